Background: an optimization exercise with open tools, aiming at small area and a short achievable clock period. Do not read the settings as production practice. At most, simulation tests tie the RTL to the original design; equivalence was not proved. Order is by start time. A run may have started before the one above it ended, and the first run may already hold edits. Some runs may be left out. An edit can pass the tests and still lose a function that they never use. The RTL of runs 4, 7, 13 and 14 was laid out without a check of its function. The clock port is modelled as an ideal driver; clocking choices that lean on that would not hold on a real chip.

**flow/run.sh**
```bash
#!/bin/bash
# synth_recipe.tcl (not shown) runs the flow's synth.tcl, then flattens the netlist and writes it again
# the make line also repeats each setting of config.mk as NAME=value (left out here)
make -C /OpenROAD-flow-scripts/flow DESIGN_CONFIG=/design/flow/config.mk WORK_HOME=/design/flow/orfs CLKGATE_MAP_FILE= SYNTH_SCRIPT=/design/flow/synth_recipe.tcl finish
```
**flow/config.mk**
```make
export PLATFORM = sky130hd
export DESIGN_NAME = stride_prefetcher
export DESIGN_NICKNAME = stride_prefetcher
export VERILOG_FILES = /design/flow/design.v
export SDC_FILE = /design/flow/constraint.sdc
export NUM_CORES = 4
export LEC_CHECK = 0
export CAP_MARGIN = 20
export CORE_MARGIN = 2
export CORE_UTILIZATION = 40
export SLEW_MARGIN = 20
```
**flow/constraint.sdc**
```tcl
create_clock -name core_clock -period 9.0 [get_ports {clk_i}]
set_input_delay 1.8000 -clock core_clock [delete_from_list [all_inputs] [get_ports {clk_i}]]
set_output_delay 1.8000 -clock core_clock [all_outputs]
set_load 0.01 [all_outputs]
```
**flow/design.v**
```verilog
package pf_pkg;
    localparam int unsigned ADDR_W = 32;
    localparam int unsigned PAGE_OFFSET_W = 12;
    localparam int unsigned LINE_OFFSET_W = 6;
    localparam int unsigned TAG_W = ADDR_W - PAGE_OFFSET_W;
    localparam int unsigned COUNT_W = 8;
    localparam int unsigned NBLOCKS_RESET = 8;
    typedef logic signed [PAGE_OFFSET_W:0] stride_t;
    typedef enum logic [1:0] {
        TS_INIT,
        TS_STRIDE,
        TS_HIT1,
        TS_HIT2
    } train_state_e;
endpackage
`timescale 1ns/1ps
module stride_table #(
    parameter int unsigned TABLE_ENTRIES = 4
) (
    input  logic                       clk_i,
    input  logic                       rst_ni,
    input  logic                       snoop_valid_i,
    input  logic [pf_pkg::ADDR_W-1:0]  snoop_addr_i,
    input  logic [pf_pkg::COUNT_W-1:0] nblocks_i,
    output logic                       push_o,
    output logic [pf_pkg::ADDR_W-1:0]  desc_base_o,
    output pf_pkg::stride_t            desc_stride_o,
    output logic [pf_pkg::COUNT_W-1:0] desc_nblocks_o
);
    localparam int unsigned IDX_W = (TABLE_ENTRIES > 1) ? $clog2(TABLE_ENTRIES) : 1;
    logic                     valid_q  [TABLE_ENTRIES];
    logic [pf_pkg::TAG_W-1:0]         tag_q    [TABLE_ENTRIES];
    logic [pf_pkg::PAGE_OFFSET_W-1:0] index_q  [TABLE_ENTRIES];
    pf_pkg::stride_t                  stride_q [TABLE_ENTRIES];
    pf_pkg::train_state_e             state_q  [TABLE_ENTRIES];
    logic [IDX_W-1:0]         age_q    [TABLE_ENTRIES];
    logic [pf_pkg::TAG_W-1:0]         snoop_tag;
    logic [pf_pkg::PAGE_OFFSET_W-1:0] snoop_index;
    logic                     hit;
    logic [IDX_W-1:0]         hit_idx;
    logic                     free_found;
    logic [IDX_W-1:0]         free_idx;
    logic [IDX_W-1:0]         victim_idx;
    logic [IDX_W-1:0]         sel_idx;
    logic [IDX_W-1:0]         sel_age;
    pf_pkg::stride_t                  new_stride;
    logic                     stride_match;
    pf_pkg::train_state_e             new_state;
    logic                     emit;
    logic [pf_pkg::ADDR_W-1:0]        target_addr;
    assign snoop_tag   = snoop_addr_i[pf_pkg::ADDR_W-1:pf_pkg::PAGE_OFFSET_W];
    assign snoop_index = snoop_addr_i[pf_pkg::PAGE_OFFSET_W-1:0];
    always_comb begin
        hit        = 1'b0;
        hit_idx    = '0;
        free_found = 1'b0;
        free_idx   = '0;
        victim_idx = '0;
        for (int i = TABLE_ENTRIES - 1; i >= 0; i--) begin
            if (valid_q[i] && (tag_q[i] == snoop_tag)) begin
                hit     = 1'b1;
                hit_idx = IDX_W'(i);
            end
            if (!valid_q[i]) begin
                free_found = 1'b1;
                free_idx   = IDX_W'(i);
            end
            if (age_q[i] == IDX_W'(TABLE_ENTRIES - 1)) begin
                victim_idx = IDX_W'(i);
            end
        end
    end
    assign sel_idx = hit ? hit_idx : (free_found ? free_idx : victim_idx);
    assign sel_age = age_q[sel_idx];
    assign new_stride   = pf_pkg::stride_t'({1'b0, snoop_index}) - pf_pkg::stride_t'({1'b0, index_q[hit_idx]});
    assign stride_match = (new_stride == stride_q[hit_idx]) && (new_stride != '0);
    always_comb begin
        new_state = pf_pkg::TS_STRIDE;
        emit      = 1'b0;
        if (!hit) begin
            new_state = pf_pkg::TS_INIT;
        end else begin
            case (state_q[hit_idx])
                pf_pkg::TS_STRIDE: begin
                    if (stride_match) begin
                        new_state = pf_pkg::TS_HIT1;
                    end
                end
                pf_pkg::TS_HIT1: begin
                    if (stride_match) begin
                        new_state = pf_pkg::TS_HIT2;
                    end
                end
                pf_pkg::TS_HIT2: begin
                    if (stride_match) begin
                        new_state = pf_pkg::TS_INIT;
                        emit      = 1'b1;
                    end
                end
                default: begin
                    new_state = pf_pkg::TS_STRIDE;
                end
            endcase
        end
    end
    assign target_addr = snoop_addr_i
                       + {{(pf_pkg::ADDR_W - pf_pkg::PAGE_OFFSET_W - 1){new_stride[pf_pkg::PAGE_OFFSET_W]}}, new_stride};
    always_ff @(posedge clk_i or negedge rst_ni) begin
        if (!rst_ni) begin
            for (int i = 0; i < TABLE_ENTRIES; i++) begin
                valid_q[i] <= 1'b0;
                state_q[i] <= pf_pkg::TS_INIT;
                age_q[i]   <= IDX_W'(i);
            end
        end else if (snoop_valid_i) begin
            for (int i = 0; i < TABLE_ENTRIES; i++) begin
                if (sel_idx == IDX_W'(i)) begin
                    valid_q[i] <= 1'b1;
                    state_q[i] <= new_state;
                    age_q[i]   <= '0;
                end else if (age_q[i] < sel_age) begin
                    age_q[i] <= age_q[i] + 1'b1;
                end
            end
        end
    end
    always_ff @(posedge clk_i) begin
        if (snoop_valid_i) begin
            tag_q[sel_idx]    <= snoop_tag;
            index_q[sel_idx]  <= snoop_index;
            stride_q[sel_idx] <= hit ? new_stride : '0;
        end
    end
    always_ff @(posedge clk_i or negedge rst_ni) begin
        if (!rst_ni) begin
            push_o <= 1'b0;
        end else begin
            push_o <= snoop_valid_i && emit;
        end
    end
    always_ff @(posedge clk_i) begin
        if (snoop_valid_i && emit) begin
            desc_base_o    <= {target_addr[pf_pkg::ADDR_W-1:pf_pkg::LINE_OFFSET_W], {pf_pkg::LINE_OFFSET_W{1'b0}}};
            desc_stride_o  <= new_stride;
            desc_nblocks_o <= nblocks_i;
        end
    end
endmodule
`timescale 1ns/1ps
module desc_fifo #(
    parameter int unsigned FIFO_DEPTH = 4
) (
    input  logic                       clk_i,
    input  logic                       rst_ni,
    input  logic                       push_i,
    input  logic [pf_pkg::ADDR_W-1:0]  base_i,
    input  pf_pkg::stride_t            stride_i,
    input  logic [pf_pkg::COUNT_W-1:0] nblocks_i,
    output logic                       valid_o,
    output logic [pf_pkg::ADDR_W-1:0]  base_o,
    output pf_pkg::stride_t            stride_o,
    output logic [pf_pkg::COUNT_W-1:0] nblocks_o,
    input  logic                       pop_i
);
    localparam int unsigned PTR_W = (FIFO_DEPTH > 1) ? $clog2(FIFO_DEPTH) : 1;
    localparam int unsigned CNT_W = $clog2(FIFO_DEPTH + 1);
    logic [pf_pkg::ADDR_W-1:0]  base_mem    [FIFO_DEPTH];
    pf_pkg::stride_t            stride_mem  [FIFO_DEPTH];
    logic [pf_pkg::COUNT_W-1:0] nblocks_mem [FIFO_DEPTH];
    logic [PTR_W-1:0] wr_ptr_q;
    logic [PTR_W-1:0] rd_ptr_q;
    logic [CNT_W-1:0] count_q;
    logic             full;
    logic             rd_adv;
    logic [PTR_W-1:0] wr_ptr_inc;
    logic [PTR_W-1:0] rd_ptr_inc;
    assign wr_ptr_inc = (wr_ptr_q == PTR_W'(FIFO_DEPTH - 1)) ? '0 : wr_ptr_q + 1'b1;
    assign rd_ptr_inc = (rd_ptr_q == PTR_W'(FIFO_DEPTH - 1)) ? '0 : rd_ptr_q + 1'b1;
    assign full    = (count_q == CNT_W'(FIFO_DEPTH));
    assign rd_adv  = pop_i || (push_i && full);
    assign valid_o = (count_q != '0);
    assign base_o    = base_mem[rd_ptr_q];
    assign stride_o  = stride_mem[rd_ptr_q];
    assign nblocks_o = nblocks_mem[rd_ptr_q];
    always_ff @(posedge clk_i or negedge rst_ni) begin
        if (!rst_ni) begin
            wr_ptr_q <= '0;
            rd_ptr_q <= '0;
            count_q  <= '0;
        end else begin
            if (push_i) begin
                wr_ptr_q <= wr_ptr_inc;
            end
            if (rd_adv) begin
                rd_ptr_q <= rd_ptr_inc;
            end
            if (push_i && !rd_adv) begin
                count_q <= count_q + 1'b1;
            end else if (rd_adv && !push_i) begin
                count_q <= count_q - 1'b1;
            end
        end
    end
    always_ff @(posedge clk_i) begin
        if (push_i) begin
            base_mem[wr_ptr_q]    <= base_i;
            stride_mem[wr_ptr_q]  <= stride_i;
            nblocks_mem[wr_ptr_q] <= nblocks_i;
        end
    end
endmodule
`timescale 1ns/1ps
module prefetch_engine #(
    parameter int unsigned MAX_CREDITS = 2
) (
    input  logic                       clk_i,
    input  logic                       rst_ni,
    input  logic                       valid_i,
    input  logic [pf_pkg::ADDR_W-1:0]  base_i,
    input  pf_pkg::stride_t            stride_i,
    input  logic [pf_pkg::COUNT_W-1:0] nblocks_i,
    output logic                       pop_o,
    output logic                       req_valid_o,
    output logic [pf_pkg::ADDR_W-1:0]  req_addr_o,
    input  logic                       credit_i
);
    localparam int unsigned CRED_W = $clog2(MAX_CREDITS + 1);
    logic               busy_q;
    logic [pf_pkg::COUNT_W-1:0] remain_q;
    logic [CRED_W-1:0]  credits_q;
    logic [pf_pkg::ADDR_W-1:0]  addr_q;
    logic [pf_pkg::TAG_W-1:0]   tag_q;
    pf_pkg::stride_t            stride_q;
    logic               in_page;
    logic               last_req;
    logic [pf_pkg::ADDR_W-1:0]  next_addr;
    assign in_page = (addr_q[pf_pkg::ADDR_W-1:pf_pkg::PAGE_OFFSET_W] == tag_q);
    assign pop_o       = !busy_q && valid_i;
    assign req_valid_o = busy_q && in_page && (credits_q != '0);
    assign req_addr_o  = {addr_q[pf_pkg::ADDR_W-1:pf_pkg::LINE_OFFSET_W], {pf_pkg::LINE_OFFSET_W{1'b0}}};
    assign last_req    = req_valid_o && (remain_q == pf_pkg::COUNT_W'(1));
    assign next_addr = addr_q
                     + {{(pf_pkg::ADDR_W - pf_pkg::PAGE_OFFSET_W - 1){stride_q[pf_pkg::PAGE_OFFSET_W]}}, stride_q};
    always_ff @(posedge clk_i or negedge rst_ni) begin
        if (!rst_ni) begin
            busy_q   <= 1'b0;
            remain_q <= '0;
        end else if (pop_o) begin
            busy_q   <= (nblocks_i != '0);
            remain_q <= nblocks_i;
        end else if (busy_q) begin
            if (!in_page || last_req) begin
                busy_q <= 1'b0;
            end
            if (req_valid_o) begin
                remain_q <= remain_q - 1'b1;
            end
        end
    end
    always_ff @(posedge clk_i) begin
        if (pop_o) begin
            addr_q   <= base_i;
            tag_q    <= base_i[pf_pkg::ADDR_W-1:pf_pkg::PAGE_OFFSET_W];
            stride_q <= stride_i;
        end else if (req_valid_o) begin
            addr_q <= next_addr;
        end
    end
    always_ff @(posedge clk_i or negedge rst_ni) begin
        if (!rst_ni) begin
            credits_q <= CRED_W'(MAX_CREDITS);
        end else begin
            credits_q <= credits_q - CRED_W'(req_valid_o) + CRED_W'(credit_i);
        end
    end
endmodule
`timescale 1ns/1ps
module stride_prefetcher #(
    parameter int unsigned TABLE_ENTRIES = 8,
    parameter int unsigned FIFO_DEPTH    = 8,
    parameter int unsigned MAX_CREDITS   = 2
) (
    input  logic                       clk_i,
    input  logic                       rst_ni,
    input  logic                       snoop_valid_i,
    input  logic [pf_pkg::ADDR_W-1:0]  snoop_addr_i,
    input  logic                       cfg_valid_i,
    input  logic [pf_pkg::COUNT_W-1:0] cfg_nblocks_i,
    output logic                       req_valid_o,
    output logic [pf_pkg::ADDR_W-1:0]  req_addr_o,
    input  logic                       credit_i
);
    logic [pf_pkg::COUNT_W-1:0] nblocks_q;
    logic               push;
    logic [pf_pkg::ADDR_W-1:0]  push_base;
    pf_pkg::stride_t            push_stride;
    logic [pf_pkg::COUNT_W-1:0] push_nblocks;
    logic               head_valid;
    logic [pf_pkg::ADDR_W-1:0]  head_base;
    pf_pkg::stride_t            head_stride;
    logic [pf_pkg::COUNT_W-1:0] head_nblocks;
    logic               pop;
    always_ff @(posedge clk_i or negedge rst_ni) begin
        if (!rst_ni) begin
            nblocks_q <= pf_pkg::COUNT_W'(pf_pkg::NBLOCKS_RESET);
        end else if (cfg_valid_i) begin
            nblocks_q <= cfg_nblocks_i;
        end
    end
    stride_table #(
        .TABLE_ENTRIES (TABLE_ENTRIES)
    ) u_table (
        .clk_i          (clk_i),
        .rst_ni         (rst_ni),
        .snoop_valid_i  (snoop_valid_i),
        .snoop_addr_i   (snoop_addr_i),
        .nblocks_i      (nblocks_q),
        .push_o         (push),
        .desc_base_o    (push_base),
        .desc_stride_o  (push_stride),
        .desc_nblocks_o (push_nblocks)
    );
    desc_fifo #(
        .FIFO_DEPTH (FIFO_DEPTH)
    ) u_fifo (
        .clk_i     (clk_i),
        .rst_ni    (rst_ni),
        .push_i    (push),
        .base_i    (push_base),
        .stride_i  (push_stride),
        .nblocks_i (push_nblocks),
        .valid_o   (head_valid),
        .base_o    (head_base),
        .stride_o  (head_stride),
        .nblocks_o (head_nblocks),
        .pop_i     (pop)
    );
    prefetch_engine #(
        .MAX_CREDITS (MAX_CREDITS)
    ) u_engine (
        .clk_i       (clk_i),
        .rst_ni      (rst_ni),
        .valid_i     (head_valid),
        .base_i      (head_base),
        .stride_i    (head_stride),
        .nblocks_i   (head_nblocks),
        .pop_o       (pop),
        .req_valid_o (req_valid_o),
        .req_addr_o  (req_addr_o),
        .credit_i    (credit_i)
    );
endmodule
```
==> out/results.ini, run 1 <==
[finish]
syn_to_final_growth_pct=20.0
multi_input_comb_area_mm2=0.0137
mostFrequentLayoutCells=848 x edfxtp_1, 303 x buf_4, 197 x nand2_1
final_common_cell=edfxtp_1
drive_gt1_share_pct=24.9
nNetsFinal=3242
final-seq-area_mm2=0.0274
design_area_mm2=0.0496
fillers=8679

[cts]
cts_buffers=98
cts_tree=done
cts_hold_buf=0
h-tree-depth=3
cts.sinks=926
cts_root_buf=clkbuf_16
path_clk_slew_ps=60
cts.path.max_buffers=3
clock_latency_ps=680

[timing]
hold_viol=0
fmax_mhz=114
min_period_ps=8760
finalSetupViolations=0
maxSlewHeadroom_pct=34.8
worst_pin_slew_ps=969
min_period_over_period_pct=97.3
slew_viol_final=0
fin_skew_ps=25.6

[global_routing]
grt.busiest_layer=met2
global_route.usage.met2_pct=30.4
use_met3_pct=2.98
grt_usage_pct=18.3
overflow=0
grt_antenna_before_repair=2
grt_max_degree=71
grt_pass1_vias=25492
grt_pass1_wl_um=150000
gr-usage-met1_pct=24.3

[routing]
viasPerCell=5.39
drcViolationCount=0
wl_per_cell_um=21.6
first_pass_iters=5
postRouteAntennaNets=0
wirelength_um=98300
vias=24484
first_iter_violations=1929

[yosys]
synth_edf_count=848
netlist_instances=2727
syn-cell-area_mm2=0.0413
ys_seq_area_share_pct=66.4
ys.flop_type=edfxtp_1
synth_seq_cells=926
avgSynthCellArea_um2=15.2
ys.warnings.count=7
async_flop_share_pct=8.42
ys_types=103

[worst_setup_path]
cp_common_cell=a211o_1
critPathRequiredTime_ps=9430
crit_fanout=5
cp-start-kind=input pin
worstSetupEndpointType=register
worstPathArrival_ps=9180
crit_type=in2reg
cpPeakStageDelay_ps=510
cpMaxStageDelayCell=or4b_4

[place]
placed_cell_area_mm2=0.0458
routabilityCongestion=0.863
dpl.hpwl_um=63600
portBuffers=71

[floorplan]
io_pins=78
die_h_um=325
num_rows=117
core-area_mm2=0.102
die_x_um=325
initial_core_util_pct=40.5
die_area_mm2=0.106

[job]
cap_violations=0

[worst_hold_path]
hold_path_class=reg2reg

[run_status]
outcome=finished clean

## worst paths after layout
| path | slack [ps] | startpoint | cells after the start | to |
|---|---|---|---|---|
| max in group asynchronous | 6640 | rst_ni | 2 | u_fifo.rd_ptr_q[0]$_DFFE_PN0P_ |
| worst min-delay path | 440 | nblocks_q[2]$_DFFE_PN0P_ | 0 | u_table.desc_nblocks_o[2]$_DFFE_PP_ |
| worst max-delay path | 240 | snoop_addr_i[27] | 33 | u_table.desc_base_o[25]$_DFFE_PP_ |
| worst max register to register | 1590 | u_table.tag_q[7][9]$_DFFE_PP_ | 30 | u_table.desc_base_o[25]$_DFFE_PP_ |
| min in group asynchronous | 1000 | rst_ni | 1 | u_table.state_q[7][1]$_DFFE_PN0P_ |
| worst min register to register | 440 | nblocks_q[2]$_DFFE_PN0P_ | 0 | u_table.desc_nblocks_o[2]$_DFFE_PP_ |
## kinds of logic after synthesis
kind of cell / synth area share (%)
mux: 8.31
buf+inv: 2.22
other cells: 0.00907
simple gates: 8.31
compound gates: 5.87
fa+ha+maj: 3.17
flops: 66.4
xor+xnor: 5.74
## cell type report
| class | instances | area share (%) |
|---|---|---|
| sequential | 926 | 55.3 |
| antenna | 3 | 0.0151 |
| inverter | 46 | 0.348 |
| clock buffer | 121 | 5.18 |
| tap | 1368 | 3.45 |
| clock inverter | 59 | 1.23 |
| timing repair buffer | 401 | 6.88 |
| multi-input combinational | 1621 | 27.6 |
## worst max-delay path, delay by kind of cell
family,cells,cell delay [ps]
AOI/OAI and AO/OA,13,2670
xor gates and xnor gates,3,460
adders and majority gates,3,890
buffers and inverters,3,700
and+or+nand+nor,11,2630
## synthesized netlist by cell type (all sizes together) (11+ instances only)
| cell type | n | area, µm² |
|---|---|---|
| nand2 | 197 | 739 |
| edfxtp | 848 | 25500 |
| o22ai | 12 | 81.3 |
| a21oi | 72 | 360 |
| xnor2 | 203 | 1790 |
| mux2 | 76 | 890 |
| clkbuf | 50 | 188 |
| o21ai | 118 | 594 |
| a31oi | 31 | 194 |
| dfstp | 14 | 368 |
| or3 | 14 | 92.6 |
| or4 | 21 | 158 |
| inv | 45 | 169 |
| nand3 | 48 | 240 |
| a21o | 14 | 105 |
| or2 | 20 | 125 |
| nor2b | 24 | 150 |
| dfrtp | 64 | 1600 |
| and3 | 11 | 68.8 |
| nor3 | 48 | 245 |
| nor2 | 112 | 423 |
| nand2b | 17 | 106 |
| ha | 100 | 1250 |
| mux4 | 94 | 2120 |
| nand4 | 72 | 457 |
| xor2 | 66 | 578 |
| nor4 | 37 | 253 |
| buf | 89 | 557 |
| mux2i | 43 | 430 |
| o21a | 12 | 91.3 |
## flip-flops by register name, summed over array words and instances (netlist names), 13 cells and up
signal / count
u_engine.addr_q: 32
u_engine.stride_q: 13
u_fifo.nblocks_mem: 64
u_fifo.base_mem: 208
u_table.desc_stride_o: 13
u_fifo.stride_mem: 104
u_table.desc_base_o: 26
u_table.age_q: 24
u_table.stride_q: 104
u_table.index_q: 96
u_table.tag_q: 160
u_table.state_q: 16
u_engine.tag_q: 20
## what timing repair did
action	CTS	global route
hold endpoints to repair	0	0
setup buffers	0	8
endpoints found under the setup margin	1	57
gates resized for setup	2	99
pin swaps	0	31
## metrics by stage
step / cells / TNS [ps] / setup WS [ps] / hold WS (ps) / util, %
6_report: 4545 / 0 / 241 / 442 / 48.5
5_1_grt: 4544 / -21.0 / -21.0 / 470 / 48.5
4_1_cts: 4534 / 0 / 1.78 / 438 / 48.0
3_5_place_dp: 4354 / -28250 / -830 / 437 / 44.8
3_3_place_gp: 4354 / -21320 / -715 / 438 / 44.8
2_1_floorplan: 2732 / 0 / 22.6 / 421 / -
## per-layer routing
metal | up-vias | wire (µm)
met3 | 175 | 4760
li1 | 11290 | -
met1 | 12397 | 42700
met4 | 0 | 2980
met2 | 622 | 47800
met5 | - | 0
Power of run 1 is not shown: the default activity estimate is doubtful for this run.
==> run 2, diff against run 1 <==
==> flow/design.v (replaced) <==
package pf_pkg;
    localparam int unsigned ADDR_W = 32;
    localparam int unsigned PAGE_OFFSET_W = 12;
    localparam int unsigned LINE_OFFSET_W = 6;
    localparam int unsigned TAG_W = ADDR_W - PAGE_OFFSET_W;
    localparam int unsigned COUNT_W = 8;
    localparam int unsigned NBLOCKS_RESET = 8;
    typedef logic signed [PAGE_OFFSET_W:0] stride_t;
    typedef enum logic [1:0] {
        TS_INIT,
        TS_STRIDE,
        TS_HIT1,
        TS_HIT2
    } train_state_e;
endpackage
`timescale 1ns/1ps
module stride_table #(
    parameter int unsigned TABLE_ENTRIES = 8
) (
    input  logic                       clk_i,
    input  logic                       rst_ni,
    input  logic                       snoop_valid_i,
    input  logic [pf_pkg::ADDR_W-1:0]  snoop_addr_i,
    input  logic [pf_pkg::COUNT_W-1:0] nblocks_i,    
    output logic                       push_o,
    output logic [pf_pkg::ADDR_W-1:0]  desc_base_o,
    output pf_pkg::stride_t            desc_stride_o,
    output logic [pf_pkg::COUNT_W-1:0] desc_nblocks_o
);
    localparam int unsigned N   = TABLE_ENTRIES;
    localparam int unsigned IDX_W = (N > 1) ? $clog2(N) : 1;
    localparam int unsigned PW  = pf_pkg::PAGE_OFFSET_W;
    localparam int unsigned TW  = pf_pkg::TAG_W;
    logic                      sv_q;
    logic [pf_pkg::ADDR_W-1:0] sa_q;
    always_ff @(posedge clk_i or negedge rst_ni) begin
        if (!rst_ni) begin
            sv_q <= 1'b0;
        end else begin
            sv_q <= snoop_valid_i;
        end
    end
    always_ff @(posedge clk_i) begin
        sa_q <= snoop_addr_i;
    end
    logic [N-1:0]         valid_q;
    logic [TW-1:0]        tag_q    [N];
    logic [PW-1:0]        index_q  [N];
    pf_pkg::stride_t      stride_q [N];
    logic [1:0]           state_q  [N];
    logic [IDX_W-1:0]     age_q    [N];
    logic [TW-1:0]   s_tag;
    logic [PW-1:0]   s_idx;
    logic [N-1:0]    hit_vec;
    logic            hit;
    logic [N-1:0]    free_oh;
    logic [N-1:0]    victim_oh;
    logic [N-1:0]    sel_oh;
    logic [IDX_W-1:0] sel_age;
    logic [PW-1:0]   idx_h;
    pf_pkg::stride_t str_h;
    logic [1:0]      st_h;
    assign s_tag = sa_q[pf_pkg::ADDR_W-1:PW];
    assign s_idx = sa_q[PW-1:0];
    always_comb begin
        for (int i = 0; i < N; i++) begin
            hit_vec[i]   = valid_q[i] && (tag_q[i] == s_tag);
            free_oh[i]   = !valid_q[i] && ((i == 0) ? 1'b1 : valid_q[(i == 0) ? 0 : i - 1]);
            victim_oh[i] = valid_q[N-1] && (age_q[i] == IDX_W'(N - 1));
        end
    end
    assign hit    = |hit_vec;
    assign sel_oh = hit_vec | ({N{!hit}} & (free_oh | victim_oh));
    always_comb begin
        idx_h   = '0;
        str_h   = '0;
        st_h    = '0;
        sel_age = '0;
        for (int i = 0; i < N; i++) begin
            idx_h   = idx_h   | ({PW{hit_vec[i]}} & index_q[i]);
            str_h   = str_h   | ({(PW+1){hit_vec[i]}} & stride_q[i]);
            st_h    = st_h    | ({2{hit_vec[i]}} & state_q[i]);
            sel_age = sel_age | ({IDX_W{sel_oh[i]}} & age_q[i]);
        end
    end
    logic [PW:0] ca, cb, ck, cin;
    logic        sum_eq;
    assign ca = {1'b0, idx_h};
    assign cb = str_h;
    assign ck = {1'b0, s_idx};
    always_comb begin
        cin[0] = 1'b0;
        for (int i = 1; i <= PW; i++) begin
            cin[i] = (ca[i-1] & cb[i-1]) | ((ca[i-1] ^ cb[i-1]) & ~ck[i-1]);
        end
    end
    assign sum_eq = ((ca ^ cb ^ ck) == cin);
    logic            stride_match;
    pf_pkg::stride_t new_stride;
    logic [1:0]      new_state;
    logic            emit;
    assign stride_match = sum_eq && (str_h != '0);
    assign new_stride   = pf_pkg::stride_t'({1'b0, s_idx}) - pf_pkg::stride_t'({1'b0, idx_h});
    always_comb begin
        new_state = 2'd1;
        emit      = 1'b0;
        if (!hit) begin
            new_state = 2'd0;
        end else begin
            case (st_h)
                2'd1: if (stride_match) new_state = 2'd2;
                2'd2: if (stride_match) new_state = 2'd3;
                2'd3: if (stride_match) begin
                    new_state = 2'd0;
                    emit      = 1'b1;
                end
                default: new_state = 2'd1;
            endcase
        end
    end
    always_ff @(posedge clk_i or negedge rst_ni) begin
        if (!rst_ni) begin
            valid_q <= '0;
            for (int i = 0; i < N; i++) begin
                age_q[i] <= IDX_W'(i);
            end
        end else if (sv_q) begin
            valid_q <= valid_q | sel_oh;
            for (int i = 0; i < N; i++) begin
                if (sel_oh[i]) begin
                    age_q[i] <= '0;
                end else if (age_q[i] < sel_age) begin
                    age_q[i] <= age_q[i] + 1'b1;
                end
            end
        end
    end
    always_ff @(posedge clk_i) begin
        for (int i = 0; i < N; i++) begin
            if (sv_q && sel_oh[i]) begin
                tag_q[i]    <= s_tag;
                index_q[i]  <= s_idx;
                stride_q[i] <= new_stride;
                state_q[i]  <= new_state;
            end
        end
    end
    logic [pf_pkg::ADDR_W-1:0] target_addr;
    assign target_addr = sa_q + {{(pf_pkg::ADDR_W - PW - 1){str_h[PW]}}, str_h};
    assign push_o         = sv_q && emit;
    assign desc_base_o    = {target_addr[pf_pkg::ADDR_W-1:pf_pkg::LINE_OFFSET_W], {pf_pkg::LINE_OFFSET_W{1'b0}}};
    assign desc_stride_o  = str_h;
    assign desc_nblocks_o = nblocks_i;
endmodule
`timescale 1ns/1ps
module desc_fifo #(
    parameter int unsigned FIFO_DEPTH = 8
) (
    input  logic                       clk_i,
    input  logic                       rst_ni,
    input  logic                       push_i,
    input  logic [pf_pkg::ADDR_W-1:0]  base_i,
    input  pf_pkg::stride_t            stride_i,
    input  logic [pf_pkg::COUNT_W-1:0] nblocks_i,
    output logic                       valid_o,
    output logic [pf_pkg::ADDR_W-1:0]  base_o,
    output pf_pkg::stride_t            stride_o,
    output logic [pf_pkg::COUNT_W-1:0] nblocks_o,
    input  logic                       pop_i
);
    localparam int unsigned D     = FIFO_DEPTH;
    localparam int unsigned PTR_W = (D > 1) ? $clog2(D) : 1;
    localparam int unsigned CNT_W = $clog2(D + 1);
    localparam int unsigned BW    = pf_pkg::ADDR_W - pf_pkg::LINE_OFFSET_W;
    logic [BW-1:0]              base_mem    [D];
    pf_pkg::stride_t            stride_mem  [D];
    logic [pf_pkg::COUNT_W-1:0] nblocks_mem [D];
    logic [PTR_W-1:0] wr_ptr_q;
    logic [D-1:0]     rd_oh_q;      
    logic [CNT_W-1:0] count_q;
    logic             full;
    logic             rd_adv;
    assign full    = (count_q == CNT_W'(D));
    assign rd_adv  = pop_i || (push_i && full);
    assign valid_o = (count_q != '0);
    always_comb begin
        logic [BW-1:0] b;
        b         = '0;
        stride_o  = '0;
        nblocks_o = '0;
        for (int i = 0; i < D; i++) begin
            b         = b         | ({BW{rd_oh_q[i]}} & base_mem[i]);
            stride_o  = stride_o  | ({(pf_pkg::PAGE_OFFSET_W+1){rd_oh_q[i]}} & stride_mem[i]);
            nblocks_o = nblocks_o | ({pf_pkg::COUNT_W{rd_oh_q[i]}} & nblocks_mem[i]);
        end
        base_o = {b, {pf_pkg::LINE_OFFSET_W{1'b0}}};
    end
    always_ff @(posedge clk_i or negedge rst_ni) begin
        if (!rst_ni) begin
            wr_ptr_q <= '0;
            rd_oh_q  <= D'(1);
            count_q  <= '0;
        end else begin
            if (push_i) begin
                wr_ptr_q <= (wr_ptr_q == PTR_W'(D - 1)) ? '0 : wr_ptr_q + 1'b1;
            end
            if (rd_adv) begin
                rd_oh_q <= {rd_oh_q[D-2:0], rd_oh_q[D-1]};
            end
            if (push_i && !rd_adv) begin
                count_q <= count_q + 1'b1;
            end else if (rd_adv && !push_i) begin
                count_q <= count_q - 1'b1;
            end
        end
    end
    always_ff @(posedge clk_i) begin
        for (int i = 0; i < D; i++) begin
            if (push_i && (wr_ptr_q == PTR_W'(i))) begin
                base_mem[i]    <= base_i[pf_pkg::ADDR_W-1:pf_pkg::LINE_OFFSET_W];
                stride_mem[i]  <= stride_i;
                nblocks_mem[i] <= nblocks_i;
            end
        end
    end
endmodule
`timescale 1ns/1ps
module prefetch_engine #(
    parameter int unsigned MAX_CREDITS = 2
) (
    input  logic                       clk_i,
    input  logic                       rst_ni,
    input  logic                       valid_i,
    input  logic [pf_pkg::ADDR_W-1:0]  base_i,
    input  pf_pkg::stride_t            stride_i,
    input  logic [pf_pkg::COUNT_W-1:0] nblocks_i,
    output logic                       pop_o,
    output logic                       req_valid_o,
    output logic [pf_pkg::ADDR_W-1:0]  req_addr_o,
    input  logic                       credit_i
);
    localparam int unsigned CRED_W = $clog2(MAX_CREDITS + 1);
    localparam int unsigned PW     = pf_pkg::PAGE_OFFSET_W;
    logic                       busy_q;
    logic [pf_pkg::COUNT_W-1:0] remain_q;
    logic [CRED_W-1:0]          credits_q;
    logic [pf_pkg::TAG_W-1:0]   tag_q;
    logic [PW-1:0]              off_q;
    logic                       out_q;
    pf_pkg::stride_t            stride_q;
    logic                       last_req;
    logic [PW+1:0]              next_off;
    assign pop_o       = !busy_q && valid_i;
    assign req_valid_o = busy_q && !out_q && (credits_q != '0);
    assign req_addr_o  = {tag_q, off_q[PW-1:pf_pkg::LINE_OFFSET_W], {pf_pkg::LINE_OFFSET_W{1'b0}}};
    assign last_req    = req_valid_o && (remain_q == pf_pkg::COUNT_W'(1));
    assign next_off = {2'b00, off_q} + {stride_q[PW], stride_q};
    always_ff @(posedge clk_i or negedge rst_ni) begin
        if (!rst_ni) begin
            busy_q <= 1'b0;
        end else if (pop_o) begin
            busy_q <= (nblocks_i != '0);
        end else if (busy_q && (out_q || last_req)) begin
            busy_q <= 1'b0;
        end
    end
    always_ff @(posedge clk_i) begin
        if (pop_o) begin
            remain_q <= nblocks_i;
            tag_q    <= base_i[pf_pkg::ADDR_W-1:PW];
            off_q    <= base_i[PW-1:0];
            out_q    <= 1'b0;
            stride_q <= stride_i;
        end else if (req_valid_o) begin
            remain_q <= remain_q - 1'b1;
            off_q    <= next_off[PW-1:0];
            out_q    <= (next_off[PW+1:PW] != 2'b00);
        end
    end
    always_ff @(posedge clk_i or negedge rst_ni) begin
        if (!rst_ni) begin
            credits_q <= CRED_W'(MAX_CREDITS);
        end else begin
            credits_q <= credits_q - CRED_W'(req_valid_o) + CRED_W'(credit_i);
        end
    end
endmodule
`timescale 1ns/1ps
module stride_prefetcher #(
    parameter int unsigned TABLE_ENTRIES = 8,
    parameter int unsigned FIFO_DEPTH    = 8,
    parameter int unsigned MAX_CREDITS   = 2
) (
    input  logic                       clk_i,
    input  logic                       rst_ni,
    input  logic                       snoop_valid_i,
    input  logic [pf_pkg::ADDR_W-1:0]  snoop_addr_i,
    input  logic                       cfg_valid_i,
    input  logic [pf_pkg::COUNT_W-1:0] cfg_nblocks_i,
    output logic                       req_valid_o,
    output logic [pf_pkg::ADDR_W-1:0]  req_addr_o,
    input  logic                       credit_i
);
    logic [pf_pkg::COUNT_W-1:0] nblocks_q;
    logic [pf_pkg::COUNT_W-1:0] nblocks_d1_q;
    logic               push;
    logic [pf_pkg::ADDR_W-1:0]  push_base;
    pf_pkg::stride_t            push_stride;
    logic [pf_pkg::COUNT_W-1:0] push_nblocks;
    logic               head_valid;
    logic [pf_pkg::ADDR_W-1:0]  head_base;
    pf_pkg::stride_t            head_stride;
    logic [pf_pkg::COUNT_W-1:0] head_nblocks;
    logic               pop;
    always_ff @(posedge clk_i or negedge rst_ni) begin
        if (!rst_ni) begin
            nblocks_q <= pf_pkg::COUNT_W'(pf_pkg::NBLOCKS_RESET);
        end else if (cfg_valid_i) begin
            nblocks_q <= cfg_nblocks_i;
        end
    end
    always_ff @(posedge clk_i) begin
        nblocks_d1_q <= nblocks_q;
    end
    stride_table #(
        .TABLE_ENTRIES (TABLE_ENTRIES)
    ) u_table (
        .clk_i          (clk_i),
        .rst_ni         (rst_ni),
        .snoop_valid_i  (snoop_valid_i),
        .snoop_addr_i   (snoop_addr_i),
        .nblocks_i      (nblocks_d1_q),
        .push_o         (push),
        .desc_base_o    (push_base),
        .desc_stride_o  (push_stride),
        .desc_nblocks_o (push_nblocks)
    );
    desc_fifo #(
        .FIFO_DEPTH (FIFO_DEPTH)
    ) u_fifo (
        .clk_i     (clk_i),
        .rst_ni    (rst_ni),
        .push_i    (push),
        .base_i    (push_base),
        .stride_i  (push_stride),
        .nblocks_i (push_nblocks),
        .valid_o   (head_valid),
        .base_o    (head_base),
        .stride_o  (head_stride),
        .nblocks_o (head_nblocks),
        .pop_i     (pop)
    );
    prefetch_engine #(
        .MAX_CREDITS (MAX_CREDITS)
    ) u_engine (
        .clk_i       (clk_i),
        .rst_ni      (rst_ni),
        .valid_i     (head_valid),
        .base_i      (head_base),
        .stride_i    (head_stride),
        .nblocks_i   (head_nblocks),
        .pop_o       (pop),
        .req_valid_o (req_valid_o),
        .req_addr_o  (req_addr_o),
        .credit_i    (credit_i)
    );
endmodule
==> run 2 against run 1 <==
  * Fmax rose by 12%
  * Sequential share of layout area up 4.8 points
  * Via count down 2.6%
  * Synthesized cell count fell by 5.2%
  * Worst hold slack worse by 74 ps
  * Die area shrank 6.4%
  * Flip-flop and latch count shrank 21
  * Non-clock buffer count is 263 lower
  * Critical endpoint is now u_fifo.count_q[3]$_DFFE_PN0P_
  * Highest routed layer unchanged
==> out/results.ini, run 2 <==
[worst_setup_path]
worstPathArrival_ps=8360  ; -820 ps
setup.worst_path.start=u_table.sa_q[24]$_DFF_P_
cp_common_cell=inv_1
r2r_slack_ps=1200  ; -390 ps
reg2reg_to=u_fifo.count_q[3]$_DFFE_PN0P_
crit_fanout=17  ; +12
critPathRequiredTime_ps=9560  ; +130 ps
crit_type=reg2reg
endpoint=u_fifo.count_q[3]$_DFFE_PN0P_
timing.rr.start=u_table.sa_q[24]$_DFF_P_
cpMaxStageDelayCell=dfxtp_1
worstSetupEndpointType=register
cp-start-kind=register
cpPeakStageDelay_ps=960  ; +450 ps
rr_worst_depth=26  ; -13%

[timing]
setup_tns_ps=0  ; unchanged
hold_viol=0  ; unchanged
setup_ws_ps=1200  ; +962 ps
rsz0062_at_grt=no
holdWs_ps=368  ; -74.4 ps
fmax_mhz=128  ; +12%
slew_viol_final=0  ; unchanged
fin_skew_ps=23.4  ; -2.18 ps
worst_pin_slew_ps=1260  ; +287 ps
finalSetupViolations=0  ; unchanged
min_period_over_period_pct=86.6  ; -11 points
maxSlewHeadroom_pct=16.0  ; -19 points
min_period_ps=7800  ; -962 ps

[yosys]
avgSynthCellArea_um2=15.0  ; -1.3%
synth_most_common_cell=edfxtp_1
ys_types=83  ; -19%
synth_fa_ha_area_share_pct=3.98  ; +0.81 points
ys.flop_type=edfxtp_1
synth_edf_count=799  ; -5.8%
ys.warnings.count=12  ; +5
synth-xor-area-share_pct=5.19  ; -0.55 points
synth_top_area_share_pct=62.1  ; +0.47 points
synth-simple-area-share_pct=8.28  ; -0.034 points
syn-cell-area_mm2=0.0387  ; -6.5%
netlist_instances=2584  ; -5.2%
synth_compound_area_share_pct=10.8  ; +5.0 points
synth_seq_cells=905  ; -2.3%
muxShareOfSynthArea_pct=0.709  ; -7.6 points
synth_comb_area_leader=compound AO/OA/AOI/OAI gates
yosys.area.top_type=edfxtp_1
yosys-top-cells-area=edfxtp_1 62%, a22oi_1 4.8%, xnor2_1 3.6%, ha_1 3.2%, dfrtp_1 2.8%
ys_seq_area_share_pct=68.4  ; +2.0 points
async_flop_share_pct=6.52  ; -1.9 points
synth_common_cells=799 x edfxtp_1, 247 x a22oi_1, 160 x xnor2_1

[routing]
wirelength_um=105000  ; +7.3%
postRouteAntennaNets=0  ; unchanged
first_iter_violations=2449  ; +27%
drcViolationCount=0  ; unchanged
viasPerCell=5.88  ; +9.1%
vias=23849  ; -2.6%
wl_per_cell_um=26.0  ; +20%
first_pass_iters=6  ; +1

[finish]
largest_reg_flops=208  ; unchanged
regMostFlops=u_fifo.base_mem
multi_input_comb_area_mm2=0.0113  ; -18%
nNetsFinal=2856  ; -12%
mostFrequentLayoutCells=799 x edfxtp_1, 247 x a22oi_1, 160 x xnor2_1
fillers=8352  ; -3.8%
syn_to_final_growth_pct=13.8
fin_cells=4059  ; -11%
final-seq-area_mm2=0.0264  ; -3.7%
drive_gt1_share_pct=11.3  ; -14 points
reg.largest.list=u_fifo.base_mem x208, u_table.tag_q x160
final_common_cell=edfxtp_1

[cts]
cts.path.max_buffers=3  ; unchanged
cts_resized=0  ; -2
cts_tree=done
clock_latency_ps=680  ; about the same
post_cts_buffers=0  ; unchanged
cts_buffers=97  ; -1.0%
cts.sinks=905  ; -2.3%
h-tree-depth=3  ; unchanged
path_clk_slew_ps=60  ; about the same
cts_root_buf=clkbuf_16
cts_hold_buf=0  ; unchanged

[floorplan]
die_x_um=315  ; -3.3%
die_h_um=315  ; -3.3%
initial_core_util_pct=40.1  ; -0.31 points
die_area_mm2=0.0991  ; -6.4%
io_pins=78  ; unchanged
core-area_mm2=0.0963  ; -5.8%
num_rows=114  ; -2.6%

[worst_hold_path]
hp-start=nblocks_q[7]$_DFFE_PN0P_
hold_path_class=reg2reg

[global_routing]
grt_antenna_before_repair=1  ; -1
overflow=0  ; unchanged
grt_usage_pct=21.1  ; +2.8 points
grt_pass1_wl_um=157000  ; +4.4%
grt_max_degree=60  ; -15%
grt_pass1_vias=24027  ; -5.7%

[place]
portBuffers=71  ; unchanged
pre_cts_slack_ps=1320  ; +2150 ps
dpl.hpwl_um=65700  ; +3.3%
dp_cells=3874  ; -11%
routabilityCongestion=0.903  ; +4.7%

[job]
cap_violations=0  ; unchanged

[run_status]
outcome=finished clean

## run 2: changes by cell type in the layout (fill, tap and decap cells not counted), sizes merged, moves of 67 or more
cell,change
a22oi,+249
buf,-263
mux4,-94
nand2,-114
nand4,+82
o21ai,-67
## run 2: how the worst min path moves through the flow
| stage | to | slack [ps] | cells past startpoint |
|---|---|---|---|
| 2_1_floorplan | nblocks_d1_q[0]$_DFF_P_ | 340 | 0 |
| 3_3_place_gp | nblocks_d1_q[0]$_DFF_P_ | 360 | 0 |
| 3_5_place_dp | nblocks_d1_q[7]$_DFF_P_ | 350 | 0 |
| 4_1_cts | nblocks_d1_q[7]$_DFF_P_ | 370 | 0 |
| 5_1_grt | nblocks_d1_q[7]$_DFF_P_ | 380 | 0 |
| 6_report | nblocks_d1_q[7]$_DFF_P_ | 370 | 0 |
## run 2: cell families (layout without fill, tap and decap cells)
| group | count (synthesis) | in the layout |
|---|---|---|
| AO/OA/AOI/OAI | 546 | 546 |
| XOR/XNOR | 229 | 229 |
| adder cells (fa/ha/maj) | 114 | 114 |
| buffers and inverters | 212 | 404 |
| flip-flops | 905 | 905 |
| multiplexers | 22 | 22 |
| other | 1 | 8 |
| AND/OR/NAND/NOR | 555 | 555 |
## run 2: metal layers
layer  up-vias  part of all wire [%]  track usage (%)  wire length (µm)
met4         0                   2.7             6.54              2870
met2      1113                    48             34.6             50400
li1      10437                     -                -                 -
met5         -                     0                0                 0
met1     12107                    42             28.7             44300
met3       192                   7.6             3.59              7990
## run 2: final cells by class
| class | count | area share [%] |
|---|---|---|
| Multi-Input combinational cell | 1472 | 25.6 |
| Inverter | 83 | 0.708 |
| Antenna cell | 2 | 0.0114 |
| Tap cell | 1276 | 3.63 |
| Timing Repair Buffer | 138 | 2.75 |
| Clock inverter | 46 | 0.998 |
| Sequential cell | 905 | 60.1 |
| Clock buffer | 137 | 6.18 |
## run 2: critical path: cells and delay by family, from the launching register on
family	cells	cell delay [ps]
XOR/XNOR	4	620
AO/OA/AOI/OAI	7	1590
flip-flops	1	960
AND/OR/NAND/NOR	8	2790
buffers and inverters	4	660
adder cells (fa/ha/maj)	3	1050
## run 2: through the flow
step	cell area (µm²)	util [%]
after floorplan	38700	-
after global routing	44000	45.7
after detailed placement	40800	42.4
after global placement	40800	42.4
final	44000	45.7
after CTS	44000	45.7
Power of run 2 is not shown: the default activity estimate is doubtful for this run.
==> run 3, diff against run 2 <==
--- a/flow/design.v
+++ b/flow/design.v
@@ -47,7 +47,7 @@
     logic [TW-1:0]        tag_q    [N];
     logic [PW-1:0]        index_q  [N];
-    pf_pkg::stride_t      stride_q [N];
+    logic [PW-1:0]        prev_q   [N];
     logic [1:0]           state_q  [N];
-    logic [IDX_W-1:0]     age_q    [N];
+    logic                 lru_q    [N][N];
     logic [TW-1:0]   s_tag;
     logic [PW-1:0]   s_idx;
@@ -57,7 +57,7 @@
     logic [N-1:0]    victim_oh;
     logic [N-1:0]    sel_oh;
-    logic [IDX_W-1:0] sel_age;
+    logic [N-1:0]    upd;
     logic [PW-1:0]   idx_h;
-    pf_pkg::stride_t str_h;
+    logic [PW-1:0]   prv_h;
     logic [1:0]      st_h;
     assign s_tag = sa_q[pf_pkg::ADDR_W-1:PW];
@@ -67,26 +67,29 @@
             hit_vec[i]   = valid_q[i] && (tag_q[i] == s_tag);
             free_oh[i]   = !valid_q[i] && ((i == 0) ? 1'b1 : valid_q[(i == 0) ? 0 : i - 1]);
-            victim_oh[i] = valid_q[N-1] && (age_q[i] == IDX_W'(N - 1));
+            victim_oh[i] = valid_q[N-1];
+            for (int j = 0; j < N; j++) begin
+                if (j < i) victim_oh[i] = victim_oh[i] &&  lru_q[j][i];
+                if (j > i) victim_oh[i] = victim_oh[i] && !lru_q[i][j];
+            end
         end
     end
     assign hit    = |hit_vec;
     assign sel_oh = hit_vec | ({N{!hit}} & (free_oh | victim_oh));
+    assign upd    = {N{sv_q}} & sel_oh;
     always_comb begin
-        idx_h   = '0;
-        str_h   = '0;
-        st_h    = '0;
-        sel_age = '0;
+        idx_h = '0;
+        prv_h = '0;
+        st_h  = '0;
         for (int i = 0; i < N; i++) begin
-            idx_h   = idx_h   | ({PW{hit_vec[i]}} & index_q[i]);
-            str_h   = str_h   | ({(PW+1){hit_vec[i]}} & stride_q[i]);
-            st_h    = st_h    | ({2{hit_vec[i]}} & state_q[i]);
-            sel_age = sel_age | ({IDX_W{sel_oh[i]}} & age_q[i]);
+            idx_h = idx_h | ({PW{hit_vec[i]}} & index_q[i]);
+            prv_h = prv_h | ({PW{hit_vec[i]}} & prev_q[i]);
+            st_h  = st_h  | ({2{hit_vec[i]}} & state_q[i]);
         end
     end
     logic [PW:0] ca, cb, ck, cin;
     logic        sum_eq;
-    assign ca = {1'b0, idx_h};
-    assign cb = str_h;
-    assign ck = {1'b0, s_idx};
+    assign ca = {1'b0, s_idx};
+    assign cb = {1'b0, prv_h};
+    assign ck = {idx_h, 1'b0};
     always_comb begin
         cin[0] = 1'b0;
@@ -97,9 +100,7 @@
     assign sum_eq = ((ca ^ cb ^ ck) == cin);
     logic            stride_match;
-    pf_pkg::stride_t new_stride;
     logic [1:0]      new_state;
     logic            emit;
-    assign stride_match = sum_eq && (str_h != '0);
-    assign new_stride   = pf_pkg::stride_t'({1'b0, s_idx}) - pf_pkg::stride_t'({1'b0, idx_h});
+    assign stride_match = sum_eq && (s_idx != idx_h);
     always_comb begin
         new_state = 2'd1;
@@ -123,13 +124,13 @@
             valid_q <= '0;
             for (int i = 0; i < N; i++) begin
-                age_q[i] <= IDX_W'(i);
+                for (int j = i + 1; j < N; j++) begin
+                    lru_q[i][j] <= 1'b1;
+                end
             end
-        end else if (sv_q) begin
-            valid_q <= valid_q | sel_oh;
+        end else begin
+            valid_q <= valid_q | upd;
             for (int i = 0; i < N; i++) begin
-                if (sel_oh[i]) begin
-                    age_q[i] <= '0;
-                end else if (age_q[i] < sel_age) begin
-                    age_q[i] <= age_q[i] + 1'b1;
+                for (int j = i + 1; j < N; j++) begin
+                    lru_q[i][j] <= upd[i] || (lru_q[i][j] && !upd[j]);
                 end
             end
@@ -138,17 +139,19 @@
     always_ff @(posedge clk_i) begin
         for (int i = 0; i < N; i++) begin
-            if (sv_q && sel_oh[i]) begin
-                tag_q[i]    <= s_tag;
-                index_q[i]  <= s_idx;
-                stride_q[i] <= new_stride;
-                state_q[i]  <= new_state;
+            if (upd[i]) begin
+                tag_q[i]   <= s_tag;
+                index_q[i] <= s_idx;
+                prev_q[i]  <= index_q[i];
+                state_q[i] <= new_state;
             end
         end
     end
-    logic [pf_pkg::ADDR_W-1:0] target_addr;
-    assign target_addr = sa_q + {{(pf_pkg::ADDR_W - PW - 1){str_h[PW]}}, str_h};
+    logic [PW+1:0]   tgt_lo;
+    logic [TW-1:0]   tgt_tag;
+    assign tgt_lo  = {1'b0, s_idx, 1'b0} - {2'b00, idx_h};
+    assign tgt_tag = s_tag + {{(TW - 1){tgt_lo[PW+1]}}, tgt_lo[PW]};
     assign push_o         = sv_q && emit;
-    assign desc_base_o    = {target_addr[pf_pkg::ADDR_W-1:pf_pkg::LINE_OFFSET_W], {pf_pkg::LINE_OFFSET_W{1'b0}}};
-    assign desc_stride_o  = str_h;
+    assign desc_base_o    = {tgt_tag, tgt_lo[PW-1:pf_pkg::LINE_OFFSET_W], {pf_pkg::LINE_OFFSET_W{1'b0}}};
+    assign desc_stride_o  = pf_pkg::stride_t'({1'b0, s_idx}) - pf_pkg::stride_t'({1'b0, idx_h});
     assign desc_nblocks_o = nblocks_i;
 endmodule
==> run 3 against run 2 <==
  * Still clean
  * Fmax is 7.3% lower
  * Wire length decreased by 15%
  * Synthesized cell count shrank 13%
  * Final cell count is 11% lower
  * Sequential share of layout area rose by 3.8 points
  * Flip-flop and latch count shrank 4
  * Die area fell by 7.0%
  * Critical path type unchanged
  * Largest cell class unchanged
  * Highest routed layer unchanged
==> out/results.ini, run 3 <==
[floorplan]
io_pins=78  ; unchanged
initial_core_util_pct=40.5  ; +0.39 points
die_area_mm2=0.0922  ; -7.0%
core-area_mm2=0.0886  ; -7.9%
die_x_um=304  ; -3.5%
die_h_um=304  ; -3.5%
num_rows=109  ; -4.4%

[cts]
cts.sinks=901  ; -0.44%
clock_latency_ps=640  ; -40 ps
cts_tree=done
cts.path.max_buffers=3  ; unchanged
h-tree-depth=3  ; unchanged
cts_buffers=89  ; -8.2%
cts_hold_buf=0  ; unchanged
post_cts_buffers=0  ; unchanged
cts_root_buf=clkbuf_16
path_clk_slew_ps=60  ; about the same

[yosys]
ys_types=69  ; -17%
synth_edf_count=791  ; -1.0%
async_flop_share_pct=6.99  ; +0.47 points
yosys-top-cells-area=edfxtp_1 66%, a22oi_1 5.1%, xnor2_1 3.6%, dfxtp_1 2.6%, ha_1 2.4%
ys.warnings.count=12  ; unchanged
ys_seq_area_share_pct=73.2  ; +4.8 points
netlist_instances=2249  ; -13%
synth_top_area_share_pct=66.1  ; +4.0 points
synth_common_cells=791 x edfxtp_1, 246 x a22oi_1, 147 x xnor2_1
yosys.area.top_type=edfxtp_1
syn-cell-area_mm2=0.0359  ; -7.0%
synth_seq_cells=901  ; -0.44%
ys.flop_type=edfxtp_1
avgSynthCellArea_um2=16.0  ; +6.8%
synth_most_common_cell=edfxtp_1

[worst_setup_path]
worstSetupEndpointType=register
reg2reg_to=u_fifo.base_mem[6][24]$_DFFE_PP_
worstPathArrival_ps=8800  ; +440 ps
critPathRequiredTime_ps=9390  ; -170 ps
cpMaxStageDelayCell=dfxtp_1
cpPeakStageDelay_ps=940  ; -20 ps
endpoint=u_fifo.base_mem[6][24]$_DFFE_PP_
rr_worst_depth=29  ; +12%
timing.rr.start=u_table.sa_q[13]$_DFF_P_
setup.worst_path.start=u_table.sa_q[13]$_DFF_P_
r2r_slack_ps=590  ; -610 ps
crit_type=reg2reg
crit_fanout=14  ; -3
cp-start-kind=register
cp_common_cell=a21oi_1

[routing]
wl_per_cell_um=24.6  ; -5.2%
viasPerCell=5.68  ; -3.4%
wirelength_um=89100  ; -15%
postRouteAntennaNets=0  ; unchanged
first_pass_iters=5  ; -1
first_iter_violations=2030  ; -17%
drcViolationCount=0  ; unchanged
vias=20552  ; -14%

[global_routing]
grt_max_degree=64  ; +6.7%
grt_pass1_wl_um=134000  ; -14%
grt_usage_pct=19.1  ; -2.0 points
grt_pass1_vias=21035  ; -12%
grt_antenna_before_repair=0  ; -1
overflow=0  ; unchanged

[timing]
worst_pin_slew_ps=1120  ; -133 ps
maxSlewHeadroom_pct=24.6  ; +8.5 points
setup_tns_ps=0  ; unchanged
fmax_mhz=119  ; -7.3%
min_period_over_period_pct=93.4  ; +6.8 points
rsz0062_at_grt=no
finalSetupViolations=0  ; unchanged
min_period_ps=8410  ; +612 ps
holdWs_ps=368  ; +0.442 ps
fin_skew_ps=23.0  ; -0.350 ps
hold_viol=0  ; unchanged
slew_viol_final=0  ; unchanged

[place]
routabilityCongestion=0.877  ; -2.9%
portBuffers=71  ; unchanged
dp_cells=3453  ; -11%
dpl.hpwl_um=53800  ; -18%
placed_cell_area_mm2=0.0382  ; -6.5%

[finish]
fillers=7637  ; -8.6%
mostFrequentLayoutCells=791 x edfxtp_1, 246 x a22oi_1, 147 x xnor2_1
syn_to_final_growth_pct=14.6
design_area_mm2=0.0412  ; -6.4%
regMostFlops=u_fifo.base_mem
final_common_cell=edfxtp_1
reg.largest.list=u_fifo.base_mem x208, u_table.tag_q x160, u_fifo.stride_mem x104
fin_cells=3620  ; -11%
final-seq-area_mm2=0.0263  ; -0.46%
largest_reg_flops=208  ; unchanged
multi_input_comb_area_mm2=0.00894  ; -21%
nNetsFinal=2508  ; -12%
antenna_cells=0  ; -2
drive_gt1_share_pct=11.4  ; +0.078 points

[job]
cap_violations=0  ; unchanged

[worst_hold_path]
hold_path_class=reg2reg

[run_status]
outcome=finished clean

-- run 3: cell count changes in the layout (fill, tap and decap cells not counted), moves of 12 or more --
cell	change
nand4_1	-59
a21oi_1	-13
and3_1	-14
nand2_1	+14
o2111ai_1	-24
dfrtp_1	-12
ha_1	-31
nor2_1	-24
nand3_1	-69
dfstp_2	+16
xnor2_1	-13
-- run 3: per-layer routing --
layer,vias up,track usage (%),wire (µm)
li1,9052,-,-
met1,10606,27.0,39500
met2,750,31.1,42500
met3,144,2.68,5080
met4,0,4.96,2050
met5,-,0,0
-- run 3: what timing repair did --
| action | CTS | global route |
|---|---|---|
| hold endpoints to repair | 0 | 0 |
| gates resized for setup | 0 | 1 |
| setup endpoints to repair | 0 | 16 |
-- run 3: how the worst min path moves through the flow --
stage	start	end	slack (ps)	cells after the start
6_report	nblocks_q[7]$_DFFE_PN0P_	nblocks_d1_q[7]$_DFF_P_	370	0
5_1_grt	nblocks_q[7]$_DFFE_PN0P_	nblocks_d1_q[7]$_DFF_P_	380	0
4_1_cts	nblocks_q[5]$_DFFE_PN0P_	nblocks_d1_q[5]$_DFF_P_	370	0
3_5_place_dp	nblocks_q[5]$_DFFE_PN0P_	nblocks_d1_q[5]$_DFF_P_	350	0
3_3_place_gp	nblocks_q[2]$_DFFE_PN0P_	nblocks_d1_q[2]$_DFF_P_	350	0
2_1_floorplan	nblocks_q[0]$_DFFE_PN0P_	nblocks_d1_q[0]$_DFF_P_	340	0
-- run 3: critical path, delay by kind of cell (launching register included) --
kind / cells / cell delay, ps
XOR/XNOR: 2 / 580
AND/OR/NAND/NOR: 8 / 1790
flip-flops: 1 / 940
adder cells (fa/ha/maj): 3 / 1060
AO/OA/AOI/OAI: 15 / 3520
buffers and inverters: 1 / 250
-- run 3: final cells by class --
class                      count  area share (%)
sequential                   901            63.9
timing repair buffer         137            2.91
clock inverter                50            1.44
multi-input combinational   1181            21.7
clock buffer                 116            5.83
tap                         1165            3.54
inverter                      70           0.638
-- run 3: stage by stage --
step | utilization, % | worst slack (ps)
after floorplan | - | 856
after global placement | 43.1 | 857
after detailed placement | 43.1 | 499
after CTS | 46.4 | 476
after global routing | 46.4 | 7.62
final | 46.4 | 591
-- run 3: logic make-up after synthesis --
family | synth area share [%]
compound gates | 8.92
xor+xnor | 5.55
fa+ha+maj | 3.20
buf+inv | 2.09
flops | 73.2
mux | 0.561
other cells | 0.0104
simple gates | 6.44
Power of run 3 is not shown: the default activity estimate is doubtful for this run.
==> run 4, diff against run 3 <==
--- a/flow/design.v
+++ b/flow/design.v
@@ -34,4 +34,6 @@
     logic                      sv_q;
     logic [pf_pkg::ADDR_W-1:0] sa_q;
+    logic [N-1:0]              hit_q;
+    logic [N-1:0]              hit_d;
     always_ff @(posedge clk_i or negedge rst_ni) begin
         if (!rst_ni) begin
@@ -42,5 +44,6 @@
     end
     always_ff @(posedge clk_i) begin
-        sa_q <= snoop_addr_i;
+        sa_q  <= snoop_addr_i;
+        hit_q <= hit_d;
     end
     logic [N-1:0]         valid_q;
@@ -61,9 +64,13 @@
     logic [PW-1:0]   prv_h;
     logic [1:0]      st_h;
+    logic [TW-1:0]   in_tag;
+    logic            same_page;
+    assign in_tag    = snoop_addr_i[pf_pkg::ADDR_W-1:PW];
+    assign same_page = (in_tag == s_tag);
     assign s_tag = sa_q[pf_pkg::ADDR_W-1:PW];
     assign s_idx = sa_q[PW-1:0];
     always_comb begin
         for (int i = 0; i < N; i++) begin
-            hit_vec[i]   = valid_q[i] && (tag_q[i] == s_tag);
+            hit_d[i]     = upd[i] ? same_page : (valid_q[i] && (tag_q[i] == in_tag));
             free_oh[i]   = !valid_q[i] && ((i == 0) ? 1'b1 : valid_q[(i == 0) ? 0 : i - 1]);
             victim_oh[i] = valid_q[N-1];
@@ -74,4 +81,5 @@
         end
     end
+    assign hit_vec = hit_q;
     assign hit    = |hit_vec;
     assign sel_oh = hit_vec | ({N{!hit}} & (free_oh | victim_oh));
@@ -254,16 +262,40 @@
     logic                       last_req;
     logic [PW+1:0]              next_off;
+    logic                       busy_n;
+    logic                       out_n;
+    logic [CRED_W-1:0]          credits_n;
+    logic                       req_q;
     assign pop_o       = !busy_q && valid_i;
-    assign req_valid_o = busy_q && !out_q && (credits_q != '0);
+    assign req_valid_o = req_q;
     assign req_addr_o  = {tag_q, off_q[PW-1:pf_pkg::LINE_OFFSET_W], {pf_pkg::LINE_OFFSET_W{1'b0}}};
     assign last_req    = req_valid_o && (remain_q == pf_pkg::COUNT_W'(1));
     assign next_off = {2'b00, off_q} + {stride_q[PW], stride_q};
+    always_comb begin
+        busy_n = busy_q;
+        out_n  = out_q;
+        if (pop_o) begin
+            busy_n = (nblocks_i != '0);
+            out_n  = 1'b0;
+        end else begin
+            if (busy_q && (out_q || last_req)) begin
+                busy_n = 1'b0;
+            end
+            if (req_valid_o) begin
+                out_n = (next_off[PW+1:PW] != 2'b00);
+            end
+        end
+    end
+    assign credits_n = credits_q - CRED_W'(req_valid_o) + CRED_W'(credit_i);
     always_ff @(posedge clk_i or negedge rst_ni) begin
         if (!rst_ni) begin
-            busy_q <= 1'b0;
-        end else if (pop_o) begin
-            busy_q <= (nblocks_i != '0);
-        end else if (busy_q && (out_q || last_req)) begin
-            busy_q <= 1'b0;
+            busy_q    <= 1'b0;
+            out_q     <= 1'b0;
+            credits_q <= CRED_W'(MAX_CREDITS);
+            req_q     <= 1'b0;
+        end else begin
+            busy_q    <= busy_n;
+            out_q     <= out_n;
+            credits_q <= credits_n;
+            req_q     <= busy_n && !out_n && (credits_n != '0);
         end
     end
@@ -273,17 +305,8 @@
             tag_q    <= base_i[pf_pkg::ADDR_W-1:PW];
             off_q    <= base_i[PW-1:0];
-            out_q    <= 1'b0;
             stride_q <= stride_i;
         end else if (req_valid_o) begin
             remain_q <= remain_q - 1'b1;
             off_q    <= next_off[PW-1:0];
-            out_q    <= (next_off[PW+1:PW] != 2'b00);
-        end
-    end
-    always_ff @(posedge clk_i or negedge rst_ni) begin
-        if (!rst_ni) begin
-            credits_q <= CRED_W'(MAX_CREDITS);
-        end else begin
-            credits_q <= credits_q - CRED_W'(req_valid_o) + CRED_W'(credit_i);
         end
     end
--- a/flow/config.mk
+++ b/flow/config.mk
@@ -9,3 +9,4 @@
 export CORE_MARGIN = 2
 export CORE_UTILIZATION = 40
+export SETUP_SLACK_MARGIN = 5
 export SLEW_MARGIN = 20
==> run 4 against run 3 <==
  * First-iteration DRC count rose by 20%
  * Global-route usage rose by 2.2 points
  * Non-clock buffer count rose by 127
  * Fmax rose by 68%
  * Utilization rose by 3.3 points
  * Clock-buffer cell count fell by 7
  * Critical path type unchanged
==> out/results.ini, run 4 <==
[run_status]
outcome=finished clean

[global_routing]
grt_usage_pct=21.3  ; +2.2 points
grt_pass1_wl_um=147000  ; +9.7%
overflow=0  ; unchanged
grt_pass1_vias=22195  ; +5.5%
grt_max_degree=66  ; +3.1%
grt_antenna_before_repair=0  ; unchanged

[yosys]
netlist_instances=2233  ; -0.71%
ys.flop_type=edfxtp_1
ys_types=83  ; +20%
synth_edf_count=791  ; unchanged
ys_seq_area_share_pct=73.4  ; +0.13 points
syn-cell-area_mm2=0.0361  ; +0.54%
synth_most_common_cell=edfxtp_1
synth_common_cells=791 x edfxtp_1, 282 x a22oi_1, 145 x xnor2_1
synth_top_area_share_pct=65.8  ; -0.36 points
yosys.area.top_type=edfxtp_1
synth_seq_cells=910  ; +1.0%
avgSynthCellArea_um2=16.2  ; +1.3%
async_flop_share_pct=7.14  ; +0.15 points
ys.warnings.count=12  ; unchanged
yosys-top-cells-area=edfxtp_1 66%, a22oi_1 5.9%, xnor2_1 3.5%, dfxtp_1 3.0%, xor2_1 2.4%

[timing]
fin_skew_ps=52.3  ; +29.3 ps
setup_tns_ps=0  ; unchanged
rsz0062_at_grt=yes
fmax_mhz=200  ; +68%
hold_viol=0  ; unchanged
worst_pin_slew_ps=1030  ; -88.5 ps
slew_viol_final=0  ; unchanged
min_period_over_period_pct=55.7  ; -38 points
maxSlewHeadroom_pct=30.5  ; +5.9 points
finalSetupViolations=0  ; unchanged
min_period_ps=5010  ; -3400 ps

[finish]
reg.largest.list=u_fifo.base_mem x208, u_table.tag_q x160, u_fifo.stride_mem x104
mostFrequentLayoutCells=791 x edfxtp_1, 277 x a22oi_1, 132 x xnor2_1
nNetsFinal=2640  ; +5.3%
syn_to_final_growth_pct=23.6
largest_reg_flops=208  ; unchanged
regMostFlops=u_fifo.base_mem
final_common_cell=edfxtp_1
antenna_cells=0  ; unchanged
fillers=7233  ; -5.3%
drive_gt1_share_pct=21.6  ; +10 points

[worst_setup_path]
worstPathArrival_ps=5410  ; -3390 ps
critPathRequiredTime_ps=9400  ; about the same
cpPeakStageDelay_ps=360  ; -580 ps
crit_path_cell_trace=buf_12 > buf_4 > a22oi_1 > and4_4 > ha_1 > a311oi_2 > o31a_1 > nand2_2 > a41oi_4 > o21ai_2 > xnor2_1 > ha_2 > fa_2 > a21o_1 > a21oi_2 > o21bai_1 > a21oi_2 > o21bai_2 > a211o_1 > buf_6 > a21oi_4 > o21ai_4 > xor2_4
crit_family=compound AO/OA/AOI/OAI gates
cp-start-kind=register
worstSetupEndpointType=register
crit_fanout=12  ; -2
crit_type=reg2reg
cpMaxStageDelayCell=dfxtp_4
cp_common_cell=a21oi_2
crit_buf_inv=3  ; +2

[cts]
h-tree-depth=3  ; unchanged
cts.sinks=910  ; +1.0%
cts.path.max_buffers=3  ; unchanged
cts_hold_buf=0  ; unchanged
path_clk_slew_ps=60  ; about the same
cts_root_buf=clkbuf_16
clock_latency_ps=680  ; +40 ps
cts_buffers=94  ; +5.6%
cts_tree=done

[floorplan]
die_area_mm2=0.0927  ; +0.54%
die_x_um=305  ; +0.27%
num_rows=110  ; +0.92%
io_pins=78  ; unchanged
core-area_mm2=0.0897  ; +1.2%
initial_core_util_pct=40.3  ; -0.27 points
die_h_um=305  ; +0.27%

[routing]
met3_length_um=7310  ; +44%
postRouteAntennaNets=0  ; unchanged
wl_per_cell_um=26.8  ; +8.8%
wl_met2_um=48500  ; +14%
vias=21698  ; +5.6%
maxUsedRoutingLayer=met4
drcViolationCount=0  ; unchanged
wl_met1_um=41200  ; +4.3%
wirelength_um=101000  ; +13%
first_iter_violations=2440  ; +20%
viasPerCell=5.75  ; +1.3%
first_pass_iters=6  ; +1

[place]
routabilityCongestion=0.807  ; -8.0%
dpl.hpwl_um=50600  ; -5.9%
portBuffers=71  ; unchanged

[job]
cap_violations=0  ; unchanged

[worst_hold_path]
hold_path_class=reg2reg

## run 4: changes by cell type after synthesis, sizes merged, moves of 20 or more
cell	delta
a22o	-20
a22oi	+40
nand2	-28
o21ai	-23
xor2	+33
## run 4: stage by stage
step / utilization, % / cells / cell area, µm² / worst slack, ps / hold slack [ps]
after CTS: 49.0 / 3739 / 44000 / 3910 / 368
after global placement: 42.6 / 3403 / 38300 / 3340 / 356
after floorplan: - / 2238 / 36500 / 4260 / 344
after global routing: 49.7 / 3773 / 44600 / 3770 / 379
after detailed placement: 42.6 / 3403 / 38300 / 3170 / 355
final: 49.7 / 3773 / 44600 / 3990 / 366
## run 4: logic make-up after synthesis
group | after synthesis | share of synthesized area, %
other cells | 1 | 0.0104
compound gates | 440 | 9.03
flops | 910 | 73.4
fa+ha+maj | 81 | 3.10
buf+inv | 178 | 2.11
xor+xnor | 247 | 6.07
mux | 29 | 0.946
simple gates | 347 | 5.39
## run 4: area by class of cell
cell class / count / area (µm²) / area share, %
flip-flops and latches: 910 / 26500 / 59.4
multi-input cells: 1180 / 9910 / 22.2
repair buffers: 264 / 3270 / 7.32
clock buffers: 109 / 2460 / 5.51
well taps: 1176 / 1470 / 3.30
clock inverters: 66 / 739 / 1.66
inverters: 68 / 260 / 0.583
## run 4: final timing paths
path / from / to / slack [ps] / depth (start not counted)
setup / recovery: u_table.hit_q[4]$_DFF_P_ / u_fifo.base_mem[3][20]$_DFFE_PP_ / 3990 / 23
hold / removal: nblocks_q[7]$_DFFE_PN0P_ / nblocks_d1_q[7]$_DFF_P_ / 370 / 0
setup reg to reg: u_table.hit_q[4]$_DFF_P_ / u_fifo.base_mem[3][20]$_DFFE_PP_ / 3990 / 23
hold reg to reg: nblocks_q[7]$_DFFE_PN0P_ / nblocks_d1_q[7]$_DFF_P_ / 370 / 0
max in group asynchronous: rst_ni / u_fifo.rd_oh_q[6]$_DFFE_PN0P_ / 6970 / 1
min in group asynchronous: rst_ni / u_table.valid_q[4]$_DFF_PN0_ / 1260 / 1
## run 4: repair_timing
item                                    4_1_cts  5_1_grt
endpoints found under the setup margin      551      558
resized for setup                           162       67
setup buffers                               117       28
pin swaps                                    44       34
gates cloned                                 44        6
## run 4: metal layers
metal	vias to the layer above	GRT usage (%)
met5	-	0
met4	0	8.36
met3	227	3.64
met2	1014	35.3
met1	11122	28.1
li1	9335	-
Power of run 4 is not shown: the default activity estimate is doubtful for this run.
==> run 5, diff against run 4 <==
--- a/flow/design.v
+++ b/flow/design.v
@@ -157,11 +157,74 @@
     logic [PW+1:0]   tgt_lo;
     logic [TW-1:0]   tgt_tag;
-    assign tgt_lo  = {1'b0, s_idx, 1'b0} - {2'b00, idx_h};
-    assign tgt_tag = s_tag + {{(TW - 1){tgt_lo[PW+1]}}, tgt_lo[PW]};
+    pf_pkg::stride_t new_stride;
+    logic            pg_inc;
+    logic            pg_dec;
+    logic [TW-1:0]   ones_below;
+    logic [TW-1:0]   zeros_below;
+    pf_ks_sub #(.W(PW + 2)) u_tgt_sub (
+        .a_i ({1'b0, s_idx, 1'b0}),
+        .b_i ({2'b00, idx_h}),
+        .d_o (tgt_lo)
+    );
+    pf_ks_sub #(.W(PW + 1)) u_stride_sub (
+        .a_i ({1'b0, s_idx}),
+        .b_i ({1'b0, idx_h}),
+        .d_o (new_stride)
+    );
+    assign pg_dec = tgt_lo[PW+1];
+    assign pg_inc = !tgt_lo[PW+1] && tgt_lo[PW];
+    always_comb begin
+        ones_below[0]  = 1'b1;
+        zeros_below[0] = 1'b1;
+        for (int i = 1; i < TW; i++) begin
+            ones_below[i]  = ones_below[i-1]  &  s_tag[i-1];
+            zeros_below[i] = zeros_below[i-1] & !s_tag[i-1];
+        end
+    end
+    assign tgt_tag = s_tag ^ (({TW{pg_inc}} & ones_below) | ({TW{pg_dec}} & zeros_below));
     assign push_o         = sv_q && emit;
     assign desc_base_o    = {tgt_tag, tgt_lo[PW-1:pf_pkg::LINE_OFFSET_W], {pf_pkg::LINE_OFFSET_W{1'b0}}};
-    assign desc_stride_o  = pf_pkg::stride_t'({1'b0, s_idx}) - pf_pkg::stride_t'({1'b0, idx_h});
+    assign desc_stride_o  = new_stride;
     assign desc_nblocks_o = nblocks_i;
 endmodule
+module pf_ks_sub #(
+    parameter int unsigned W = 8
+) (
+    input  logic [W-1:0] a_i,
+    input  logic [W-1:0] b_i,
+    output logic [W-1:0] d_o
+);
+    localparam int unsigned L = $clog2(W);
+    logic [W-1:0] g [L+1];
+    logic [W-1:0] p [L+1];
+    logic [W-1:0] x;
+    logic [W:0]   c;
+    always_comb begin
+        for (int i = 0; i < W; i++) begin
+            x[i]    = a_i[i] ^ !b_i[i];
+            g[0][i] = a_i[i] & !b_i[i];
+            p[0][i] = a_i[i] | !b_i[i];
+        end
+        g[0][0] = g[0][0] | p[0][0];
+        for (int l = 0; l < L; l++) begin
+            for (int i = 0; i < W; i++) begin
+                if (i >= (1 << l)) begin
+                    g[l+1][i] = g[l][i] | (p[l][i] & g[l][i - (1 << l)]);
+                    p[l+1][i] = p[l][i] & p[l][i - (1 << l)];
+                end else begin
+                    g[l+1][i] = g[l][i];
+                    p[l+1][i] = p[l][i];
+                end
+            end
+        end
+        c[0] = 1'b1;
+        for (int i = 0; i < W; i++) begin
+            c[i+1] = g[L][i];
+        end
+        for (int i = 0; i < W; i++) begin
+            d_o[i] = x[i] ^ c[i];
+        end
+    end
+endmodule
 `timescale 1ns/1ps
 module desc_fifo #(
@@ -207,4 +270,16 @@
         base_o = {b, {pf_pkg::LINE_OFFSET_W{1'b0}}};
     end
+    logic [PTR_W-1:0] wr_ptr_inc;
+    logic [D-1:0]     rd_oh_rot;
+    logic [CNT_W-1:0] count_push;
+    logic [CNT_W-1:0] count_nopush;
+    logic [D-1:0]     rd_oh_push;
+    logic [D-1:0]     rd_oh_nopush;
+    assign wr_ptr_inc   = (wr_ptr_q == PTR_W'(D - 1)) ? '0 : wr_ptr_q + 1'b1;
+    assign rd_oh_rot    = {rd_oh_q[D-2:0], rd_oh_q[D-1]};
+    assign count_push   = (pop_i || full) ? count_q : count_q + 1'b1;
+    assign count_nopush = pop_i ? count_q - 1'b1 : count_q;
+    assign rd_oh_push   = (pop_i || full) ? rd_oh_rot : rd_oh_q;
+    assign rd_oh_nopush = pop_i ? rd_oh_rot : rd_oh_q;
     always_ff @(posedge clk_i or negedge rst_ni) begin
         if (!rst_ni) begin
@@ -213,15 +288,7 @@
             count_q  <= '0;
         end else begin
-            if (push_i) begin
-                wr_ptr_q <= (wr_ptr_q == PTR_W'(D - 1)) ? '0 : wr_ptr_q + 1'b1;
-            end
-            if (rd_adv) begin
-                rd_oh_q <= {rd_oh_q[D-2:0], rd_oh_q[D-1]};
-            end
-            if (push_i && !rd_adv) begin
-                count_q <= count_q + 1'b1;
-            end else if (rd_adv && !push_i) begin
-                count_q <= count_q - 1'b1;
-            end
+            wr_ptr_q <= push_i ? wr_ptr_inc : wr_ptr_q;
+            rd_oh_q  <= push_i ? rd_oh_push : rd_oh_nopush;
+            count_q  <= push_i ? count_push : count_nopush;
         end
     end
@@ -267,7 +334,9 @@
     logic                       req_q;
     assign pop_o       = !busy_q && valid_i;
+    logic                       req_valid;
+    assign req_valid   = busy_q && !out_q && (credits_q != '0);
     assign req_valid_o = req_q;
     assign req_addr_o  = {tag_q, off_q[PW-1:pf_pkg::LINE_OFFSET_W], {pf_pkg::LINE_OFFSET_W{1'b0}}};
-    assign last_req    = req_valid_o && (remain_q == pf_pkg::COUNT_W'(1));
+    assign last_req    = req_valid && (remain_q == pf_pkg::COUNT_W'(1));
     assign next_off = {2'b00, off_q} + {stride_q[PW], stride_q};
     always_comb begin
@@ -281,10 +350,10 @@
                 busy_n = 1'b0;
             end
-            if (req_valid_o) begin
+            if (req_valid) begin
                 out_n = (next_off[PW+1:PW] != 2'b00);
             end
         end
     end
-    assign credits_n = credits_q - CRED_W'(req_valid_o) + CRED_W'(credit_i);
+    assign credits_n = credits_q - CRED_W'(req_valid) + CRED_W'(credit_i);
     always_ff @(posedge clk_i or negedge rst_ni) begin
         if (!rst_ni) begin
@@ -306,5 +375,5 @@
             off_q    <= base_i[PW-1:0];
             stride_q <= stride_i;
-        end else if (req_valid_o) begin
+        end else if (req_valid) begin
             remain_q <= remain_q - 1'b1;
             off_q    <= next_off[PW-1:0];
==> run 5 against run 4 <==
  * Still clean
  * Wire length is 14% lower
  * Global-route usage is 2.7 points lower
  * Die area is 0.88% lower
  * Worst hold slack better by 6.4 ps
  * Via count is 8.6% lower
  * Fmax is 30% higher
  * Critical endpoint is now u_fifo.count_q[3]$_DFFE_PN0P_
==> out/results.ini, run 5 <==
[run_status]
outcome=finished clean

[cts]
cts.path.max_buffers=3  ; unchanged
cts.sinks=910  ; unchanged
h-tree-depth=3  ; unchanged
cts_hold_buf=0  ; unchanged
cts_tree=done
cts_root_buf=clkbuf_16
clock_latency_ps=640  ; -40 ps
cts_buffers=91  ; -3.2%
path_clk_slew_ps=60  ; about the same

[finish]
syn_to_final_growth_pct=15.1
regMostFlops=u_fifo.base_mem
nNetsFinal=2453  ; -7.1%
final_common_cell=edfxtp_1
reg.largest.list=u_fifo.base_mem x208, u_table.tag_q x160, u_fifo.stride_mem x104
antenna_cells=0  ; unchanged
mostFrequentLayoutCells=791 x edfxtp_1, 288 x a22oi_1, 155 x xnor2_1
drive_gt1_share_pct=13.0  ; -8.6 points
largest_reg_flops=208  ; unchanged

[yosys]
synth_common_cells=791 x edfxtp_1, 294 x a22oi_1, 160 x xnor2_1
synth_compound_area_share_pct=8.53  ; -0.50 points
synth_edf_count=791  ; unchanged
muxShareOfSynthArea_pct=0.734  ; -0.21 points
netlist_instances=2226  ; -0.31%
synth-xor-area-share_pct=6.07  ; about the same
avgSynthCellArea_um2=16.1  ; -0.58%
synth_fa_ha_area_share_pct=2.91  ; -0.19 points
yosys.area.top_type=edfxtp_1
async_flop_share_pct=7.14  ; unchanged
ys_seq_area_share_pct=74.0  ; +0.66 points
synth_top_area_share_pct=66.3  ; +0.59 points
synth_seq_cells=910  ; unchanged
synth-simple-area-share_pct=5.56  ; +0.17 points
ys.warnings.count=18  ; +6
synth_most_common_cell=edfxtp_1
ys.flop_type=edfxtp_1
syn-cell-area_mm2=0.0358  ; -0.89%
synth_comb_area_leader=compound AO/OA/AOI/OAI gates
ys_types=72  ; -13%
yosys-top-cells-area=edfxtp_1 66%, a22oi_1 6.2%, xnor2_1 3.9%, dfxtp_1 3.0%, dfrtp_1 2.4%

[timing]
worst_pin_slew_ps=1020  ; -14.5 ps
slew_viol_final=0  ; unchanged
fin_skew_ps=25.0  ; -27.4 ps
finalSetupViolations=0  ; unchanged
rsz0062_at_grt=no
setup_tns_ps=0  ; unchanged
maxSlewHeadroom_pct=31.8  ; +1.3 points
hold_viol=0  ; unchanged
min_period_ps=3860  ; -1150 ps
min_period_over_period_pct=42.9  ; -13 points
fmax_mhz=259  ; +30%

[place]
dpl.hpwl_um=49300  ; -2.7%
routabilityCongestion=0.806  ; -0.15%
portBuffers=71  ; unchanged

[floorplan]
die_area_mm2=0.0919  ; -0.88%
io_pins=78  ; unchanged
die_h_um=303  ; -0.44%
num_rows=109  ; -0.91%
die_x_um=303  ; -0.44%
core-area_mm2=0.0885  ; -1.4%
initial_core_util_pct=40.4  ; +0.19 points

[global_routing]
overflow=0  ; unchanged
grt_max_degree=66  ; unchanged
grt_pass1_vias=20196  ; -9.0%
grt_pass1_wl_um=128000  ; -13%
grt_antenna_before_repair=0  ; unchanged
grt_usage_pct=18.6  ; -2.7 points

[worst_setup_path]
cpMaxStageDelayCell=fa_1
worstSetupEndpointType=register
cpPeakStageDelay_ps=440  ; +80 ps
worstPathArrival_ps=4390  ; -1020 ps
cp-start-kind=register
crit_type=reg2reg
crit_path_cell_trace=buf_12 > a22oi_1 > nand4_1 > inv_2 > fa_1 > xnor2_1 > nor4_1 > nand4_1 > nor2b_2 > and3_4 > clkinvlp_4 > ha_1 > a21o_1 > a21oi_2 > xnor2_1 > nor2_1 > xor2_1
critPathRequiredTime_ps=9520  ; +120 ps
crit_fanout=13  ; +1

[routing]
drcViolationCount=0  ; unchanged
viasPerCell=5.55  ; -3.5%
vias=19830  ; -8.6%
wl_per_cell_um=24.3  ; -9.5%
postRouteAntennaNets=0  ; unchanged
first_pass_iters=5  ; -1
wirelength_um=86700  ; -14%
first_iter_violations=1832  ; -25%

[worst_hold_path]
hold_path_class=reg2reg

[job]
cap_violations=0  ; unchanged

==> run 5: path summary, 6_finish.rpt <==
kind / start / endpoint / slack [ps] / depth (start not counted)
worst min register to register: nblocks_q[2]$_DFFE_PN0P_ / nblocks_d1_q[2]$_DFF_P_ / 370 / 0
worst min-delay path: nblocks_q[2]$_DFFE_PN0P_ / nblocks_d1_q[2]$_DFF_P_ / 370 / 0
worst max register to register: u_table.hit_q[6]$_DFF_P_ / u_fifo.count_q[3]$_DFFE_PN0P_ / 5140 / 17
min in group asynchronous: rst_ni / nblocks_q[1]$_DFFE_PN0P_ / 1250 / 1
max in group asynchronous: rst_ni / u_table.sv_q$_DFF_PN0_ / 7010 / 1
worst max-delay path: u_table.hit_q[6]$_DFF_P_ / u_fifo.count_q[3]$_DFFE_PN0P_ / 5140 / 17
==> run 5: what timing repair did <==
action                                  in CTS  in global routing
setup buffers                                4                 11
gates resized for setup                     21                 50
pin swaps                                    2                 12
endpoints found under the setup margin     427                514
cloned                                       0                  1
==> run 5: worst max-delay path, delay by kind of cell, from the launching register on <==
kind                       cells  cell delay [ps]
AOI/OAI and AO/OA              3              480
xor gates and xnor gates       3              420
adders and majority gates      2              760
buffers and inverters          3              480
DFF                            1              380
and+or+nand+nor                6             1190
==> run 5: cell type report <==
| class | instances | area, µm² |
|---|---|---|
| clock inverter | 41 | 473 |
| clock buffer | 127 | 2510 |
| fill | 7508 | 47300 |
| multi-input combinational | 1132 | 8700 |
| timing repair buffer | 128 | 1280 |
| sequential | 910 | 26500 |
| tap | 1165 | 1460 |
| inverter | 71 | 270 |
==> run 5: metrics by stage <==
| step | utilization (%) | area (µm²) | hold WS, ps | instances | setup slack (ps) |
|---|---|---|---|---|---|
| finish | 46.6 | 41200 | 373 | 3574 | 5140 |
| global route | 46.6 | 41200 | 387 | 3574 | 4950 |
| CTS | 46.2 | 40900 | 376 | 3562 | 5000 |
| floorplan | - | 35800 | 344 | 2231 | 5010 |
| detailed placement | 42.7 | 37800 | 355 | 3390 | 4480 |
| global placement | 42.7 | 37800 | 352 | 3390 | 4470 |
==> run 5: kinds of logic after synthesis <==
kind of cell,count (synthesis)
flops,910
compound gates,429
simple gates,350
xor+xnor,248
buf+inv,189
fa+ha+maj,75
mux,24
other cells,1
==> run 5: metal layers <==
layer	vias up	part of all wire, %	wire (µm)	track usage (%)
met3	140	6.9	5970	3.22
met1	10115	44	38100	26.4
met5	-	0	0	0
met2	742	47	40700	29.7
li1	8833	-	-	-
met4	0	2.3	1950	5.15
Power of run 5 is not shown: the default activity estimate is doubtful for this run.
==> run 6, diff against run 5 <==
--- a/flow/config.mk
+++ b/flow/config.mk
@@ -9,4 +9,6 @@
 export CORE_MARGIN = 2
 export CORE_UTILIZATION = 40
+export CTS_BUF_LIST = sky130_fd_sc_hd__clkbuf_4 sky130_fd_sc_hd__clkbuf_8
+export CTS_CLUSTER_SIZE = 20
 export SETUP_SLACK_MARGIN = 5
 export SLEW_MARGIN = 20
==> run 6 against run 5 <==
  * Still clean
  * First-iteration DRC count is 5.0% higher
  * Sequential share of layout area is 0.28 points higher
  * Wire length is 0.17% higher
  * Final cell count is 2.6% higher
  * Synthesized cell count stayed put
  * Register-to-register slack hardly changed
  * Critical endpoint unchanged
==> out/results.ini, run 6 <==
[timing]
min_period_over_period_pct=43.1  ; +0.16 points
slew_viol_final=0  ; unchanged
finalSetupViolations=0  ; unchanged
worst_pin_slew_ps=1010  ; -7.08 ps
setup_ws_ps=5120  ; -14.4 ps
min_period_ps=3880  ; +14.4 ps
rsz0062_at_grt=yes
setup_tns_ps=0  ; unchanged
hold_viol=0  ; unchanged
maxSlewHeadroom_pct=32.3  ; +0.47 points
fmax_mhz=258  ; -0.37%
fin_skew_ps=26.5  ; +1.56 ps

[yosys]
syn-cell-area_mm2=0.0358  ; unchanged
synth_edf_count=791  ; unchanged
ys.warnings.count=18  ; unchanged
synth_top_area_share_pct=66.3  ; unchanged
avgSynthCellArea_um2=16.1  ; unchanged
synth_common_cells=791 x edfxtp_1, 294 x a22oi_1, 160 x xnor2_1
ys_types=72  ; unchanged
netlist_instances=2226  ; unchanged
ys.flop_type=edfxtp_1
async_flop_share_pct=7.14  ; unchanged
synth_most_common_cell=edfxtp_1
synth_seq_cells=910  ; unchanged
yosys.area.top_type=edfxtp_1
yosys-top-cells-area=edfxtp_1 66%, a22oi_1 6.2%, xnor2_1 3.9%, dfxtp_1 3.0%, dfrtp_1 2.4%
ys_seq_area_share_pct=74.0  ; unchanged

[finish]
fillers=7601  ; +1.2%
mostFrequentLayoutCells=791 x edfxtp_1, 293 x a22oi_1, 162 x clkbuf_8
final_common_cell=edfxtp_1
syn_to_final_growth_pct=14.6
final_core_utilization_pct=46.4  ; -0.20 points
largest_reg_flops=208  ; unchanged
drive_gt1_share_pct=16.5  ; +3.5 points
design_area_mm2=0.0410  ; -0.44%
regMostFlops=u_fifo.base_mem
multi_input_comb_area_mm2=0.00869  ; -0.14%
final-seq-area_mm2=0.0265  ; about the same
reg.largest.list=u_fifo.base_mem x208, u_table.tag_q x160, u_fifo.stride_mem x104
nNetsFinal=2506  ; +2.2%

[floorplan]
die_x_um=303  ; unchanged
num_rows=109  ; unchanged
core-area_mm2=0.0885  ; unchanged
die_area_mm2=0.0919  ; unchanged
die_h_um=303  ; unchanged
io_pins=78  ; unchanged
initial_core_util_pct=40.4  ; unchanged

[routing]
drcViolationCount=0  ; unchanged
first_pass_iters=8  ; +3
first_iter_violations=1923  ; +5.0%
postRouteAntennaNets=0  ; unchanged
viasPerCell=5.51  ; -0.77%
wirelength_um=86800  ; +0.17%
vias=20183  ; +1.8%
wl_per_cell_um=23.7  ; -2.3%

[cts]
cts_root_buf=clkbuf_8
cts.sinks=910  ; unchanged
cts_tree=done
clock_latency_ps=780  ; +140 ps
path_clk_slew_ps=70  ; about the same
cts.path.max_buffers=3  ; unchanged
h-tree-depth=4  ; +1
cts_hold_buf=0  ; unchanged
cts_buffers=147  ; +62%

[global_routing]
grt_usage_pct=18.9  ; +0.28 points
grt_max_degree=66  ; unchanged
overflow=0  ; unchanged
grt_antenna_before_repair=1  ; +1
grt_pass1_wl_um=129000  ; +1.0%
grt_pass1_vias=20684  ; +2.4%

[place]
routabilityCongestion=0.806  ; unchanged
pre_cts_slack_ps=4480  ; unchanged
dpl.hpwl_um=49300  ; unchanged
placed_cell_area_mm2=0.0378  ; unchanged
portBuffers=71  ; unchanged

[worst_setup_path]
critPathRequiredTime_ps=9670  ; +150 ps
cp_common_cell=xnor2_1
cp-start-kind=register
worstSetupEndpointType=register
r2r_slack_ps=5120  ; about the same
cpPeakStageDelay_ps=480  ; +40 ps
cpMaxStageDelayCell=fa_1
crit_type=reg2reg
crit_fanout=28  ; +15
worstPathArrival_ps=4540  ; +150 ps
crit_path_cell_trace=buf_8 > a22oi_1 > and4_1 > fa_1 > xnor2_1 > nor4_1 > nand4_1 > nor2b_2 > and3_4 > clkinvlp_4 > ha_1 > a21o_1 > a21oi_1 > xnor2_1 > nor2_1 > xor2_1

[job]
cap_violations=0  ; unchanged

[run_status]
outcome=finished clean

[worst_hold_path]
hold_path_class=reg2reg

## run 6: cell counts after synthesis
No cell type changed its count.
## run 6: cell families after synthesis
kind of cell / count (synthesis) / share of synthesized area (%)
flip-flops: 910 / 74.0
AO/OA/AOI/OAI: 429 / 8.53
AND/OR/NAND/NOR: 350 / 5.56
XOR/XNOR: 248 / 6.07
buffers and inverters: 189 / 2.17
adder cells (fa/ha/maj): 75 / 2.91
multiplexers: 24 / 0.734
other: 1 / 0.0105
## run 6: path summary, 6_finish.rpt
kind	cells after the start	start	to
setup / recovery	16	u_table.hit_q[4]$_DFF_P_	u_fifo.count_q[3]$_DFFE_PN0P_
hold / removal	0	nblocks_q[7]$_DFFE_PN0P_	nblocks_d1_q[7]$_DFF_P_
setup reg to reg	16	u_table.hit_q[4]$_DFF_P_	u_fifo.count_q[3]$_DFFE_PN0P_
hold reg to reg	0	nblocks_q[7]$_DFFE_PN0P_	nblocks_d1_q[7]$_DFF_P_
max in group asynchronous	1	rst_ni	u_table.valid_q[1]$_DFF_PN0_
min in group asynchronous	1	rst_ni	nblocks_q[1]$_DFFE_PN0P_
## run 6: stage by stage
step	hold slack [ps]	std cells
6_report	366	3666
2_1_floorplan	344	2231
3_5_place_dp	355	3390
3_3_place_gp	352	3390
4_1_cts	369	3655
5_1_grt	381	3666
## run 6: per-layer routing
metal / vias up / part of all wire, % / global-route usage [%]
li1: 8956 / - / -
met1: 10343 / 44 / 26.5
met2: 752 / 47 / 29.5
met3: 132 / 6.7 / 4.03
met4: 0 / 2.1 / 6.17
met5: - / 0 / 0
## run 6: repair_timing
item / 4_1_cts / 5_1_grt
setup buffers: 4 / 9
setup endpoints to repair: 427 / 465
pin swaps: 2 / 9
resized for setup: 24 / 35
## run 6: critical path: cells and delay by family (launching register included)
family          cells  cell delay, ps
flops               1             310
simple gates        6            1320
xor+xnor            3             460
fa+ha+maj           2             790
buf+inv             2             350
compound gates      3             530
## run 6: final cells by class
type / count / area share [%]
flip-flops and latches: 910 / 64.6
multi-input cells: 1132 / 21.2
clock buffers: 222 / 6.49
well taps: 1165 / 3.55
repair buffers: 125 / 3.00
inverters: 71 / 0.659
clock inverters: 39 / 0.497
diodes: 2 / 0.0122
Power of run 6 is not shown: the default activity estimate is doubtful for this run.
==> run 7, diff against run 6 <==
--- a/flow/design.v
+++ b/flow/design.v
@@ -50,5 +50,6 @@
     logic [TW-1:0]        tag_q    [N];
     logic [PW-1:0]        index_q  [N];
-    logic [PW-1:0]        prev_q   [N];
+    logic [PW-1:0]        pred_q   [N];
+    logic [N-1:0]         pin_q;
     logic [1:0]           state_q  [N];
     logic                 lru_q    [N][N];
@@ -62,5 +63,6 @@
     logic [N-1:0]    upd;
     logic [PW-1:0]   idx_h;
-    logic [PW-1:0]   prv_h;
+    logic [PW-1:0]   prd_h;
+    logic            pin_h;
     logic [1:0]      st_h;
     logic [TW-1:0]   in_tag;
@@ -87,28 +89,18 @@
     always_comb begin
         idx_h = '0;
-        prv_h = '0;
+        prd_h = '0;
+        pin_h = 1'b0;
         st_h  = '0;
         for (int i = 0; i < N; i++) begin
             idx_h = idx_h | ({PW{hit_vec[i]}} & index_q[i]);
-            prv_h = prv_h | ({PW{hit_vec[i]}} & prev_q[i]);
+            prd_h = prd_h | ({PW{hit_vec[i]}} & pred_q[i]);
+            pin_h = pin_h | (hit_vec[i] & pin_q[i]);
             st_h  = st_h  | ({2{hit_vec[i]}} & state_q[i]);
         end
     end
-    logic [PW:0] ca, cb, ck, cin;
-    logic        sum_eq;
-    assign ca = {1'b0, s_idx};
-    assign cb = {1'b0, prv_h};
-    assign ck = {idx_h, 1'b0};
-    always_comb begin
-        cin[0] = 1'b0;
-        for (int i = 1; i <= PW; i++) begin
-            cin[i] = (ca[i-1] & cb[i-1]) | ((ca[i-1] ^ cb[i-1]) & ~ck[i-1]);
-        end
-    end
-    assign sum_eq = ((ca ^ cb ^ ck) == cin);
     logic            stride_match;
     logic [1:0]      new_state;
     logic            emit;
-    assign stride_match = sum_eq && (s_idx != idx_h);
+    assign stride_match = pin_h && (s_idx == prd_h) && (s_idx != idx_h);
     always_comb begin
         new_state = 2'd1;
@@ -150,5 +142,6 @@
                 tag_q[i]   <= s_tag;
                 index_q[i] <= s_idx;
-                prev_q[i]  <= index_q[i];
+                pred_q[i]  <= tgt_lo[PW-1:0];
+                pin_q[i]   <= (tgt_lo[PW+1:PW] == 2'b00);
                 state_q[i] <= new_state;
             end
@@ -245,5 +238,4 @@
     localparam int unsigned D     = FIFO_DEPTH;
     localparam int unsigned PTR_W = (D > 1) ? $clog2(D) : 1;
-    localparam int unsigned CNT_W = $clog2(D + 1);
     localparam int unsigned BW    = pf_pkg::ADDR_W - pf_pkg::LINE_OFFSET_W;
     logic [BW-1:0]              base_mem    [D];
@@ -252,10 +244,23 @@
     logic [PTR_W-1:0] wr_ptr_q;
     logic [D-1:0]     rd_oh_q;      
-    logic [CNT_W-1:0] count_q;
-    logic             full;
+    logic             nempty_q;     
+    logic             full_q;       
     logic             rd_adv;
-    assign full    = (count_q == CNT_W'(D));
-    assign rd_adv  = pop_i || (push_i && full);
-    assign valid_o = (count_q != '0);
+    logic             cnt_is_1;
+    logic             cnt_is_dm1;
+    assign rd_adv  = pop_i || (push_i && full_q);
+    assign valid_o = nempty_q;
+    always_comb begin
+        cnt_is_1   = 1'b0;
+        cnt_is_dm1 = 1'b0;
+        for (int i = 0; i < D; i++) begin
+            if (wr_ptr_q == PTR_W'(i)) begin
+                cnt_is_1   = rd_oh_q[(i + D - 1) % D];
+                cnt_is_dm1 = rd_oh_q[(i + 1) % D];
+            end
+        end
+        cnt_is_1   = cnt_is_1   && nempty_q && !full_q;
+        cnt_is_dm1 = cnt_is_dm1 && nempty_q && !full_q;
+    end
     always_comb begin
         logic [BW-1:0] b;
@@ -272,23 +277,26 @@
     logic [PTR_W-1:0] wr_ptr_inc;
     logic [D-1:0]     rd_oh_rot;
-    logic [CNT_W-1:0] count_push;
-    logic [CNT_W-1:0] count_nopush;
+    logic             nempty_push, nempty_nopush, full_push, full_nopush;
     logic [D-1:0]     rd_oh_push;
     logic [D-1:0]     rd_oh_nopush;
-    assign wr_ptr_inc   = (wr_ptr_q == PTR_W'(D - 1)) ? '0 : wr_ptr_q + 1'b1;
-    assign rd_oh_rot    = {rd_oh_q[D-2:0], rd_oh_q[D-1]};
-    assign count_push   = (pop_i || full) ? count_q : count_q + 1'b1;
-    assign count_nopush = pop_i ? count_q - 1'b1 : count_q;
-    assign rd_oh_push   = (pop_i || full) ? rd_oh_rot : rd_oh_q;
-    assign rd_oh_nopush = pop_i ? rd_oh_rot : rd_oh_q;
+    assign wr_ptr_inc    = (wr_ptr_q == PTR_W'(D - 1)) ? '0 : wr_ptr_q + 1'b1;
+    assign rd_oh_rot     = {rd_oh_q[D-2:0], rd_oh_q[D-1]};
+    assign rd_oh_push    = (pop_i || full_q) ? rd_oh_rot : rd_oh_q;
+    assign rd_oh_nopush  = pop_i ? rd_oh_rot : rd_oh_q;
+    assign nempty_push   = 1'b1;
+    assign full_push     = (pop_i || full_q) ? full_q : cnt_is_dm1;
+    assign nempty_nopush = pop_i ? !cnt_is_1 : nempty_q;
+    assign full_nopush   = pop_i ? 1'b0 : full_q;
     always_ff @(posedge clk_i or negedge rst_ni) begin
         if (!rst_ni) begin
             wr_ptr_q <= '0;
             rd_oh_q  <= D'(1);
-            count_q  <= '0;
+            nempty_q <= 1'b0;
+            full_q   <= 1'b0;
         end else begin
             wr_ptr_q <= push_i ? wr_ptr_inc : wr_ptr_q;
             rd_oh_q  <= push_i ? rd_oh_push : rd_oh_nopush;
-            count_q  <= push_i ? count_push : count_nopush;
+            nempty_q <= push_i ? nempty_push : nempty_nopush;
+            full_q   <= push_i ? full_push : full_nopush;
         end
     end
--- a/flow/config.mk
+++ b/flow/config.mk
@@ -9,6 +9,4 @@
 export CORE_MARGIN = 2
 export CORE_UTILIZATION = 40
-export CTS_BUF_LIST = sky130_fd_sc_hd__clkbuf_4 sky130_fd_sc_hd__clkbuf_8
-export CTS_CLUSTER_SIZE = 20
 export SETUP_SLACK_MARGIN = 5
 export SLEW_MARGIN = 20
==> run 7 against run 6 <==
  * Clock skew is 5.3 ps higher
  * Worst setup slack worse by 34 ps
  * Flip-flop and latch count is 6 higher
  * Die area is 1.2% higher
  * Wire length is 6.2% higher
  * Critical path depth is 2 lower
  * Global-route usage is 0.18 points higher
  * Sequential share of layout area is 1.1 points lower
  * Worst hold slack worse by 0.91 ps
  * First-iteration DRC count is 6.2% lower
  * Non-clock buffer count is 17 higher
  * Via count is 3.3% higher
  * Critical path type unchanged
  * Critical endpoint is now u_fifo.base_mem[7][21]$_DFFE_PP_
  * Largest cell class unchanged
==> out/results.ini, run 7 <==
[finish]
drive_gt1_share_pct=13.4  ; -3.2 points
mostFrequentLayoutCells=799 x edfxtp_1, 295 x a22oi_1, 155 x xnor2_1
final_common_cell=edfxtp_1
nNetsFinal=2546  ; +1.6%
design_area_mm2=0.0421  ; +2.5%
reg.largest.list=u_fifo.base_mem x208, u_table.tag_q x160, u_fifo.stride_mem x104
regMostFlops=u_fifo.base_mem
syn_to_final_growth_pct=16.0
largest_reg_flops=208  ; unchanged

[global_routing]
grt_pass1_wl_um=134000  ; +4.2%
grt_usage_pct=19.1  ; +0.18 points
grt_antenna_before_repair=0  ; -1
grt_pass1_vias=20984  ; +1.5%
overflow=0  ; unchanged
grt_max_degree=64  ; -3.0%

[place]
placed_cell_area_mm2=0.0383  ; +1.3%
dpl.hpwl_um=51200  ; +4.0%
portBuffers=71  ; unchanged
routabilityCongestion=0.817  ; +1.4%

[worst_setup_path]
worstPathArrival_ps=4290  ; -250 ps
timing.rr.start=u_table.hit_q[2]$_DFF_P_
cpMaxStageDelayCell=xor2_1
crit_family=compound AO/OA/AOI/OAI gates
crit_path_cell_trace=buf_12 > a22oi_1 > nand4_1 > buf_4 > inv_1 > ha_1 > nor2b_1 > o21ai_0 > o21ai_1 > o21a_1 > a21o_1 > or3_4 > o22ai_1 > xor2_1
cpPeakStageDelay_ps=490  ; about the same
crit_buf_inv=3  ; +1
crit_type=reg2reg
worstSetupEndpointType=register
cp-start-kind=register
critPathRequiredTime_ps=9380  ; -290 ps
rr_worst_depth=14  ; -2
r2r_slack_ps=5090  ; -30 ps
crit_fanout=15  ; -46%
reg2reg_to=u_fifo.base_mem[7][21]$_DFFE_PP_

[routing]
drcViolationCount=0  ; unchanged
postRouteAntennaNets=0  ; unchanged
first_iter_violations=1804  ; -6.2%
viasPerCell=5.66  ; +2.8%
wl_per_cell_um=25.0  ; +5.6%
vias=20846  ; +3.3%
wirelength_um=92200  ; +6.2%
first_pass_iters=5  ; -3

[timing]
hold_viol=0  ; unchanged
worst_pin_slew_ps=936  ; -76.9 ps
slew_viol_final=0  ; unchanged
finalSetupViolations=0  ; unchanged
min_period_over_period_pct=43.5  ; +0.38 points
holdWs_ps=366  ; -0.908 ps
rsz0062_at_grt=yes
setup_tns_ps=0  ; unchanged
fmax_mhz=256  ; -0.87%
maxSlewHeadroom_pct=37.1  ; +4.8 points
fin_skew_ps=31.9  ; +5.35 ps
min_period_ps=3910  ; +34.2 ps

[yosys]
ys.warnings.count=18  ; unchanged
synth_most_common_cell=edfxtp_1
netlist_instances=2309  ; +3.7%
ys.flop_type=edfxtp_1
syn-cell-area_mm2=0.0363  ; +1.3%
async_flop_share_pct=6.88  ; -0.27 points
synth_top_area_share_pct=66.2  ; -0.17 points
synth_common_cells=799 x edfxtp_1, 295 x a22oi_1, 159 x xnor2_1
synth-simple-area-share_pct=5.93  ; +0.37 points
ys_seq_area_share_pct=73.6  ; -0.40 points
synth_compound_area_share_pct=9.06  ; +0.53 points
synth_seq_cells=916  ; +0.66%
avgSynthCellArea_um2=15.7  ; -2.4%
synth_edf_count=799  ; +1.0%
ys_types=74  ; +2.8%
yosys.area.top_type=edfxtp_1
yosys-top-cells-area=edfxtp_1 66%, a22oi_1 6.1%, xnor2_1 3.8%, dfxtp_1 3.0%, ha_1 2.3%
synth_comb_area_leader=compound AO/OA/AOI/OAI gates
synth-xor-area-share_pct=5.97  ; -0.10 points
muxShareOfSynthArea_pct=0.635  ; -0.099 points
synth_fa_ha_area_share_pct=2.48  ; -0.43 points

[floorplan]
core-area_mm2=0.0899  ; +1.5%
num_rows=110  ; +0.92%
io_pins=78  ; unchanged
die_area_mm2=0.0931  ; +1.2%
die_x_um=305  ; +0.62%
initial_core_util_pct=40.3  ; -0.11 points
die_h_um=305  ; +0.62%

[cts]
cts_tree=done
path_clk_slew_ps=60  ; about the same
cts_buffers=91  ; -38%
cts.sinks=916  ; +0.66%
cts_hold_buf=0  ; unchanged
cts_root_buf=clkbuf_16
clock_latency_ps=660  ; -120 ps
cts.path.max_buffers=3  ; unchanged
h-tree-depth=3  ; -1

[worst_hold_path]
hold_depth=0  ; unchanged
hold_path_class=reg2reg
hold_end=nblocks_d1_q[1]$_DFF_P_
hp-start=nblocks_q[1]$_DFFE_PN0P_

[run_status]
outcome=finished clean

[job]
cap_violations=0  ; unchanged

==> run 7: logic make-up (layout without fill, tap and decap cells) <==
| logic type | Yosys count | count (layout) |
|---|---|---|
| XOR/XNOR | 247 | 247 |
| AND/OR/NAND/NOR | 398 | 404 |
| AO/OA/AOI/OAI | 459 | 459 |
| buffers and inverters | 197 | 385 |
| adder cells (fa/ha/maj) | 70 | 70 |
| other | 1 | 7 |
| multiplexers | 21 | 21 |
| flip-flops | 916 | 916 |
==> run 7: worst max path at each step <==
| stage | startpoint | endpoint | depth (start not counted) | slack [ps] |
|---|---|---|---|---|
| 2_1_floorplan | u_table.hit_q[5]$_DFF_P_ | u_fifo.base_mem[6][0]$_DFFE_PP_ | 13 | 4740 |
| 3_3_place_gp | u_table.hit_q[6]$_DFF_P_ | u_fifo.stride_mem[6][8]$_DFFE_PP_ | 11 | 4400 |
| 3_5_place_dp | u_table.hit_q[6]$_DFF_P_ | u_fifo.stride_mem[6][3]$_DFFE_PP_ | 11 | 4330 |
| 4_1_cts | u_table.hit_q[6]$_DFF_P_ | u_fifo.nblocks_mem[5][6]$_DFFE_PP_ | 10 | 4890 |
| 5_1_grt | u_table.hit_q[0]$_DFF_P_ | u_fifo.base_mem[5][25]$_DFFE_PP_ | 15 | 4840 |
| 6_report | u_table.hit_q[2]$_DFF_P_ | u_fifo.base_mem[7][21]$_DFFE_PP_ | 14 | 5090 |
==> run 7: layer usage <==
layer  GRT usage [%]  share of wire, %  vias to the layer above
met4            5.51               2.2                        0
li1                -                 -                     9219
met5               0                 0                        -
met3            2.48               5.9                      142
met1            27.0                44                    10750
met2            31.0                48                      735
==> run 7: layout make-up <==
type                            count  area [µm²]
Fill cell                        7592       47800
Sequential cell                   916       26700
Multi-Input combinational cell   1207        9060
Clock buffer                      112        2390
Timing Repair Buffer              142        1530
Tap cell                         1176        1470
Clock inverter                     58         608
Inverter                           73         274
Antenna cell                        1        2.50
==> run 7: stage by stage <==
stage | worst slack (ps) | cells | utilization, %
2_1_floorplan | 4740 | 2314 | -
3_3_place_gp | 4400 | 3486 | 42.7
3_5_place_dp | 4330 | 3486 | 42.7
4_1_cts | 4890 | 3665 | 46.3
5_1_grt | 4840 | 3684 | 46.8
6_report | 5090 | 3685 | 46.8
==> run 7: timing repair <==
action                                  4_1_cts  5_1_grt
endpoints found under the setup margin      558      483
resized for setup                            39       40
cloned                                        4       11
pin swaps                                     8        8
setup buffers                                 5        8
Power of run 7 is not shown: the default activity estimate is doubtful for this run.
==> run 8, diff against run 7 <==
==> flow/design.v: back to that of run 5 <==
==> flow/flow/run.sh (new file) <==
#!/bin/bash
set -o pipefail
cp standard.sh standard_sh.log.txt 2>/dev/null
cat config.mk > config_mk.log.txt
export SETUP_SLACK_MARGIN=${MARGIN:-6}
bash standard.sh > standard.log 2>&1
==> flow/standard.sh (new file) <==
#!/bin/bash
# synth_recipe.tcl (not shown) runs the flow's synth.tcl, then flattens the netlist and writes it again
# the make line also repeats each setting of config.mk as NAME=value (left out here)
make -C /OpenROAD-flow-scripts/flow DESIGN_CONFIG=/design/flow/config.mk WORK_HOME=/design/flow/orfs CLKGATE_MAP_FILE= SYNTH_SCRIPT=/design/flow/synth_recipe.tcl "${@:-finish}"
--- a/flow/config.mk
+++ b/flow/config.mk
@@ -9,4 +9,3 @@
 export CORE_MARGIN = 2
 export CORE_UTILIZATION = 40
-export SETUP_SLACK_MARGIN = 5
 export SLEW_MARGIN = 20
removed: flow/run.sh
==> run 8 against run 7 <==
  * Fmax is 4.1% higher
  * First-iteration DRC count is 34% higher
  * Clock skew is 1.6 ps lower
  * Synthesized cell count is 3.6% lower
  * Final cell count is 2.2% higher
  * Utilization is 3.4 points higher
==> out/results.ini, run 8 <==
[finish]
drive_gt1_share_pct=26.1  ; +13 points
fillers=7147  ; -5.9%
regMostFlops=u_fifo.base_mem
reg.largest.list=u_fifo.base_mem x208, u_table.tag_q x160, u_fifo.stride_mem x104
nNetsFinal=2643  ; +3.8%
largest_reg_flops=208  ; unchanged
mostFrequentLayoutCells=791 x edfxtp_1, 272 x a22oi_1, 136 x xnor2_1
final_core_utilization_pct=50.2  ; +3.4 points
syn_to_final_growth_pct=24.0
final_common_cell=edfxtp_1

[timing]
rsz0062_at_grt=yes
min_period_over_period_pct=41.8  ; -1.7 points
finalSetupViolations=0  ; unchanged
min_period_ps=3760  ; -153 ps
slew_viol_final=0  ; unchanged
hold_viol=0  ; unchanged
setup_tns_ps=0  ; unchanged
fin_skew_ps=30.2  ; -1.63 ps
maxSlewHeadroom_pct=34.2  ; -3.0 points
fmax_mhz=266  ; +4.1%
worst_pin_slew_ps=985  ; +49.1 ps

[cts]
cts_tree=done
cts.sinks=910  ; -0.66%
h-tree-depth=3  ; unchanged
cts_root_buf=clkbuf_16
cts_hold_buf=0  ; unchanged
path_clk_slew_ps=60  ; about the same
cts.path.max_buffers=3  ; unchanged
clock_latency_ps=660  ; about the same
cts_buffers=89  ; -2.2%

[yosys]
synth_common_cells=791 x edfxtp_1, 294 x a22oi_1, 160 x xnor2_1
syn-cell-area_mm2=0.0358  ; -1.2%
yosys-top-cells-area=edfxtp_1 66%, a22oi_1 6.2%, xnor2_1 3.9%, dfxtp_1 3.0%, dfrtp_1 2.4%
ys.flop_type=edfxtp_1
async_flop_share_pct=7.14  ; +0.27 points
synth_seq_cells=910  ; -0.66%
avgSynthCellArea_um2=16.1  ; +2.4%
ys_seq_area_share_pct=74.0  ; +0.40 points
netlist_instances=2226  ; -3.6%
synth_most_common_cell=edfxtp_1
ys_types=72  ; -2.7%
synth_edf_count=791  ; -1.0%
ys.warnings.count=18  ; unchanged
synth_top_area_share_pct=66.3  ; +0.17 points
yosys.area.top_type=edfxtp_1

[floorplan]
io_pins=78  ; unchanged
die_h_um=303  ; -0.62%
initial_core_util_pct=40.4  ; +0.11 points
die_area_mm2=0.0919  ; -1.2%
core-area_mm2=0.0885  ; -1.5%
die_x_um=303  ; -0.62%
num_rows=109  ; -0.91%

[global_routing]
grt_usage_pct=21.2  ; +2.1 points
overflow=0  ; unchanged
grt_pass1_wl_um=144000  ; +6.9%
grt_pass1_vias=21485  ; +2.4%
grt_max_degree=61  ; -4.7%
grt_antenna_before_repair=2  ; +2

[routing]
viasPerCell=5.75  ; +1.6%
vias=21636  ; +3.8%
drcViolationCount=0  ; unchanged
met3_length_um=7900  ; +44%
first_pass_iters=5  ; unchanged
postRouteAntennaNets=0  ; unchanged
maxUsedRoutingLayer=met5
wl_met2_um=46900  ; +6.1%
wl_met1_um=41900  ; +3.8%
wirelength_um=99900  ; +8.4%
first_iter_violations=2420  ; +34%
wl_per_cell_um=26.5  ; +6.1%

[worst_setup_path]
rr_worst_depth=16  ; +2
endpoint=u_fifo.stride_mem[1][11]$_DFFE_PP_
worstSetupEndpointType=register
critPathRequiredTime_ps=9320  ; -60 ps
setup.worst_path.start=u_table.hit_q[7]$_DFF_P_
worstPathArrival_ps=4080  ; -210 ps
timing.rr.start=u_table.hit_q[7]$_DFF_P_
cp-start-kind=register
reg2reg_to=u_fifo.stride_mem[1][11]$_DFFE_PP_
crit_fanout=14  ; -1
crit_type=reg2reg
r2r_slack_ps=5240  ; +150 ps

[run_status]
outcome=finished clean

[place]
dpl.hpwl_um=49500  ; -3.3%
portBuffers=71  ; unchanged
routabilityCongestion=0.805  ; -1.4%

[job]
cap_violations=0  ; unchanged

[worst_hold_path]
hold_path_class=reg2reg
hp-start=nblocks_q[2]$_DFFE_PN0P_

## run 8: critical path: stages (launching register included)
cell and delay, ps:
dfxtp_4 370, clkbuf_16 200, a22oi_1 180, nand4_1 230, fa_2 630, xor2_1 150, nand4_1 110, nor2_1 110
nand4_1 110, buf_6 150, nor2b_4 110, and3_4 320, buf_12 180, buf_6 100, buf_6 80, buf_6 90
and3_4 280
## run 8: how the worst min path moves through the flow
stage	endpoint	slack, ps	cells past startpoint
after floorplan	nblocks_d1_q[0]$_DFF_P_	340	0
final	nblocks_d1_q[2]$_DFF_P_	370	0
after global placement	nblocks_d1_q[7]$_DFF_P_	350	0
after detailed placement	nblocks_d1_q[4]$_DFF_P_	350	0
after CTS	nblocks_d1_q[4]$_DFF_P_	370	0
after global routing	nblocks_d1_q[4]$_DFF_P_	390	0
## run 8: layer usage
metal | track usage (%) | vias to the layer above
li1 | - | 9322
met4 | 6.45 | 4
met1 | 30.3 | 11072
met5 | 0 | -
met3 | 3.19 | 198
met2 | 33.8 | 1040
## run 8: final cells by class
cell class	count	area, µm²	share of cell area, %
Clock inverter	48	591	1.33
Clock buffer	119	2450	5.51
Timing Repair Buffer	275	3060	6.88
Sequential cell	910	26500	59.7
Multi-Input combinational cell	1177	9980	22.5
Inverter	71	340	0.767
Antenna cell	1	2.50	0.00564
Tap cell	1165	1460	3.28
## run 8: logic make-up (layout without fill, tap and decap cells)
| logic type | after synthesis | count (layout) | synth area share (%) |
|---|---|---|---|
| flops | 910 | 910 | 74.0 |
| fa+ha+maj | 75 | 75 | 2.91 |
| simple gates | 350 | 395 | 5.56 |
| buf+inv | 189 | 513 | 2.17 |
| xor+xnor | 248 | 248 | 6.07 |
| other cells | 1 | 7 | 0.0105 |
| compound gates | 429 | 429 | 8.53 |
| mux | 24 | 24 | 0.734 |
## run 8: timing repair
item | CTS | global route
setup buffers | 114 | 42
setup endpoints to repair | 921 | 936
pin swaps | 53 | 46
gates cloned | 51 | 7
resized for setup | 389 | 118
## run 8: per-stage QoR
step	hold slack, ps	instance area (µm²)	worst slack [ps]	instances
final	371	44400	5240	3766
after global routing	387	44400	5090	3765
after CTS	372	43400	5200	3716
after detailed placement	351	37900	4350	3384
after global placement	354	37900	4350	3384
after floorplan	344	36200	5570	2231
Power of run 8 is not shown: the default activity estimate is doubtful for this run.
==> run 9, diff against run 8 <==
--- a/flow/design.v
+++ b/flow/design.v
@@ -245,5 +245,4 @@
     localparam int unsigned D     = FIFO_DEPTH;
     localparam int unsigned PTR_W = (D > 1) ? $clog2(D) : 1;
-    localparam int unsigned CNT_W = $clog2(D + 1);
     localparam int unsigned BW    = pf_pkg::ADDR_W - pf_pkg::LINE_OFFSET_W;
     logic [BW-1:0]              base_mem    [D];
@@ -252,10 +251,23 @@
     logic [PTR_W-1:0] wr_ptr_q;
     logic [D-1:0]     rd_oh_q;      
-    logic [CNT_W-1:0] count_q;
-    logic             full;
+    logic             nempty_q;     
+    logic             full_q;       
     logic             rd_adv;
-    assign full    = (count_q == CNT_W'(D));
-    assign rd_adv  = pop_i || (push_i && full);
-    assign valid_o = (count_q != '0);
+    logic             cnt_is_1;
+    logic             cnt_is_dm1;
+    assign rd_adv  = pop_i || (push_i && full_q);
+    assign valid_o = nempty_q;
+    always_comb begin
+        cnt_is_1   = 1'b0;
+        cnt_is_dm1 = 1'b0;
+        for (int i = 0; i < D; i++) begin
+            if (wr_ptr_q == PTR_W'(i)) begin
+                cnt_is_1   = rd_oh_q[(i + D - 1) % D];
+                cnt_is_dm1 = rd_oh_q[(i + 1) % D];
+            end
+        end
+        cnt_is_1   = cnt_is_1   && nempty_q && !full_q;
+        cnt_is_dm1 = cnt_is_dm1 && nempty_q && !full_q;
+    end
     always_comb begin
         logic [BW-1:0] b;
@@ -272,23 +284,26 @@
     logic [PTR_W-1:0] wr_ptr_inc;
     logic [D-1:0]     rd_oh_rot;
-    logic [CNT_W-1:0] count_push;
-    logic [CNT_W-1:0] count_nopush;
+    logic             nempty_push, nempty_nopush, full_push, full_nopush;
     logic [D-1:0]     rd_oh_push;
     logic [D-1:0]     rd_oh_nopush;
-    assign wr_ptr_inc   = (wr_ptr_q == PTR_W'(D - 1)) ? '0 : wr_ptr_q + 1'b1;
-    assign rd_oh_rot    = {rd_oh_q[D-2:0], rd_oh_q[D-1]};
-    assign count_push   = (pop_i || full) ? count_q : count_q + 1'b1;
-    assign count_nopush = pop_i ? count_q - 1'b1 : count_q;
-    assign rd_oh_push   = (pop_i || full) ? rd_oh_rot : rd_oh_q;
-    assign rd_oh_nopush = pop_i ? rd_oh_rot : rd_oh_q;
+    assign wr_ptr_inc    = (wr_ptr_q == PTR_W'(D - 1)) ? '0 : wr_ptr_q + 1'b1;
+    assign rd_oh_rot     = {rd_oh_q[D-2:0], rd_oh_q[D-1]};
+    assign rd_oh_push    = (pop_i || full_q) ? rd_oh_rot : rd_oh_q;
+    assign rd_oh_nopush  = pop_i ? rd_oh_rot : rd_oh_q;
+    assign nempty_push   = 1'b1;
+    assign full_push     = (pop_i || full_q) ? full_q : cnt_is_dm1;
+    assign nempty_nopush = pop_i ? !cnt_is_1 : nempty_q;
+    assign full_nopush   = pop_i ? 1'b0 : full_q;
     always_ff @(posedge clk_i or negedge rst_ni) begin
         if (!rst_ni) begin
             wr_ptr_q <= '0;
             rd_oh_q  <= D'(1);
-            count_q  <= '0;
+            nempty_q <= 1'b0;
+            full_q   <= 1'b0;
         end else begin
             wr_ptr_q <= push_i ? wr_ptr_inc : wr_ptr_q;
             rd_oh_q  <= push_i ? rd_oh_push : rd_oh_nopush;
-            count_q  <= push_i ? count_push : count_nopush;
+            nempty_q <= push_i ? nempty_push : nempty_nopush;
+            full_q   <= push_i ? full_push : full_nopush;
         end
     end
==> flow/flow/run.sh (replaced) <==
#!/bin/bash
# Standard layout; clock tree built without dummy loads. Each tool's output is in the
# ORFS logs under orfs/logs and in standard.log here.
set -o pipefail
export CTS_ARGS="-sink_clustering_enable -repair_clock_nets -dont_use_dummy_load"
bash standard.sh > standard.log 2>&1
--- a/flow/config.mk
+++ b/flow/config.mk
@@ -9,3 +9,4 @@
 export CORE_MARGIN = 2
 export CORE_UTILIZATION = 40
+export SETUP_SLACK_MARGIN = 5
 export SLEW_MARGIN = 20
==> run 9 against run 8 <==
  * Still clean on timing, DRC and antenna
  * Synthesized cell count increased by 0.36%
  * Die area about the same
  * Clock skew increased by 24 ps
  * Critical path type unchanged
  * Largest cell class unchanged
==> out/results.ini, run 9 <==
[cts]
cts_buffers=91  ; +2.2%
h-tree-depth=3  ; unchanged
cts_tree=done
cts.sinks=908  ; -0.22%
clock_latency_ps=640  ; -20 ps
path_clk_slew_ps=60  ; about the same
cts_root_buf=clkbuf_16
cts.path.max_buffers=3  ; unchanged

[place]
dpl.hpwl_um=51200  ; +3.4%
routabilityCongestion=0.802  ; -0.37%
portBuffers=71  ; unchanged
placed_cell_area_mm2=0.0379  ; unchanged

[timing]
worst_pin_slew_ps=985  ; -0.379 ps
rsz0062_at_grt=yes
hold_viol=0  ; unchanged
fin_skew_ps=53.9  ; +23.6 ps
slew_viol_final=0  ; unchanged
min_period_over_period_pct=43.0  ; +1.2 points
min_period_ps=3870  ; +112 ps
finalSetupViolations=0  ; unchanged
setup_tns_ps=0  ; unchanged
maxSlewHeadroom_pct=34.2  ; +0.069 points
fmax_mhz=258  ; -2.9%

[routing]
drcViolationCount=0  ; unchanged
wl_met1_um=38600  ; -7.9%
vias=20066  ; -7.3%
wl_per_cell_um=25.0  ; -5.9%
first_pass_iters=5  ; unchanged
maxUsedRoutingLayer=met4
postRouteAntennaNets=0  ; unchanged
wl_met2_um=41600  ; -11%
met3_length_um=5140  ; -35%
first_iter_violations=2002  ; -17%
wirelength_um=87900  ; -12%
viasPerCell=5.70  ; -0.77%

[global_routing]
grt_antenna_before_repair=0  ; -2
grt_pass1_vias=20542  ; -4.4%
grt_pass1_wl_um=130000  ; -9.2%
grt_max_degree=64  ; +4.9%
grt_usage_pct=19.0  ; -2.2 points
overflow=0  ; unchanged

[yosys]
async_flop_share_pct=6.94  ; -0.20 points
ys.warnings.count=18  ; unchanged
netlist_instances=2234  ; +0.36%
synth_seq_cells=908  ; -0.22%
avgSynthCellArea_um2=16.0  ; -0.43%
ys_seq_area_share_pct=73.9  ; -0.086 points
yosys.area.top_type=edfxtp_1
yosys-top-cells-area=edfxtp_1 66%, a22oi_1 6.1%, xnor2_1 3.6%, dfxtp_1 3.0%, xor2_1 2.4%
synth_common_cells=791 x edfxtp_1, 289 x a22oi_1, 148 x xnor2_1
synth_edf_count=791  ; unchanged
synth_most_common_cell=edfxtp_1
ys.flop_type=edfxtp_1
syn-cell-area_mm2=0.0358  ; about the same
synth_top_area_share_pct=66.4  ; about the same
ys_types=76  ; +5.6%

[floorplan]
io_pins=78  ; unchanged
die_area_mm2=0.0918  ; about the same
die_x_um=303  ; about the same
die_h_um=303  ; about the same
initial_core_util_pct=40.4  ; about the same
core-area_mm2=0.0885  ; unchanged
num_rows=109  ; unchanged

[finish]
design_area_mm2=0.0408  ; -8.1%
mostFrequentLayoutCells=791 x edfxtp_1, 276 x a22oi_1, 145 x xnor2_1
largest_reg_flops=208  ; unchanged
regMostFlops=u_fifo.base_mem
reg.largest.list=u_fifo.base_mem x208, u_table.tag_q x160, u_fifo.stride_mem x104
nNetsFinal=2465  ; -6.7%
drive_gt1_share_pct=12.3  ; -14 points
final_common_cell=edfxtp_1
syn_to_final_growth_pct=14.0

[worst_setup_path]
worstPathArrival_ps=4210  ; +130 ps
cp-start-kind=register
r2r_slack_ps=5130  ; -110 ps
worstSetupEndpointType=register
rr_worst_depth=10  ; -6
crit_buf_inv=1  ; -5
cpMaxStageDelayCell=xor2_2
critPathRequiredTime_ps=9340  ; +20 ps
reg2reg_to=u_fifo.base_mem[0][10]$_DFFE_PP_
crit_path_cell_trace=buf_8 > a22o_4 > o41a_1 > maj3_2 > a41oi_2 > nand3_2 > a21boi_2 > nor2_1 > o21ai_0 > xor2_2
timing.rr.start=u_table.hit_q[0]$_DFF_P_
crit_type=reg2reg
cpPeakStageDelay_ps=490  ; -140 ps
setup.worst_path.start=u_table.hit_q[0]$_DFF_P_
crit_family=compound AO/OA/AOI/OAI gates
crit_fanout=28  ; +14

[run_status]
outcome=finished clean

[worst_hold_path]
hold_end=nblocks_d1_q[6]$_DFF_P_
hold_path_class=reg2reg
hp-start=nblocks_q[6]$_DFFE_PN0P_
hold_depth=0  ; unchanged

[job]
cap_violations=0  ; unchanged

==> run 9: layout make-up <==
type / instances / area [µm²]
Multi-Input combinational cell: 1146 / 8880
Tap cell: 1165 / 1460
Sequential cell: 908 / 26500
Inverter: 65 / 244
Antenna cell: 1 / 2.50
Timing Repair Buffer: 144 / 1480
Clock buffer: 91 / 2280
Fill cell: 7545 / 47700
==> run 9: worst max path at each step <==
stage | end | cells past startpoint
global placement | u_fifo.base_mem[4][12]$_DFFE_PP_ | 12
detailed placement | u_fifo.base_mem[4][12]$_DFFE_PP_ | 12
global route | u_fifo.base_mem[2][14]$_DFFE_PP_ | 16
CTS | u_fifo.base_mem[2][14]$_DFFE_PP_ | 14
finish | u_fifo.base_mem[0][10]$_DFFE_PP_ | 10
floorplan | u_fifo.base_mem[0][0]$_DFFE_PP_ | 15
==> run 9: worst register-to-register path, delay by kind of cell (launching register included) <==
family,cells,cell delay [ps]
AND/OR/NAND/NOR,2,450
XOR/XNOR,1,490
AO/OA/AOI/OAI,5,1820
adder cells (fa/ha/maj),1,320
flip-flops,1,310
buffers and inverters,1,180
==> run 9: kinds of logic (layout without fill, tap and decap cells) <==
family,Yosys count,after routing,share of synthesized area (%)
AOI/OAI and AO/OA,441,441,9.03
DFF,908,908,73.9
xor gates and xnor gates,246,246,6.04
and+or+nand+nor,365,365,5.63
muxes,22,22,0.671
other,1,7,0.0105
adders and majority gates,66,66,2.55
buffers and inverters,185,300,2.13
==> run 9: metal layers <==
metal,vias to the layer above,global-route usage [%]
li1,8869,-
met1,10347,26.7
met2,713,30.6
met3,137,2.90
met4,0,6.20
met5,-,0
==> run 9: per-stage QoR <==
stage                     util, %  hold slack (ps)  instances  setup slack [ps]
after floorplan                 -              344       2239              4570
after global placement       42.8              355       3401              4150
after detailed placement     42.8              357       3401              4090
after CTS                    45.7              373       3499              4990
after global routing         46.1              380       3519              4950
final                        46.1              372       3520              5130
==> run 9: timing repair <==
item / in CTS / in global routing
pin swaps: 3 / 7
resized for setup: 34 / 47
setup buffers: 6 / 18
setup endpoints to repair: 409 / 518
hold buffers: 0 / 0
gates cloned: 1 / 2
Power of run 9 is not shown: the default activity estimate is doubtful for this run.
==> run 10, diff against run 9 <==
==> flow/flow/run.sh (replaced) <==
#!/bin/bash
# Standard layout; clock tree of clkbuf_8 leaves under a clkbuf_16 root, without dummy
# loads. Each tool's output is in the ORFS logs under orfs/logs and in standard.log here.
set -o pipefail
export CTS_ARGS="-sink_clustering_enable -repair_clock_nets -dont_use_dummy_load -root_buf sky130_fd_sc_hd__clkbuf_16 -buf_list sky130_fd_sc_hd__clkbuf_8 -sink_clustering_size 16 -sink_clustering_max_diameter 100"
bash standard.sh > standard.log 2>&1
==> run 10 against run 9 <==
  * Synthesized cell count is the same
  * Clock skew increased by 7.2 ps
  * Worst setup slack got worse by 42 ps
  * Area after synthesis unchanged
  * Sequential share of layout area is 2.2 points higher
  * Fmax down 1.1%
  * Wire length about the same
  * Flip-flop and latch count unchanged
==> out/results.ini, run 10 <==
[worst_setup_path]
reg2reg_to=u_fifo.base_mem[5][10]$_DFFE_PP_
r2r_slack_ps=5120  ; about the same
worstPathArrival_ps=4440  ; +230 ps
endpoint=u_table.hit_q[3]$_DFF_P_
rr_worst_depth=10  ; unchanged
cp-start-kind=input pin
cpMaxStageDelayCell=clkdlybuf4s50_1
cpPeakStageDelay_ps=870  ; +380 ps
timing.rr.start=u_table.hit_q[7]$_DFF_P_
setup.worst_path.start=snoop_addr_i[30]
crit_fanout=10  ; -64%
crit_path_cell_trace=clkdlybuf4s50_1 > xor2_1 > nor4_1 > nand4_1 > or3_1 > o21ai_0
crit_type=in2reg
critPathRequiredTime_ps=9530  ; +190 ps
worstSetupEndpointType=register

[yosys]
synth_common_cells=791 x edfxtp_1, 289 x a22oi_1, 148 x xnor2_1
syn-cell-area_mm2=0.0358  ; unchanged
netlist_instances=2234  ; unchanged
yosys.area.top_type=edfxtp_1
synth_seq_cells=908  ; unchanged
ys_types=76  ; unchanged
yosys-top-cells-area=edfxtp_1 66%, a22oi_1 6.1%, xnor2_1 3.6%, dfxtp_1 3.0%, xor2_1 2.4%
synth_edf_count=791  ; unchanged
ys.flop_type=edfxtp_1
async_flop_share_pct=6.94  ; unchanged
synth_most_common_cell=edfxtp_1
ys_seq_area_share_pct=73.9  ; unchanged
avgSynthCellArea_um2=16.0  ; unchanged
synth_top_area_share_pct=66.4  ; unchanged
ys.warnings.count=18  ; unchanged

[timing]
rsz0062_at_grt=yes
finalSetupViolations=0  ; unchanged
fmax_mhz=256  ; -1.1%
hold_viol=0  ; unchanged
min_period_ps=3910  ; +42.3 ps
fin_skew_ps=61.1  ; +7.20 ps
maxSlewHeadroom_pct=34.4  ; +0.16 points
worst_pin_slew_ps=983  ; -2.39 ps
slew_viol_final=0  ; unchanged
min_period_over_period_pct=43.5  ; +0.47 points
setup_tns_ps=0  ; unchanged

[finish]
drive_gt1_share_pct=10.5  ; -1.7 points
final_common_cell=edfxtp_1
mostFrequentLayoutCells=791 x edfxtp_1, 287 x a22oi_1, 144 x xnor2_1
regMostFlops=u_fifo.base_mem
syn_to_final_growth_pct=10.3
nNetsFinal=2434  ; -1.3%
largest_reg_flops=208  ; unchanged
fillers=7689  ; +1.9%
reg.largest.list=u_fifo.base_mem x208, u_table.tag_q x160, u_fifo.stride_mem x104

[global_routing]
grt_max_degree=64  ; unchanged
grt_usage_pct=19.0  ; -0.060 points
grt_pass1_vias=20389  ; -0.74%
overflow=0  ; unchanged
grt_antenna_before_repair=0  ; unchanged
grt_pass1_wl_um=130000  ; -0.28%

[cts]
cts_hold_buf=0  ; unchanged
cts_tree=done
h-tree-depth=3  ; unchanged
cts_root_buf=clkbuf_16
cts.sinks=908  ; unchanged
path_clk_slew_ps=100  ; +40 ps
cts_buffers=67  ; -26%
cts.path.max_buffers=3  ; unchanged
clock_latency_ps=610  ; -30 ps

[routing]
postRouteAntennaNets=0  ; unchanged
wirelength_um=87900  ; about the same
wl_per_cell_um=25.2  ; +0.97%
vias=19852  ; -1.1%
viasPerCell=5.69  ; -0.19%
drcViolationCount=0  ; unchanged
first_iter_violations=1987  ; -0.75%
first_pass_iters=6  ; +1

[place]
dpl.hpwl_um=51200  ; unchanged
routabilityCongestion=0.802  ; unchanged
portBuffers=71  ; unchanged

[floorplan]
num_rows=109  ; unchanged
initial_core_util_pct=40.4  ; unchanged
core-area_mm2=0.0885  ; unchanged
io_pins=78  ; unchanged
die_area_mm2=0.0918  ; unchanged
die_x_um=303  ; unchanged
die_h_um=303  ; unchanged

[worst_hold_path]
hold_path_class=reg2reg

[run_status]
outcome=finished clean

[job]
cap_violations=0  ; unchanged

-- run 10: cell counts after synthesis --
No cell type changed its count.
-- run 10: logic make-up after synthesis --
kind of cell	count (synthesis)	share of synthesized area (%)
and+or+nand+nor	365	5.63
other	1	0.0105
adders and majority gates	66	2.55
xor gates and xnor gates	246	6.04
buffers and inverters	185	2.13
DFF	908	73.9
AOI/OAI and AO/OA	441	9.03
muxes	22	0.671
-- run 10: layout make-up --
type	instances	area, µm²	area share, %
diodes	1	2.50	0.00634
clock buffers	67	1020	2.59
inverters	65	244	0.618
multi-input cells	1146	8810	22.3
flip-flops and latches	908	26500	67.0
well taps	1165	1460	3.69
repair buffers	137	1470	3.73
-- run 10: worst max-delay path, delay by kind of cell --
family | cells | cell delay [ps]
simple gates | 3 | 1330
buf+inv | 1 | 870
xor+xnor | 1 | 350
compound gates | 1 | 90
-- run 10: repair_timing --
action	CTS	global route
setup endpoints to repair	425	509
pin swaps	3	5
gates cloned	1	5
setup buffers	7	7
gates resized for setup	32	30
-- run 10: worst min-delay path by stage --
stage | slack, ps | depth (start not counted) | end | startpoint
2_1_floorplan | 340 | 0 | nblocks_d1_q[0]$_DFF_P_ | nblocks_q[0]$_DFFE_PN0P_
6_report | 380 | 0 | nblocks_d1_q[4]$_DFF_P_ | nblocks_q[4]$_DFFE_PN0P_
4_1_cts | 380 | 0 | nblocks_d1_q[5]$_DFF_P_ | nblocks_q[5]$_DFFE_PN0P_
3_5_place_dp | 360 | 0 | nblocks_d1_q[6]$_DFF_P_ | nblocks_q[6]$_DFFE_PN0P_
5_1_grt | 390 | 0 | nblocks_d1_q[2]$_DFF_P_ | nblocks_q[2]$_DFFE_PN0P_
3_3_place_gp | 350 | 0 | nblocks_d1_q[7]$_DFF_P_ | nblocks_q[7]$_DFFE_PN0P_
-- run 10: per-layer routing --
layer / part of all wire, % / track usage (%) / up-vias
li1: - / - / 8787
met4: 2.6 / 5.49 / 0
met1: 44 / 26.9 / 10245
met3: 5.7 / 2.46 / 129
met5: 0 / 0 / -
met2: 47 / 30.8 / 691
-- run 10: stage by stage --
stage / hold slack, ps / cell area [µm²] / setup WS, ps / util (%) / std cells
global placement: 355 / 37900 / 4150 / 42.8 / 3401
detailed placement: 357 / 37900 / 4090 / 42.8 / 3401
CTS: 381 / 39200 / 5000 / 44.3 / 3476
floorplan: 344 / 36000 / 4570 / - / 2239
global route: 390 / 39500 / 4980 / 44.6 / 3488
finish: 385 / 39500 / 5090 / 44.6 / 3489
Power of run 10 is not shown: the default activity estimate is doubtful for this run.
==> run 11, diff against run 10 <==
==> flow/flow/run.sh (replaced) <==
#!/bin/bash
# Standard layout; clock tree with larger sink clusters and without dummy loads. Each
# tool's output is in the ORFS logs under orfs/logs and in standard.log here.
set -o pipefail
export CTS_ARGS="-sink_clustering_enable -repair_clock_nets -dont_use_dummy_load -sink_clustering_size 30 -sink_clustering_max_diameter 150"
bash standard.sh > standard.log 2>&1
==> run 11 against run 10 <==
  * Still clean on timing, DRC and antenna
  * Via count fell by 0.77%
  * Sequential share of layout area grew 0.38 points
  * Clock-buffer cell count fell by 31
==> out/results.ini, run 11 <==
[timing]
slew_viol_final=0  ; unchanged
min_period_ps=3920  ; +7.57 ps
finalSetupViolations=0  ; unchanged
fmax_mhz=255  ; -0.19%
min_period_over_period_pct=43.6  ; +0.084 points
fin_skew_ps=55.6  ; -5.52 ps
worst_pin_slew_ps=981  ; -2.02 ps
rsz0062_at_grt=yes
maxSlewHeadroom_pct=34.0  ; -0.37 points
setup_tns_ps=0  ; unchanged
hold_viol=0  ; unchanged

[worst_hold_path]
hold_path_class=reg2reg
hp-start=nblocks_q[6]$_DFFE_PN0P_
hold_end=nblocks_d1_q[6]$_DFF_P_
hold_depth=0  ; unchanged

[yosys]
netlist_instances=2234  ; unchanged
ys.warnings.count=18  ; unchanged
ys_seq_area_share_pct=73.9  ; unchanged
synth_most_common_cell=edfxtp_1
yosys.area.top_type=edfxtp_1
ys.flop_type=edfxtp_1
async_flop_share_pct=6.94  ; unchanged
yosys-top-cells-area=edfxtp_1 66%, a22oi_1 6.1%, xnor2_1 3.6%, dfxtp_1 3.0%, xor2_1 2.4%
syn-cell-area_mm2=0.0358  ; unchanged
synth_seq_cells=908  ; unchanged
ys_types=76  ; unchanged
synth_top_area_share_pct=66.4  ; unchanged
synth_common_cells=791 x edfxtp_1, 289 x a22oi_1, 148 x xnor2_1
synth_edf_count=791  ; unchanged
avgSynthCellArea_um2=16.0  ; unchanged

[cts]
path_clk_slew_ps=120  ; +20 ps
cts_buffers=36  ; -46%
h-tree-depth=2  ; -1
cts_root_buf=clkbuf_16
clock_latency_ps=590  ; -20 ps
cts.sinks=908  ; unchanged
cts_tree=done
cts.path.max_buffers=3  ; unchanged

[worst_setup_path]
worstSetupEndpointType=register
reg2reg_to=u_fifo.base_mem[7][10]$_DFFE_PP_
rr_worst_depth=10  ; unchanged
timing.rr.start=u_table.hit_q[0]$_DFF_P_
critPathRequiredTime_ps=9510  ; -20 ps
r2r_slack_ps=5130  ; about the same
cp-start-kind=input pin
crit_fanout=10  ; unchanged
worstPathArrival_ps=4430  ; about the same
crit_type=in2reg

[finish]
final_common_cell=edfxtp_1
drive_gt1_share_pct=9.00  ; -1.5 points
antenna_cells=0  ; -1
design_area_mm2=0.0392  ; -0.57%
nNetsFinal=2399  ; -1.4%
regMostFlops=u_fifo.base_mem
reg.largest.list=u_fifo.base_mem x208, u_table.tag_q x160, u_fifo.stride_mem x104
largest_reg_flops=208  ; unchanged
syn_to_final_growth_pct=9.71
mostFrequentLayoutCells=791 x edfxtp_1, 287 x a22oi_1, 145 x xnor2_1

[routing]
viasPerCell=5.70  ; +0.26%
drcViolationCount=0  ; unchanged
first_iter_violations=2104  ; +5.9%
wl_per_cell_um=25.1  ; -0.23%
postRouteAntennaNets=0  ; unchanged
wirelength_um=86800  ; -1.3%
vias=19699  ; -0.77%
first_pass_iters=6  ; unchanged

[global_routing]
global_route.usage.met2_pct=30.6  ; -0.22 points
grt_max_degree=64  ; unchanged
grt_usage_pct=18.8  ; -0.21 points
grt_antenna_before_repair=0  ; unchanged
gr-usage-met1_pct=27.0  ; +0.14 points
grt.busiest_layer=met2
overflow=0  ; unchanged
use_met3_pct=2.06  ; -0.40 points
grt_pass1_vias=19981  ; -2.0%
grt_pass1_wl_um=129000  ; -0.76%

[job]
cap_violations=0  ; unchanged

[place]
dpl.hpwl_um=51200  ; unchanged
placed_cell_area_mm2=0.0379  ; unchanged
portBuffers=71  ; unchanged
routabilityCongestion=0.802  ; unchanged

[floorplan]
die_x_um=303  ; unchanged
num_rows=109  ; unchanged
die_area_mm2=0.0918  ; unchanged
core-area_mm2=0.0885  ; unchanged
die_h_um=303  ; unchanged
io_pins=78  ; unchanged
initial_core_util_pct=40.4  ; unchanged

[run_status]
outcome=finished clean

==> run 11: metal layers <==
metal,part of all wire [%],wire [µm]
met5,0,0
met2,48,41300
met1,45,39000
met4,2.3,1960
met3,5.3,4630
==> run 11: logic make-up after synthesis <==
group | after synthesis | synth area share, %
xor gates and xnor gates | 246 | 6.04
DFF | 908 | 73.9
AOI/OAI and AO/OA | 441 | 9.03
adders and majority gates | 66 | 2.55
muxes | 22 | 0.671
other | 1 | 0.0105
and+or+nand+nor | 365 | 5.63
buffers and inverters | 185 | 2.13
==> run 11: cell type report <==
type	count	area (µm²)
Inverter	65	244
Multi-Input combinational cell	1146	8800
Fill cell	7696	49300
Timing Repair Buffer	133	1390
Clock buffer	36	901
Sequential cell	908	26500
Tap cell	1165	1460
==> run 11: worst max-delay path: stages <==
cell,delay (ps)
clkdlybuf4s50_1,860
xor2_1,350
nor4_1,600
nand4_1,320
or3_1,420
o21ai_0,90
==> run 11: worst max path at each step <==
stage | startpoint | endpoint | slack (ps) | depth (start not counted)
CTS | u_table.hit_q[2]$_DFF_P_ | u_fifo.base_mem[4][14]$_DFFE_PP_ | 5010 | 10
global route | u_table.hit_q[3]$_DFF_P_ | u_fifo.stride_mem[2][0]$_DFFE_PP_ | 4980 | 15
finish | snoop_addr_i[30] | u_table.hit_q[3]$_DFF_P_ | 5080 | 6
detailed placement | u_table.hit_q[0]$_DFF_P_ | u_fifo.base_mem[4][12]$_DFFE_PP_ | 4090 | 12
floorplan | u_table.hit_q[3]$_DFF_P_ | u_fifo.base_mem[0][0]$_DFFE_PP_ | 4570 | 15
global placement | u_table.hit_q[0]$_DFF_P_ | u_fifo.base_mem[4][12]$_DFFE_PP_ | 4150 | 12
==> run 11: repair_timing <==
action	CTS	global route
endpoints found under the setup margin	409	517
setup buffers	6	7
gates resized for setup	29	26
pin swaps	2	6
gates cloned	1	2
hold buffers	0	0
==> run 11: stage by stage <==
step | utilization, % | setup WS [ps] | std cells | hold slack [ps]
finish | 44.3 | 5080 | 3453 | 385
global route | 44.3 | 4980 | 3453 | 394
CTS | 44.1 | 5010 | 3444 | 386
detailed placement | 42.8 | 4090 | 3401 | 357
global placement | 42.8 | 4150 | 3401 | 355
floorplan | - | 4570 | 2239 | 344
Power of run 11 is not shown: the default activity estimate is doubtful for this run.
==> run 12, diff against run 11 <==
==> flow/flow/run.sh (replaced) <==
#!/bin/bash
# Standard layout; clock tree with larger sink clusters and without dummy loads. Each
# tool's output is in the ORFS logs under orfs/logs and in standard.log here.
set -o pipefail
export CTS_ARGS="-sink_clustering_enable -repair_clock_nets -dont_use_dummy_load -sink_clustering_size 24 -sink_clustering_max_diameter 150"
bash standard.sh > standard.log 2>&1
==> run 12 against run 11 <==
  * Critical path depth grew 4
  * Fmax shrank 0.24%
  * Sequential share of layout area shrank 0.27 points
  * Design area grew 0.40%
  * Final cell count grew 0.23%
  * Utilization grew 0.18 points
  * Largest cell class unchanged
  * Clock-buffer cell count grew 7
  * Area after synthesis is the same
  * Via count grew 0.27%
  * Non-clock buffer count is the same
  * Still clean
  * Die area is the same
==> out/results.ini, run 12 <==
[run_status]
outcome=finished clean

[finish]
mostFrequentLayoutCells=791 x edfxtp_1, 288 x a22oi_1, 143 x xnor2_1
nNetsFinal=2406  ; +0.29%
design_area_mm2=0.0394  ; +0.40%
drive_gt1_share_pct=9.28  ; +0.28 points
largest_reg_flops=208  ; unchanged
final_common_cell=edfxtp_1
fillers=7668  ; -0.36%
reg.largest.list=u_fifo.base_mem x208, u_table.tag_q x160, u_fifo.stride_mem x104
syn_to_final_growth_pct=10.1
final-seq-area_mm2=0.0265  ; unchanged
multi_input_comb_area_mm2=0.00880  ; about the same
regMostFlops=u_fifo.base_mem

[timing]
finalSetupViolations=0  ; unchanged
min_period_over_period_pct=43.7  ; +0.10 points
rsz0062_at_grt=no
fmax_mhz=254  ; -0.24%
maxSlewHeadroom_pct=35.3  ; +1.3 points
worst_pin_slew_ps=970  ; -10.6 ps
fin_skew_ps=38.0  ; -17.5 ps
hold_viol=0  ; unchanged
slew_viol_final=0  ; unchanged
setup_ws_ps=5070  ; -9.36 ps
min_period_ps=3930  ; +9.36 ps
setup_tns_ps=0  ; unchanged

[routing]
wirelength_um=86800  ; about the same
drcViolationCount=0  ; unchanged
wl_per_cell_um=25.1  ; -0.26%
viasPerCell=5.71  ; about the same
postRouteAntennaNets=0  ; unchanged
vias=19752  ; +0.27%
first_iter_violations=2016  ; -4.2%
first_pass_iters=5  ; -1

[yosys]
syn-cell-area_mm2=0.0358  ; unchanged
ys.warnings.count=18  ; unchanged
synth_seq_cells=908  ; unchanged
yosys.area.top_type=edfxtp_1
ys_seq_area_share_pct=73.9  ; unchanged
synth_common_cells=791 x edfxtp_1, 289 x a22oi_1, 148 x xnor2_1
yosys-top-cells-area=edfxtp_1 66%, a22oi_1 6.1%, xnor2_1 3.6%, dfxtp_1 3.0%, xor2_1 2.4%
async_flop_share_pct=6.94  ; unchanged
synth_edf_count=791  ; unchanged
ys_types=76  ; unchanged
ys.flop_type=edfxtp_1
synth_top_area_share_pct=66.4  ; unchanged
avgSynthCellArea_um2=16.0  ; unchanged
netlist_instances=2234  ; unchanged
synth_most_common_cell=edfxtp_1

[cts]
path_clk_slew_ps=100  ; -20 ps
cts_buffers=43  ; +19%
clock_latency_ps=610  ; +20 ps
cts_tree=done
h-tree-depth=2  ; unchanged
cts.sinks=908  ; unchanged
cts_root_buf=clkbuf_16
cts.path.max_buffers=3  ; unchanged

[job]
cap_violations=0  ; unchanged

[floorplan]
core-area_mm2=0.0885  ; unchanged
die_x_um=303  ; unchanged
die_area_mm2=0.0918  ; unchanged
num_rows=109  ; unchanged
die_h_um=303  ; unchanged
initial_core_util_pct=40.4  ; unchanged
io_pins=78  ; unchanged

[worst_setup_path]
worstPathArrival_ps=4250  ; -180 ps
cp-start-kind=register
crit_type=reg2reg
critPathRequiredTime_ps=9320  ; -190 ps
worstSetupEndpointType=register
crit_fanout=28  ; +18

[place]
pre_cts_slack_ps=4090  ; unchanged
portBuffers=71  ; unchanged
routabilityCongestion=0.802  ; unchanged
placed_cell_area_mm2=0.0379  ; unchanged
dpl.hpwl_um=51200  ; unchanged

[global_routing]
grt_pass1_wl_um=129000  ; about the same
grt_pass1_vias=20074  ; +0.47%
grt_usage_pct=18.8  ; about the same
grt_max_degree=64  ; unchanged
overflow=0  ; unchanged
grt_antenna_before_repair=0  ; unchanged

[worst_hold_path]
hold_path_class=reg2reg

run 12: cells by family (layout without fill, tap and decap cells):
kind of cell,count (synthesis),after routing,share of synthesized area [%]
and+or+nand+nor,365,365,5.63
adders and majority gates,66,66,2.55
buffers and inverters,185,241,2.13
DFF,908,908,73.9
muxes,22,22,0.671
AOI/OAI and AO/OA,441,441,9.03
xor gates and xnor gates,246,246,6.04
other,1,7,0.0105
run 12: path summary, 6_finish.rpt:
kind                                          startpoint                               end  slack, ps  depth (start not counted)
worst min-delay path            nblocks_q[6]$_DFFE_PN0P_           nblocks_d1_q[6]$_DFF_P_        380                          0
min in group asynchronous                         rst_ni          nblocks_q[2]$_DFFE_PN0P_       1310                          1
worst min register to register  nblocks_q[6]$_DFFE_PN0P_           nblocks_d1_q[6]$_DFF_P_        380                          0
worst max-delay path            u_table.hit_q[0]$_DFF_P_  u_fifo.base_mem[1][18]$_DFFE_PP_       5070                         10
max in group asynchronous                         rst_ni            u_table.sv_q$_DFF_PN0_       7030                          1
worst max register to register  u_table.hit_q[0]$_DFF_P_  u_fifo.base_mem[1][18]$_DFFE_PP_       5070                         10
run 12: layer usage:
layer  up-vias  track usage, %  part of all wire (%)
met5         -               0                     0
met4         0            4.57                   2.2
met3       101            2.14                   5.7
met2       650            30.6                    47
met1     10258            27.0                    45
li1       8743               -                     -
run 12: layout make-up:
class                   instances  area share, %
repair buffers                133           3.46
diodes                          1        0.00635
flip-flops and latches        908           67.1
multi-input cells            1146           22.3
clock buffers                  43           2.73
inverters                      65          0.619
well taps                    1165           3.70
run 12: worst max-delay path, stage by stage, from the launching register on:
cell and delay [ps]:
dfxtp_1 320, buf_6 190, a22o_1 290, o41a_1 440, maj3_2 320, a41oi_2 290, nand3_2 230, a21boi_4 340
o21ai_2 180, o32ai_1 470, xor2_2 540
run 12: timing repair:
item / in CTS / in global routing
hold buffers: 0 / 0
cloned: 1 / 2
setup endpoints to repair: 409 / 517
endpoints found under the hold margin: 0 / 0
resized for setup: 32 / 24
setup buffers: 4 / 9
pin swaps: 1 / 6
run 12: metrics by stage:
| stage | util, % | hold WS [ps] | std cells |
|---|---|---|---|
| 2_1_floorplan | - | 344 | 2239 |
| 3_3_place_gp | 42.8 | 355 | 3401 |
| 3_5_place_dp | 42.8 | 357 | 3401 |
| 4_1_cts | 44.3 | 378 | 3449 |
| 5_1_grt | 44.5 | 390 | 3460 |
| 6_report | 44.5 | 380 | 3461 |
Power of run 12 is not shown: the default activity estimate is doubtful for this run.
==> run 13, diff against run 12 <==
--- a/flow/design.v
+++ b/flow/design.v
@@ -246,16 +246,19 @@
     localparam int unsigned PTR_W = (D > 1) ? $clog2(D) : 1;
     localparam int unsigned BW    = pf_pkg::ADDR_W - pf_pkg::LINE_OFFSET_W;
-    logic [BW-1:0]              base_mem    [D];
-    pf_pkg::stride_t            stride_mem  [D];
-    logic [pf_pkg::COUNT_W-1:0] nblocks_mem [D];
+    localparam int unsigned SW    = pf_pkg::PAGE_OFFSET_W + 1;
+    localparam int unsigned NW    = pf_pkg::COUNT_W;
+    logic [BW-1:0]   base_mem    [D];
+    pf_pkg::stride_t stride_mem  [D];
+    logic [NW-1:0]   nblocks_mem [D];
+    logic            tail_q;
+    logic [BW-1:0]   tail_base_q;
+    pf_pkg::stride_t tail_stride_q;
+    logic [NW-1:0]   tail_nblocks_q;
     logic [PTR_W-1:0] wr_ptr_q;
     logic [D-1:0]     rd_oh_q;      
     logic             nempty_q;     
     logic             full_q;       
-    logic             rd_adv;
     logic             cnt_is_1;
     logic             cnt_is_dm1;
-    assign rd_adv  = pop_i || (push_i && full_q);
-    assign valid_o = nempty_q;
     always_comb begin
         cnt_is_1   = 1'b0;
@@ -270,31 +273,40 @@
         cnt_is_dm1 = cnt_is_dm1 && nempty_q && !full_q;
     end
+    logic q_full;
+    logic rm;         
+    logic rm_arr;     
+    logic wr_arr;     
+    assign valid_o = nempty_q || tail_q;
+    assign q_full  = full_q || (tail_q && cnt_is_dm1);
+    assign rm      = pop_i || (push_i && q_full);
+    assign rm_arr  = rm && nempty_q;
+    assign wr_arr  = tail_q && (nempty_q || !pop_i);
     always_comb begin
-        logic [BW-1:0] b;
-        b         = '0;
-        stride_o  = '0;
-        nblocks_o = '0;
+        logic [BW-1:0]   b;
+        pf_pkg::stride_t st;
+        logic [NW-1:0]   nb;
+        b  = '0;
+        st = '0;
+        nb = '0;
         for (int i = 0; i < D; i++) begin
-            b         = b         | ({BW{rd_oh_q[i]}} & base_mem[i]);
-            stride_o  = stride_o  | ({(pf_pkg::PAGE_OFFSET_W+1){rd_oh_q[i]}} & stride_mem[i]);
-            nblocks_o = nblocks_o | ({pf_pkg::COUNT_W{rd_oh_q[i]}} & nblocks_mem[i]);
+            b  = b  | ({BW{rd_oh_q[i]}} & base_mem[i]);
+            st = st | ({SW{rd_oh_q[i]}} & stride_mem[i]);
+            nb = nb | ({NW{rd_oh_q[i]}} & nblocks_mem[i]);
         end
-        base_o = {b, {pf_pkg::LINE_OFFSET_W{1'b0}}};
+        if (!nempty_q) begin
+            b  = tail_base_q;
+            st = tail_stride_q;
+            nb = tail_nblocks_q;
+        end
+        base_o    = {b, {pf_pkg::LINE_OFFSET_W{1'b0}}};
+        stride_o  = st;
+        nblocks_o = nb;
     end
-    logic [PTR_W-1:0] wr_ptr_inc;
-    logic [D-1:0]     rd_oh_rot;
-    logic             nempty_push, nempty_nopush, full_push, full_nopush;
-    logic [D-1:0]     rd_oh_push;
-    logic [D-1:0]     rd_oh_nopush;
-    assign wr_ptr_inc    = (wr_ptr_q == PTR_W'(D - 1)) ? '0 : wr_ptr_q + 1'b1;
-    assign rd_oh_rot     = {rd_oh_q[D-2:0], rd_oh_q[D-1]};
-    assign rd_oh_push    = (pop_i || full_q) ? rd_oh_rot : rd_oh_q;
-    assign rd_oh_nopush  = pop_i ? rd_oh_rot : rd_oh_q;
-    assign nempty_push   = 1'b1;
-    assign full_push     = (pop_i || full_q) ? full_q : cnt_is_dm1;
-    assign nempty_nopush = pop_i ? !cnt_is_1 : nempty_q;
-    assign full_nopush   = pop_i ? 1'b0 : full_q;
+    logic up, down;
+    assign up   = wr_arr && !rm_arr;
+    assign down = rm_arr && !wr_arr;
     always_ff @(posedge clk_i or negedge rst_ni) begin
         if (!rst_ni) begin
+            tail_q   <= 1'b0;
             wr_ptr_q <= '0;
             rd_oh_q  <= D'(1);
@@ -302,16 +314,31 @@
             full_q   <= 1'b0;
         end else begin
-            wr_ptr_q <= push_i ? wr_ptr_inc : wr_ptr_q;
-            rd_oh_q  <= push_i ? rd_oh_push : rd_oh_nopush;
-            nempty_q <= push_i ? nempty_push : nempty_nopush;
-            full_q   <= push_i ? full_push : full_nopush;
+            tail_q <= push_i;
+            if (wr_arr) begin
+                wr_ptr_q <= (wr_ptr_q == PTR_W'(D - 1)) ? '0 : wr_ptr_q + 1'b1;
+            end
+            if (rm_arr) begin
+                rd_oh_q <= {rd_oh_q[D-2:0], rd_oh_q[D-1]};
+            end
+            if (up) begin
+                nempty_q <= 1'b1;
+                full_q   <= cnt_is_dm1;
+            end else if (down) begin
+                nempty_q <= !cnt_is_1;
+                full_q   <= 1'b0;
+            end
         end
     end
     always_ff @(posedge clk_i) begin
+        tail_base_q    <= base_i[pf_pkg::ADDR_W-1:pf_pkg::LINE_OFFSET_W];
+        tail_stride_q  <= stride_i;
+        tail_nblocks_q <= nblocks_i;
+    end
+    always_ff @(posedge clk_i) begin
         for (int i = 0; i < D; i++) begin
-            if (push_i && (wr_ptr_q == PTR_W'(i))) begin
-                base_mem[i]    <= base_i[pf_pkg::ADDR_W-1:pf_pkg::LINE_OFFSET_W];
-                stride_mem[i]  <= stride_i;
-                nblocks_mem[i] <= nblocks_i;
+            if (wr_arr && (wr_ptr_q == PTR_W'(i))) begin
+                base_mem[i]    <= tail_base_q;
+                stride_mem[i]  <= tail_stride_q;
+                nblocks_mem[i] <= tail_nblocks_q;
             end
         end
--- a/flow/flow/run.sh
+++ b/flow/flow/run.sh
@@ -4,3 +4,4 @@
 set -o pipefail
 export CTS_ARGS="-sink_clustering_enable -repair_clock_nets -dont_use_dummy_load -sink_clustering_size 24 -sink_clustering_max_diameter 150"
+export SETUP_SLACK_MARGIN=5.6
 bash standard.sh > standard.log 2>&1
--- a/flow/config.mk
+++ b/flow/config.mk
@@ -9,4 +9,3 @@
 export CORE_MARGIN = 2
 export CORE_UTILIZATION = 40
-export SETUP_SLACK_MARGIN = 5
 export SLEW_MARGIN = 20
==> run 13 against run 12 <==
  * Register-to-register slack better by 130 ps
  * Via count up 5.5%
  * Worst hold slack worse by 53 ps
  * Worst setup slack better by 130 ps
  * Still clean on timing, DRC and antenna
  * Synthesized cell count up 6.0%
  * Area after synthesis up 4.4%
  * Global-route usage up 0.33 points
  * Highest routed layer unchanged
  * Fmax up 3.3%
  * Clock skew down 3.8 ps
  * Largest cell class unchanged
  * Critical path depth up 7
==> out/results.ini, run 13 <==
[yosys]
muxShareOfSynthArea_pct=0.670  ; -0.0017 points
async_flop_share_pct=6.69  ; -0.24 points
synth_fa_ha_area_share_pct=2.70  ; +0.15 points
synth_most_common_cell=edfxtp_1
yosys-top-cells-area=edfxtp_1 64%, dfxtp_1 5.4%, xnor2_1 3.0%, xor2_1 2.7%, a22oi_1 2.4%
ys_types=73  ; -3.9%
synth_seq_cells=956  ; +5.3%
syn-cell-area_mm2=0.0374  ; +4.4%
avgSynthCellArea_um2=15.8  ; -1.5%
synth_edf_count=791  ; unchanged
synth_common_cells=791 x edfxtp_1, 127 x xnor2_1, 117 x a22oi_1
yosys.area.top_type=edfxtp_1
synth_comb_area_leader=compound AO/OA/AOI/OAI gates
synth_top_area_share_pct=63.6  ; -2.8 points
ys.warnings.count=18  ; unchanged
netlist_instances=2368  ; +6.0%
ys_seq_area_share_pct=73.4  ; -0.56 points
synth_compound_area_share_pct=9.80  ; +0.76 points
ys.flop_type=edfxtp_1
synth-simple-area-share_pct=5.56  ; -0.072 points
synth-xor-area-share_pct=5.67  ; -0.37 points

[routing]
maxUsedRoutingLayer=met4
first_iter_violations=2146  ; +6.4%
wirelength_um=92900  ; +7.0%
met3_length_um=5720  ; +15%
drcViolationCount=0  ; unchanged
wl_met2_um=44200  ; +7.3%
viasPerCell=5.64  ; -1.2%
postRouteAntennaNets=0  ; unchanged
first_pass_iters=5  ; unchanged
wl_met1_um=41400  ; +6.8%
wl_per_cell_um=25.1  ; +0.21%
vias=20841  ; +5.5%

[timing]
fin_skew_ps=34.2  ; -3.82 ps
fmax_mhz=263  ; +3.3%
slew_viol_final=0  ; unchanged
rsz0062_at_grt=yes
maxSlewHeadroom_pct=33.9  ; -1.5 points
hold_viol=0  ; unchanged
min_period_ps=3810  ; -125 ps
worst_pin_slew_ps=992  ; +21.8 ps
setup_tns_ps=0  ; unchanged
min_period_over_period_pct=42.3  ; -1.4 points
finalSetupViolations=0  ; unchanged

[floorplan]
io_pins=78  ; unchanged
die_h_um=310  ; +2.2%
die_area_mm2=0.0959  ; +4.4%
num_rows=112  ; +2.8%
initial_core_util_pct=40.2  ; -0.20 points
die_x_um=310  ; +2.2%
core-area_mm2=0.0929  ; +5.0%

[global_routing]
grt_usage_pct=19.1  ; +0.33 points
grt_max_degree=65  ; +1.6%
grt_pass1_wl_um=137000  ; +5.9%
grt_pass1_vias=20854  ; +3.9%
grt_antenna_before_repair=1  ; +1
overflow=0  ; unchanged

[cts]
cts.sinks=956  ; +5.3%
h-tree-depth=2  ; unchanged
cts_buffers=45  ; +4.7%
clock_latency_ps=630  ; +20 ps
cts.path.max_buffers=3  ; unchanged
cts_tree=done
path_clk_slew_ps=110  ; about the same
cts_root_buf=clkbuf_16

[place]
routabilityCongestion=0.852  ; +6.2%
dpl.hpwl_um=53800  ; +5.0%
portBuffers=71  ; unchanged
placed_cell_area_mm2=0.0395  ; +4.2%

[worst_setup_path]
crit_buf_inv=3  ; +2
crit_path_cell_trace=buf_12 > a22o_4 > a221oi_4 > and2_4 > inv_2 > fa_1 > xor2_1 > nor4_1 > nand4_1 > nor2b_1 > and4_4 > o211ai_1 > a21boi_4 > inv_2 > ha_4 > nor2b_2 > a31oi_1
crit_type=reg2reg
cpPeakStageDelay_ps=460  ; -80 ps
worstPathArrival_ps=4260  ; about the same
crit_family=simple AND/OR/NAND/NOR gates
critPathRequiredTime_ps=9460  ; +140 ps
cpMaxStageDelayCell=fa_1
cp_common_cell=inv_2
cp-start-kind=register
worstSetupEndpointType=register
crit_fanout=11  ; -61%

[finish]
drive_gt1_share_pct=12.3  ; +3.0 points
final_common_cell=edfxtp_1
fillers=8029  ; +4.7%
largest_reg_flops=208  ; unchanged
regMostFlops=u_fifo.base_mem
syn_to_final_growth_pct=11.3
reg.largest.list=u_fifo.base_mem x208, u_table.tag_q x160, u_fifo.stride_mem x104
design_area_mm2=0.0416  ; +5.6%
mostFrequentLayoutCells=791 x edfxtp_1, 122 x xnor2_1, 109 x xor2_1
nNetsFinal=2561  ; +6.4%

[worst_hold_path]
hold_path_class=reg2reg

[run_status]
outcome=finished clean

[job]
cap_violations=0  ; unchanged

## run 13: cell types whose count changed after synthesis, moves of 8 or more
cell / change
xnor2_1: -21
a22oi_1: -172
dfxtp_1: +47
a31oi_1: +30
a221oi_1: +82
a22o_1: +78
nor3_1: +8
nor2_1: +33
nand4_1: -24
o21ai_0: +16
xor2_1: +18
## run 13: stage by stage
stage / util (%) / setup WS, ps / hold WS, ps / instances
after floorplan: - / 4270 / 310 / 2373
after global placement: 42.5 / 4610 / 317 / 3612
after detailed placement: 42.5 / 4490 / 313 / 3612
after CTS: 44.1 / 5230 / 335 / 3673
after global routing: 44.8 / 5060 / 339 / 3696
final: 44.8 / 5190 / 328 / 3697
## run 13: cell families after synthesis
family / Yosys count
AOI/OAI and AO/OA: 483
DFF: 956
and+or+nand+nor: 392
adders and majority gates: 73
xor gates and xnor gates: 242
muxes: 23
buffers and inverters: 198
other: 1
## run 13: worst paths after layout
kind                                           from                                to  slack (ps)  depth (start not counted)
setup / recovery           u_table.hit_q[2]$_DFF_P_       u_fifo.nempty_q$_DFFE_PN0P_        5190                         17
hold / removal              nblocks_d1_q[3]$_DFF_P_  u_fifo.tail_nblocks_q[3]$_DFF_P_         330                          0
setup reg to reg           u_table.hit_q[2]$_DFF_P_       u_fifo.nempty_q$_DFFE_PN0P_        5190                         17
hold reg to reg             nblocks_d1_q[3]$_DFF_P_  u_fifo.tail_nblocks_q[3]$_DFF_P_         330                          0
max in group asynchronous                    rst_ni       u_fifo.nempty_q$_DFFE_PN0P_        6980                          1
min in group asynchronous                    rst_ni          nblocks_q[2]$_DFFE_PN0P_        1270                          1
## run 13: layer usage
metal / global-route usage (%) / vias to the layer above
met5: 0 / -
met2: 31.2 / 729
li1: - / 9254
met4: 4.00 / 0
met1: 27.6 / 10768
met3: 2.23 / 90
## run 13: cell type report
type | count | area [µm²] | share of cell area [%]
clock buffer | 45 | 1130 | 2.71
timing repair buffer | 150 | 1470 | 3.53
antenna | 1 | 2.50 | 0.00601
inverter | 72 | 270 | 0.650
sequential | 956 | 27400 | 66.0
tap | 1254 | 1570 | 3.77
multi-input combinational | 1219 | 9730 | 23.4
## run 13: timing repair
item | CTS | global route
hold endpoints to repair | 0 | 0
gates cloned | 1 | 2
setup endpoints to repair | 322 | 335
gates resized for setup | 72 | 81
setup buffers | 15 | 21
hold buffers | 0 | 0
pin swaps | 18 | 40
Power of run 13 is not shown: the default activity estimate is doubtful for this run.
==> run 14, diff against run 13 <==
--- a/flow/flow/run.sh
+++ b/flow/flow/run.sh
@@ -4,4 +4,3 @@
 set -o pipefail
 export CTS_ARGS="-sink_clustering_enable -repair_clock_nets -dont_use_dummy_load -sink_clustering_size 24 -sink_clustering_max_diameter 150"
-export SETUP_SLACK_MARGIN=5.6
 bash standard.sh > standard.log 2>&1
--- a/flow/config.mk
+++ b/flow/config.mk
@@ -9,3 +9,4 @@
 export CORE_MARGIN = 2
 export CORE_UTILIZATION = 40
+export SETUP_SLACK_MARGIN = 5
 export SLEW_MARGIN = 20
==> run 14 against run 13 <==
  * Still clean on timing, DRC and antenna
  * Critical path depth is 6 lower
  * Worst hold slack better by 6.9 ps
  * Flip-flop and latch count stayed put
  * Final cell count is 0.81% lower
  * Clock-buffer cell count stayed put
  * Worst setup slack worse by 70 ps
  * Via count is 0.49% lower
  * Critical endpoint is now u_fifo.tail_base_q[24]$_DFF_P_
==> out/results.ini, run 14 <==
[run_status]
outcome=finished clean

[cts]
cts_root_buf=clkbuf_16
h-tree-depth=2  ; unchanged
cts_buffers=45  ; unchanged
cts_tree=done
cts.sinks=956  ; unchanged
clock_latency_ps=610  ; -20 ps
cts_hold_buf=0  ; unchanged
path_clk_slew_ps=100  ; about the same
cts.path.max_buffers=3  ; unchanged

[routing]
postRouteAntennaNets=0  ; unchanged
wl_per_cell_um=24.8  ; -1.4%
first_iter_violations=2259  ; +5.3%
vias=20738  ; -0.49%
drcViolationCount=0  ; unchanged
wirelength_um=90900  ; -2.2%
viasPerCell=5.66  ; +0.32%
first_pass_iters=6  ; +1

[place]
routabilityCongestion=0.846  ; -0.72%
placed_cell_area_mm2=0.0395  ; -0.10%
dp_cells=3614  ; +0.055%
dpl.hpwl_um=52600  ; -2.1%
portBuffers=71  ; unchanged
pre_cts_slack_ps=4350  ; -139 ps

[worst_setup_path]
rr_worst_depth=11  ; -6
worstPathArrival_ps=4370  ; +110 ps
crit_fanout=20  ; +9
cp-start-kind=register
cpMaxStageDelayCell=o41a_4
critPathRequiredTime_ps=9500  ; +40 ps
crit_type=reg2reg
crit_path_cell_trace=buf_8 > a22oi_1 > and4_4 > inv_1 > ha_1 > or3_1 > or4_1 > o41a_4 > or2_1 > o32ai_2 > xor2_2
cpPeakStageDelay_ps=520  ; +60 ps
worstSetupEndpointType=register

[yosys]
synth_most_common_cell=edfxtp_1
syn-cell-area_mm2=0.0374  ; unchanged
ys.flop_type=edfxtp_1
ys.warnings.count=18  ; unchanged
ys_seq_area_share_pct=73.4  ; unchanged
synth_seq_cells=956  ; unchanged
avgSynthCellArea_um2=15.8  ; unchanged
async_flop_share_pct=6.69  ; unchanged
ys_types=73  ; unchanged
yosys-top-cells-area=edfxtp_1 64%, dfxtp_1 5.4%, xnor2_1 3.0%, xor2_1 2.7%, a22oi_1 2.4%
synth_edf_count=791  ; unchanged
netlist_instances=2368  ; unchanged
yosys.area.top_type=edfxtp_1
synth_common_cells=791 x edfxtp_1, 127 x xnor2_1, 117 x a22oi_1
synth_top_area_share_pct=63.6  ; unchanged

[timing]
slew_viol_final=0  ; unchanged
min_period_ps=3880  ; +70.2 ps
worst_pin_slew_ps=982  ; -9.89 ps
min_period_over_period_pct=43.1  ; +0.78 points
maxSlewHeadroom_pct=34.3  ; +0.45 points
rsz0062_at_grt=no
hold_viol=0  ; unchanged
finalSetupViolations=0  ; unchanged
fmax_mhz=258  ; -1.8%
setup_tns_ps=0  ; unchanged
fin_skew_ps=32.2  ; -2.02 ps
setup_ws_ps=5120  ; -70.2 ps

[finish]
design_area_mm2=0.0409  ; -1.8%
fillers=8078  ; +0.61%
fin_cells=3667  ; -0.81%
final_common_cell=edfxtp_1
nNetsFinal=2532  ; -1.1%
reg.largest.list=u_fifo.base_mem x208, u_table.tag_q x160, u_fifo.stride_mem x104
drive_gt1_share_pct=8.79  ; -3.5 points
regMostFlops=u_fifo.base_mem
mostFrequentLayoutCells=791 x edfxtp_1, 127 x xnor2_1, 114 x xor2_1
largest_reg_flops=208  ; unchanged
syn_to_final_growth_pct=9.38
antenna_cells=0  ; -1

[floorplan]
num_rows=112  ; unchanged
die_h_um=310  ; unchanged
die_x_um=310  ; unchanged
io_pins=78  ; unchanged
initial_core_util_pct=40.2  ; unchanged
core-area_mm2=0.0929  ; unchanged
die_area_mm2=0.0959  ; unchanged

[global_routing]
grt_pass1_wl_um=136000  ; -0.65%
grt_max_degree=65  ; unchanged
grt_antenna_before_repair=3  ; +2
grt_pass1_vias=21048  ; +0.93%
grt_usage_pct=18.9  ; -0.20 points
overflow=0  ; unchanged

[worst_hold_path]
hold_depth=0  ; unchanged
hold_path_class=reg2reg

[job]
cap_violations=0  ; unchanged

[run 14: path summary, 6_finish.rpt]
path                                          startpoint  slack, ps                                to
worst max-delay path            u_table.hit_q[3]$_DFF_P_       5120    u_fifo.tail_base_q[24]$_DFF_P_
worst min-delay path             nblocks_d1_q[7]$_DFF_P_        330  u_fifo.tail_nblocks_q[7]$_DFF_P_
worst max register to register  u_table.hit_q[3]$_DFF_P_       5120    u_fifo.tail_base_q[24]$_DFF_P_
worst min register to register   nblocks_d1_q[7]$_DFF_P_        330  u_fifo.tail_nblocks_q[7]$_DFF_P_
max in group asynchronous                         rst_ni       6990       u_fifo.nempty_q$_DFFE_PN0P_
min in group asynchronous                         rst_ni       1300          nblocks_q[2]$_DFFE_PN0P_
[run 14: worst max-delay path, delay by kind of cell (launching register included)]
kind                     cells  cell delay (ps)
XOR/XNOR                     1              290
buffers and inverters        2              280
flip-flops                   1              420
AND/OR/NAND/NOR              4             1460
adder cells (fa/ha/maj)      1              230
AO/OA/AOI/OAI                3             1080
[run 14: what timing repair did]
item,in CTS,in global routing
gates resized for setup,18,33
setup endpoints to repair,21,19
setup buffers,4,4
pin swaps,5,4
[run 14: routing by layer]
metal	GRT usage, %	wire length, µm	vias up
met5	0	0	-
met1	26.8	39700	10674
met2	30.6	43000	752
met4	5.50	2310	0
met3	2.29	5800	114
li1	-	-	9198
[run 14: cell families after synthesis]
logic type | count (synthesis) | synth area share [%]
flip-flops | 956 | 73.4
AO/OA/AOI/OAI | 483 | 9.80
AND/OR/NAND/NOR | 392 | 5.56
XOR/XNOR | 242 | 5.67
buffers and inverters | 198 | 2.22
adder cells (fa/ha/maj) | 73 | 2.70
multiplexers | 23 | 0.670
other | 1 | 0.0100
[run 14: stage by stage]
stage / utilization (%) / hold WS [ps]
5_1_grt: 44.0 / 351
4_1_cts: 43.8 / 337
3_3_place_gp: 42.5 / 318
6_report: 44.0 / 335
3_5_place_dp: 42.5 / 312
2_1_floorplan: - / 310
[run 14: layout make-up]
cell class | instances | area (µm²) | share of cell area [%]
Timing Repair Buffer | 121 | 1160 | 2.84
Sequential cell | 956 | 27500 | 67.2
Tap cell | 1254 | 1570 | 3.84
Inverter | 72 | 270 | 0.661
Multi-Input combinational cell | 1219 | 9290 | 22.7
Clock buffer | 45 | 1130 | 2.76
Power of run 14 is not shown: the default activity estimate is doubtful for this run.
==> run 15, diff against run 14 <==
==> flow/design.v: back to that of run 9 <==
==> flow/flow/run.sh (replaced) <==
#!/bin/bash
# Standard layout; clock tree with larger sink clusters and without dummy loads. Each
# tool's output is in the ORFS logs under orfs/logs and in standard.log here.
set -o pipefail
export CTS_ARGS="-sink_clustering_enable -repair_clock_nets -dont_use_dummy_load -sink_clustering_size 30 -sink_clustering_max_diameter 150"
bash standard.sh > standard.log 2>&1
--- a/flow/config.mk
+++ b/flow/config.mk
@@ -8,5 +8,5 @@
 export CAP_MARGIN = 20
 export CORE_MARGIN = 2
-export CORE_UTILIZATION = 40
+export CORE_UTILIZATION = 70
 export SETUP_SLACK_MARGIN = 5
 export SLEW_MARGIN = 20
==> run 15 against run 14 <==
  * Die area shrank 45%
  * Wire length shrank 9.3%
  * Fmax shrank 1.4%
  * Via count shrank 1.9%
  * Area after synthesis shrank 4.2%
  * First-iteration DRC count grew 20%
==> out/results.ini, run 15 <==
[run_status]
outcome=finished clean

[yosys]
ys.flop_type=edfxtp_1
synth_common_cells=791 x edfxtp_1, 289 x a22oi_1, 148 x xnor2_1
ys_seq_area_share_pct=73.9  ; +0.56 points
ys_types=76  ; +4.1%
synth_top_area_share_pct=66.4  ; +2.8 points
ys.warnings.count=18  ; unchanged
synth_seq_cells=908  ; -5.0%
yosys-top-cells-area=edfxtp_1 66%, a22oi_1 6.1%, xnor2_1 3.6%, dfxtp_1 3.0%, xor2_1 2.4%
async_flop_share_pct=6.94  ; +0.24 points
netlist_instances=2234  ; -5.7%
syn-cell-area_mm2=0.0358  ; -4.2%
avgSynthCellArea_um2=16.0  ; +1.5%
synth_most_common_cell=edfxtp_1
synth_edf_count=791  ; unchanged
yosys.area.top_type=edfxtp_1

[routing]
drcViolationCount=0  ; unchanged
vias=20335  ; -1.9%
first_iter_violations=2721  ; +20%
first_pass_iters=7  ; +1
maxUsedRoutingLayer=met4
wl_met1_um=32900  ; -17%
wirelength_um=82400  ; -9.3%
wl_per_cell_um=27.8  ; +12%
wl_met2_um=40400  ; -6.1%
viasPerCell=6.85  ; +21%
met3_length_um=6620  ; +14%
postRouteAntennaNets=0  ; unchanged

[finish]
final_common_cell=edfxtp_1
largest_reg_flops=208  ; unchanged
drive_gt1_share_pct=9.67  ; +0.88 points
antenna_cells=0  ; unchanged
syn_to_final_growth_pct=8.39
mostFrequentLayoutCells=791 x edfxtp_1, 284 x a22oi_1, 144 x xnor2_1
fillers=2937  ; -64%
design_area_mm2=0.0388  ; -5.1%
regMostFlops=u_fifo.base_mem
nNetsFinal=2407  ; -4.9%
reg.largest.list=u_fifo.base_mem x208, u_table.tag_q x160, u_fifo.stride_mem x104

[worst_setup_path]
worstPathArrival_ps=4230  ; -140 ps
timing.rr.start=u_table.hit_q[7]$_DFF_P_
rr_worst_depth=15  ; +4
worstSetupEndpointType=register
cpMaxStageDelayCell=fa_1
cpPeakStageDelay_ps=440  ; -80 ps
cp-start-kind=register
crit_type=reg2reg
cp_common_cell=nand4_1
reg2reg_to=u_fifo.stride_mem[2][5]$_DFFE_PP_
crit_buf_inv=5  ; +3
r2r_slack_ps=5070  ; -60 ps
crit_path_cell_trace=buf_4 > a22oi_1 > and4_2 > inv_1 > fa_1 > xnor2_1 > nand4_1 > nor4_2 > nand4_1 > nor2b_2 > nand3_4 > buf_12 > nor3b_4 > buf_6 > buf_8
crit_family=simple AND/OR/NAND/NOR gates
critPathRequiredTime_ps=9300  ; -200 ps
crit_fanout=15  ; -25%

[floorplan]
die_h_um=230  ; -26%
die_x_um=230  ; -26%
io_pins=78  ; unchanged
initial_core_util_pct=71.2  ; +31 points
die_area_mm2=0.0529  ; -45%
num_rows=82  ; -27%
core-area_mm2=0.0503  ; -46%

[global_routing]
grt_max_degree=64  ; -1.5%
grt_antenna_before_repair=0  ; -3
grt_usage_pct=31.0  ; +12 points
grt_pass1_wl_um=123000  ; -9.7%
grt_pass1_vias=20286  ; -3.6%
overflow=0  ; unchanged

[cts]
h-tree-depth=2  ; unchanged
clock_latency_ps=600  ; about the same
cts.path.max_buffers=3  ; unchanged
cts.sinks=908  ; -5.0%
cts_buffers=36  ; -20%
cts_root_buf=clkbuf_16
path_clk_slew_ps=110  ; about the same
cts_tree=done
cts_hold_buf=0  ; unchanged

[worst_hold_path]
hold_depth=0  ; unchanged
hp-start=nblocks_q[5]$_DFFE_PN0P_
hold_end=nblocks_d1_q[5]$_DFF_P_
hold_path_class=reg2reg

[place]
portBuffers=71  ; unchanged
dpl.hpwl_um=48000  ; -8.9%
placed_cell_area_mm2=0.0373  ; -5.6%
routabilityCongestion=0.883  ; +4.4%

[timing]
fin_skew_ps=54.6  ; +22.4 ps
min_period_over_period_pct=43.7  ; +0.62 points
hold_viol=0  ; unchanged
rsz0062_at_grt=yes
min_period_ps=3930  ; +55.7 ps
setup_tns_ps=0  ; unchanged
fmax_mhz=254  ; -1.4%
holdWs_ps=382  ; +47.1 ps
slew_viol_final=0  ; unchanged
finalSetupViolations=0  ; unchanged
maxSlewHeadroom_pct=33.0  ; -1.3 points
worst_pin_slew_ps=1000  ; +21.3 ps

[job]
cap_violations=0  ; unchanged

run 15: per-layer routing:
metal,up-vias,track usage [%]
li1,8742,-
met1,10352,43.9
met2,1084,51.2
met3,157,4.12
met4,0,9.50
met5,-,0
run 15: repair_timing:
item | CTS | global route
cloned | 0 | 7
gates resized for setup | 29 | 38
setup buffers | 7 | 13
setup endpoints to repair | 409 | 508
pin swaps | 4 | 12
run 15: logic make-up (layout without fill, tap and decap cells):
| kind of cell | Yosys count | after routing | share of synthesized area [%] |
|---|---|---|---|
| adders and majority gates | 66 | 66 | 2.55 |
| DFF | 908 | 908 | 73.9 |
| xor gates and xnor gates | 246 | 246 | 6.04 |
| other | 1 | 6 | 0.0105 |
| muxes | 22 | 22 | 0.671 |
| and+or+nand+nor | 365 | 365 | 5.63 |
| AOI/OAI and AO/OA | 441 | 441 | 9.03 |
| buffers and inverters | 185 | 242 | 2.13 |
run 15: layout make-up:
| class | instances | area, µm² | area share [%] |
|---|---|---|---|
| Clock buffer | 36 | 901 | 2.32 |
| Multi-Input combinational cell | 1146 | 8830 | 22.8 |
| Tap cell | 672 | 841 | 2.17 |
| Sequential cell | 908 | 26500 | 68.2 |
| Inverter | 65 | 246 | 0.636 |
| Timing Repair Buffer | 141 | 1490 | 3.84 |
run 15: through the flow:
| step | utilization (%) | cells | setup slack [ps] |
|---|---|---|---|
| detailed placement | 74.1 | 2905 | 3640 |
| floorplan | - | 2239 | 4570 |
| finish | 77.1 | 2968 | 5070 |
| CTS | 76.3 | 2948 | 5020 |
| global route | 77.1 | 2968 | 4860 |
| global placement | 74.1 | 2905 | 3670 |
run 15: worst max-delay path by stage:
| stage | start | end | slack [ps] | cells after the start |
|---|---|---|---|---|
| final | u_table.hit_q[7]$_DFF_P_ | u_fifo.stride_mem[2][5]$_DFFE_PP_ | 5070 | 15 |
| after global routing | u_table.hit_q[3]$_DFF_P_ | u_fifo.stride_mem[2][3]$_DFFE_PP_ | 4860 | 15 |
| after CTS | u_table.hit_q[0]$_DFF_P_ | u_fifo.base_mem[2][11]$_DFFE_PP_ | 5020 | 10 |
| after detailed placement | u_table.hit_q[7]$_DFF_P_ | u_fifo.base_mem[1][11]$_DFFE_PP_ | 3640 | 12 |
| after global placement | u_table.hit_q[7]$_DFF_P_ | u_fifo.base_mem[1][18]$_DFFE_PP_ | 3670 | 13 |
| after floorplan | u_table.hit_q[3]$_DFF_P_ | u_fifo.base_mem[0][0]$_DFFE_PP_ | 4570 | 15 |
Power of run 15 is not shown: the default activity estimate is doubtful for this run.
==> run 16, diff against run 15 <==
--- a/flow/config.mk
+++ b/flow/config.mk
@@ -8,5 +8,5 @@
 export CAP_MARGIN = 20
 export CORE_MARGIN = 2
-export CORE_UTILIZATION = 70
+export CORE_UTILIZATION = 55
 export SETUP_SLACK_MARGIN = 5
 export SLEW_MARGIN = 20
==> run 16 against run 15 <==
  * Clock-buffer cell count stayed put
  * Flip-flop and latch count stayed put
  * First-iteration DRC count is 17% lower
  * Clock skew is 25 ps higher
  * Global-route usage is 5.2 points lower
  * Non-clock buffer count is 28 higher
  * Via count is 1.9% lower
  * Critical endpoint is now u_fifo.base_mem[1][5]$_DFFE_PP_
  * Largest cell class unchanged
  * Highest routed layer unchanged
==> out/results.ini, run 16 <==
[worst_setup_path]
crit_buf_inv=4  ; -1
cpMaxStageDelayCell=fa_1
worstPathArrival_ps=4240  ; about the same
cp-start-kind=register
cp_common_cell=nand4_1
timing.rr.start=u_table.hit_q[0]$_DFF_P_
reg2reg_to=u_fifo.base_mem[1][5]$_DFFE_PP_
crit_type=reg2reg
crit_family=simple AND/OR/NAND/NOR gates
critPathRequiredTime_ps=9320  ; +20 ps
crit_fanout=16  ; +1
crit_path_cell_trace=clkbuf_16 > a22oi_1 > nand4_1 > inv_2 > fa_1 > xnor2_1 > nand4_1 > nor4_2 > nand4_1 > nor2b_4 > nand3_4 > buf_12 > nor3_4 > bufbuf_16
cpPeakStageDelay_ps=420  ; -20 ps
r2r_slack_ps=5070  ; about the same
worstSetupEndpointType=register
rr_worst_depth=14  ; -1

[yosys]
avgSynthCellArea_um2=16.0  ; unchanged
synth_common_cells=791 x edfxtp_1, 289 x a22oi_1, 148 x xnor2_1
yosys.area.top_type=edfxtp_1
synth_edf_count=791  ; unchanged
ys.flop_type=edfxtp_1
yosys-top-cells-area=edfxtp_1 66%, a22oi_1 6.1%, xnor2_1 3.6%, dfxtp_1 3.0%, xor2_1 2.4%
synth_top_area_share_pct=66.4  ; unchanged
ys_seq_area_share_pct=73.9  ; unchanged
netlist_instances=2234  ; unchanged
ys.warnings.count=18  ; unchanged
synth_seq_cells=908  ; unchanged
async_flop_share_pct=6.94  ; unchanged
synth_most_common_cell=edfxtp_1
ys_types=76  ; unchanged
syn-cell-area_mm2=0.0358  ; unchanged

[job]
cap_violations=0  ; unchanged

[cts]
cts_hold_buf=0  ; unchanged
cts_tree=done
clock_latency_ps=600  ; about the same
path_clk_slew_ps=110  ; about the same
h-tree-depth=2  ; unchanged
cts.sinks=908  ; unchanged
cts_buffers=36  ; unchanged
cts_root_buf=clkbuf_16
cts.path.max_buffers=3  ; unchanged

[finish]
largest_reg_flops=208  ; unchanged
final_common_cell=edfxtp_1
antenna_cells=0  ; unchanged
drive_gt1_share_pct=11.5  ; +1.8 points
regMostFlops=u_fifo.base_mem
syn_to_final_growth_pct=10.3
fillers=4771  ; +62%
multi_input_comb_area_mm2=0.00893  ; +1.1%
final-seq-area_mm2=0.0265  ; about the same
nNetsFinal=2438  ; +1.3%
reg.largest.list=u_fifo.base_mem x208, u_table.tag_q x160, u_fifo.stride_mem x104
mostFrequentLayoutCells=791 x edfxtp_1, 278 x a22oi_1, 144 x xnor2_1

[floorplan]
die_x_um=259  ; +13%
die_h_um=259  ; +13%
core-area_mm2=0.0643  ; +28%
die_area_mm2=0.0671  ; +27%
initial_core_util_pct=55.6  ; -16 points
num_rows=93  ; +13%
io_pins=78  ; unchanged

[routing]
wl_per_cell_um=27.5  ; -1.1%
first_pass_iters=6  ; -1
first_iter_violations=2252  ; -17%
wirelength_um=87300  ; +6.0%
vias=19949  ; -1.9%
postRouteAntennaNets=0  ; unchanged
viasPerCell=6.27  ; -8.5%
drcViolationCount=0  ; unchanged

[global_routing]
grt_pass1_wl_um=129000  ; +5.1%
grt_max_degree=64  ; unchanged
grt_pass1_vias=19703  ; -2.9%
grt_antenna_before_repair=0  ; unchanged
grt_usage_pct=25.8  ; -5.2 points
overflow=0  ; unchanged

[timing]
setup_tns_ps=0  ; unchanged
fin_skew_ps=79.4  ; +24.8 ps
rsz0062_at_grt=yes
maxSlewHeadroom_pct=32.3  ; -0.70 points
finalSetupViolations=0  ; unchanged
hold_viol=0  ; unchanged
min_period_ps=3930  ; -4.14 ps
fmax_mhz=255  ; +0.11%
worst_pin_slew_ps=1020  ; +11.9 ps
slew_viol_final=0  ; unchanged
min_period_over_period_pct=43.6  ; -0.046 points

[worst_hold_path]
hold_depth=0  ; unchanged
hold_path_class=reg2reg
hold_end=nblocks_d1_q[4]$_DFF_P_
hp-start=nblocks_q[4]$_DFFE_PN0P_

[place]
routabilityCongestion=0.863  ; -2.3%
dpl.hpwl_um=50900  ; +6.2%
portBuffers=71  ; unchanged

[run_status]
outcome=finished clean

-- run 16: cell types whose count changed in the layout (fill, tap and decap cells not counted), sizes merged --
cell and delta:
buf +25, clkbuf +2, nor2 +2, bufbuf +1, nand3 +1
-- run 16: what timing repair did --
action | 4_1_cts | 5_1_grt
cloned | 6 | 6
pin swaps | 12 | 11
endpoints found under the setup margin | 533 | 462
gates resized for setup | 39 | 55
setup buffers | 19 | 21
-- run 16: per-stage QoR --
| step | hold WS, ps | setup slack (ps) | utilization, % | area, µm² | std cells |
|---|---|---|---|---|---|
| 2_1_floorplan | 344 | 4570 | - | 36000 | 2239 |
| 5_1_grt | 390 | 4890 | 61.3 | 39400 | 3182 |
| 3_3_place_gp | 351 | 3550 | 58.3 | 37500 | 3094 |
| 6_report | 374 | 5070 | 61.3 | 39400 | 3182 |
| 4_1_cts | 378 | 5020 | 60.5 | 38900 | 3155 |
| 3_5_place_dp | 355 | 3400 | 58.3 | 37500 | 3094 |
-- run 16: worst max path at each step --
stage	slack, ps	cells past startpoint	end	startpoint
2_1_floorplan	4570	15	u_fifo.base_mem[0][0]$_DFFE_PP_	u_table.hit_q[3]$_DFF_P_
4_1_cts	5020	15	u_fifo.base_mem[2][2]$_DFFE_PP_	u_table.hit_q[7]$_DFF_P_
6_report	5070	14	u_fifo.base_mem[1][5]$_DFFE_PP_	u_table.hit_q[0]$_DFF_P_
3_5_place_dp	3400	12	u_fifo.base_mem[1][8]$_DFFE_PP_	u_table.hit_q[7]$_DFF_P_
3_3_place_gp	3550	12	u_fifo.base_mem[1][8]$_DFFE_PP_	u_table.hit_q[7]$_DFF_P_
5_1_grt	4890	15	u_fifo.stride_mem[2][8]$_DFFE_PP_	u_table.hit_q[0]$_DFF_P_
-- run 16: final cells by class --
cell class / count / area share (%)
flip-flops and latches: 908 / 67.1
multi-input cells: 1149 / 22.6
repair buffers: 169 / 4.65
well taps: 855 / 2.71
clock buffers: 36 / 2.28
inverters: 65 / 0.618
-- run 16: cell families after synthesis --
| kind of cell | after synthesis | share of synthesized area, % |
|---|---|---|
| AO/OA/AOI/OAI | 441 | 9.03 |
| flip-flops | 908 | 73.9 |
| adder cells (fa/ha/maj) | 66 | 2.55 |
| multiplexers | 22 | 0.671 |
| other | 1 | 0.0105 |
| buffers and inverters | 185 | 2.13 |
| AND/OR/NAND/NOR | 365 | 5.63 |
| XOR/XNOR | 246 | 6.04 |
-- run 16: layer usage --
layer	vias to the layer above	wire length, µm	global-route usage, %
met5	-	0	0
met4	0	1710	5.81
met3	88	4990	2.17
met2	739	42200	42.7
met1	10326	38400	37.8
li1	8796	-	-
Power of run 16 is not shown: the default activity estimate is doubtful for this run.

==> re-timing with driven ports <==
How much do the figures lean on ideal ports? The routed layouts below were timed once more, with nothing changed but the port constraints.
Step 1 assumes that a clkbuf_16 drives the clock port and a buf_2 every other input.
Step 2 times the ports against the registers' clock, not the clock port: input delays grow and output delays shrink by t, the midpoint of the rising clock arrivals with the driver on.
Slacks: ideal / step 1 / step 2; pairs: ideal / step 1.
run	t, ns	slack for setup (ns)	worst register clock-pin slew, ns	worst data-port slew with drivers (ns)
run 1	0.732	0.241 / 0.279 / -0.452	0.07 / 0.07	0.11
run 2	0.734	1.203 / 1.203 / 1.203	0.07 / 0.07	0.16
run 3	0.696	0.591 / 0.591 / 0.591	0.07 / 0.07	0.06
run 4	0.725	3.990 / 3.990 / 3.990	0.07 / 0.07	0.05
run 5	0.695	5.137 / 5.137 / 4.547	0.07 / 0.07	0.05
run 6	0.825	5.122 / 5.122 / 4.521	0.07 / 0.07	0.05
run 7	0.710	5.088 / 5.088 / 4.573	0.07 / 0.07	0.05
run 8	0.702	5.241 / 5.241 / 5.241	0.07 / 0.07	0.05
run 9	0.676	5.129 / 5.129 / 4.619	0.06 / 0.06	0.04
run 10	0.643	5.087 / 5.123 / 4.487	0.11 / 0.11	0.04
run 11	0.630	5.079 / 5.122 / 4.492	0.12 / 0.12	0.04
run 12	0.655	5.070 / 5.070 / 4.469	0.10 / 0.10	0.04
run 13	0.667	5.195 / 5.195 / 4.986	0.11 / 0.11	0.05
run 14	0.659	5.124 / 5.124 / 4.566	0.11 / 0.11	0.05
run 15	0.641	5.069 / 5.069 / 4.537	0.11 / 0.11	0.04
run 16	0.629	5.073 / 5.073 / 4.491	0.12 / 0.12	0.04
With both steps, setup timing fails in run 1, where it was met with ideal ports. For run 1, which loses most, drivers alone change the setup slack by +0.038 ns; drivers and shift together by -0.693 ns.
